Context: an optimization exercise on an open-source flow, tuned for small area, a short achievable clock period and few clock cycles per item. The choices shown serve that exercise and are no tape-out recipe.
RTL that was checked went through simulation tests only; none was proved equivalent to the original.
The runs stand in the order in which they began. Some may have run side by side, so a run need not build on the results above it, and the first need not be the original design.
The series may have gaps, and a smaller design here may also do less where the tests do not look.
Function not checked in runs 5, 6, 10 to 14, 18 and 19: the RTL went through the layout flow alone.

[flow/run.sh]
#!/bin/bash
# synth_recipe.tcl (not shown) runs the flow's synth.tcl, then flattens the netlist and writes it again
# the make line also repeats each setting of config.mk as NAME=value (left out here)
make -C /OpenROAD-flow-scripts/flow DESIGN_CONFIG=/design/flow/config.mk WORK_HOME=/design/flow/orfs CLKGATE_MAP_FILE= SYNTH_SCRIPT=/design/flow/synth_recipe.tcl finish
[flow/config.mk]
export PLATFORM = sky130hd
export DESIGN_NAME = fasthash64_stream
export DESIGN_NICKNAME = fasthash64_stream
export VERILOG_FILES = /design/flow/design.v
export SDC_FILE = /design/flow/constraint.sdc
export NUM_CORES = 4
export LEC_CHECK = 0
export CAP_MARGIN = 20
export CORE_MARGIN = 2
export CORE_UTILIZATION = 40
export SLEW_MARGIN = 20
[flow/constraint.sdc]
create_clock -name core_clock -period 11.0 [get_ports {clk}]
set_input_delay 2.2000 -clock core_clock [delete_from_list [all_inputs] [get_ports {clk}]]
set_output_delay 2.2000 -clock core_clock [all_outputs]
set_load 0.01 [all_outputs]
[flow/design.v]
package fh64_pkg;
    localparam logic [63:0] FH_M       = 64'h8803_55f2_1e6d_1965;
    localparam logic [63:0] FH_MIXK    = 64'h2127_599b_f432_5c37;
    localparam logic [63:0] SEED_RESET = 64'd42;
    localparam int unsigned WORD_W  = 64;
    localparam int unsigned COUNT_W = 4;
    localparam int unsigned LEN_W   = 32;
    localparam int unsigned TDATA_W = 104;    
    localparam logic [COUNT_W-1:0] FULL_COUNT = 4'd8;
    typedef struct packed {
        logic [WORD_W-1:0] pre;        
        logic [LEN_W-1:0]  msg_len;
        logic              first;
        logic              absorb;     
        logic              last;
    } item_t;
    typedef enum logic [2:0] {
        ST_IDLE,
        ST_DISPATCH,
        ST_LEN,
        ST_WORD,
        ST_HASH,
        ST_FIN,
        ST_EMIT
    } fsm_state_t;
    function automatic logic [63:0] mix_pre(input logic [63:0] x);
        mix_pre = x ^ (x >> 23);
    endfunction
    function automatic logic [63:0] mix_post(input logic [63:0] x);
        mix_post = x ^ (x >> 47);
    endfunction
    function automatic logic [63:0] byte_mask(input logic [COUNT_W-1:0] cnt);
        logic [63:0] m;
        m = '0;
        for (int i = 0; i < 8; i++)
        begin
            if (cnt > COUNT_W'(i))
            begin
                m[8*i +: 8] = 8'hff;
            end
        end
        byte_mask = m;
    endfunction
endpackage
module fh64_front (
    input  logic                         s_axis_tvalid,
    output logic                         s_axis_tready,
    input  logic [fh64_pkg::TDATA_W-1:0] s_axis_tdata,
    input  logic                         s_axis_tuser,
    input  logic                         s_axis_tlast,
    input  logic                         queue_full,
    output logic                         push,
    output fh64_pkg::item_t              push_item
);
    logic [fh64_pkg::WORD_W-1:0]  data_word;
    logic [fh64_pkg::COUNT_W-1:0] byte_count;
    logic [fh64_pkg::LEN_W-1:0]   message_length;
    logic [fh64_pkg::WORD_W-1:0]  masked;
    assign data_word      = s_axis_tdata[fh64_pkg::WORD_W-1:0];
    assign byte_count     = s_axis_tdata[fh64_pkg::WORD_W +: fh64_pkg::COUNT_W];
    assign message_length = s_axis_tdata[fh64_pkg::WORD_W+fh64_pkg::COUNT_W +: fh64_pkg::LEN_W];
    assign masked = data_word & fh64_pkg::byte_mask(byte_count);
    assign s_axis_tready = !queue_full;
    assign push          = s_axis_tvalid && !queue_full;
    always_comb
    begin
        push_item.pre     = fh64_pkg::mix_pre(masked);
        push_item.msg_len = message_length;
        push_item.first   = s_axis_tuser;
        push_item.absorb  = (byte_count != '0);
        push_item.last    = s_axis_tlast;
    end
endmodule
module fh64_queue #(
    parameter int unsigned DEPTH = 2
) (
    input  logic            clk,
    input  logic            rst_n,
    input  logic            push,
    input  fh64_pkg::item_t push_item,
    input  logic            pop,
    output fh64_pkg::item_t head_item,
    output logic            full,
    output logic            empty
);
    localparam int unsigned PW = (DEPTH > 1) ? $clog2(DEPTH) : 1;
    localparam int unsigned CW = $clog2(DEPTH + 1);
    localparam int unsigned IW = fh64_pkg::WORD_W + fh64_pkg::LEN_W + 3;
    logic [IW-1:0] slots [DEPTH];
    logic [PW-1:0] wr_ptr_reg, wr_ptr_next;
    logic [PW-1:0] rd_ptr_reg, rd_ptr_next;
    logic [CW-1:0] count_reg, count_next;
    assign full      = (count_reg == CW'(DEPTH));
    assign empty     = (count_reg == '0);
    assign head_item = fh64_pkg::item_t'(slots[rd_ptr_reg]);
    always_comb
    begin
        wr_ptr_next = wr_ptr_reg;
        rd_ptr_next = rd_ptr_reg;
        count_next  = count_reg;
        if (push)
        begin
            wr_ptr_next = (wr_ptr_reg == PW'(DEPTH - 1)) ? '0 : wr_ptr_reg + 1'b1;
        end
        if (pop)
        begin
            rd_ptr_next = (rd_ptr_reg == PW'(DEPTH - 1)) ? '0 : rd_ptr_reg + 1'b1;
        end
        if (push && !pop)
        begin
            count_next = count_reg + 1'b1;
        end
        else if (pop && !push)
        begin
            count_next = count_reg - 1'b1;
        end
    end
    always_ff @(posedge clk or negedge rst_n)
    begin
        if (!rst_n)
        begin
            wr_ptr_reg <= '0;
            rd_ptr_reg <= '0;
            count_reg  <= '0;
        end
        else
        begin
            wr_ptr_reg <= wr_ptr_next;
            rd_ptr_reg <= rd_ptr_next;
            count_reg  <= count_next;
        end
    end
    always_ff @(posedge clk)
    begin
        if (push)
        begin
            slots[wr_ptr_reg] <= IW'(push_item);
        end
    end
endmodule
module fh64_mul (
    input  logic        clk,
    input  logic        rst_n,
    input  logic        start,
    input  logic [63:0] a,
    input  logic [63:0] b,
    output logic        done,
    output logic [63:0] p
);
    logic [63:0] pl_reg, pl_next;
    logic [31:0] pa_reg, pa_next;
    logic [31:0] pb_reg, pb_next;
    logic [63:0] p_reg, p_next;
    logic        v1_reg, v2_reg;
    assign pl_next = a[31:0] * b[31:0];
    assign pa_next = a[63:32] * b[31:0];
    assign pb_next = a[31:0] * b[63:32];
    assign p_next  = pl_reg + {pa_reg + pb_reg, 32'b0};
    assign done = v2_reg;
    assign p    = p_reg;
    always_ff @(posedge clk or negedge rst_n)
    begin
        if (!rst_n)
        begin
            v1_reg <= 1'b0;
            v2_reg <= 1'b0;
        end
        else
        begin
            v1_reg <= start;
            v2_reg <= v1_reg;
        end
    end
    always_ff @(posedge clk)
    begin
        if (start)
        begin
            pl_reg <= pl_next;
            pa_reg <= pa_next;
            pb_reg <= pb_next;
        end
        if (v1_reg)
        begin
            p_reg <= p_next;
        end
    end
endmodule
module fh64_back (
    input  logic            clk,
    input  logic            rst_n,
    input  logic            cfg_wr_en,
    input  logic [63:0]     cfg_wr_data,
    input  logic            queue_empty,
    input  fh64_pkg::item_t head_item,
    output logic            pop,
    output logic            m_axis_tvalid,
    input  logic            m_axis_tready,
    output logic [63:0]     m_axis_tdata
);
    fh64_pkg::fsm_state_t  state_reg, state_next;
    fh64_pkg::item_t       cur_reg, cur_next;
    logic [63:0] hash_reg, hash_next;
    logic [63:0] res_reg, res_next;
    logic [63:0] seed_reg;
    logic        out_valid_reg, out_valid_next;
    logic [63:0] out_data_reg, out_data_next;
    logic        mul_start;
    logic [63:0] mul_a, mul_b;
    logic        mul_done;
    logic [63:0] mul_p;
    fh64_mul u_mul (
        .clk   (clk),
        .rst_n (rst_n),
        .start (mul_start),
        .a     (mul_a),
        .b     (mul_b),
        .done  (mul_done),
        .p     (mul_p)
    );
    assign m_axis_tvalid = out_valid_reg;
    assign m_axis_tdata  = out_data_reg;
    always_comb
    begin
        state_next     = state_reg;
        cur_next       = cur_reg;
        hash_next      = hash_reg;
        res_next       = res_reg;
        out_valid_next = out_valid_reg && !m_axis_tready;
        out_data_next  = out_data_reg;
        pop            = 1'b0;
        mul_start      = 1'b0;
        mul_a          = fh64_pkg::mix_pre(hash_reg);
        mul_b          = fh64_pkg::FH_MIXK;
        case (state_reg)
            fh64_pkg::ST_IDLE:
            begin
                if (!queue_empty)
                begin
                    pop        = 1'b1;
                    cur_next   = head_item;
                    state_next = fh64_pkg::ST_DISPATCH;
                end
            end
            fh64_pkg::ST_DISPATCH:
            begin
                if (cur_reg.first)
                begin
                    mul_start  = 1'b1;
                    mul_a      = {32'b0, cur_reg.msg_len};
                    mul_b      = fh64_pkg::FH_M;
                    state_next = fh64_pkg::ST_LEN;
                end
                else if (cur_reg.absorb)
                begin
                    mul_start  = 1'b1;
                    mul_a      = cur_reg.pre;
                    mul_b      = fh64_pkg::FH_MIXK;
                    state_next = fh64_pkg::ST_WORD;
                end
                else if (cur_reg.last)
                begin
                    mul_start  = 1'b1;
                    mul_a      = fh64_pkg::mix_pre(hash_reg);
                    mul_b      = fh64_pkg::FH_MIXK;
                    state_next = fh64_pkg::ST_FIN;
                end
                else
                begin
                    state_next = fh64_pkg::ST_IDLE;
                end
            end
            fh64_pkg::ST_LEN:
            begin
                if (mul_done)
                begin
                    hash_next     = seed_reg ^ mul_p;
                    cur_next.first = 1'b0;
                    state_next    = fh64_pkg::ST_DISPATCH;
                end
            end
            fh64_pkg::ST_WORD:
            begin
                if (mul_done)
                begin
                    mul_start  = 1'b1;
                    mul_a      = hash_reg ^ fh64_pkg::mix_post(mul_p);
                    mul_b      = fh64_pkg::FH_M;
                    state_next = fh64_pkg::ST_HASH;
                end
            end
            fh64_pkg::ST_HASH:
            begin
                if (mul_done)
                begin
                    hash_next       = mul_p;
                    cur_next.absorb = 1'b0;
                    state_next      = fh64_pkg::ST_DISPATCH;
                end
            end
            fh64_pkg::ST_FIN:
            begin
                if (mul_done)
                begin
                    res_next   = fh64_pkg::mix_post(mul_p);
                    state_next = fh64_pkg::ST_EMIT;
                end
            end
            fh64_pkg::ST_EMIT:
            begin
                if (!out_valid_reg || m_axis_tready)
                begin
                    out_valid_next = 1'b1;
                    out_data_next  = res_reg;
                    state_next     = fh64_pkg::ST_IDLE;
                end
            end
            default:
            begin
                state_next = fh64_pkg::ST_IDLE;
            end
        endcase
    end
    always_ff @(posedge clk or negedge rst_n)
    begin
        if (!rst_n)
        begin
            state_reg     <= fh64_pkg::ST_IDLE;
            hash_reg      <= '0;
            seed_reg      <= fh64_pkg::SEED_RESET;
            out_valid_reg <= 1'b0;
        end
        else
        begin
            state_reg     <= state_next;
            hash_reg      <= hash_next;
            out_valid_reg <= out_valid_next;
            if (cfg_wr_en)
            begin
                seed_reg <= cfg_wr_data;
            end
        end
    end
    always_ff @(posedge clk)
    begin
        cur_reg      <= cur_next;
        res_reg      <= res_next;
        out_data_reg <= out_data_next;
    end
endmodule
module fasthash64_stream #(
    parameter int unsigned QUEUE_DEPTH = 2
) (
    input  logic                         clk,
    input  logic                         rst_n,
    input  logic                         cfg_wr_en,
    input  logic [63:0]                  cfg_wr_data,
    input  logic                         s_axis_tvalid,
    output logic                         s_axis_tready,
    input  logic [fh64_pkg::TDATA_W-1:0] s_axis_tdata,
    input  logic                         s_axis_tuser,
    input  logic                         s_axis_tlast,
    output logic                         m_axis_tvalid,
    input  logic                         m_axis_tready,
    output logic [63:0]                  m_axis_tdata
);
    logic  queue_full;
    logic  queue_empty;
    logic  push;
    logic  pop;
    fh64_pkg::item_t push_item;
    fh64_pkg::item_t head_item;
    fh64_front u_front (
        .s_axis_tvalid (s_axis_tvalid),
        .s_axis_tready (s_axis_tready),
        .s_axis_tdata  (s_axis_tdata),
        .s_axis_tuser  (s_axis_tuser),
        .s_axis_tlast  (s_axis_tlast),
        .queue_full    (queue_full),
        .push          (push),
        .push_item     (push_item)
    );
    fh64_queue #(
        .DEPTH (QUEUE_DEPTH)
    ) u_queue (
        .clk       (clk),
        .rst_n     (rst_n),
        .push      (push),
        .push_item (push_item),
        .pop       (pop),
        .head_item (head_item),
        .full      (queue_full),
        .empty     (queue_empty)
    );
    fh64_back u_back (
        .clk           (clk),
        .rst_n         (rst_n),
        .cfg_wr_en     (cfg_wr_en),
        .cfg_wr_data   (cfg_wr_data),
        .queue_empty   (queue_empty),
        .head_item     (head_item),
        .pop           (pop),
        .m_axis_tvalid (m_axis_tvalid),
        .m_axis_tready (m_axis_tready),
        .m_axis_tdata  (m_axis_tdata)
    );
endmodule
==> metrics.cfg, run 1 <==
[status]
outcome = no timing/DRC/antenna violations

[yosys]
synth_top_area_cell = fa_1
syn_area_sq_mm = 0.0788
synth.distinct_cells = 99
syn_area_per_cell_sq_um = 11.5
synthTopCellsByArea = fa_1 30%, edfxtp_1 24%, ha_1 14%
synthAdderAreaFrac_pct = 44.8
synthXorXnorAreaFrac_pct = 5.20
yosysSeqAreaShare_pct = 27.9
async_reset_ff_share_pct = 18.3
yosysMostFrequentCell = inv_1
synth_ff_type = edfxtp_1
synth_comb_area_leader = adder cells
synth-compound-area-share_pct = 6.30
synth_seq_cells = 755
yosysTopAreaCellShare_pct = 30.3
synth_edf_count = 617
yosys_warnings = 4
synthTopCellsByCount = 1700 x inv_1, 1193 x fa_1, 911 x ha_1
synth-simple-area-share_pct = 4.57
synthCells = 6864
synth_mux_area_share_pct = 2.54

[final_layout]
largest_reg_flops = 198
syn_to_final_growth_pct = 12.5
drive_gt1_share_pct = 7.94
final_nets = 9600

[critical_path]
cp_common_cell = fa_1
cpPeakStageDelay_ps = 870
cp_max_fo = 17
required_ps = 11570
rr_worst_depth = 30
critPathBufInv = 8
crit_arrival_ps = 11020
startpoint_type = register
critical_path_class = register to register
cp.depth = 30
slowest_stage = and3_1
worst_path_dominant_cell_family = adder cells
crit_path_end_kind = register

[grt]
grt_util_met2_pct = 42.2
grt_util_met3_pct = 3.76
grt_pass1_wl_um = 379000
grt_use_met1_pct = 36.2
grt_most_used_layer = met2
overflow = 0
grt_pass1_vias = 55200
antenna_found_initial = 21
grt_start_max_net_pins = 92
grt_usage_pct = 26.5

[timing]
report.final.hold_viol_count = 0
max_freq_mhz = 95.7
finalSetupTns_ps = 0
skew_ps = 63.6
finalCritPeriodShare_pct = 95.0
rsz0062_at_grt = false
finalSetupViolations = 0
hold-worst-slack_ps = 398
drv_slew = 0
relSlewSlack_pct = 22.5
min_period_ps = 10450
tightestPinTransition_ps = 1160

[cts]
ctsHoldBuffers = 0
cts_max_level = 3
cts_resized = 0
numClockSinks = 755
tritoncts = done
clockRootBuffer = clkbuf_16
post_cts_buffers = 0
numCtsBuffers = 84
clk_latency_ps = 710
clk_path_buf_depth = 3
path_clk_slew_ps = 60

[placed_design]
routabilityCongestion = 1.02
io_buffers = 236
dp.final_hpwl_um = 220000

[routing]
vias = 51700
drc = 0
wl_per_cell_um = 26.0
ant_nets = 0
totalWireLength_um = 260000
first_pass_iters = 8
vias_per_cell = 5.16
drtIter0Drc = 4132

[hold_path]
hold_class = register to register
hold_path_depth = 0

[die]
die_x_um = 448
die_area_sq_mm = 0.201
core_sq_mm = 0.195
start_util_pct = 40.3
die_h_um = 448
io_pins = 241
num_rows = 162

[run]
maxCapViolations = 0

## final timing paths
| check | to | from | slack (ps) |
|---|---|---|---|
| setup / recovery | u_back.u_mul.pl_reg[52] | u_back.state_reg[1] | 550 |
| hold / removal | u_back.out_data_reg[0] | u_back.res_reg[0] | 400 |
| setup reg to reg | u_back.u_mul.pl_reg[52] | u_back.state_reg[1] | 550 |
| hold reg to reg | u_back.out_data_reg[0] | u_back.res_reg[0] | 400 |
| max in group asynchronous | u_queue.rd_ptr_reg | rst_n | 7970 |
| min in group asynchronous | u_back.seed_reg[33] | rst_n | 1620 |
## cells in the final DEF, fill, tap and decap left out, drive strengths merged, types with 20 or more instances in the layout
| master | n |
|---|---|
| nor3 | 36 |
| dfrtp | 135 |
| a21oi | 219 |
| a31oi | 22 |
| and3 | 25 |
| nand3 | 36 |
| and2 | 36 |
| xor2 | 196 |
| inv | 1706 |
| clkdlybuf4s50 | 234 |
| buf | 218 |
| nor2 | 174 |
| ha | 911 |
| clkbuf | 106 |
| a22oi | 40 |
| clkinv | 36 |
| conb | 25 |
| edfxtp | 617 |
| o21ai | 180 |
| mux2 | 161 |
| xnor2 | 267 |
| o21a | 25 |
| a211oi | 20 |
| o21bai | 24 |
| nand2 | 369 |
| nand2b | 24 |
| a21o | 103 |
| fa | 1193 |
## per-stage QoR
stage | setup slack [ps] | utilization [%] | instances | area, sq um
final | 550 | 45.4 | 10000 | 88700
after global routing | 158 | 45.4 | 10000 | 88700
after CTS | 415 | 45.4 | 10000 | 88700
after detailed placement | 497 | 43.9 | 9859 | 85900
after global placement | 561 | 43.9 | 9858 | 85900
after floorplan | 1710 | - | 6887 | 78900
## kinds of logic (layout without fill, tap and decap cells)
kind of cell / Yosys count / in the layout
AOI/OAI and AO/OA: 761 / 761
buffers and inverters: 1806 / 2311
and+or+nand+nor: 789 / 789
other: 2 / 30
xor gates and xnor gates: 464 / 464
muxes: 180 / 180
adders and majority gates: 2107 / 2107
DFF: 755 / 755
## worst register-to-register path, delay by kind of cell, from the launching register on
kind,cells,cell delay [ps]
adders and majority gates,9,4330
and+or+nand+nor,8,2800
DFF,1,600
AOI/OAI and AO/OA,5,1200
buffers and inverters,8,1400
## cell type report
class	instances	area [sq um]
antenna	5	12.5
clock buffer	106	2200
clock inverter	51	583
fill	18200	107000
inverter	1702	6390
multi-input combinational	4326	50200
sequential	755	22000
tap	2624	3280
timing repair buffer	452	4040
## per-layer routing
metal / routed length, um / up-vias / share of wire [%]
met5: 91 / - / 0.035
met4: 12900 / 14 / 4.9
met3: 17400 / 397 / 6.7
met2: 120000 / 1803 / 46
met1: 110000 / 26700 / 42
li1: - / 22800 / -
Testbench counts, summed over its fixed seeds: cycles 53,789, words 6,859.
Power of run 1 is left out: the tool's default activity adds up to more than one toggle a clock period on the data nets, which glitch-free logic cannot reach.
## Run 2: large edit since run 1, in outline
flow/design.v: 406 -> 2854 lines; modules unchanged: 0
  fh64_front: edited, 29 -> 14 lines
  fh64_queue: edited, 67 -> 45 lines
  fh64_mul_k: new, 1228 lines, not shown
  fh64_mul_m: new, 1364 lines, shown in part
  fh64_back: edited, 162 -> 114 lines
  fasthash64_stream: edited, 57 -> 62 lines
  removed: fh64_mul
  code outside the modules changed too, not shown
==> module fh64_front as of run 2 <==
module fh64_front (
    input  logic [fh64_pkg::TDATA_W-1:0] s_axis_tdata,
    output logic [63:0]                  pre,
    output logic [31:0]                  msg_len,
    output logic                         absorb
);
    logic [fh64_pkg::WORD_W-1:0]  data_word;
    logic [fh64_pkg::COUNT_W-1:0] byte_count;
    assign data_word  = s_axis_tdata[fh64_pkg::WORD_W-1:0];
    assign byte_count = s_axis_tdata[fh64_pkg::WORD_W +: fh64_pkg::COUNT_W];
    assign msg_len    = s_axis_tdata[fh64_pkg::WORD_W+fh64_pkg::COUNT_W +: fh64_pkg::LEN_W];
    assign pre    = fh64_pkg::mix_pre(data_word & fh64_pkg::byte_mask(byte_count));
    assign absorb = (byte_count != '0);
endmodule
==> module fh64_queue as of run 2 <==
module fh64_queue (
    input  logic        clk,
    input  logic        rst_n,
    input  logic        load,         
    input  logic        in_valid,     
    input  logic [63:0] in_pre,
    input  logic [31:0] in_len,
    input  logic        in_first,
    input  logic        in_absorb,
    input  logic        in_last,
    input  logic        take,         
    output logic        valid,
    output logic [63:0] pre,
    output logic [31:0] msg_len,
    output logic        first,
    output logic        absorb,
    output logic        last
);
    always_ff @(posedge clk or negedge rst_n)
    begin
        if (!rst_n)
        begin
            valid <= 1'b0;
        end
        else if (load)
        begin
            valid <= in_valid;
        end
        else if (take)
        begin
            valid <= 1'b0;
        end
    end
    always_ff @(posedge clk)
    begin
        if (load)
        begin
            pre     <= in_pre;
            msg_len <= in_len;
            first   <= in_first;
            absorb  <= in_absorb;
            last    <= in_last;
        end
    end
endmodule
==> module fh64_mul_m as of run 2, first 5 of 1364 lines <==
module fh64_mul_m (
    input  logic [63:0] a,
    output logic [63:0] p
);
    logic [63:0] r0, r1;
==> module fh64_back as of run 2 <==
module fh64_back (
    input  logic        clk,
    input  logic        rst_n,
    input  logic        cfg_wr_en,
    input  logic [63:0] cfg_wr_data,
    input  logic        v1,
    input  logic [63:0] pre1,
    input  logic [31:0] len1,
    input  logic        f1,
    input  logic        a1,
    input  logic        l1,
    output logic        take1,
    output logic        ready,
    output logic        m_axis_tvalid,
    input  logic        m_axis_tready,
    output logic [63:0] m_axis_tdata
);
    logic        v2, f2, a2, l2;
    logic [63:0] x2;
    logic [63:0] h;
    logic [63:0] seed;
    logic        pend;       
    logic        fin;        
    logic        out_v;
    logic [63:0] out_d;
    logic        fin_go, m_ok, len_op, m_done, abs_op, xs_op;
    logic [63:0] k_in, k_p, k_mix;
    logic [63:0] m_in, m_p;
    assign fin_go = fin && (!out_v || m_axis_tready);
    assign m_ok   = !fin || fin_go;
    assign len_op = v2 && f2 && m_ok;
    assign m_done = v2 && !f2 && m_ok;
    assign abs_op = m_done && a2;
    assign xs_op  = m_done && !a2 && pend;
    assign take1 = !fin && v1 && (!v2 || !f2);
    assign ready = (!v1 || take1) && !(take1 && f1) && !(v2 && f2 && fin && out_v);
    assign k_in  = fin ? fh64_pkg::mix_pre(h) : pre1;
    fh64_mul_k u_mul_k (
        .a (k_in),
        .p (k_p)
    );
    assign k_mix = fh64_pkg::mix_post(k_p);
    assign m_in = (v2 && f2) ? {32'b0, len1} : (h ^ x2);
    fh64_mul_m u_mul_m (
        .a (m_in),
        .p (m_p)
    );
    assign m_axis_tvalid = out_v;
    assign m_axis_tdata  = out_d;
    always_ff @(posedge clk or negedge rst_n)
    begin
        if (!rst_n)
        begin
            v2    <= 1'b0;
            f2    <= 1'b0;
            h     <= '0;
            seed  <= fh64_pkg::SEED_RESET;
            pend  <= 1'b0;
            fin   <= 1'b0;
            out_v <= 1'b0;
        end
        else
        begin
            if (take1)
            begin
                v2 <= 1'b1;
                f2 <= f1;
            end
            else if (m_done)
            begin
                v2 <= 1'b0;
            end
            else if (len_op)
            begin
                f2 <= 1'b0;
            end
            if (len_op || abs_op)
            begin
                h <= m_p;
            end
            else if (xs_op)
            begin
                h <= h ^ seed;
            end
            if (len_op)
            begin
                pend <= 1'b1;
            end
            else if (m_done)
            begin
                pend <= 1'b0;
            end
            fin   <= (fin && !fin_go) || (m_done && l2);
            out_v <= fin_go || (out_v && !m_axis_tready);
            if (cfg_wr_en)
            begin
                seed <= cfg_wr_data;
            end
        end
    end
    always_ff @(posedge clk)
    begin
        if (take1)
        begin
            x2 <= k_mix ^ (f1 ? seed : 64'b0);
            a2 <= a1;
            l2 <= l1;
        end
        if (fin_go)
        begin
            out_d <= k_mix;
        end
    end
endmodule
==> module fasthash64_stream as of run 2 <==
module fasthash64_stream (
    input  logic                         clk,
    input  logic                         rst_n,
    input  logic                         cfg_wr_en,
    input  logic [63:0]                  cfg_wr_data,
    input  logic                         s_axis_tvalid,
    output logic                         s_axis_tready,
    input  logic [fh64_pkg::TDATA_W-1:0] s_axis_tdata,
    input  logic                         s_axis_tuser,
    input  logic                         s_axis_tlast,
    output logic                         m_axis_tvalid,
    input  logic                         m_axis_tready,
    output logic [63:0]                  m_axis_tdata
);
    logic [63:0] in_pre;
    logic [31:0] in_len;
    logic        in_absorb;
    logic        v1, f1, a1, l1, take1;
    logic [63:0] pre1;
    logic [31:0] len1;
    fh64_front u_front (
        .s_axis_tdata (s_axis_tdata),
        .pre          (in_pre),
        .msg_len      (in_len),
        .absorb       (in_absorb)
    );
    fh64_queue u_queue (
        .clk       (clk),
        .rst_n     (rst_n),
        .load      (s_axis_tready),
        .in_valid  (s_axis_tvalid),
        .in_pre    (in_pre),
        .in_len    (in_len),
        .in_first  (s_axis_tuser),
        .in_absorb (in_absorb),
        .in_last   (s_axis_tlast),
        .take      (take1),
        .valid     (v1),
        .pre       (pre1),
        .msg_len   (len1),
        .first     (f1),
        .absorb    (a1),
        .last      (l1)
    );
    fh64_back u_back (
        .clk           (clk),
        .rst_n         (rst_n),
        .cfg_wr_en     (cfg_wr_en),
        .cfg_wr_data   (cfg_wr_data),
        .v1            (v1),
        .pre1          (pre1),
        .len1          (len1),
        .f1            (f1),
        .a1            (a1),
        .l1            (l1),
        .take1         (take1),
        .ready         (s_axis_tready),
        .m_axis_tvalid (m_axis_tvalid),
        .m_axis_tready (m_axis_tready),
        .m_axis_tdata  (m_axis_tdata)
    );
endmodule
==> run 2 against run 1 <==
Net effect: still clean on timing, DRC and antenna; worst setup slack improved by 1200 ps; global-route usage increased by 5.4 points; count of clock-buffer cells in the layout decreased by 47; synthesized area decreased by 30%; non-clock buffer count decreased by 67; register-to-register slack improved by 1200 ps; largest cell class unchanged.
==> metrics.cfg, run 2 <==
[critical_path]
crit_arrival_ps = 9590  ; -1430 ps
critPathBufInv = 4  ; -4
critical_path_class = register to register
timing.rr.end = u_back.x2[16]
required_ps = 11340  ; -230 ps
rr_startpoint = u_back.fin
slowest_stage = fa_1
ff2ff_setup_slack_ps = 1750  ; +1200 ps
crit_path_end_kind = register
rr_worst_depth = 23  ; -23%
critical_path.startpoint = u_back.fin
cp_max_fo = 36  ; +19
crit_chain = inv_2, buf_4, nor2_1, a21oi_2, buf_4, inv_1, fa_1, fa_1, fa_1, fa_1, fa_1, fa_1, fa_1, ha_1, a21oi_1, o21bai_1, a21o_1, a21o_1, a21oi_1, a21boi_2, o21bai_4, xor2_2, xnor3_1
cp_common_cell = fa_1
cpPeakStageDelay_ps = 620  ; -250 ps
startpoint_type = register
worst_path_dominant_cell_family = adder cells

[yosys]
synthCells = 5159  ; -25%
syn_area_per_cell_sq_um = 10.6  ; -7.4%
synthXorXnorAreaFrac_pct = 9.32  ; +4.1 points
synth_mux_area_share_pct = 1.92  ; -0.62 points
synthAdderAreaFrac_pct = 47.2  ; +2.4 points
synth_ff_type = edfxtp_1
yosysTopAreaCellShare_pct = 42.4  ; +12 points
synth_top_area_cell = fa_1
synth_comb_area_leader = adder cells
yosysSeqAreaShare_pct = 18.7  ; -9.2 points
syn_area_sq_mm = 0.0549  ; -30%
synthTopCellsByArea = fa_1 42%, edfxtp_1 13%, inv_1 8.8%
yosysMostFrequentCell = inv_1
synth.distinct_cells = 92  ; -7.1%
synthTopCellsByCount = 1281 x inv_1, 1163 x fa_1, 426 x xnor2_1
synth_seq_cells = 363  ; -52%
synth-compound-area-share_pct = 7.02  ; +0.72 points
yosys_warnings = 3  ; -1
async_reset_ff_share_pct = 36.9  ; +19 points
synth-simple-area-share_pct = 6.21  ; +1.6 points
synth_edf_count = 229  ; -63%

[cts]
cts_max_level = 2  ; -1
numCtsBuffers = 44  ; -48%
cts_resized = 0  ; unchanged
clk_path_buf_depth = 3  ; unchanged
tritoncts = done
numClockSinks = 363  ; -52%
path_clk_slew_ps = 60  ; about the same
post_cts_buffers = 0  ; unchanged
ctsHoldBuffers = 0  ; unchanged
clk_latency_ps = 650  ; -60 ps
clockRootBuffer = clkbuf_16

[hold_path]
hp-start = u_queue.absorb
hold_path_depth = 0  ; unchanged
hold_class = register to register
min_to = u_back.a2

[die]
core_sq_mm = 0.136  ; -30%
io_pins = 241  ; unchanged
die_x_um = 374  ; -16%
num_rows = 135  ; -17%
die_h_um = 374  ; -16%
start_util_pct = 40.4  ; +0.054 points
die_area_sq_mm = 0.140  ; -30%

[placed_design]
routabilityCongestion = 1.02  ; about the same
io_buffers = 236  ; unchanged
postPlaceCellArea_sq_mm = 0.0603  ; -30%
dp.final_hpwl_um = 180000  ; -18%
placedCellCount = 7207  ; -27%

[final_layout]
multi_input_area_sq_mm = 0.0395  ; -21%
finalInstanceArea_sq_mm = 0.0617  ; -30%
final_cells = 7291  ; -27%
final_common_cell = inv_1
final_nets = 7015  ; -27%
drive_gt1_share_pct = 7.15  ; -0.79 points
most-common-layout-cells = 1280 x inv_1, 1163 x fa_1, 426 x xnor2_1
final.fill_count = 12900  ; -29%
syn_to_final_growth_pct = 12.6  ; about the same
seq_area_sq_mm = 0.0102  ; -53%

[timing]
tightestPinTransition_ps = 1130  ; -32.4 ps
relSlewSlack_pct = 24.1  ; +1.6 points
finalCritPeriodShare_pct = 84.1  ; -11 points
finalSetupTns_ps = 0  ; unchanged
drv_slew = 0  ; unchanged
rsz0062_at_grt = false
max_freq_mhz = 108  ; +13%
min_period_ps = 9250  ; -1200 ps
report.final.hold_viol_count = 0  ; unchanged
finalSetupViolations = 0  ; unchanged
skew_ps = 60.5  ; -3.04 ps

[routing]
totalWireLength_um = 220000  ; -15%
drtIter0Drc = 3666  ; -11%
first_pass_iters = 5  ; -3
vias = 39100  ; -25%
ant_nets = 0  ; unchanged
wl_per_cell_um = 30.2  ; +16%
vias_per_cell = 5.36  ; +3.8%
drc = 0  ; unchanged

[grt]
antenna_found_initial = 11  ; -48%
grt_pass1_vias = 41300  ; -25%
grt_start_max_net_pins = 85  ; -7.6%
grt_pass1_wl_um = 311000  ; -18%
overflow = 0  ; unchanged
grt_usage_pct = 31.9  ; +5.4 points

[status]
outcome = no timing/DRC/antenna violations

[run]
maxCapViolations = 0  ; unchanged

## run 2: cell families (layout without fill, tap and decap cells)
group	Yosys count	in the layout
flops	363	363
other cells	0	3
mux	97	97
fa+ha+maj	1372	1372
compound gates	610	610
xor+xnor	563	563
simple gates	751	751
buf+inv	1403	1751
## run 2: layout make-up
cell class	instances	share of cell area [%]
repair buffers	385	5.65
well taps	1781	3.61
flip-flops and latches	363	16.6
diodes	3	0.0122
inverters	1285	7.82
clock buffers	59	1.98
clock inverters	22	0.346
multi-input cells	3393	64.0
## run 2: worst reg2reg max path, cell delays in order, from the launching register on
cell and delay (ps):
dfrtp_2 400, inv_2 510, buf_4 450, nor2_1 110, a21oi_2 110, buf_4 460, inv_1 590, fa_1 630
fa_1 480, fa_1 490, fa_1 510, fa_1 470, fa_1 430, fa_1 410, ha_1 380, a21oi_1 190
o21bai_1 140, a21o_1 190, a21o_1 160, a21oi_1 250, a21boi_2 420, o21bai_4 120, xor2_2 570, xnor3_1 520
## run 2: metal layers
metal | GRT usage (%) | up-vias | wire length [um]
met1 | 40.8 | 20300 | 83400
met5 | 0 | - | 28
met2 | 50.0 | 1973 | 99800
li1 | - | 16300 | -
met4 | 17.3 | 4 | 14900
met3 | 7.69 | 517 | 22000
## run 2: how the worst max path moves through the flow
stage / to / depth (start not counted)
2_1_floorplan: u_back.h[62] / 25
4_1_cts: u_back.x2[16] / 23
3_3_place_gp: u_back.x2[16] / 25
5_1_grt: u_back.h[62] / 26
6_report: u_back.x2[16] / 23
3_5_place_dp: u_back.x2[16] / 23
## run 2: metrics by stage
| step | setup WS, ps | util (%) | hold WS [ps] |
|---|---|---|---|
| 3_5_place_dp | 1870 | 44.4 | 405 |
| 4_1_cts | 1790 | 45.5 | 418 |
| 3_3_place_gp | 1630 | 44.4 | 404 |
| 6_report | 1750 | 45.5 | 420 |
| 5_1_grt | 1430 | 45.5 | 428 |
| 2_1_floorplan | 2180 | - | 400 |
Testbench counts for the RTL of run 2, summed over its fixed seeds: cycles 7,851, words 6,859.
Power of run 2 is left out for the same reason.
==> run 3, diff against run 2 <==
--- a/flow/config.mk
+++ b/flow/config.mk
@@ -7,5 +7,7 @@
 export LEC_CHECK = 0
+export ABC_CLOCK_PERIOD_IN_PS = 5000
 export CAP_MARGIN = 20
 export CORE_MARGIN = 2
-export CORE_UTILIZATION = 40
+export CORE_UTILIZATION = 50
+export SETUP_SLACK_MARGIN = 4.5
 export SLEW_MARGIN = 20
==> run 3 against run 2 <==
Net effect: worst hold slack about the same; final cell count up 3.9%; global-route usage up 9.8 points; utilization up 22 points; routed wire length up 5.8%; register-to-register slack better by 1800 ps; synthesized area unchanged; via count up 11%; maximum frequency up 24%; critical path type unchanged; critical endpoint is now u_back.x2[8].
==> metrics.cfg, run 3 <==
[grt]
antenna_found_initial = 8  ; -3
overflow = 0  ; unchanged
grt_pass1_wl_um = 325000  ; +4.6%
grt_usage_pct = 41.7  ; +9.8 points
grt_pass1_vias = 45400  ; +9.8%
grt_start_max_net_pins = 72  ; -15%

[critical_path]
critical_path.startpoint = u_back.h[42]
rr_worst_depth = 28  ; +22%
cp_max_fo = 4  ; -89%
crit_arrival_ps = 7840  ; -1750 ps
critical_path_class = register to register
startpoint_type = register
critPathBufInv = 8  ; +4
worst_path_dominant_cell_family = adder cells
rr_startpoint = u_back.h[42]
required_ps = 11390  ; +50 ps
slowest_stage = dfrtp_2
cpPeakStageDelay_ps = 540  ; -80 ps
ff2ff_setup_slack_ps = 3550  ; +1800 ps
crit_path_end_kind = register
cp_common_cell = fa_1
timing.rr.end = u_back.x2[8]
cp.depth = 28  ; +22%

[status]
outcome = no timing/DRC/antenna violations

[cts]
path_clk_slew_ps = 60  ; about the same
cts_max_level = 2  ; unchanged
ctsHoldBuffers = 0  ; unchanged
numClockSinks = 363  ; unchanged
tritoncts = done
clockRootBuffer = clkbuf_16
numCtsBuffers = 44  ; unchanged
clk_latency_ps = 660  ; about the same
clk_path_buf_depth = 3  ; unchanged

[die]
die_area_sq_mm = 0.112  ; -20%
die_x_um = 335  ; -10%
io_pins = 241  ; unchanged
die_h_um = 335  ; -10%
num_rows = 121  ; -10%
start_util_pct = 50.4  ; +10 points
core_sq_mm = 0.109  ; -20%

[yosys]
syn_area_per_cell_sq_um = 10.6  ; unchanged
synthTopCellsByCount = 1281 x inv_1, 1163 x fa_1, 426 x xnor2_1
synth.distinct_cells = 92  ; unchanged
synthTopCellsByArea = fa_1 42%, edfxtp_1 13%, inv_1 8.8%
yosysTopAreaCellShare_pct = 42.4  ; unchanged
synth_ff_type = edfxtp_1
synth_edf_count = 229  ; unchanged
synth_seq_cells = 363  ; unchanged
yosysMostFrequentCell = inv_1
syn_area_sq_mm = 0.0549  ; unchanged
async_reset_ff_share_pct = 36.9  ; unchanged
yosysSeqAreaShare_pct = 18.7  ; unchanged
yosys_warnings = 3  ; unchanged
synth_top_area_cell = fa_1
synthCells = 5159  ; unchanged

[timing]
tightestPinTransition_ps = 1040  ; -94.8 ps
drv_slew = 0  ; unchanged
rsz0062_at_grt = true
report.final.hold_viol_count = 0  ; unchanged
finalCritPeriodShare_pct = 67.7  ; -16 points
min_period_ps = 7450  ; -1800 ps
finalSetupViolations = 0  ; unchanged
max_freq_mhz = 134  ; +24%
finalSetupTns_ps = 0  ; unchanged
skew_ps = 51.7  ; -8.82 ps
relSlewSlack_pct = 30.5  ; +6.4 points

[routing]
drtIter0Drc = 4474  ; +22%
vias = 43500  ; +11%
totalWireLength_um = 233000  ; +5.8%
drc = 0  ; unchanged
first_pass_iters = 8  ; +3
vias_per_cell = 5.74  ; +7.2%
ant_nets = 0  ; unchanged
wl_per_cell_um = 30.7  ; +1.8%

[placed_design]
io_buffers = 236  ; unchanged
dp.final_hpwl_um = 169000  ; -6.2%
routabilityCongestion = 1.04  ; +1.9%
postPlaceCellArea_sq_mm = 0.0604  ; +0.11%

[final_layout]
syn_to_final_growth_pct = 34.0
finalInstanceArea_sq_mm = 0.0735  ; +19%
final_nets = 7668  ; +9.3%
drive_gt1_share_pct = 29.8  ; +23 points
most-common-layout-cells = 1146 x inv_1, 1027 x fa_1, 532 x buf_4
final_common_cell = inv_1

[hold_path]
min_to = u_back.a2
hp-start = u_queue.absorb
hold_class = register to register
hold_path_depth = 0  ; unchanged

[run]
maxCapViolations = 0  ; unchanged

run 3: changes by cell type in the layout (fill, tap and decap cells not counted), moves of 74 or more:
cell,previous run,this run
buf_12,0,89
buf_4,149,532
buf_6,1,143
clkinvlp_4,4,78
fa_1,1163,1027
fa_2,0,136
ha_1,205,123
inv_1,1280,1146
xnor2_1,426,337
run 3: metal layers:
metal	share of wire [%]	track usage [%]
met1	34	49.4
met2	45	64.0
met3	12	14.0
met4	9.3	29.2
met5	0.064	0
run 3: through the flow:
step / worst slack [ps] / hold slack (ps) / utilization (%) / cells
after detailed placement: 1750 / 405 / 55.5 / 6802
after CTS: 3760 / 418 / 65.0 / 7416
after global placement: 1740 / 403 / 55.5 / 6802
after floorplan: 3940 / 400 / - / 5159
after global routing: 3510 / 430 / 67.5 / 7575
final: 3550 / 419 / 67.5 / 7577
run 3: logic make-up (layout without fill, tap and decap cells):
family,count (synthesis),count (layout),share of synthesized area [%]
AOI/OAI and AO/OA,610,610,7.02
xor gates and xnor gates,563,563,9.32
adders and majority gates,1372,1372,47.2
buffers and inverters,1403,2400,9.68
DFF,363,363,18.7
muxes,97,97,1.92
other,0,2,0
and+or+nand+nor,751,756,6.21
run 3: worst reg2reg max path, delay by kind of cell (launching register included):
family,cells,cell delay (ps)
compound gates,4,1010
xor+xnor,4,850
fa+ha+maj,6,2580
buf+inv,8,1140
flops,1,540
simple gates,6,1080
run 3: cell type report:
| type | count | area, sq um |
|---|---|---|
| fillers | 8141 | 35300 |
| repair buffers | 1027 | 10300 |
| diodes | 2 | 5.00 |
| multi-input cells | 3398 | 44300 |
| clock inverters | 22 | 308 |
| inverters | 1285 | 5160 |
| flip-flops and latches | 363 | 10300 |
| repair inverters | 6 | 153 |
| well taps | 1414 | 1770 |
| clock buffers | 60 | 1230 |
run 3: worst max-delay path by stage:
stage	slack, ps	to
after floorplan	3940	u_back.x2[13]
after global placement	1740	u_back.x2[8]
after detailed placement	1750	u_back.x2[8]
after CTS	3760	u_back.out_d[16]
after global routing	3510	u_back.x2[8]
final	3550	u_back.x2[8]
run 3: timing repair:
item,in CTS,in global routing
cloned,19,1
setup buffers,513,158
gates resized for setup,900,323
pin swaps,212,238
setup endpoints to repair,166,139
Power of run 3 is left out for the same reason.
==> run 4, diff against run 3 <==
--- a/flow/config.mk
+++ b/flow/config.mk
@@ -7,6 +7,5 @@
 export LEC_CHECK = 0
-export ABC_CLOCK_PERIOD_IN_PS = 5000
 export CAP_MARGIN = 20
 export CORE_MARGIN = 2
-export CORE_UTILIZATION = 50
+export CORE_UTILIZATION = 40
 export SETUP_SLACK_MARGIN = 4.5
==> run 4 against run 3 <==
Net effect: still clean; sequential share of layout area hardly changed; synthesized area stayed put; final cell count is 4.5% higher; global-route usage is 6.7 points lower; design area hardly changed; worst hold slack better by 1.4 ps; sequential cell count stayed put; routed wire length is 4.9% higher; count of clock-buffer cells in the layout is 2 lower; die area is 25% higher; highest routed layer unchanged.
==> metrics.cfg, run 4 <==
[hold_path]
hold_class = register to register
hp-start = u_queue.absorb
hold_path_depth = 0  ; unchanged
min_to = u_back.a2

[critical_path]
crit_path_end_kind = register
cpPeakStageDelay_ps = 580  ; +40 ps
required_ps = 11350  ; -40 ps
startpoint_type = register
ff2ff_setup_slack_ps = 3730  ; +180 ps
rr_startpoint = u_back.fin
cp_max_fo = 6  ; +2
rr_worst_depth = 31  ; +11%
crit_arrival_ps = 7610  ; -230 ps
timing.rr.end = u_back.out_d[16]
critical_path_class = register to register
slowest_stage = fa_2

[routing]
vias = 42900  ; -1.5%
vias_per_cell = 5.41  ; -5.7%
wl_per_cell_um = 30.8  ; +0.33%
drc = 0  ; unchanged
first_pass_iters = 5  ; -3
ant_nets = 0  ; unchanged
totalWireLength_um = 244000  ; +4.9%
drtIter0Drc = 3871  ; -13%

[yosys]
synthCells = 5159  ; unchanged
yosysSeqAreaShare_pct = 18.7  ; unchanged
syn_area_sq_mm = 0.0549  ; unchanged
synth_edf_count = 229  ; unchanged
synth_comb_area_leader = adder cells
syn_area_per_cell_sq_um = 10.6  ; unchanged
synth_top_area_cell = fa_1
synthXorXnorAreaFrac_pct = 9.32  ; unchanged
synth-simple-area-share_pct = 6.21  ; unchanged
synth_seq_cells = 363  ; unchanged
synth-compound-area-share_pct = 7.02  ; unchanged
synthTopCellsByCount = 1281 x inv_1, 1163 x fa_1, 426 x xnor2_1
yosys_warnings = 3  ; unchanged
synth_ff_type = edfxtp_1
yosysTopAreaCellShare_pct = 42.4  ; unchanged
async_reset_ff_share_pct = 36.9  ; unchanged
yosysMostFrequentCell = inv_1
synth.distinct_cells = 92  ; unchanged
synthTopCellsByArea = fa_1 42%, edfxtp_1 13%, inv_1 8.8%
synthAdderAreaFrac_pct = 47.2  ; unchanged
synth_mux_area_share_pct = 1.92  ; unchanged

[timing]
skew_ps = 34.4  ; -17.4 ps
tightestPinTransition_ps = 1070  ; +38.1 ps
relSlewSlack_pct = 28.4  ; -2.0 points
max_freq_mhz = 138  ; +2.5%
rsz0062_at_grt = true
drv_slew = 0  ; unchanged
finalSetupTns_ps = 0  ; unchanged
finalSetupViolations = 0  ; unchanged
finalCritPeriodShare_pct = 66.1  ; -1.6 points
report.final.hold_viol_count = 0  ; unchanged
min_period_ps = 7270  ; -180 ps

[placed_design]
dp.final_hpwl_um = 182000  ; +7.7%
io_buffers = 236  ; unchanged
routabilityCongestion = 1.03  ; -1.2%

[final_layout]
diodes = 0  ; -2
final_common_cell = inv_1
most-common-layout-cells = 1142 x inv_1, 1029 x fa_1, 497 x buf_4
final.fill_count = 11800  ; +45%
drive_gt1_share_pct = 29.2  ; -0.58 points
syn_to_final_growth_pct = 34.1  ; about the same
final_nets = 7647  ; -0.27%

[cts]
numCtsBuffers = 43  ; -2.3%
clk_path_buf_depth = 3  ; unchanged
clk_latency_ps = 640  ; -20 ps
cts_max_level = 2  ; unchanged
path_clk_slew_ps = 60  ; about the same
tritoncts = done
numClockSinks = 363  ; unchanged
clockRootBuffer = clkbuf_16

[status]
outcome = no timing/DRC/antenna violations

[grt]
grt_start_max_net_pins = 84  ; +17%
grt_pass1_vias = 44800  ; -1.3%
grt_use_met1_pct = 43.6  ; -5.8 points
grt_most_used_layer = met2
antenna_found_initial = 9  ; +1
grt_pass1_wl_um = 340000  ; +4.5%
grt_usage_pct = 35.0  ; -6.7 points
overflow = 0  ; unchanged
grt_util_met2_pct = 55.0  ; -9.0 points
grt_util_met3_pct = 8.67  ; -5.3 points

[die]
die_area_sq_mm = 0.140  ; +25%
die_h_um = 374  ; +12%
start_util_pct = 40.4  ; -10 points
core_sq_mm = 0.136  ; +25%
num_rows = 135  ; +12%
die_x_um = 374  ; +12%
io_pins = 241  ; unchanged

[run]
maxCapViolations = 0  ; unchanged

run 4: kinds of logic after synthesis:
logic type,count (synthesis)
buffers and inverters,1403
adders and majority gates,1372
and+or+nand+nor,751
AOI/OAI and AO/OA,610
xor gates and xnor gates,563
DFF,363
muxes,97
run 4: how the worst max path moves through the flow:
stage               slack [ps]  depth (start not counted)               end        from
floorplan                 3940                         27     u_back.x2[13]  u_back.fin
global placement          2080                         22     u_back.x2[16]  u_back.fin
detailed placement        2070                         22     u_back.x2[16]  u_back.fin
CTS                       3790                         31  u_back.out_d[16]  u_back.fin
global route              3610                         29     u_back.x2[16]  u_back.fin
finish                    3730                         31  u_back.out_d[16]  u_back.fin
run 4: layout make-up:
class                      instances  area, sq um  share of cell area (%)
timing repair buffer            1010        10400                    14.1
sequential                       363        10300                    14.0
timing repair inverter             4         92.6                   0.126
clock buffer                      58         1230                    1.67
inverter                        1285         5160                    7.01
tap                             1781         2230                    3.03
multi-input combinational       3397        44000                    59.8
clock inverter                    22          170                   0.231
run 4: worst max-delay path: cells and delay by family, from the launching register on:
| family | cells | cell delay, ps |
|---|---|---|
| AO/OA/AOI/OAI | 9 | 1490 |
| XOR/XNOR | 2 | 290 |
| AND/OR/NAND/NOR | 2 | 280 |
| adder cells (fa/ha/maj) | 7 | 3190 |
| flip-flops | 1 | 530 |
| buffers and inverters | 11 | 1150 |
run 4: metrics by stage:
stage               utilization [%]  std cells  hold slack [ps]  setup WS [ps]  cell area (sq um)
detailed placement             44.9       7185              408           2070              61000
global placement               44.9       7185              407           2080              61000
global route                   54.2       7920              440           3610              73600
floorplan                         -       5159              400           3940              56100
finish                         54.2       7920              421           3730              73600
CTS                            52.0       7771              420           3790              70700
run 4: per-layer routing:
layer / vias to the layer above / part of all wire, %
li1: 17600 / -
met1: 22300 / 36
met2: 2300 / 45
met3: 743 / 9.9
met4: 6 / 8.2
met5: - / 0.016
run 4: timing repair:
item | 4_1_cts | 5_1_grt
resized for setup | 810 | 392
pin swaps | 159 | 218
setup buffers | 487 | 149
hold buffers | 0 | 0
gates cloned | 19 | 0
setup endpoints to repair | 163 | 143
Power of run 4 is left out for the same reason.
==> run 5, diff against run 4 <==
--- a/flow/design.v
+++ b/flow/design.v
@@ -2695,3 +2695,3 @@
 );
-    logic        v2, f2, a2, l2;
+    logic        v2, f2, a2, l2, s2;
     logic [63:0] x2;
@@ -2720,3 +2720,3 @@
     assign k_mix = fh64_pkg::mix_post(k_p);
-    assign m_in = (v2 && f2) ? {32'b0, len1} : (h ^ x2);
+    assign m_in = (v2 && f2) ? {32'b0, len1} : (h ^ (x2 ^ (s2 ? seed : 64'b0)));
     fh64_mul_m u_mul_m (
@@ -2782,3 +2782,4 @@
         begin
-            x2 <= k_mix ^ (f1 ? seed : 64'b0);
+            x2 <= k_mix;
+            s2 <= f1;
             a2 <= a1;
--- a/flow/config.mk
+++ b/flow/config.mk
@@ -10,3 +10,3 @@
 export CORE_UTILIZATION = 40
-export SETUP_SLACK_MARGIN = 4.5
+export SETUP_SLACK_MARGIN = 3.0
 export SLEW_MARGIN = 20
==> run 5 against run 4 <==
Net effect: design area shrank 13%; critical path type unchanged; critical path depth shrank 8; non-clock buffer count shrank 529; routed wire length shrank 0.56%; utilization shrank 7.7 points; clock skew grew 40 ps; sequential share of layout area grew 2.1 points; largest cell class unchanged; sequential cell count grew 1; first-iteration DRC count grew 8.3%; worst hold slack gained 14 ps; still clean; synthesized cell count grew 4.4%; synthesized area grew 0.72%.
==> metrics.cfg, run 5 <==
[grt]
grt_pass1_wl_um = 339000  ; -0.33%
overflow = 0  ; unchanged
grt_pass1_vias = 43900  ; -2.0%
grt_usage_pct = 34.8  ; -0.21 points
antenna_found_initial = 10  ; +1
grt_start_max_net_pins = 73  ; -13%

[yosys]
async_reset_ff_share_pct = 36.8  ; -0.10 points
syn_area_per_cell_sq_um = 10.3  ; -3.5%
yosysSeqAreaShare_pct = 18.6  ; -0.079 points
yosysTopAreaCellShare_pct = 38.3  ; -4.1 points
synth_seq_cells = 364  ; +0.28%
synthTopCellsByCount = 1195 x inv_1, 1057 x fa_1, 528 x xnor2_1
synthCells = 5387  ; +4.4%
synth.distinct_cells = 89  ; -3.3%
synth_ff_type = edfxtp_1
synth_top_area_cell = fa_1
yosysMostFrequentCell = inv_1
synthTopCellsByArea = fa_1 38%, edfxtp_1 12%, xnor2_1 8.4%
synth_edf_count = 230  ; +0.44%
syn_area_sq_mm = 0.0553  ; +0.72%
yosys_warnings = 3  ; unchanged

[cts]
path_clk_slew_ps = 60  ; about the same
clk_latency_ps = 670  ; +30 ps
ctsHoldBuffers = 0  ; unchanged
clk_path_buf_depth = 3  ; unchanged
numClockSinks = 364  ; +0.28%
clockRootBuffer = clkbuf_16
tritoncts = done
cts_max_level = 2  ; unchanged
numCtsBuffers = 45  ; +4.7%

[critical_path]
startpoint_type = register
crit_arrival_ps = 8260  ; +650 ps
crit_path_end_kind = register
cpPeakStageDelay_ps = 580  ; about the same
crit_chain = xnor2_1, nor2_1, a21oi_1, buf_4, inv_1, ha_1, xor2_1, fa_1, inv_1, fa_1, inv_1, fa_1, inv_1, fa_1, fa_1, ha_1, a31o_2, a21oi_1, nand2_1, o21ai_1, o21ai_2, a21boi_2, xnor2_1
critical_path_class = register to register
cp_max_fo = 14  ; +8
slowest_stage = fa_1
required_ps = 11260  ; -90 ps
cp_common_cell = fa_1

[timing]
finalCritPeriodShare_pct = 72.7  ; +6.7 points
relSlewSlack_pct = 29.6  ; +1.2 points
skew_ps = 73.9  ; +39.5 ps
max_freq_mhz = 125  ; -9.2%
min_period_ps = 8000  ; +735 ps
report.final.hold_viol_count = 0  ; unchanged
rsz0062_at_grt = true
tightestPinTransition_ps = 1060  ; -18.1 ps
finalSetupTns_ps = 0  ; unchanged
layout_setup_ws_ps = 3000  ; -735 ps
finalSetupViolations = 0  ; unchanged
drv_slew = 0  ; unchanged

[routing]
ant_nets = 0  ; unchanged
wl_per_cell_um = 32.0  ; +3.7%
drtIter0Drc = 4191  ; +8.3%
vias_per_cell = 5.49  ; +1.4%
vias = 41700  ; -2.8%
drc = 0  ; unchanged
totalWireLength_um = 243000  ; -0.56%
first_pass_iters = 5  ; unchanged

[placed_design]
dp_slack_ps = 1840  ; -234 ps
routabilityCongestion = 1.06  ; +3.5%
dp.final_hpwl_um = 199000  ; +9.2%
io_buffers = 236  ; unchanged

[final_layout]
most-common-layout-cells = 1170 x inv_1, 1053 x fa_1, 504 x xnor2_1
final_common_cell = inv_1
final_nets = 7270  ; -4.9%
final_core_util_pct = 46.5  ; -7.7 points
final.fill_count = 13200  ; +11%
syn_to_final_growth_pct = 15.5
drive_gt1_share_pct = 10.6  ; -19 points

[die]
io_pins = 241  ; unchanged
core_sq_mm = 0.137  ; +1.1%
num_rows = 136  ; +0.74%
die_h_um = 376  ; +0.35%
start_util_pct = 40.2  ; -0.16 points
die_x_um = 376  ; +0.35%
die_area_sq_mm = 0.141  ; +0.71%

[status]
outcome = no timing/DRC/antenna violations

[hold_path]
hold_class = register to register

[run]
maxCapViolations = 0  ; unchanged

## run 5: stage by stage
step / hold slack, ps / cell area [sq um] / std cells
final: 435 / 63800 / 7596
after global routing: 451 / 63800 / 7595
after global placement: 406 / 60900 / 7436
after CTS: 433 / 63100 / 7565
after detailed placement: 419 / 60900 / 7436
after floorplan: 400 / 55400 / 5387
## run 5: cell families (layout without fill, tap and decap cells)
kind of cell               Yosys count  after routing  share of synthesized area (%)
muxes                               99             99                           1.95
other                                0              1                              0
adders and majority gates         1336           1336                           44.6
buffers and inverters             1357           1769                           9.25
AOI/OAI and AO/OA                  731            731                           8.10
DFF                                364            364                           18.6
and+or+nand+nor                    815            817                           6.63
xor gates and xnor gates           685            685                           10.9
## run 5: layout make-up
class	count	area, sq um	share of cell area (%)
multi-input cells	3668	40700	63.8
flip-flops and latches	364	10300	16.1
inverters	1205	4620	7.24
repair buffers	481	4450	6.98
well taps	1794	2240	3.52
clock buffers	66	1270	1.99
clock inverters	17	234	0.367
diodes	1	2.50	0.00392
## run 5: final timing paths
path | startpoint | end | slack, ps | cells after the start
max in group asynchronous | rst_n | u_back.f2 | 7930 | 2
min in group asynchronous | rst_n | u_back.seed[18] | 1600 | 1
setup / recovery | u_back.h[48] | u_back.x2[5] | 3000 | 23
hold / removal | u_queue.last | u_back.l2 | 430 | 0
hold reg to reg | u_queue.last | u_back.l2 | 430 | 0
setup reg to reg | u_back.h[48] | u_back.x2[5] | 3000 | 23
## run 5: worst max-delay path, delay by kind of cell (launching register included)
kind                     cells  cell delay [ps]
AO/OA/AOI/OAI                6             1930
XOR/XNOR                     3              970
adder cells (fa/ha/maj)      7             3150
buffers and inverters        5              810
flip-flops                   1              540
AND/OR/NAND/NOR              2              190
## run 5: per-layer routing
layer | vias to the layer above | track usage (%) | wire, um
met1 | 21400 | 42.5 | 88700
li1 | 17400 | - | -
met4 | 0 | 22.0 | 19600
met3 | 641 | 7.57 | 21900
met2 | 2227 | 56.0 | 113000
met5 | - | 0 | 0
## run 5: repair_timing
item | CTS | global route
resized for setup | 80 | 99
endpoints found under the setup margin | 91 | 60
gates cloned | 4 | 0
setup buffers | 42 | 30
pin swaps | 0 | 5
Power of run 5 is left out for the same reason.
==> run 6, diff against run 5 <==
--- a/flow/config.mk
+++ b/flow/config.mk
@@ -10,3 +10,3 @@
 export CORE_UTILIZATION = 40
-export SETUP_SLACK_MARGIN = 3.0
+export SETUP_SLACK_MARGIN = 4.5
 export SLEW_MARGIN = 20
==> run 6 against run 5 <==
Net effect: still clean on timing, DRC and antenna; via count grew 9.4%; first-iteration DRC count grew 11%; global-route usage grew 2.1 points; register-to-register slack gained 550 ps; synthesized area is the same; clock skew shrank 1.4 ps; count of clock-buffer cells in the layout shrank 11; non-clock buffer count grew 570; final cell count grew 7.7%; synthesized cell count is the same; die area is the same; worst hold slack gained 4.4 ps.
==> metrics.cfg, run 6 <==
[status]
outcome = no timing/DRC/antenna violations

[yosys]
synthTopCellsByArea = fa_1 38%, edfxtp_1 12%, xnor2_1 8.4%
synth_ff_type = edfxtp_1
yosysMostFrequentCell = inv_1
synth_top_area_cell = fa_1
synth.distinct_cells = 89  ; unchanged
synth_seq_cells = 364  ; unchanged
synth_edf_count = 230  ; unchanged
async_reset_ff_share_pct = 36.8  ; unchanged
synthTopCellsByCount = 1195 x inv_1, 1057 x fa_1, 528 x xnor2_1
yosysSeqAreaShare_pct = 18.6  ; unchanged
yosysTopAreaCellShare_pct = 38.3  ; unchanged
syn_area_sq_mm = 0.0553  ; unchanged
synthCells = 5387  ; unchanged
yosys_warnings = 3  ; unchanged
syn_area_per_cell_sq_um = 10.3  ; unchanged

[placed_design]
routabilityCongestion = 1.06  ; -0.26%
io_buffers = 236  ; unchanged
dp.final_hpwl_um = 194000  ; -2.4%
dp_slack_ps = 2120  ; +276 ps

[routing]
drtIter0Drc = 4636  ; +11%
first_pass_iters = 5  ; unchanged
ant_nets = 0  ; unchanged
drc = 0  ; unchanged
wl_per_cell_um = 31.9  ; -0.23%
vias_per_cell = 5.57  ; +1.6%
vias = 45600  ; +9.4%
totalWireLength_um = 261000  ; +7.4%

[cts]
clk_path_buf_depth = 3  ; unchanged
path_clk_slew_ps = 60  ; about the same
numCtsBuffers = 44  ; -2.2%
tritoncts = done
cts_max_level = 2  ; unchanged
numClockSinks = 364  ; unchanged
clk_latency_ps = 700  ; +30 ps
clockRootBuffer = clkbuf_16
ctsHoldBuffers = 0  ; unchanged

[timing]
tightestPinTransition_ps = 1060  ; +8.27 ps
hold-worst-slack_ps = 439  ; +4.37 ps
relSlewSlack_pct = 29.1  ; -0.55 points
finalSetupViolations = 0  ; unchanged
max_freq_mhz = 134  ; +7.3%
finalCritPeriodShare_pct = 67.8  ; -5.0 points
layout_setup_ws_ps = 3540  ; +545 ps
min_period_ps = 7460  ; -545 ps
report.final.hold_viol_count = 0  ; unchanged
rsz0062_at_grt = true
skew_ps = 72.5  ; -1.36 ps
finalSetupTns_ps = 0  ; unchanged
drv_slew = 0  ; unchanged

[critical_path]
cp_common_cell = fa_2
rr_worst_depth = 25  ; +8.7%
crit_path_end_kind = register
slowest_stage = dfrtp_1
startpoint_type = register
critical_path_class = register to register
cpPeakStageDelay_ps = 660  ; +80 ps
required_ps = 11410  ; +150 ps
cp_max_fo = 4  ; -10
crit_arrival_ps = 7870  ; -390 ps

[die]
die_area_sq_mm = 0.141  ; unchanged
num_rows = 136  ; unchanged
core_sq_mm = 0.137  ; unchanged
start_util_pct = 40.2  ; unchanged
io_pins = 241  ; unchanged
die_x_um = 376  ; unchanged
die_h_um = 376  ; unchanged

[final_layout]
most-common-layout-cells = 1043 x inv_1, 892 x fa_1, 537 x buf_4
seq_area_sq_mm = 0.0103  ; +0.29%
final.fill_count = 11800  ; -10%
syn_to_final_growth_pct = 35.6
multi_input_area_sq_mm = 0.0452  ; +11%
final_common_cell = inv_1
final_core_util_pct = 54.6  ; +8.1 points
drive_gt1_share_pct = 30.9  ; +20 points
final_nets = 7844  ; +7.9%

[grt]
grt_start_max_net_pins = 77  ; +5.5%
grt_pass1_vias = 47200  ; +7.6%
grt_pass1_wl_um = 358000  ; +5.8%
antenna_found_initial = 19  ; +9
overflow = 0  ; unchanged
grt_usage_pct = 36.9  ; +2.1 points

[hold_path]
hold_class = register to register
hold_path_depth = 0  ; unchanged

[run]
maxCapViolations = 0  ; unchanged

[run 6: cell types whose count changed in the layout (fill, tap and decap cells not counted), sizes merged]
cell,previous run,this run
and2,48,49
buf,244,813
bufbuf,2,3
bufinv,3,4
clkbuf,67,56
clkinv,11,26
clkinvlp,25,70
diode,1,10
inv,1183,1135
[run 6: final cells by class]
class                      instances  area share (%)
timing repair buffer            1051            14.4
multi-input combinational       3669            60.3
sequential                       364            13.8
antenna                           10          0.0334
tap                             1794            3.00
clock buffer                      55            1.58
timing repair inverter             4          0.0985
clock inverter                    26           0.446
inverter                        1205            6.46
[run 6: repair_timing]
action                     in CTS  in global routing
gates resized for setup      1016                353
setup buffers                 519                144
setup endpoints to repair     162                132
pin swaps                     256                244
gates cloned                   17                  2
[run 6: worst max-delay path, delay by kind of cell (launching register included)]
family / cells / cell delay [ps]
adder cells (fa/ha/maj): 9 / 3510
AND/OR/NAND/NOR: 5 / 860
buffers and inverters: 5 / 800
AO/OA/AOI/OAI: 3 / 770
flip-flops: 1 / 660
XOR/XNOR: 3 / 560
[run 6: logic make-up (layout without fill, tap and decap cells)]
group	Yosys count	after routing	synth area share [%]
other	0	10	0
xor gates and xnor gates	685	685	10.9
and+or+nand+nor	815	818	6.63
AOI/OAI and AO/OA	731	731	8.10
muxes	99	99	1.95
DFF	364	364	18.6
adders and majority gates	1336	1336	44.6
buffers and inverters	1357	2341	9.25
[run 6: routing by layer]
metal | part of all wire [%] | track usage [%]
met5 | 0.030 | 0
met4 | 10 | 29.8
met3 | 11 | 10.5
met2 | 45 | 56.6
met1 | 34 | 43.3
[run 6: final timing paths]
path / startpoint / end / slack, ps
max: u_back.h[32] / u_back.x2[13] / 3540
min: u_queue.absorb / u_back.a2 / 440
max reg2reg: u_back.h[32] / u_back.x2[13] / 3540
min reg2reg: u_queue.absorb / u_back.a2 / 440
max in group asynchronous: rst_n / u_back.seed[43] / 7990
min in group asynchronous: rst_n / u_back.seed[7] / 1580
[run 6: per-stage QoR]
step | std cells | instance area [sq um]
4_1_cts | 8022 | 72300
6_report | 8178 | 74900
2_1_floorplan | 5387 | 56700
3_3_place_gp | 7405 | 61500
5_1_grt | 8169 | 74900
3_5_place_dp | 7405 | 61500
Power of run 6 is left out for the same reason.
==> run 7, diff against run 6 <==
--- a/flow/design.v
+++ b/flow/design.v
@@ -2760,3 +2760,3 @@
             begin
-                h <= h ^ seed;
+                h <= m_in;
             end
--- a/flow/config.mk
+++ b/flow/config.mk
@@ -10,3 +10,3 @@
 export CORE_UTILIZATION = 40
-export SETUP_SLACK_MARGIN = 4.5
+export SETUP_SLACK_MARGIN = 2.0
 export SLEW_MARGIN = 20
==> run 7 against run 6 <==
Net effect: first-iteration DRC count increased by 1.4%; still clean; maximum frequency decreased by 16%; via count decreased by 9.0%; non-clock buffer count decreased by 647; synthesized cell count decreased by 2.2%; synthesized area decreased by 0.94%; global-route usage decreased by 2.0 points; sequential share of layout area increased by 2.8 points.
==> metrics.cfg, run 7 <==
[status]
outcome = no timing/DRC/antenna violations

[timing]
relSlewSlack_pct = 16.0  ; -13 points
report.final.hold_viol_count = 0  ; unchanged
rsz0062_at_grt = true
finalCritPeriodShare_pct = 80.9  ; +13 points
drv_slew = 0  ; unchanged
skew_ps = 54.9  ; -17.6 ps
finalSetupViolations = 0  ; unchanged
finalSetupTns_ps = 0  ; unchanged
tightestPinTransition_ps = 1250  ; +186 ps
min_period_ps = 8900  ; +1450 ps
max_freq_mhz = 112  ; -16%

[final_layout]
syn_to_final_growth_pct = 13.1
most-common-layout-cells = 1187 x inv_1, 1061 x fa_1, 465 x xnor2_1
final.fill_count = 13000  ; +9.6%
drive_gt1_share_pct = 7.89  ; -23 points
final_nets = 7088  ; -9.6%
final_common_cell = inv_1

[cts]
tritoncts = done
path_clk_slew_ps = 60  ; about the same
clockRootBuffer = clkbuf_16
cts_max_level = 2  ; unchanged
numClockSinks = 364  ; unchanged
numCtsBuffers = 46  ; +4.5%
ctsHoldBuffers = 0  ; unchanged
clk_latency_ps = 670  ; -30 ps
clk_path_buf_depth = 3  ; unchanged

[critical_path]
worst_path_dominant_cell_family = adder cells
critPathBufInv = 9  ; +4
crit_path_end_kind = register
critical_path_class = register to register
slowest_stage = fa_1
required_ps = 11360  ; -50 ps
crit_arrival_ps = 9260  ; +1390 ps
startpoint_type = register
cpPeakStageDelay_ps = 630  ; -30 ps
cp_max_fo = 43  ; +39

[routing]
vias_per_cell = 5.61  ; +0.61%
first_pass_iters = 6  ; +1
wl_per_cell_um = 32.9  ; +3.0%
vias = 41500  ; -9.0%
drtIter0Drc = 4700  ; +1.4%
ant_nets = 0  ; unchanged
totalWireLength_um = 243000  ; -6.8%
drc = 0  ; unchanged

[yosys]
yosys_warnings = 3  ; unchanged
synthTopCellsByCount = 1188 x inv_1, 1061 x fa_1, 469 x xnor2_1
syn_area_sq_mm = 0.0547  ; -0.94%
synthCells = 5270  ; -2.2%
synth_seq_cells = 364  ; unchanged
yosysSeqAreaShare_pct = 18.8  ; +0.18 points
synth_ff_type = edfxtp_1
yosysTopAreaCellShare_pct = 38.8  ; +0.51 points
syn_area_per_cell_sq_um = 10.4  ; +1.3%
synth_edf_count = 230  ; unchanged
async_reset_ff_share_pct = 36.8  ; unchanged
synthTopCellsByArea = fa_1 39%, edfxtp_1 13%, inv_1 8.1%
synth.distinct_cells = 79  ; -11%
synth_top_area_cell = fa_1
yosysMostFrequentCell = inv_1

[die]
die_x_um = 374  ; -0.47%
die_h_um = 374  ; -0.47%
die_area_sq_mm = 0.140  ; -0.93%
start_util_pct = 40.4  ; +0.12 points
io_pins = 241  ; unchanged
num_rows = 135  ; -0.74%
core_sq_mm = 0.136  ; -1.2%

[grt]
grt_usage_pct = 34.9  ; -2.0 points
antenna_found_initial = 17  ; -2
grt_pass1_wl_um = 338000  ; -5.8%
overflow = 0  ; unchanged
grt_start_max_net_pins = 71  ; -7.8%
grt_pass1_vias = 43500  ; -7.8%

[hold_path]
hold_class = register to register

[placed_design]
io_buffers = 236  ; unchanged
dp.final_hpwl_um = 198000  ; +2.1%
routabilityCongestion = 1.07  ; +0.90%

[run]
maxCapViolations = 0  ; unchanged

==> run 7: path summary, 6_finish.rpt <==
check                      slack (ps)  cells after the start               to            from
setup / recovery                 2100                     27  u_back.out_d[3]      u_back.fin
hold / removal                    430                      0        u_back.a2  u_queue.absorb
setup reg to reg                 2100                     27  u_back.out_d[3]      u_back.fin
hold reg to reg                   430                      0        u_back.a2  u_queue.absorb
max in group asynchronous        7810                      2       u_back.fin           rst_n
min in group asynchronous        1600                      1     u_back.h[30]           rst_n
==> run 7: cell families after synthesis <==
| group | synth area share (%) |
|---|---|
| xor gates and xnor gates | 9.89 |
| buffers and inverters | 9.23 |
| muxes | 2.10 |
| adders and majority gates | 45.1 |
| DFF | 18.8 |
| AOI/OAI and AO/OA | 8.77 |
| and+or+nand+nor | 6.11 |
==> run 7: stage by stage <==
stage	area [sq um]	util, %	worst slack [ps]	hold WS [ps]	std cells
detailed placement	60300	44.5	1870	406	7308
finish	61900	45.6	2100	426	7398
CTS	61800	45.6	2090	428	7395
floorplan	54700	-	2550	400	5270
global placement	60300	44.5	1900	407	7308
global route	61900	45.6	1860	429	7396
==> run 7: worst reg2reg max path, delay by kind of cell (launching register included) <==
kind | cells | cell delay, ps
AND/OR/NAND/NOR | 4 | 840
AO/OA/AOI/OAI | 5 | 1740
flip-flops | 1 | 400
buffers and inverters | 9 | 1730
XOR/XNOR | 2 | 640
adder cells (fa/ha/maj) | 7 | 3310
==> run 7: repair_timing <==
item                                   4_1_cts  5_1_grt
resized for setup                            4        6
setup buffers                                2        0
endpoints found under the hold margin        0        0
cloned                                       0        1
setup endpoints to repair                    4       20
pin swaps                                    1        1
==> run 7: area by class of cell <==
type                    count  area (sq um)  area share (%)
clock inverters            25           302           0.487
diodes                      2          5.00         0.00808
repair buffers            404          3650            5.89
flip-flops and latches    364         10300            16.6
clock buffers              60          1210            1.96
well taps                1781          2230            3.60
inverters                1197          4500            7.26
multi-input cells        3565         39800            64.2
==> run 7: routing by layer <==
metal	GRT usage [%]	vias to the layer above	share of wire (%)
met5	0	-	0.029
met4	25.6	12	9.1
met3	7.00	691	9.4
met2	53.8	2342	44
met1	43.8	21400	37
li1	-	17000	-
Testbench counts for the RTL of run 7, summed over its fixed seeds: cycles 7,851, words 6,859.
Power of run 7 is left out for the same reason.
==> run 8, diff against run 7 <==
==> flow/flow/run.sh (new file) <==
#!/bin/bash
# Standard flow, with one netlist clean-up between synthesis and floorplan:
# netfix2.py chooses the polarity of each full adder so that the adder
# trees need far fewer inverters (a full adder is self-dual). Registers and
# all other cells are left as synthesis made them.
set -euo pipefail
R=orfs/results/sky130hd/fasthash64_stream/base
bash standard.sh synth > synth.log 2>&1
cp $R/1_2_yosys.v yosys_standard.v
python3 flow/netfix2.py yosys_standard.v $R/1_2_yosys.v > netfix.log 2>&1
rm -f $R/1_synth.odb $R/1_synth.sdc
bash standard.sh > layout.log 2>&1
==> flow/flow/netfix2.py (new file) <==
#!/usr/bin/env python3
"""Re-time the polarity of full adders in a Yosys netlist to cut inverters.

A full adder is self-dual: FA(~a, ~b, ~c) = (~sum, ~carry). Yosys's adder
extraction leaves many inverters between full adders. This script removes
every inverter (except ones driving ports), gives each full adder a polarity
(whether it computes on complemented signals) chosen by simulated annealing
to need the fewest inverters, then puts back one inverter for each signal
that some load needs complemented.
Usage: netfix2.py IN.v OUT.v [seed]
"""
import math
import random
import re
import sys

INV = re.compile(r"^sky130_fd_sc_hd__(clk)?inv(lp)?_\d+$")
FA = re.compile(r"^sky130_fd_sc_hd__fa_\d+$")
OUTPINS = {"X", "Y", "Q", "Q_N", "SUM", "COUT", "HI", "LO", "GCLK"}

def esc(n):
    return n + " " if n.startswith("\\") else n

def main(src, dst, seed=1):
    text = open(src).read()
    m = re.search(r"^module\s+(\S+)\((.*?)\);", text, re.M | re.S)
    head_end = m.end()
    end = text.rindex("endmodule")
    stmts = [s.strip() for s in text[head_end:end].split(";") if s.strip()]
    decls, cells, order, ports = [], {}, [], set()
    for s in stmts:
        if s.startswith(("input", "output", "wire", "inout")):
            decls.append(s)
            if not s.startswith("wire"):
                for tok in s.split()[1:]:
                    if not tok.startswith("["):
                        ports.add(tok.lstrip("\\"))
            continue
        if s.startswith("assign"):
            raise SystemExit("assign statements not supported")
        mm = re.match(r"^(\S+)\s+(\\\S+\s|\S+)\s*\((.*)\)$", s, re.S)
        typ, name, conns = mm.group(1), mm.group(2).strip(), mm.group(3)
        pins = {}
        for pm in re.finditer(r"\.(\w+)\(\s*((?:\\\S+\s)|[^()]*?)\s*\)", conns):
            pins[pm.group(1)] = pm.group(2).strip()
        cells[name] = [typ, pins]
        order.append(name)

    def is_port(n):
        return n.split("[")[0].lstrip("\\").strip() in ports

    driver = {}
    for c in order:
        for p, n in cells[c][1].items():
            if p in OUTPINS:
                driver[n] = c
    # removable inverters: input is not a constant, output is not a port
    removable = set()
    for c in order:
        t, pins = cells[c]
        if INV.match(t) and not is_port(pins["Y"]) and not pins["A"].startswith(("1'", "0'")):
            removable.add(c)

    def resolve(n):
        """net -> (base net, parity) through removable inverters"""
        par = 0
        seen = 0
        while n in driver and driver[n] in removable:
            n = cells[driver[n]][1]["A"]
            par ^= 1
            seen += 1
            if seen > 100:
                raise SystemExit("inverter loop")
        return n, par

    fas = [c for c in order if FA.match(cells[c][0])]
    fa_idx = {c: i for i, c in enumerate(fas)}
    # loads: list of (cell, pin, base, parity); FA-driven bases know their FA
    loads = []
    for c in order:
        if c in removable:
            continue
        t, pins = cells[c]
        for p, n in pins.items():
            if p in OUTPINS or n.startswith(("1'", "0'")):
                continue
            b, par = resolve(n)
            loads.append((c, p, b, par))
    pinned = set()
    for c in fas:
        for p in ("SUM", "COUT"):
            if is_port(cells[c][1][p]):
                pinned.add(fa_idx[c])
    bases = {}
    def bid(b):
        if b not in bases:
            bases[b] = len(bases)
        return bases[b]
    base_drv_fa = {}
    for c in fas:
        for p in ("SUM", "COUT"):
            base_drv_fa[bid(cells[c][1][p])] = fa_idx[c]
    nb = None
    L = []   # (fa index of consumer or -1, base id, parity)
    for (c, p, b, par) in loads:
        L.append((fa_idx[c] if c in fa_idx and p in ("A", "B", "CIN") else -1, bid(b), par))
    nb = len(bases)
    pol = [0] * len(fas)
    drvfa = [-1] * nb
    for b, f in base_drv_fa.items():
        drvfa[b] = f
    # physical demand of a load = par ^ pol[consumer] ^ pol[driver of base]
    cnt = [[0, 0] for _ in range(nb)]
    fa_in = [[] for _ in fas]      # base ids of each FA's inputs (with repeats)
    fa_out = [[] for _ in fas]
    for (f, b, par) in L:
        d = par ^ (pol[f] if f >= 0 else 0) ^ (pol[drvfa[b]] if drvfa[b] >= 0 else 0)
        cnt[b][d] += 1
        if f >= 0:
            fa_in[f].append(b)
    for b, f in base_drv_fa.items():
        fa_out[f].append(b)
    # per-FA input demand parities for incremental updates: we track demand by
    # recomputing from L entries indexed per FA
    fa_loads = [[] for _ in fas]
    for k, (f, b, par) in enumerate(L):
        if f >= 0:
            fa_loads[f].append(k)

    def cost_b(b):
        return 1 if cnt[b][1] > 0 else 0

    def dem(k):
        f, b, par = L[k]
        return par ^ (pol[f] if f >= 0 else 0) ^ (pol[drvfa[b]] if drvfa[b] >= 0 else 0)

    def flip(f):
        touched = set()
        for k in fa_loads[f]:
            b = L[k][1]
            d = dem(k)
            cnt[b][d] -= 1
            cnt[b][1 - d] += 1
            touched.add(b)
        for b in fa_out[f]:
            cnt[b][0], cnt[b][1] = cnt[b][1], cnt[b][0]
            touched.add(b)
        pol[f] ^= 1
        return touched

    total = sum(cost_b(b) for b in range(nb))
    start = total
    rng = random.Random(seed)
    cand = [f for f in range(len(fas)) if f not in pinned]
    iters = 400 * len(cand)
    T0, T1 = 2.0, 0.05
    best = total
    best_pol = pol[:]
    for it in range(iters):
        T = T0 * (T1 / T0) ** (it / iters)
        f = rng.choice(cand)
        aff = set(L[k][1] for k in fa_loads[f]) | set(fa_out[f])
        before = sum(cost_b(b) for b in aff)
        flip(f)
        after = sum(cost_b(b) for b in aff)
        delta = after - before
        if delta <= 0 or rng.random() < math.exp(-delta / T):
            total += delta
            if total < best:
                best = total
                best_pol = pol[:]
        else:
            flip(f)
    # apply best
    for f in range(len(fas)):
        if pol[f] != best_pol[f]:
            flip(f)
    total = sum(cost_b(b) for b in range(nb))
    ninv_removed = len(removable)
    print(f"netfix2: removable inverters {ninv_removed}, needed before {start}, after {total}", file=sys.stderr)

    # rebuild: new FA output nets for flipped FAs
    base_name = {v: k for k, v in bases.items()}
    phys = {}   # base id -> physical net carrying (value ^ pol of driver)
    for b in range(nb):
        phys[b] = base_name[b]
    invnet = {}
    newcells = {}
    k_inv = [0]
    def inv_of(b):
        if b not in invnet:
            k_inv[0] += 1
            n = f"_pfx{k_inv[0]}_"
            newcells[f"_pfxi{k_inv[0]}_"] = ["sky130_fd_sc_hd__inv_1", {"A": phys[b], "Y": n}]
            invnet[b] = n
        return invnet[b]
    # loads reconnect
    for k, (c, p, bname, par) in enumerate(loads):
        b = L[k][1]
        d = dem(k)
        cells[c][1][p] = inv_of(b) if d else phys[b]
    for c in removable:
        del cells[c]
    out = [text[:head_end]]
    for d in decls:
        out.append("  " + d + " ;")
    for n in sorted(invnet.values()):
        out.append(f"  wire {n};")
    for name in order + list(newcells):
        cell = cells.get(name) or newcells.get(name)
        if cell is None:
            continue
        typ, pins = cell
        conn = ",\n".join(f"    .{p}({esc(n)})" for p, n in pins.items())
        out.append(f"  {typ} {esc(name)} (\n{conn}\n  );")
    out.append("endmodule")
    open(dst, "w").write("\n".join(out) + "\n" + text[end + len("endmodule"):].lstrip("\n"))

if __name__ == "__main__":
    main(sys.argv[1], sys.argv[2], int(sys.argv[3]) if len(sys.argv) > 3 else 1)
==> flow/standard.sh (new file) <==
#!/bin/bash
# synth_recipe.tcl (not shown) runs the flow's synth.tcl, then flattens the netlist and writes it again
# the make line also repeats each setting of config.mk as NAME=value (left out here)
make -C /OpenROAD-flow-scripts/flow DESIGN_CONFIG=/design/flow/config.mk WORK_HOME=/design/flow/orfs CLKGATE_MAP_FILE= SYNTH_SCRIPT=/design/flow/synth_recipe.tcl "${@:-finish}"
--- a/flow/config.mk
+++ b/flow/config.mk
@@ -10,3 +10,3 @@
 export CORE_UTILIZATION = 40
-export SETUP_SLACK_MARGIN = 2.0
+export SETUP_SLACK_MARGIN = 3.0
 export SLEW_MARGIN = 20
removed: flow/run.sh
==> run 8 against run 7 <==
Net effect: worst setup slack gained 1000 ps; count of clock-buffer cells in the layout grew 6; register-to-register slack gained 1000 ps; clock skew shrank 17 ps; via count shrank 4.9%; worst hold slack lost 8.4 ps; design area shrank 2.7%; maximum frequency grew 13%; die area shrank 5.4%.
==> metrics.cfg, run 8 <==
[status]
outcome = no timing/DRC/antenna violations

[yosys]
yosys_warnings = 3  ; unchanged
syn_area_per_cell_sq_um = 11.6  ; +11%
syn_area_sq_mm = 0.0517  ; -5.5%
synthCells = 4471  ; -15%

[die]
die_area_sq_mm = 0.132  ; -5.4%
start_util_pct = 40.4  ; +0.061 points
num_rows = 131  ; -3.0%
die_h_um = 364  ; -2.7%
die_x_um = 364  ; -2.7%
io_pins = 241  ; unchanged
core_sq_mm = 0.128  ; -5.6%

[timing]
tightestPinTransition_ps = 1260  ; +14.1 ps
rsz0062_at_grt = true
finalCritPeriodShare_pct = 71.8  ; -9.1 points
skew_ps = 38.0  ; -16.9 ps
drv_slew = 0  ; unchanged
max_freq_mhz = 127  ; +13%
relSlewSlack_pct = 15.1  ; -0.91 points
finalSetupViolations = 0  ; unchanged
report.final.hold_viol_count = 0  ; unchanged
min_period_ps = 7900  ; -1000 ps
finalSetupTns_ps = 0  ; unchanged

[cts]
clk_path_buf_depth = 3  ; unchanged
path_clk_slew_ps = 60  ; about the same
cts_max_level = 2  ; unchanged
numClockSinks = 364  ; unchanged
ctsHoldBuffers = 0  ; unchanged
tritoncts = done
clk_latency_ps = 660  ; about the same
clockRootBuffer = clkbuf_16
numCtsBuffers = 45  ; -2.2%

[routing]
vias = 39500  ; -4.9%
drtIter0Drc = 4585  ; -2.4%
vias_per_cell = 5.93  ; +5.8%
drc = 0  ; unchanged
wl_per_cell_um = 34.8  ; +5.9%
ant_nets = 0  ; unchanged
totalWireLength_um = 231000  ; -4.8%
first_pass_iters = 5  ; -1

[grt]
grt_pass1_wl_um = 320000  ; -5.1%
overflow = 0  ; unchanged
grt_start_max_net_pins = 77  ; +8.5%
antenna_found_initial = 13  ; -4
grt_pass1_vias = 41100  ; -5.5%
grt_usage_pct = 35.3  ; +0.40 points

[critical_path]
cp_common_cell = xnor2_1
required_ps = 11380  ; +20 ps
critPathBufInv = 5  ; -4
crit_arrival_ps = 8280  ; -980 ps
critical_path_class = register to register
startpoint_type = register
worst_path_dominant_cell_family = adder cells
cp_max_fo = 44  ; +2.3%
crit_path_end_kind = register
cpPeakStageDelay_ps = 760  ; +130 ps
slowest_stage = nor3_1
crit_chain = inv_16, nor2_1, a21oi_2, buf_4, inv_1, ha_1, nor3_1, fa_1, fa_1, fa_1, fa_1, fa_1, fa_1, inv_1, xnor2_1, xnor2_1, xnor2_1, xnor2_1, xnor2_1, xnor2_1, xnor2_2, xnor2_1, buf_4, xor2_1

[final_layout]
final.fill_count = 11800  ; -8.8%
syn_to_final_growth_pct = 16.5
final_nets = 6390  ; -9.8%
final_common_cell = fa_1
most-common-layout-cells = 1061 x fa_1, 452 x xnor2_1, 362 x inv_1
drive_gt1_share_pct = 12.9  ; +5.0 points

[hold_path]
hold_class = register to register

[placed_design]
io_buffers = 236  ; unchanged
routabilityCongestion = 1.08  ; +0.45%
dp.final_hpwl_um = 184000  ; -7.1%

[run]
maxCapViolations = 0  ; unchanged

-- run 8: cell type report --
| cell class | count | area (sq um) | share of cell area, % |
|---|---|---|---|
| Multi-Input combinational cell | 3568 | 40100 | 66.5 |
| Sequential cell | 364 | 10300 | 17.1 |
| Timing Repair Buffer | 503 | 4540 | 7.54 |
| Tap cell | 1729 | 2160 | 3.59 |
| Inverter | 398 | 1630 | 2.70 |
| Clock buffer | 66 | 1340 | 2.22 |
| Clock inverter | 18 | 195 | 0.324 |
| Antenna cell | 4 | 10.0 | 0.0166 |
-- run 8: timing repair --
item	CTS	global route
setup endpoints to repair	107	73
pin swaps	2	8
setup buffers	52	54
resized for setup	61	83
cloned	2	3
-- run 8: worst paths after layout --
kind                           startpoint                to  slack, ps  cells after the start
hold / removal             u_queue.absorb         u_back.a2        420                      0
setup / recovery               u_back.fin  u_back.out_d[16]       3100                     24
setup reg to reg               u_back.fin  u_back.out_d[16]       3100                     24
hold reg to reg            u_queue.absorb         u_back.a2        420                      0
min in group asynchronous           rst_n   u_back.seed[58]       1600                      1
max in group asynchronous           rst_n      u_back.h[21]       7860                      2
-- run 8: stage by stage --
step	instance area (sq um)	hold WS [ps]	util [%]	std cells	worst slack, ps
after floorplan	51800	400	-	4471	3020
after global routing	60200	442	47.1	6646	2920
final	60300	417	47.1	6650	3100
after CTS	59400	419	46.4	6589	2890
after global placement	57200	405	44.6	6451	1820
after detailed placement	57200	405	44.6	6451	1790
-- run 8: metal layers --
layer / wire length, um / GRT usage, % / part of all wire (%)
met4: 17600 / 21.3 / 7.6
met3: 28000 / 11.6 / 12
met1: 84800 / 44.4 / 37
met2: 101000 / 53.1 / 44
met5: 142 / 0 / 0.061
Power of run 8 is left out for the same reason.
==> run 9, diff against run 8 <==
--- a/flow/config.mk
+++ b/flow/config.mk
@@ -7,2 +7,3 @@
 export LEC_CHECK = 0
+export ABC_CLOCK_PERIOD_IN_PS = 7000
 export CAP_MARGIN = 20
==> run 9 against run 8 <==
Net effect: still clean on timing, DRC and antenna; via count unchanged; final cell count stayed put; design area is the same; global-route usage unchanged; critical path depth stayed put; first-iteration DRC count stayed put; clock skew unchanged; routed wire length unchanged; sequential share of layout area did not move; critical endpoint unchanged.
==> metrics.cfg, run 9 <==
[timing]
min_period_ps = 7900  ; unchanged
report.final.hold_viol_count = 0  ; unchanged
finalSetupViolations = 0  ; unchanged
max_freq_mhz = 127  ; unchanged
relSlewSlack_pct = 15.1  ; unchanged
finalSetupTns_ps = 0  ; unchanged
skew_ps = 38.0  ; unchanged
finalCritPeriodShare_pct = 71.8  ; unchanged
drv_slew = 0  ; unchanged
tightestPinTransition_ps = 1260  ; unchanged
rsz0062_at_grt = true

[die]
die_area_sq_mm = 0.132  ; unchanged
io_pins = 241  ; unchanged
num_rows = 131  ; unchanged
die_h_um = 364  ; unchanged
start_util_pct = 40.4  ; unchanged
die_x_um = 364  ; unchanged
core_sq_mm = 0.128  ; unchanged

[yosys]
syn_area_sq_mm = 0.0517  ; unchanged
syn_area_per_cell_sq_um = 11.6  ; unchanged
synthCells = 4471  ; unchanged
yosys_warnings = 3  ; unchanged

[critical_path]
crit_path_end_kind = register
slowest_stage = nor3_1
startpoint_type = register
cp_common_cell = xnor2_1
required_ps = 11380  ; about the same
crit_arrival_ps = 8280  ; about the same
critical_path_class = register to register
rr_worst_depth = 24  ; unchanged
cpPeakStageDelay_ps = 760  ; about the same
cp_max_fo = 44  ; unchanged
crit_chain = inv_16, nor2_1, a21oi_2, buf_4, inv_1, ha_1, nor3_1, fa_1, fa_1, fa_1, fa_1, fa_1, fa_1, inv_1, xnor2_1, xnor2_1, xnor2_1, xnor2_1, xnor2_1, xnor2_1, xnor2_2, xnor2_1, buf_4, xor2_1

[routing]
totalWireLength_um = 231000  ; unchanged
wl_per_cell_um = 34.8  ; unchanged
first_pass_iters = 5  ; unchanged
ant_nets = 0  ; unchanged
vias_per_cell = 5.93  ; unchanged
vias = 39500  ; unchanged
drc = 0  ; unchanged
drtIter0Drc = 4585  ; unchanged

[grt]
antenna_found_initial = 13  ; unchanged
grt_usage_pct = 35.3  ; unchanged
overflow = 0  ; unchanged
grt_pass1_vias = 41100  ; unchanged
grt_pass1_wl_um = 320000  ; unchanged
grt_start_max_net_pins = 77  ; unchanged

[run]
maxCapViolations = 0  ; unchanged

[cts]
numCtsBuffers = 45  ; unchanged
clockRootBuffer = clkbuf_16
clk_path_buf_depth = 3  ; unchanged
clk_latency_ps = 660  ; about the same
numClockSinks = 364  ; unchanged
path_clk_slew_ps = 60  ; about the same
ctsHoldBuffers = 0  ; unchanged
cts_max_level = 2  ; unchanged
tritoncts = done

[placed_design]
io_buffers = 236  ; unchanged
dp.final_hpwl_um = 184000  ; unchanged
routabilityCongestion = 1.08  ; unchanged

[final_layout]
final_nets = 6390  ; unchanged
final_core_util_pct = 47.1  ; unchanged
syn_to_final_growth_pct = 16.5  ; unchanged
drive_gt1_share_pct = 12.9  ; unchanged
most-common-layout-cells = 1061 x fa_1, 452 x xnor2_1, 362 x inv_1
final_common_cell = fa_1
final.fill_count = 11800  ; unchanged

[status]
outcome = no timing/DRC/antenna violations

[hold_path]
hold_class = register to register
hold_path_depth = 0  ; unchanged

run 9: cell counts in the layout (fill, tap and decap cells not counted):
Identical to the previous run, type by type.
run 9: metal layers:
| layer | GRT usage [%] | wire length (um) | share of wire, % | vias to the layer above |
|---|---|---|---|---|
| met5 | 0 | 142 | 0.061 | - |
| met4 | 21.3 | 17600 | 7.6 | 22 |
| met3 | 11.6 | 28000 | 12 | 725 |
| met2 | 53.1 | 101000 | 44 | 2593 |
| met1 | 44.4 | 84800 | 37 | 20500 |
| li1 | - | - | - | 15600 |
run 9: final cells by class:
| cell class | instances | area [sq um] | share of cell area (%) |
|---|---|---|---|
| Antenna cell | 4 | 10.0 | 0.0166 |
| Clock buffer | 66 | 1340 | 2.22 |
| Clock inverter | 18 | 195 | 0.324 |
| Inverter | 398 | 1630 | 2.70 |
| Multi-Input combinational cell | 3568 | 40100 | 66.5 |
| Sequential cell | 364 | 10300 | 17.1 |
| Tap cell | 1729 | 2160 | 3.59 |
| Timing Repair Buffer | 503 | 4540 | 7.54 |
run 9: critical path: cells and delay by family (launching register included):
kind / cells / cell delay, ps
buffers and inverters: 5 / 1260
adder cells (fa/ha/maj): 7 / 3070
flip-flops: 1 / 580
AO/OA/AOI/OAI: 1 / 100
AND/OR/NAND/NOR: 2 / 850
XOR/XNOR: 9 / 1710
run 9: worst paths after layout:
| check | from | end | slack, ps |
|---|---|---|---|
| min reg2reg | u_queue.absorb | u_back.a2 | 420 |
| max in group asynchronous | rst_n | u_back.h[21] | 7860 |
| min | u_queue.absorb | u_back.a2 | 420 |
| max reg2reg | u_back.fin | u_back.out_d[16] | 3100 |
| min in group asynchronous | rst_n | u_back.seed[58] | 1600 |
| max | u_back.fin | u_back.out_d[16] | 3100 |
run 9: metrics by stage:
stage / instances / cell area [sq um] / hold slack [ps] / worst slack [ps]
after floorplan: 4471 / 51800 / 400 / 3020
after global routing: 6646 / 60200 / 442 / 2920
after global placement: 6451 / 57200 / 405 / 1820
final: 6650 / 60300 / 417 / 3100
after detailed placement: 6451 / 57200 / 405 / 1790
after CTS: 6589 / 59400 / 419 / 2890
run 9: timing repair:
action,4_1_cts,5_1_grt
pin swaps,2,8
setup endpoints to repair,107,73
cloned,2,3
gates resized for setup,61,83
hold endpoints to repair,0,0
setup buffers,52,54
Power of run 9 is left out for the same reason.
==> run 10, diff against run 9 <==
--- a/flow/design.v
+++ b/flow/design.v
@@ -51,2 +51,4 @@
     input  logic        in_last,
+    input  logic        load_fin,     
+    input  logic [63:0] fin_pre,
     input  logic        take,         
@@ -76,5 +78,12 @@
     begin
+        if (load_fin)
+        begin
+            pre <= fin_pre;
+        end
+        else if (load)
+        begin
+            pre <= in_pre;
+        end
         if (load)
         begin
-            pre     <= in_pre;
             msg_len <= in_len;
@@ -2691,2 +2700,4 @@
     output logic        ready,
+    output logic        load_fin,
+    output logic [63:0] fin_pre,
     output logic        m_axis_tvalid,
@@ -2706,2 +2717,3 @@
     logic [63:0] m_in, m_p;
+    logic [63:0] h_next;
     assign fin_go = fin && (!out_v || m_axis_tready);
@@ -2713,4 +2725,7 @@
     assign take1 = !fin && v1 && (!v2 || !f2);
-    assign ready = (!v1 || take1) && !(take1 && f1) && !(v2 && f2 && fin && out_v);
-    assign k_in  = fin ? fh64_pkg::mix_pre(h) : pre1;
+    assign ready = (!v1 || take1) && !(take1 && f1) && !(fin && out_v) && !(v2 && !f2 && l2);
+    assign load_fin = m_done && l2;
+    assign h_next   = abs_op ? m_p : (xs_op ? m_in : h);
+    assign fin_pre  = fh64_pkg::mix_pre(h_next);
+    assign k_in  = pre1;
     fh64_mul_k u_mul_k (
@@ -2811,2 +2826,4 @@
     logic        v1, f1, a1, l1, take1;
+    logic        load_fin;
+    logic [63:0] fin_pre;
     logic [63:0] pre1;
@@ -2829,2 +2846,4 @@
         .in_last   (s_axis_tlast),
+        .load_fin  (load_fin),
+        .fin_pre   (fin_pre),
         .take      (take1),
@@ -2850,2 +2869,4 @@
         .ready         (s_axis_tready),
+        .load_fin      (load_fin),
+        .fin_pre       (fin_pre),
         .m_axis_tvalid (m_axis_tvalid),
--- a/flow/config.mk
+++ b/flow/config.mk
@@ -7,3 +7,2 @@
 export LEC_CHECK = 0
-export ABC_CLOCK_PERIOD_IN_PS = 7000
 export CAP_MARGIN = 20
==> run 10 against run 9 <==
Net effect: still clean; sequential cell count did not move; non-clock buffer count rose by 43; synthesized cell count fell by 4.4%; global-route usage fell by 1.1 points; critical path type unchanged; largest cell class unchanged; highest routed layer unchanged.
==> metrics.cfg, run 10 <==
[grt]
grt_pass1_vias = 39100  ; -4.8%
grt_use_met1_pct = 44.6  ; +0.20 points
grt_usage_pct = 34.2  ; -1.1 points
grt_pass1_wl_um = 307000  ; -4.2%
grt_util_met3_pct = 12.1  ; +0.48 points
antenna_found_initial = 10  ; -3
grt_util_met2_pct = 49.6  ; -3.5 points
grt_most_used_layer = met2
overflow = 0  ; unchanged
grt_start_max_net_pins = 100  ; +30%

[routing]
wl_per_cell_um = 34.4  ; -1.2%
vias = 37900  ; -3.9%
drc = 0  ; unchanged
first_pass_iters = 6  ; +1
drtIter0Drc = 4769  ; +4.0%
vias_per_cell = 5.90  ; -0.63%
totalWireLength_um = 221000  ; -4.4%
ant_nets = 0  ; unchanged

[placed_design]
postPlaceCellArea_sq_mm = 0.0559  ; -2.2%
routabilityCongestion = 1.07  ; -0.55%
dp_slack_ps = 1640  ; -151 ps
io_buffers = 236  ; unchanged
dp.final_hpwl_um = 177000  ; -4.1%

[critical_path]
cpPeakStageDelay_ps = 720  ; -40 ps
rr_worst_depth = 22  ; -8.3%
slowest_stage = xnor2_1
required_ps = 11350  ; -30 ps
ff2ff_setup_slack_ps = 2980  ; -120 ps
startpoint_type = register
cp_max_fo = 13  ; -70%
crit_path_end_kind = register
critical_path_class = register to register
cp_common_cell = fa_1
crit_chain = xnor2_1, xnor2_1, nor2_1, a21oi_4, buf_4, fa_1, fa_1, fa_1, fa_1, fa_1, fa_1, ha_2, nand3_1, or3_1, or2_2, o211a_4, o31ai_4, mux2_4, a31oi_4, buf_6, xor2_1, a21oi_1
timing.rr.end = u_queue.pre[39]
rr_startpoint = u_back.h[7]
crit_arrival_ps = 8370  ; +90 ps

[timing]
rsz0062_at_grt = true
finalSetupTns_ps = 0  ; unchanged
report.final.hold_viol_count = 0  ; unchanged
hold-worst-slack_ps = 425  ; +7.24 ps
max_freq_mhz = 125  ; -1.4%
finalSetupViolations = 0  ; unchanged
min_period_ps = 8020  ; +116 ps
skew_ps = 58.7  ; +20.6 ps
relSlewSlack_pct = 24.0  ; +8.8 points
layout_setup_ws_ps = 2980  ; -116 ps
drv_slew = 0  ; unchanged
tightestPinTransition_ps = 1130  ; -135 ps
finalCritPeriodShare_pct = 72.9  ; +1.1 points

[final_layout]
finalInstanceArea_sq_mm = 0.0601  ; -0.25%
most-common-layout-cells = 1123 x fa_1, 357 x nand2_1, 342 x xnor2_1
syn_to_final_growth_pct = 18.9
final_common_cell = fa_1
drive_gt1_share_pct = 14.7  ; +1.8 points
final.fill_count = 11400  ; -3.5%
final_nets = 6248  ; -2.2%

[yosys]
synthCells = 4275  ; -4.4%
syn_area_per_cell_sq_um = 11.8  ; +2.2%
syn_area_sq_mm = 0.0506  ; -2.3%
yosys_warnings = 3  ; unchanged

[status]
outcome = no timing/DRC/antenna violations

[cts]
numClockSinks = 364  ; unchanged
tritoncts = done
clockRootBuffer = clkbuf_16
path_clk_slew_ps = 60  ; about the same
numCtsBuffers = 41  ; -8.9%
clk_latency_ps = 630  ; -30 ps
cts_max_level = 2  ; unchanged
ctsHoldBuffers = 0  ; unchanged
clk_path_buf_depth = 3  ; unchanged

[die]
io_pins = 241  ; unchanged
die_area_sq_mm = 0.129  ; -2.2%
die_h_um = 360  ; -1.1%
core_sq_mm = 0.126  ; -1.9%
num_rows = 130  ; -0.76%
start_util_pct = 40.3  ; -0.14 points
die_x_um = 360  ; -1.1%

[hold_path]
min_to = u_back.a2
hold_class = register to register
hold_path_depth = 0  ; unchanged
hp-start = u_queue.absorb

[run]
maxCapViolations = 0  ; unchanged

[run 10: changes by cell type in the layout (fill, tap and decap cells not counted), sizes merged, moves of 13 or more]
cell | before | now
a211oi | 54 | 28
a21oi | 293 | 253
and2 | 38 | 23
buf | 267 | 307
fa | 1061 | 1134
ha | 274 | 199
inv | 372 | 286
nand2 | 258 | 363
nand4 | 30 | 16
o211ai | 22 | 9
o21ai | 159 | 229
o21bai | 32 | 18
or2 | 39 | 23
xnor2 | 469 | 378
[run 10: per-stage QoR]
step / cells / utilization, %
finish: 6432 / 47.9
global route: 6427 / 47.9
CTS: 6317 / 46.5
detailed placement: 6187 / 44.5
global placement: 6187 / 44.5
floorplan: 4275 / -
[run 10: routing by layer]
metal	wire length, um	part of all wire (%)	vias up
met5	19	0.0086	-
li1	-	-	15000
met4	16400	7.4	2
met2	93500	42	2590
met1	83300	38	19700
met3	28000	13	605
[run 10: area by class of cell]
| class | instances | area, sq um | share of cell area [%] |
|---|---|---|---|
| inverters | 319 | 1330 | 2.21 |
| clock buffers | 60 | 1180 | 1.96 |
| well taps | 1650 | 2060 | 3.43 |
| repair buffers | 546 | 5130 | 8.53 |
| clock inverters | 16 | 178 | 0.296 |
| diodes | 9 | 22.5 | 0.0375 |
| flip-flops and latches | 364 | 10300 | 17.1 |
| multi-input cells | 3468 | 39900 | 66.4 |
[run 10: critical path, delay by kind of cell (launching register included)]
| kind | cells | cell delay, ps |
|---|---|---|
| buf+inv | 2 | 620 |
| compound gates | 5 | 1010 |
| simple gates | 4 | 970 |
| fa+ha+maj | 7 | 3280 |
| xor+xnor | 3 | 1060 |
| mux | 1 | 360 |
| flops | 1 | 430 |
[run 10: repair_timing]
item | 4_1_cts | 5_1_grt
setup endpoints to repair | 84 | 71
gates resized for setup | 116 | 153
pin swaps | 6 | 25
cloned | 4 | 4
setup buffers | 50 | 102
[run 10: worst max-delay path by stage]
stage	startpoint	end	slack, ps	depth (start not counted)
floorplan	u_back.s2	u_queue.pre[39]	3010	28
global placement	u_back.f2	u_queue.pre[39]	1670	25
detailed placement	u_back.f2	u_queue.pre[39]	1640	25
CTS	u_back.s2	u_queue.pre[39]	2850	29
global route	u_back.s2	u_queue.pre[30]	2880	29
finish	u_back.h[7]	u_queue.pre[39]	2980	22
Power of run 10 is left out for the same reason.
==> run 11, diff against run 10 <==
--- a/flow/flow/run.sh
+++ b/flow/flow/run.sh
@@ -4,4 +4,8 @@
 # trees need far fewer inverters (a full adder is self-dual). Registers and
-# all other cells are left as synthesis made them.
+# all other cells are left as synthesis made them. Port buffers use the
+# smallest buffer cell.
 set -euo pipefail
+# Port buffers: the smallest buffer cell (placement's repair resizes any
+# that need more drive).
+export BUFFER_PORTS_ARGS="-buffer_cell sky130_fd_sc_hd__buf_1"
 R=orfs/results/sky130hd/fasthash64_stream/base
==> run 11 against run 10 <==
Net effect: still clean; die area unchanged; synthesized cell count unchanged; non-clock buffer count increased by 5; worst setup slack improved by 37 ps; sequential share of layout area increased by 0.52 points; first-iteration DRC count increased by 9.0%; synthesized area unchanged; register-to-register slack improved by 40 ps; largest cell class unchanged; highest routed layer unchanged.
==> metrics.cfg, run 11 <==
[critical_path]
worst_path_dominant_cell_family = adder cells
critPathBufInv = 4  ; +2
cp_common_cell = fa_1
slowest_stage = fa_1
required_ps = 11310  ; -40 ps
critical_path_class = register to register
crit_arrival_ps = 8290  ; -80 ps
crit_path_end_kind = register
cp_max_fo = 7  ; -6
startpoint_type = register
cpPeakStageDelay_ps = 540  ; -180 ps

[grt]
antenna_found_initial = 9  ; -1
grt_start_max_net_pins = 92  ; -8.0%
overflow = 0  ; unchanged
grt_pass1_vias = 39300  ; +0.42%
grt_usage_pct = 33.7  ; -0.46 points
grt_pass1_wl_um = 303000  ; -1.3%

[timing]
finalSetupTns_ps = 0  ; unchanged
report.final.hold_viol_count = 0  ; unchanged
max_freq_mhz = 125  ; +0.46%
relSlewSlack_pct = 19.0  ; -4.9 points
min_period_ps = 7980  ; -37.0 ps
finalCritPeriodShare_pct = 72.5  ; -0.34 points
finalSetupViolations = 0  ; unchanged
layout_setup_ws_ps = 3020  ; +37.0 ps
rsz0062_at_grt = true
hold-worst-slack_ps = 425  ; +0.711 ps
tightestPinTransition_ps = 1200  ; +73.3 ps
drv_slew = 0  ; unchanged
skew_ps = 44.4  ; -14.3 ps

[die]
core_sq_mm = 0.126  ; unchanged
die_h_um = 360  ; unchanged
start_util_pct = 40.3  ; unchanged
num_rows = 130  ; unchanged
io_pins = 241  ; unchanged
die_x_um = 360  ; unchanged
die_area_sq_mm = 0.129  ; unchanged

[final_layout]
final_common_cell = fa_1
seq_area_sq_mm = 0.0103  ; about the same
drive_gt1_share_pct = 14.6  ; -0.12 points
final.fill_count = 11600  ; +1.6%
final_nets = 6254  ; +0.096%
final_core_util_pct = 46.5  ; -1.4 points
multi_input_area_sq_mm = 0.0398  ; -0.34%
syn_to_final_growth_pct = 15.4
most-common-layout-cells = 1127 x fa_1, 357 x nand2_1, 339 x xnor2_1

[cts]
ctsHoldBuffers = 0  ; unchanged
path_clk_slew_ps = 70  ; about the same
clockRootBuffer = clkbuf_16
numCtsBuffers = 41  ; unchanged
clk_latency_ps = 620  ; about the same
clk_path_buf_depth = 3  ; unchanged
numClockSinks = 364  ; unchanged
cts_max_level = 2  ; unchanged
tritoncts = done

[yosys]
yosys_warnings = 3  ; unchanged
synthCells = 4275  ; unchanged
syn_area_sq_mm = 0.0506  ; unchanged
syn_area_per_cell_sq_um = 11.8  ; unchanged

[status]
outcome = no timing/DRC/antenna violations

[routing]
first_pass_iters = 7  ; +1
totalWireLength_um = 218000  ; -1.4%
drtIter0Drc = 5200  ; +9.0%
ant_nets = 0  ; unchanged
drc = 0  ; unchanged
vias_per_cell = 6.00  ; +1.7%
vias = 38600  ; +1.7%
wl_per_cell_um = 33.9  ; -1.4%

[placed_design]
dp.final_hpwl_um = 172000  ; -2.5%
routabilityCongestion = 1.06  ; -0.79%
io_buffers = 236  ; unchanged
dp_slack_ps = 1900  ; +267 ps

[hold_path]
hold_class = register to register

[run]
maxCapViolations = 0  ; unchanged

==> run 11: worst reg2reg max path, cell delays in order, from the launching register on <==
cell and delay [ps]:
dfrtp_1 520, xnor2_2 350, xnor2_1 160, nor2_1 80, a21oi_4 350, buf_4 280
inv_1 190, ha_2 390, xnor2_1 120, inv_1 80, fa_1 390, fa_1 500
fa_1 430, fa_1 540, fa_1 500, ha_1 480, nand4_1 150, a21oi_1 130
o21ai_0 130, or2_2 350, o211ai_1 340, a21oi_1 140, xnor2_1 330, mux2i_1 200
buf_4 250, xor2_1 200, o21ai_0 90
==> run 11: what timing repair did <==
action / 4_1_cts / 5_1_grt
gates resized for setup: 151 / 99
setup endpoints to repair: 82 / 66
cloned: 6 / 0
setup buffers: 75 / 76
pin swaps: 12 / 15
==> run 11: layout make-up <==
| cell class | instances | area share [%] |
|---|---|---|
| multi-input combinational | 3469 | 68.2 |
| antenna | 5 | 0.0214 |
| sequential | 364 | 17.6 |
| clock inverter | 17 | 0.259 |
| timing repair buffer | 551 | 6.11 |
| inverter | 319 | 2.30 |
| clock buffer | 59 | 1.98 |
| tap | 1650 | 3.54 |
==> run 11: routing by layer <==
layer	part of all wire (%)	track usage [%]	vias to the layer above
li1	-	-	15100
met1	37	43.3	20000
met2	42	48.8	2811
met3	13	12.6	702
met4	7.7	19.5	4
met5	0.0078	0	-
==> run 11: final timing paths <==
path / from / endpoint / slack, ps / cells past startpoint
max in group asynchronous: rst_n / u_back.h[26] / 7440 / 3
max reg2reg: u_back.h[12] / u_queue.pre[29] / 3020 / 26
max: u_back.h[12] / u_queue.pre[29] / 3020 / 26
min: u_queue.absorb / u_back.a2 / 430 / 0
min reg2reg: u_queue.absorb / u_back.a2 / 430 / 0
min in group asynchronous: rst_n / u_back.seed[58] / 1560 / 1
==> run 11: stage by stage <==
step / cell area (sq um) / cells
6_report: 58400 / 6434
4_1_cts: 57300 / 6352
5_1_grt: 58400 / 6433
3_5_place_dp: 54400 / 6195
2_1_floorplan: 50700 / 4275
3_3_place_gp: 54400 / 6195
Power of run 11 is left out for the same reason.
==> run 12, diff against run 11 <==
--- a/flow/config.mk
+++ b/flow/config.mk
@@ -10,3 +10,3 @@
 export CORE_UTILIZATION = 40
-export SETUP_SLACK_MARGIN = 3.0
+export SETUP_SLACK_MARGIN = 3.5
 export SLEW_MARGIN = 20
==> run 12 against run 11 <==
Net effect: critical path depth rose by 4; critical endpoint is now u_queue.pre[38]; worst setup slack improved by 260 ps; synthesized area did not move; still clean; die area did not move; clock skew fell by 18 ps; worst hold slack got worse by 2.9 ps; via count rose by 1.2%; routed wire length rose by 3.3%; maximum frequency rose by 3.4%; non-clock buffer count rose by 135; count of clock-buffer cells in the layout fell by 6; first-iteration DRC count fell by 6.7%.
==> metrics.cfg, run 12 <==
[yosys]
synthCells = 4275  ; unchanged
syn_area_sq_mm = 0.0506  ; unchanged
yosys_warnings = 3  ; unchanged
syn_area_per_cell_sq_um = 11.8  ; unchanged

[cts]
clk_latency_ps = 610  ; about the same
ctsHoldBuffers = 0  ; unchanged
numCtsBuffers = 41  ; unchanged
clockRootBuffer = clkbuf_16
path_clk_slew_ps = 70  ; about the same
tritoncts = done
clk_path_buf_depth = 3  ; unchanged
numClockSinks = 364  ; unchanged
cts_max_level = 2  ; unchanged

[routing]
vias = 39000  ; +1.2%
first_pass_iters = 5  ; -2
wl_per_cell_um = 34.3  ; +1.2%
totalWireLength_um = 225000  ; +3.3%
drtIter0Drc = 4853  ; -6.7%
ant_nets = 0  ; unchanged
drc = 0  ; unchanged
vias_per_cell = 5.94  ; -0.90%

[critical_path]
slowest_stage = fa_2
crit_path_end_kind = register
startpoint_type = register
cp_max_fo = 21  ; +14
crit_arrival_ps = 8060  ; -230 ps
critical_path_class = register to register
cpPeakStageDelay_ps = 590  ; +50 ps
ff2ff_setup_slack_ps = 3280  ; +260 ps
required_ps = 11350  ; +40 ps
cp_common_cell = fa_2

[die]
num_rows = 130  ; unchanged
die_h_um = 360  ; unchanged
die_area_sq_mm = 0.129  ; unchanged
die_x_um = 360  ; unchanged
core_sq_mm = 0.126  ; unchanged
io_pins = 241  ; unchanged
start_util_pct = 40.3  ; unchanged

[grt]
grt_pass1_vias = 40100  ; +1.9%
antenna_found_initial = 13  ; +4
grt_util_met3_pct = 10.7  ; -1.9 points
grt_usage_pct = 34.8  ; +1.1 points
grt_pass1_wl_um = 312000  ; +2.9%
overflow = 0  ; unchanged
grt_util_met2_pct = 50.7  ; +1.9 points
grt_most_used_layer = met2
grt_start_max_net_pins = 81  ; -12%
grt_use_met1_pct = 45.9  ; +2.7 points

[timing]
finalSetupTns_ps = 0  ; unchanged
finalSetupViolations = 0  ; unchanged
tightestPinTransition_ps = 1120  ; -81.5 ps
relSlewSlack_pct = 24.5  ; +5.5 points
min_period_ps = 7720  ; -263 ps
finalCritPeriodShare_pct = 70.2  ; -2.4 points
rsz0062_at_grt = true
max_freq_mhz = 130  ; +3.4%
skew_ps = 26.2  ; -18.2 ps
drv_slew = 0  ; unchanged
report.final.hold_viol_count = 0  ; unchanged

[final_layout]
drive_gt1_share_pct = 21.3  ; +6.7 points
syn_to_final_growth_pct = 21.2
final_common_cell = fa_1
most-common-layout-cells = 1085 x fa_1, 351 x buf_4, 347 x nand2_1
final_nets = 6386  ; +2.1%

[status]
outcome = no timing/DRC/antenna violations

[placed_design]
io_buffers = 236  ; unchanged
dp.final_hpwl_um = 178000  ; +3.4%
routabilityCongestion = 1.04  ; -2.0%

[hold_path]
hold_class = register to register

[run]
maxCapViolations = 0  ; unchanged

run 12: repair_timing:
action / 4_1_cts / 5_1_grt
pin swaps: 88 / 71
cloned: 4 / 0
setup buffers: 179 / 103
endpoints found under the setup margin: 123 / 88
resized for setup: 413 / 190
run 12: worst paths after layout:
path                                 from              end  depth (start not counted)
max in group asynchronous           rst_n     u_back.h[25]                          3
setup reg to reg                u_back.s2  u_queue.pre[38]                         30
hold reg to reg            u_queue.absorb        u_back.a2                          0
min in group asynchronous           rst_n  u_back.seed[12]                          2
setup / recovery                u_back.s2  u_queue.pre[38]                         30
hold / removal             u_queue.absorb        u_back.a2                          0
run 12: layout make-up:
type	instances	area, sq um
fill	11300	64300
multi-input combinational	3466	41200
sequential	364	10300
timing repair buffer	686	4990
tap	1650	2060
inverter	319	1410
clock buffer	53	1160
clock inverter	23	209
antenna	6	15.0
run 12: through the flow:
stage | util (%) | std cells | hold WS (ps) | cell area, sq um | worst slack (ps)
global placement | 43.5 | 6199 | 411 | 54600 | 1750
global route | 48.8 | 6563 | 431 | 61300 | 3130
finish | 48.8 | 6567 | 423 | 61300 | 3280
floorplan | - | 4275 | 400 | 50800 | 3370
detailed placement | 43.5 | 6199 | 407 | 54600 | 1630
CTS | 47.5 | 6458 | 423 | 59600 | 3420
run 12: worst max-delay path, delay by kind of cell (launching register included):
kind                     cells  cell delay [ps]
XOR/XNOR                     2              240
buffers and inverters        7             1350
flip-flops                   1              440
AND/OR/NAND/NOR              6             1020
AO/OA/AOI/OAI                7             1120
adder cells (fa/ha/maj)      8             3240
run 12: per-layer routing:
layer  vias to the layer above  wire length (um)
li1                      15300                 -
met3                       686             28600
met2                      2911             95300
met4                         4             17500
met1                     20100             84100
met5                         -                18
Power of run 12 is left out for the same reason.
==> run 13, diff against run 12 <==
--- a/flow/config.mk
+++ b/flow/config.mk
@@ -10,3 +10,3 @@
 export CORE_UTILIZATION = 40
-export SETUP_SLACK_MARGIN = 3.5
+export SETUP_SLACK_MARGIN = 4.0
 export SLEW_MARGIN = 20
==> run 13 against run 12 <==
Net effect: critical path type unchanged; design area is 4.8% higher; via count up 2.0%; synthesized area is the same; still clean on timing, DRC and antenna.
==> metrics.cfg, run 13 <==
[die]
start_util_pct = 40.3  ; unchanged
die_h_um = 360  ; unchanged
die_area_sq_mm = 0.129  ; unchanged
die_x_um = 360  ; unchanged
core_sq_mm = 0.126  ; unchanged
num_rows = 130  ; unchanged
io_pins = 241  ; unchanged

[routing]
wl_per_cell_um = 33.8  ; -1.5%
first_pass_iters = 5  ; unchanged
totalWireLength_um = 228000  ; +0.96%
ant_nets = 0  ; unchanged
drc = 0  ; unchanged
vias = 39800  ; +2.0%
vias_per_cell = 5.91  ; -0.48%
drtIter0Drc = 4774  ; -1.6%

[cts]
clk_latency_ps = 640  ; +30 ps
numClockSinks = 364  ; unchanged
tritoncts = done
numCtsBuffers = 41  ; unchanged
path_clk_slew_ps = 70  ; about the same
cts_max_level = 2  ; unchanged
clockRootBuffer = clkbuf_16
clk_path_buf_depth = 3  ; unchanged

[final_layout]
most-common-layout-cells = 1049 x fa_1, 437 x buf_4, 318 x nand2_1
drive_gt1_share_pct = 27.0  ; +5.7 points
final_cells = 6733  ; +2.5%
final_nets = 6553  ; +2.6%
final_common_cell = fa_1
syn_to_final_growth_pct = 27.0
final.fill_count = 11100  ; -1.9%

[grt]
antenna_found_initial = 12  ; -1
grt_pass1_wl_um = 316000  ; +1.5%
grt_start_max_net_pins = 76  ; -6.2%
overflow = 0  ; unchanged
grt_pass1_vias = 41400  ; +3.3%
grt_usage_pct = 35.2  ; +0.41 points

[timing]
max_freq_mhz = 132  ; +1.5%
finalSetupViolations = 0  ; unchanged
drv_slew = 0  ; unchanged
min_period_ps = 7600  ; -114 ps
rsz0062_at_grt = true
skew_ps = 71.7  ; +45.5 ps
relSlewSlack_pct = 14.4  ; -10 points
layout_setup_ws_ps = 3400  ; +114 ps
tightestPinTransition_ps = 1280  ; +164 ps
report.final.hold_viol_count = 0  ; unchanged
finalSetupTns_ps = 0  ; unchanged
finalCritPeriodShare_pct = 69.1  ; -1.0 points

[placed_design]
dp.final_hpwl_um = 176000  ; -1.2%
routabilityCongestion = 1.08  ; +3.5%
dp_slack_ps = 1970  ; +339 ps
placedCellCount = 6217  ; +0.29%
io_buffers = 236  ; unchanged

[critical_path]
startpoint_type = register
rr_worst_depth = 30  ; unchanged
crit_arrival_ps = 7960  ; -100 ps
crit_path_end_kind = register
slowest_stage = fa_2
critical_path_class = register to register
cpPeakStageDelay_ps = 570  ; -20 ps
ff2ff_setup_slack_ps = 3400  ; +110 ps
cp_max_fo = 6  ; -71%
timing.rr.end = u_queue.pre[39]
rr_startpoint = u_back.s2
required_ps = 11360  ; about the same

[yosys]
syn_area_per_cell_sq_um = 11.8  ; unchanged
yosys_warnings = 3  ; unchanged
syn_area_sq_mm = 0.0506  ; unchanged
synthCells = 4275  ; unchanged

[hold_path]
hold_path_depth = 0  ; unchanged
min_to = u_back.a2
hp-start = u_queue.absorb
hold_class = register to register

[run]
maxCapViolations = 0  ; unchanged

[status]
outcome = no timing/DRC/antenna violations

==> run 13: worst max path at each step <==
stage / from / endpoint / slack (ps) / depth (start not counted)
3_3_place_gp: u_back.f2 / u_queue.pre[23] / 2020 / 24
6_report: u_back.s2 / u_queue.pre[39] / 3400 / 30
4_1_cts: u_back.s2 / u_queue.pre[39] / 3450 / 27
2_1_floorplan: u_back.s2 / u_queue.pre[39] / 3760 / 30
3_5_place_dp: u_back.v2 / u_queue.pre[23] / 1970 / 24
5_1_grt: u_back.s2 / u_queue.pre[39] / 3280 / 28
==> run 13: routing by layer <==
| metal | GRT usage [%] | wire (um) | share of wire, % | up-vias |
|---|---|---|---|---|
| li1 | - | - | - | 15600 |
| met4 | 22.4 | 18200 | 8.0 | 4 |
| met3 | 13.5 | 30400 | 13 | 766 |
| met5 | 0 | 33 | 0.014 | - |
| met1 | 44.5 | 83000 | 36 | 20600 |
| met2 | 50.7 | 95900 | 42 | 2745 |
==> run 13: critical path: cells and delay by family, from the launching register on <==
family | cells | cell delay, ps
fa+ha+maj | 6 | 2680
buf+inv | 10 | 1350
compound gates | 6 | 1310
simple gates | 4 | 700
xor+xnor | 3 | 470
flops | 1 | 440
mux | 1 | 360
==> run 13: final cells by class <==
class / instances / area, sq um / share of cell area [%]
multi-input cells: 3470 / 42100 / 65.6
flip-flops and latches: 364 / 10300 / 16.0
repair buffers: 849 / 6930 / 10.8
well taps: 1650 / 2060 / 3.21
inverters: 319 / 1470 / 2.28
clock buffers: 55 / 1120 / 1.74
clock inverters: 21 / 258 / 0.401
diodes: 5 / 12.5 / 0.0195
==> run 13: metrics by stage <==
stage	util, %	instance area, sq um	hold WS [ps]
CTS	49.2	61800	422
global route	51.2	64200	448
detailed placement	43.8	55000	406
floorplan	-	51200	400
global placement	43.8	55000	401
finish	51.2	64200	417
==> run 13: repair_timing <==
item | in CTS | in global routing
setup endpoints to repair | 145 | 117
gates cloned | 11 | 0
pin swaps | 176 | 134
gates resized for setup | 614 | 313
setup buffers | 289 | 135
hold buffers | 0 | 0
Power of run 13 is left out for the same reason.
==> run 14, diff against run 13 <==
--- a/flow/config.mk
+++ b/flow/config.mk
@@ -10,3 +10,5 @@
 export CORE_UTILIZATION = 40
-export SETUP_SLACK_MARGIN = 4.0
+export CTS_BUF_LIST = sky130_fd_sc_hd__clkbuf_4 sky130_fd_sc_hd__clkbuf_8
+export CTS_CLUSTER_SIZE = 24
+export SETUP_SLACK_MARGIN = 3.0
 export SLEW_MARGIN = 20
==> run 14 against run 13 <==
Net effect: register-to-register slack got worse by 390 ps; die area stayed put; sequential share of layout area grew 1.6 points; worst hold slack improved by 9.9 ps; routed wire length fell by 4.5%; critical path type unchanged; clock skew is 23 ps higher.
==> metrics.cfg, run 14 <==
[cts]
tritoncts = done
cts_max_level = 2  ; unchanged
path_clk_slew_ps = 70  ; about the same
clockRootBuffer = clkbuf_8
numClockSinks = 364  ; unchanged
clk_latency_ps = 790  ; +150 ps
numCtsBuffers = 61  ; +49%
clk_path_buf_depth = 3  ; unchanged

[routing]
vias_per_cell = 5.91  ; -0.12%
wl_per_cell_um = 33.5  ; -1.0%
first_pass_iters = 6  ; +1
ant_nets = 0  ; unchanged
drc = 0  ; unchanged
drtIter0Drc = 4775  ; +0.021%
vias = 38400  ; -3.6%
totalWireLength_um = 217000  ; -4.5%

[grt]
grt_pass1_vias = 39500  ; -4.5%
antenna_found_initial = 13  ; +1
overflow = 0  ; unchanged
grt_start_max_net_pins = 92  ; +21%
grt_usage_pct = 33.6  ; -1.6 points
grt_pass1_wl_um = 303000  ; -4.2%

[timing]
tightestPinTransition_ps = 1180  ; -106 ps
finalSetupViolations = 0  ; unchanged
report.final.hold_viol_count = 0  ; unchanged
relSlewSlack_pct = 21.0  ; +6.6 points
drv_slew = 0  ; unchanged
skew_ps = 94.3  ; +22.6 ps
finalCritPeriodShare_pct = 72.7  ; +3.6 points
min_period_ps = 8000  ; +392 ps
rsz0062_at_grt = true
finalSetupTns_ps = 0  ; unchanged
max_freq_mhz = 125  ; -4.9%

[die]
num_rows = 130  ; unchanged
die_h_um = 360  ; unchanged
die_area_sq_mm = 0.129  ; unchanged
die_x_um = 360  ; unchanged
core_sq_mm = 0.126  ; unchanged
start_util_pct = 40.3  ; unchanged
io_pins = 241  ; unchanged

[final_layout]
final_core_util_pct = 46.6  ; -4.6 points
final_common_cell = fa_1
syn_to_final_growth_pct = 15.7
final_cells = 6498  ; -3.5%
final.fill_count = 11600  ; +4.4%
drive_gt1_share_pct = 15.7  ; -11 points
final_nets = 6295  ; -3.9%
most-common-layout-cells = 1129 x fa_1, 358 x nand2_1, 340 x xnor2_1

[critical_path]
rr_worst_depth = 27  ; -10%
crit_path_end_kind = register
startpoint_type = register
crit_arrival_ps = 8470  ; +510 ps
required_ps = 11480  ; +120 ps
timing.rr.end = u_queue.pre[39]
critical_path_class = register to register
rr_startpoint = u_back.v2
cp_max_fo = 8  ; +2
ff2ff_setup_slack_ps = 3000  ; -390 ps

[placed_design]
dp.final_hpwl_um = 172000  ; -2.1%
routabilityCongestion = 1.06  ; -1.4%
placedCellCount = 6195  ; -0.35%
io_buffers = 236  ; unchanged

[hold_path]
hold_class = register to register
min_to = u_back.a2
hp-start = u_queue.absorb
hold_path_depth = 0  ; unchanged

[run]
maxCapViolations = 0  ; unchanged

[yosys]
syn_area_sq_mm = 0.0506  ; unchanged
yosys_warnings = 3  ; unchanged
synthCells = 4275  ; unchanged
syn_area_per_cell_sq_um = 11.8  ; unchanged

[status]
outcome = no timing/DRC/antenna violations

-- run 14: worst max-delay path, cell delays in order, from the launching register on --
cell	delay, ps
dfrtp_2	480
and2_4	350
buf_4	180
nor2_1	50
a21oi_2	210
clkinvlp_4	270
buf_4	210
ha_1	200
a211oi_2	290
inv_1	100
fa_1	540
fa_1	450
fa_2	370
fa_2	600
fa_2	510
ha_4	350
and4_4	250
nand2_1	130
o21ai_1	160
o21ai_1	90
or2_2	330
o211a_2	330
o31ai_4	230
mux2_2	390
a31oi_2	210
buf_6	200
xor2_2	140
a21oi_1	80
-- run 14: layout make-up --
class / count / area, sq um / area share [%]
multi-input combinational: 3468 / 39800 / 68.0
sequential: 364 / 10300 / 17.5
timing repair buffer: 573 / 3750 / 6.41
tap: 1650 / 2060 / 3.53
inverter: 319 / 1350 / 2.30
clock buffer: 83 / 1020 / 1.74
clock inverter: 33 / 250 / 0.428
antenna: 8 / 20.0 / 0.0342
-- run 14: worst max-delay path by stage --
stage | startpoint | to | slack, ps | depth (start not counted)
after floorplan | u_back.s2 | u_queue.pre[39] | 3010 | 28
after global placement | u_back.f2 | u_queue.pre[39] | 1940 | 25
after detailed placement | u_back.h[25] | u_queue.pre[30] | 1900 | 25
after CTS | u_back.s2 | u_queue.pre[34] | 2890 | 28
after global routing | u_back.s2 | u_queue.pre[39] | 2880 | 29
final | u_back.v2 | u_queue.pre[39] | 3000 | 27
-- run 14: repair_timing --
action	CTS	global route
endpoints found under the setup margin	83	74
resized for setup	133	128
pin swaps	9	17
hold buffers	0	0
setup buffers	85	88
gates cloned	3	2
-- run 14: metrics by stage --
| stage | hold WS [ps] | worst slack [ps] | cell area [sq um] |
|---|---|---|---|
| final | 427 | 3000 | 58500 |
| after global routing | 448 | 2880 | 58500 |
| after CTS | 427 | 2890 | 57100 |
| after detailed placement | 412 | 1900 | 54400 |
| after global placement | 404 | 1940 | 54400 |
| after floorplan | 400 | 3010 | 50700 |
-- run 14: metal layers --
layer	GRT usage, %	vias to the layer above	share of wire [%]
met5	0	-	0.040
met4	20.6	6	8.0
met3	12.4	718	14
met2	48.2	2767	42
met1	43.3	19800	36
li1	-	15100	-
Power of run 14 is left out for the same reason.
==> run 15, diff against run 14 <==
--- a/flow/design.v
+++ b/flow/design.v
@@ -2706,3 +2706,3 @@
 );
-    logic        v2, f2, a2, l2, s2;
+    logic        v2, f2, a2, l2;
     logic [63:0] x2;
@@ -2735,3 +2735,3 @@
     assign k_mix = fh64_pkg::mix_post(k_p);
-    assign m_in = (v2 && f2) ? {32'b0, len1} : (h ^ (x2 ^ (s2 ? seed : 64'b0)));
+    assign m_in = (v2 && f2) ? {32'b0, len1} : (h ^ x2);
     fh64_mul_m u_mul_m (
@@ -2797,4 +2797,3 @@
         begin
-            x2 <= k_mix;
-            s2 <= f1;
+            x2 <= k_mix ^ (f1 ? seed : 64'b0);
             a2 <= a1;
--- a/flow/config.mk
+++ b/flow/config.mk
@@ -10,4 +10,2 @@
 export CORE_UTILIZATION = 40
-export CTS_BUF_LIST = sky130_fd_sc_hd__clkbuf_4 sky130_fd_sc_hd__clkbuf_8
-export CTS_CLUSTER_SIZE = 24
 export SETUP_SLACK_MARGIN = 3.0
==> run 15 against run 14 <==
Net effect: sequential cell count shrank 1; first-iteration DRC count up 4.0%; sequential share of layout area shrank 0.17 points; die area rose by 2.5%; utilization is 1.0 points lower; global-route usage increased by 1.7 points; critical path type unchanged.
==> metrics.cfg, run 15 <==
[cts]
numCtsBuffers = 44  ; -28%
tritoncts = done
clk_path_buf_depth = 3  ; unchanged
clk_latency_ps = 650  ; -140 ps
clockRootBuffer = clkbuf_16
cts_max_level = 2  ; unchanged
path_clk_slew_ps = 60  ; about the same
numClockSinks = 363  ; -0.27%

[yosys]
syn_area_sq_mm = 0.0518  ; +2.5%
synthCells = 4437  ; +3.8%
syn_area_per_cell_sq_um = 11.7  ; -1.2%
yosys_warnings = 3  ; unchanged

[final_layout]
multi_input_area_sq_mm = 0.0404  ; +1.5%
final_common_cell = fa_1
drive_gt1_share_pct = 12.7  ; -2.9 points
syn_to_final_growth_pct = 13.6
final.fill_count = 12300  ; +5.6%
seq_area_sq_mm = 0.0102  ; -0.33%
most-common-layout-cells = 1120 x fa_1, 364 x xnor2_1, 347 x nand2_1
final_nets = 6341  ; +0.73%

[placed_design]
routabilityCongestion = 1.06  ; -0.27%
io_buffers = 236  ; unchanged
dp.final_hpwl_um = 190000  ; +10%

[timing]
skew_ps = 58.4  ; -35.9 ps
min_period_ps = 7920  ; -75.7 ps
finalSetupViolations = 0  ; unchanged
finalSetupTns_ps = 0  ; unchanged
report.final.hold_viol_count = 0  ; unchanged
finalCritPeriodShare_pct = 72.0  ; -0.69 points
rsz0062_at_grt = true
drv_slew = 0  ; unchanged
relSlewSlack_pct = 14.9  ; -6.1 points
tightestPinTransition_ps = 1270  ; +89.1 ps
max_freq_mhz = 126  ; +0.96%

[routing]
ant_nets = 0  ; unchanged
vias = 39500  ; +3.0%
drc = 0  ; unchanged
drtIter0Drc = 4968  ; +4.0%
first_pass_iters = 6  ; unchanged
wl_per_cell_um = 35.3  ; +5.6%
totalWireLength_um = 234000  ; +7.6%
vias_per_cell = 5.97  ; +1.1%

[critical_path]
timing.rr.end = u_queue.pre[21]
startpoint_type = register
crit_arrival_ps = 8230  ; -240 ps
rr_worst_depth = 24  ; -11%
cp_max_fo = 21  ; +13
crit_path_end_kind = register
crit_end = u_queue.pre[21]
required_ps = 11310  ; -170 ps
rr_startpoint = u_back.v2
critical_path_class = register to register
critical_path.startpoint = u_back.v2
ff2ff_setup_slack_ps = 3080  ; +80 ps

[hold_path]
hold_class = register to register
hold_path_depth = 0  ; unchanged

[die]
start_util_pct = 40.1  ; -0.13 points
num_rows = 132  ; +1.5%
io_pins = 241  ; unchanged
die_area_sq_mm = 0.133  ; +2.5%
die_x_um = 364  ; +1.2%
core_sq_mm = 0.129  ; +2.9%
die_h_um = 364  ; +1.2%

[grt]
overflow = 0  ; unchanged
grt_usage_pct = 35.3  ; +1.7 points
grt_pass1_wl_um = 319000  ; +5.4%
grt_pass1_vias = 40600  ; +2.7%
grt_start_max_net_pins = 134  ; +46%
antenna_found_initial = 5  ; -8

[run]
maxCapViolations = 0  ; unchanged

[status]
outcome = no timing/DRC/antenna violations

==> run 15: cell types whose count changed in the layout (fill, tap and decap cells not counted), sizes merged, moves of 9 or more <==
cell	change
nand2	-9
fa	-10
o21ai	-12
o211ai	+13
nor2b	+9
a21oi	+29
inv	+10
nand3	+19
clkinv	-9
buf	-66
nor3	+14
a21o	+10
clkbuf	-33
==> run 15: worst max-delay path: stages (launching register included) <==
cell       delay [ps]
dfrtp_2           480
and2_4            250
buf_12            140
clkbuf_16         210
a21oi_4           300
inv_1             240
ha_1              490
xnor2_1           330
inv_1              90
fa_1              410
fa_1              440
fa_1              450
fa_1              400
fa_1              590
ha_1              440
a31o_2            270
a21oi_1           170
and3b_1           190
nand2_1            80
o2111a_1          360
nor2_1            140
xor2_1            460
a21oi_1           280
xnor2_1           260
a21oi_1            90
==> run 15: worst min-delay path by stage <==
| stage | from | end | slack (ps) |
|---|---|---|---|
| after floorplan | u_queue.absorb | u_back.a2 | 400 |
| after global placement | u_queue.absorb | u_back.a2 | 410 |
| after detailed placement | u_queue.absorb | u_back.a2 | 420 |
| after CTS | u_queue.absorb | u_back.a2 | 430 |
| after global routing | u_queue.absorb | u_back.a2 | 440 |
| final | u_queue.absorb | u_back.a2 | 430 |
==> run 15: repair_timing <==
item,in CTS,in global routing
pin swaps,3,8
endpoints found under the setup margin,99,55
gates resized for setup,66,78
cloned,0,2
setup buffers,70,78
hold buffers,0,0
==> run 15: stage by stage <==
step | hold slack [ps] | instances | setup WS [ps] | cell area [sq um] | util (%)
after floorplan | 400 | 4437 | 2990 | 51900 | -
after global placement | 407 | 6386 | 1830 | 55400 | 42.9
after detailed placement | 421 | 6386 | 1810 | 55400 | 42.9
after CTS | 431 | 6538 | 3010 | 57900 | 44.8
after global routing | 443 | 6618 | 2940 | 58900 | 45.6
final | 435 | 6619 | 3080 | 58900 | 45.6
==> run 15: final cells by class <==
class / count / area share (%)
Antenna cell: 1 / 0.00425
Inverter: 327 / 2.32
Sequential cell: 363 / 17.4
Clock inverter: 30 / 0.697
Timing Repair Buffer: 504 / 5.32
Multi-Input combinational cell: 3600 / 68.6
Tap cell: 1742 / 3.70
Clock buffer: 52 / 1.97
==> run 15: routing by layer <==
layer,up-vias,wire (um),global-route usage [%]
li1,15600,-,-
met1,20700,85500,43.8
met2,2571,104000,54.2
met3,679,27200,11.5
met4,2,17600,20.5
met5,-,1,0
Testbench counts for the RTL of run 15, summed over its fixed seeds: cycles 7,851, words 6,859.
Power of run 15 is left out for the same reason.
==> run 16, diff against run 15 <==
--- a/flow/config.mk
+++ b/flow/config.mk
@@ -7,2 +7,3 @@
 export LEC_CHECK = 0
+export ABC_AREA = 1
 export CAP_MARGIN = 20
==> run 16 against run 15 <==
Net effect: routed wire length increased by 12%; via count up 14%; maximum frequency is essentially flat; clock skew fell by 21 ps; design area grew 2.7%; register-to-register slack barely moved; highest routed layer unchanged.
==> metrics.cfg, run 16 <==
[hold_path]
hold_class = register to register

[timing]
min_period_ps = 7920  ; +0.770 ps
skew_ps = 37.7  ; -20.7 ps
rsz0062_at_grt = true
max_freq_mhz = 126  ; about the same
relSlewSlack_pct = 20.0  ; +5.1 points
drv_slew = 0  ; unchanged
finalSetupViolations = 0  ; unchanged
finalSetupTns_ps = 0  ; unchanged
finalCritPeriodShare_pct = 72.0  ; about the same
tightestPinTransition_ps = 1190  ; -80.4 ps
report.final.hold_viol_count = 0  ; unchanged

[routing]
wl_per_cell_um = 33.8  ; -4.5%
drtIter0Drc = 5107  ; +2.8%
totalWireLength_um = 263000  ; +12%
first_pass_iters = 6  ; unchanged
drc = 0  ; unchanged
vias_per_cell = 5.78  ; -3.2%
ant_nets = 0  ; unchanged
vias = 45100  ; +14%

[critical_path]
startpoint_type = register
crit_arrival_ps = 8300  ; +70 ps
crit_path_end_kind = register
cp_max_fo = 11  ; -48%
critical_path_class = register to register
required_ps = 11380  ; +70 ps

[grt]
grt_start_max_net_pins = 89  ; -34%
antenna_found_initial = 9  ; +4
grt_usage_pct = 38.3  ; +3.0 points
grt_pass1_wl_um = 361000  ; +13%
grt_pass1_vias = 46500  ; +15%
overflow = 0  ; unchanged

[yosys]
synthCells = 5585  ; +26%
syn_area_sq_mm = 0.0543  ; +4.7%
yosys_warnings = 3  ; unchanged
syn_area_per_cell_sq_um = 9.72  ; -17%

[placed_design]
routabilityCongestion = 1.07  ; +0.82%
io_buffers = 236  ; unchanged
dp.final_hpwl_um = 217000  ; +14%

[die]
num_rows = 135  ; +2.3%
core_sq_mm = 0.135  ; +4.6%
die_x_um = 372  ; +2.3%
io_pins = 241  ; unchanged
start_util_pct = 40.2  ; about the same
die_area_sq_mm = 0.139  ; +4.6%
die_h_um = 372  ; +2.3%

[cts]
clk_path_buf_depth = 3  ; unchanged
numCtsBuffers = 44  ; unchanged
numClockSinks = 363  ; unchanged
ctsHoldBuffers = 0  ; unchanged
tritoncts = done
clockRootBuffer = clkbuf_16
path_clk_slew_ps = 60  ; about the same
cts_max_level = 2  ; unchanged
clk_latency_ps = 650  ; about the same

[final_layout]
final_nets = 7477  ; +18%
multi_input_area_sq_mm = 0.0413  ; +2.3%
most-common-layout-cells = 1171 x nand2_1, 1112 x fa_1, 686 x inv_1
drive_gt1_share_pct = 8.45  ; -4.3 points
seq_area_sq_mm = 0.0102  ; unchanged
syn_to_final_growth_pct = 11.5
final.fill_count = 13300  ; +8.4%
final_common_cell = nand2_1

[status]
outcome = no timing/DRC/antenna violations

[run]
maxCapViolations = 0  ; unchanged

==> run 16: layer usage <==
metal	GRT usage (%)	up-vias	part of all wire, %
met5	0	-	0.020
met4	31.6	8	10
met3	8.81	767	9.3
met2	58.1	2633	44
met1	46.7	23100	37
li1	-	18600	-
==> run 16: per-stage QoR <==
stage	hold slack [ps]	cells	utilization [%]	cell area (sq um)	setup WS, ps
floorplan	400	5585	-	54300	3780
global placement	408	7637	42.9	58000	2400
detailed placement	406	7638	43.0	58000	2310
CTS	419	7757	44.3	59900	2980
global route	424	7793	44.7	60500	2940
finish	417	7795	44.8	60500	3080
==> run 16: final timing paths <==
path,start,end,slack [ps],cells after the start
max,u_back.h[18],u_queue.pre[50],3080,26
min,u_queue.absorb,u_back.a2,420,0
max reg2reg,u_back.h[18],u_queue.pre[50],3080,26
min reg2reg,u_queue.absorb,u_back.a2,420,0
max in group asynchronous,rst_n,u_back.h[55],7460,3
min in group asynchronous,rst_n,u_back.seed[10],1460,1
==> run 16: area by class of cell <==
cell class                 count  area share (%)
clock inverter                16           0.265
tap                         1781            3.69
inverter                     712            4.56
multi-input combinational   4415            68.4
timing repair buffer         440            4.17
sequential                   363            16.9
antenna                        2         0.00828
clock buffer                  66            2.04
==> run 16: critical path, cell delays in order (launching register included) <==
cell,delay (ps)
dfrtp_1,520
xnor2_2,440
nand2_1,170
o21ai_4,90
buf_6,280
inv_1,110
ha_1,310
a211oi_1,420
inv_1,120
fa_1,500
fa_1,560
fa_1,450
fa_1,400
fa_1,400
ha_1,500
nand2_1,200
nor2_1,130
inv_1,90
o21bai_1,260
nor2_1,90
nand2_1,230
nand2_1,140
o21ai_1,530
xnor2_1,350
nand2_1,140
nand3_1,130
o21ai_0,100
==> run 16: what timing repair did <==
item / in CTS / in global routing
setup buffers: 37 / 34
setup endpoints to repair: 73 / 71
resized for setup: 34 / 86
gates cloned: 0 / 1
pin swaps: 0 / 4
Power of run 16 is left out for the same reason.
==> run 17, diff against run 16 <==
--- a/flow/design.v
+++ b/flow/design.v
@@ -2706,7 +2706,6 @@
 );
-    logic        v2, f2, a2, l2;
-    logic [63:0] x2;
-    logic [63:0] h;
+    logic        v2, a2, l2;
+    logic        lensel;     
+    logic [63:0] a;
     logic [63:0] seed;
-    logic        pend;       
     logic        fin;        
@@ -2714,20 +2713,18 @@
     logic [63:0] out_d;
-    logic        fin_go, m_ok, len_op, m_done, abs_op, xs_op;
-    logic [63:0] k_in, k_p, k_mix;
+    logic        fin_go, m_ok, len_op, m_done, abs_op, first_in;
+    logic        sel_p, sel_a;
+    logic [63:0] k_p, k_mix, x_in;
     logic [63:0] m_in, m_p;
-    logic [63:0] h_next;
     assign fin_go = fin && (!out_v || m_axis_tready);
     assign m_ok   = !fin || fin_go;
-    assign len_op = v2 && f2 && m_ok;
-    assign m_done = v2 && !f2 && m_ok;
+    assign len_op = lensel && m_ok;
+    assign m_done = v2 && !lensel && m_ok;
     assign abs_op = m_done && a2;
-    assign xs_op  = m_done && !a2 && pend;
-    assign take1 = !fin && v1 && (!v2 || !f2);
-    assign ready = (!v1 || take1) && !(take1 && f1) && !(fin && out_v) && !(v2 && !f2 && l2);
+    assign take1    = !fin && v1 && !lensel;
+    assign first_in = take1 && f1;
+    assign ready = (!v1 || take1) && !first_in && !(fin && out_v) && !(v2 && !lensel && l2);
     assign load_fin = m_done && l2;
-    assign h_next   = abs_op ? m_p : (xs_op ? m_in : h);
-    assign fin_pre  = fh64_pkg::mix_pre(h_next);
-    assign k_in  = pre1;
+    assign fin_pre  = fh64_pkg::mix_pre(abs_op ? m_p : a);
     fh64_mul_k u_mul_k (
-        .a (k_in),
+        .a (pre1),
         .p (k_p)
@@ -2735,3 +2732,4 @@
     assign k_mix = fh64_pkg::mix_post(k_p);
-    assign m_in = (v2 && f2) ? {32'b0, len1} : (h ^ x2);
+    assign x_in  = k_mix ^ (f1 ? seed : 64'b0);
+    assign m_in = lensel ? {32'b0, len1} : a;
     fh64_mul_m u_mul_m (
@@ -2740,2 +2738,4 @@
     );
+    assign sel_p = len_op || (abs_op && !first_in);
+    assign sel_a = len_op || (!abs_op && !first_in);
     assign m_axis_tvalid = out_v;
@@ -2746,9 +2746,8 @@
         begin
-            v2    <= 1'b0;
-            f2    <= 1'b0;
-            h     <= '0;
-            seed  <= fh64_pkg::SEED_RESET;
-            pend  <= 1'b0;
-            fin   <= 1'b0;
-            out_v <= 1'b0;
+            v2     <= 1'b0;
+            lensel <= 1'b0;
+            a      <= '0;
+            seed   <= fh64_pkg::SEED_RESET;
+            fin    <= 1'b0;
+            out_v  <= 1'b0;
         end
@@ -2758,4 +2757,4 @@
             begin
-                v2 <= 1'b1;
-                f2 <= f1;
+                v2     <= 1'b1;
+                lensel <= f1;
             end
@@ -2763,3 +2762,3 @@
             begin
-                v2 <= 1'b0;
+                v2     <= 1'b0;
             end
@@ -2767,20 +2766,5 @@
             begin
-                f2 <= 1'b0;
-            end
-            if (len_op || abs_op)
-            begin
-                h <= m_p;
-            end
-            else if (xs_op)
-            begin
-                h <= m_in;
-            end
-            if (len_op)
-            begin
-                pend <= 1'b1;
-            end
-            else if (m_done)
-            begin
-                pend <= 1'b0;
+                lensel <= 1'b0;
             end
+            a <= (sel_p ? m_p : 64'b0) ^ (sel_a ? a : 64'b0) ^ (take1 ? x_in : 64'b0);
             fin   <= (fin && !fin_go) || (m_done && l2);
@@ -2797,3 +2781,2 @@
         begin
-            x2 <= k_mix ^ (f1 ? seed : 64'b0);
             a2 <= a1;
--- a/flow/config.mk
+++ b/flow/config.mk
@@ -7,3 +7,2 @@
 export LEC_CHECK = 0
-export ABC_AREA = 1
 export CAP_MARGIN = 20
==> run 17 against run 16 <==
Net effect: still clean on timing, DRC and antenna; global-route usage shrank 5.6 points; first-iteration DRC count shrank 20%; sequential share of layout area shrank 2.2 points; count of clock-buffer cells in the layout shrank 22; clock skew grew 15 ps; sequential cell count shrank 65; maximum frequency shrank 0.77%; critical path depth shrank 6; non-clock buffer count grew 116; routed wire length shrank 23%; highest routed layer unchanged.
==> metrics.cfg, run 17 <==
[status]
outcome = no timing/DRC/antenna violations

[run]
maxCapViolations = 0  ; unchanged

[die]
die_area_sq_mm = 0.125  ; -9.5%
start_util_pct = 40.3  ; +0.16 points
die_x_um = 354  ; -4.9%
io_pins = 241  ; unchanged
core_sq_mm = 0.122  ; -9.9%
num_rows = 128  ; -5.2%
die_h_um = 354  ; -4.9%

[critical_path]
ff2ff_setup_slack_ps = 3020  ; -60 ps
slowest_stage = fa_1
critical_path_class = register to register
critPathBufInv = 2  ; -2
crit_path_end_kind = register
worst_path_dominant_cell_family = adder cells
required_ps = 11470  ; +90 ps
crit_arrival_ps = 8450  ; +150 ps
cp_max_fo = 6  ; -5
crit_chain = inv_1, buf_4, fa_1, fa_1, fa_1, fa_1, fa_1, fa_1, fa_1, ha_1, a21oi_1, o21ai_0, a21o_1, a21o_1, a31o_2, a31oi_2, xnor2_4, xnor2_4, mux2i_2, xnor2_1
cp_common_cell = fa_1
startpoint_type = register
cpPeakStageDelay_ps = 560  ; about the same

[final_layout]
most-common-layout-cells = 1239 x fa_1, 342 x nand2_1, 280 x buf_4
final_cells = 6085  ; -22%
final_common_cell = fa_1
drive_gt1_share_pct = 14.8  ; +6.4 points
final_nets = 5972  ; -20%
syn_to_final_growth_pct = 15.0
finalInstanceArea_sq_mm = 0.0564  ; -6.7%

[cts]
clk_latency_ps = 610  ; -40 ps
clk_path_buf_depth = 3  ; unchanged
cts_max_level = 2  ; unchanged
clockRootBuffer = clkbuf_16
tritoncts = done
numClockSinks = 298  ; -18%
path_clk_slew_ps = 60  ; about the same
numCtsBuffers = 38  ; -14%

[timing]
rsz0062_at_grt = true
skew_ps = 53.0  ; +15.3 ps
finalCritPeriodShare_pct = 72.6  ; +0.56 points
finalSetupViolations = 0  ; unchanged
finalSetupTns_ps = 0  ; unchanged
relSlewSlack_pct = 25.9  ; +5.9 points
drv_slew = 0  ; unchanged
report.final.hold_viol_count = 0  ; unchanged
min_period_ps = 7980  ; +61.5 ps
max_freq_mhz = 125  ; -0.77%
tightestPinTransition_ps = 1100  ; -83.2 ps

[routing]
ant_nets = 0  ; unchanged
vias = 35800  ; -21%
first_pass_iters = 6  ; unchanged
drc = 0  ; unchanged
wl_per_cell_um = 33.4  ; -0.96%
vias_per_cell = 5.88  ; +1.8%
drtIter0Drc = 4108  ; -20%
totalWireLength_um = 203000  ; -23%

[grt]
grt_usage_pct = 32.7  ; -5.6 points
grt_pass1_wl_um = 284000  ; -21%
grt_start_max_net_pins = 75  ; -16%
overflow = 0  ; unchanged
antenna_found_initial = 9  ; unchanged
grt_pass1_vias = 37600  ; -19%

[placed_design]
placedCellCount = 5805  ; -24%
routabilityCongestion = 1.03  ; -3.1%
dp.final_hpwl_um = 165000  ; -24%
postPlaceCellArea_sq_mm = 0.0526  ; -9.4%
io_buffers = 236  ; unchanged

[yosys]
syn_area_per_cell_sq_um = 12.4  ; +28%
synthCells = 3955  ; -29%
syn_area_sq_mm = 0.0491  ; -9.6%
yosys_warnings = 3  ; unchanged

[hold_path]
hold_class = register to register

## run 17: worst paths after layout
kind / startpoint / end / cells past startpoint
setup / recovery: u_queue.pre[17] / u_back.a[16] / 20
hold / removal: u_queue.last / u_back.l2 / 0
setup reg to reg: u_queue.pre[17] / u_back.a[16] / 20
hold reg to reg: u_queue.last / u_back.l2 / 0
max in group asynchronous: rst_n / u_back.a[2] / 3
min in group asynchronous: rst_n / u_back.seed[12] / 1
## run 17: through the flow
stage / hold slack [ps] / util [%] / setup slack, ps
floorplan: 400 / - / 3020
global placement: 422 / 43.2 / 1550
detailed placement: 413 / 43.2 / 1530
CTS: 429 / 45.4 / 2990
global route: 441 / 46.3 / 2910
finish: 423 / 46.3 / 3020
## run 17: per-layer routing
metal / vias up / wire length, um / GRT usage, % / share of wire, %
li1: 14000 / - / - / -
met5: - / 36 / 0 / 0.018
met1: 18900 / 72300 / 40.4 / 36
met4: 6 / 14000 / 18.0 / 6.9
met2: 2232 / 92800 / 50.6 / 46
met3: 584 / 24400 / 11.2 / 12
## run 17: layout make-up
| class | instances | area, sq um |
|---|---|---|
| sequential | 298 | 8290 |
| antenna | 4 | 10.0 |
| multi-input combinational | 3310 | 40000 |
| timing repair inverter | 1 | 7.51 |
| tap | 1625 | 2030 |
| inverter | 222 | 1020 |
| clock buffer | 44 | 1010 |
| clock inverter | 25 | 347 |
| fill | 11200 | 65300 |
| timing repair buffer | 556 | 3670 |
## run 17: repair_timing
item                                    4_1_cts  5_1_grt
setup buffers                               106      100
pin swaps                                     1        1
endpoints found under the setup margin      104       50
gates resized for setup                      77       76
hold buffers                                  0        0
cloned                                        1        0
Testbench counts for the RTL of run 17, summed over its fixed seeds: cycles 7,851, words 6,859.
Power of run 17 is left out for the same reason.
==> run 18, diff against run 17 <==
--- a/flow/design.v
+++ b/flow/design.v
@@ -2732,3 +2732,3 @@
     assign k_mix = fh64_pkg::mix_post(k_p);
-    assign x_in  = k_mix ^ (f1 ? seed : 64'b0);
+    assign x_in  = k_mix;
     assign m_in = lensel ? {32'b0, len1} : a;
@@ -2768,3 +2768,4 @@
             end
-            a <= (sel_p ? m_p : 64'b0) ^ (sel_a ? a : 64'b0) ^ (take1 ? x_in : 64'b0);
+            a <= (sel_p ? m_p : 64'b0) ^ (sel_a ? a : 64'b0) ^ (take1 ? x_in : 64'b0)
+                 ^ (len_op ? seed : 64'b0);
             fin   <= (fin && !fin_go) || (m_done && l2);
--- a/flow/config.mk
+++ b/flow/config.mk
@@ -9,3 +9,4 @@
 export CORE_MARGIN = 2
-export CORE_UTILIZATION = 40
+export CORE_UTILIZATION = 55
+export PLACE_DENSITY = 0.7
 export SETUP_SLACK_MARGIN = 3.0
==> run 18 against run 17 <==
Net effect: synthesized cell count up 0.63%; final cell count down 8.3%; sequential cell count unchanged; die area down 28%; critical endpoint is now u_back.a[12]; clock skew up 3.1 ps; largest cell class unchanged; worst setup slack worse by 9.2 ps; routed wire length down 8.9%; worst hold slack better by 0.89 ps; synthesized area down 0.72%.
==> metrics.cfg, run 18 <==
[critical_path]
cpPeakStageDelay_ps = 760  ; +200 ps
startpoint_type = register
crit_arrival_ps = 8470  ; +20 ps
critPathBufInv = 1  ; -1
cp_common_cell = fa_1
crit_chain = inv_1, fa_1, fa_1, fa_1, fa_1, fa_1, fa_1, fa_1, ha_1, and2_1, nand4_1, or3_1, o32ai_4, or2_1, a31oi_1, o21ai_2, xor2_4, xnor2_1, nand2_1, xnor2_1
worst_path_dominant_cell_family = adder cells
cp_max_fo = 7  ; +1
slowest_stage = edfxtp_1
required_ps = 11480  ; about the same
crit_path_end_kind = register
critical_path_class = register to register

[routing]
ant_nets = 0  ; unchanged
drtIter0Drc = 4166  ; +1.4%
vias = 36200  ; +1.1%
totalWireLength_um = 185000  ; -8.9%
wl_per_cell_um = 33.2  ; -0.62%
first_pass_iters = 7  ; +1
vias_per_cell = 6.49  ; +10%
drc = 0  ; unchanged

[timing]
skew_ps = 56.0  ; +3.05 ps
report.final.hold_viol_count = 0  ; unchanged
relSlewSlack_pct = 21.8  ; -4.1 points
finalCritPeriodShare_pct = 72.6  ; +0.084 points
max_freq_mhz = 125  ; -0.11%
rsz0062_at_grt = true
tightestPinTransition_ps = 1160  ; +61.2 ps
finalSetupViolations = 0  ; unchanged
hold-worst-slack_ps = 424  ; +0.894 ps
drv_slew = 0  ; unchanged
finalSetupTns_ps = 0  ; unchanged
min_period_ps = 7990  ; +9.21 ps

[final_layout]
syn_to_final_growth_pct = 12.6
final.fill_count = 6980  ; -37%
final_common_cell = fa_1
drive_gt1_share_pct = 12.3  ; -2.5 points
finalInstanceArea_sq_mm = 0.0548  ; -2.8%
final_nets = 5928  ; -0.74%
most-common-layout-cells = 1225 x fa_1, 315 x nand2_1, 281 x xnor2_1

[yosys]
yosys_warnings = 3  ; unchanged
synthCells = 3980  ; +0.63%
syn_area_per_cell_sq_um = 12.2  ; -1.3%
syn_area_sq_mm = 0.0487  ; -0.72%

[placed_design]
dp.final_hpwl_um = 149000  ; -10%
io_buffers = 236  ; unchanged
postPlaceCellArea_sq_mm = 0.0517  ; -1.7%
routabilityCongestion = 1.06  ; +2.9%

[status]
outcome = no timing/DRC/antenna violations

[grt]
antenna_found_initial = 5  ; -4
grt_pass1_wl_um = 265000  ; -6.7%
overflow = 0  ; unchanged
grt_start_max_net_pins = 69  ; -8.0%
grt_usage_pct = 42.1  ; +9.3 points
grt_pass1_vias = 38200  ; +1.7%

[die]
die_area_sq_mm = 0.0910  ; -28%
die_h_um = 302  ; -15%
io_pins = 241  ; unchanged
num_rows = 109  ; -15%
die_x_um = 302  ; -15%
start_util_pct = 55.3  ; +15 points
core_sq_mm = 0.0881  ; -28%

[cts]
clk_latency_ps = 600  ; about the same
path_clk_slew_ps = 70  ; about the same
ctsHoldBuffers = 0  ; unchanged
clockRootBuffer = clkbuf_16
clk_path_buf_depth = 3  ; unchanged
tritoncts = done
numClockSinks = 298  ; unchanged
numCtsBuffers = 34  ; -11%
cts_max_level = 2  ; unchanged

[run]
maxCapViolations = 0  ; unchanged

[hold_path]
hold_class = register to register

==> run 18: area by class of cell <==
| cell class | instances | area [sq um] | area share [%] |
|---|---|---|---|
| Antenna cell | 3 | 7.51 | 0.0137 |
| Clock buffer | 38 | 876 | 1.60 |
| Clock inverter | 24 | 324 | 0.591 |
| Inverter | 240 | 1040 | 1.90 |
| Multi-Input combinational cell | 3320 | 39800 | 72.5 |
| Sequential cell | 298 | 8290 | 15.1 |
| Tap cell | 1165 | 1460 | 2.66 |
| Timing Repair Buffer | 492 | 3080 | 5.61 |
==> run 18: per-layer routing <==
| layer | vias up | share of wire (%) | global-route usage, % |
|---|---|---|---|
| li1 | 14100 | - | - |
| met1 | 18600 | 33 | 51.0 |
| met2 | 2766 | 44 | 62.1 |
| met3 | 754 | 14 | 15.5 |
| met4 | 2 | 9.6 | 30.6 |
| met5 | - | 0.0070 | 0 |
==> run 18: final timing paths <==
check	startpoint	end	slack (ps)	cells past startpoint
min in group asynchronous	rst_n	u_back.seed[8]	1870	2
max	u_queue.pre[36]	u_back.a[12]	3010	20
max reg2reg	u_queue.pre[36]	u_back.a[12]	3010	20
max in group asynchronous	rst_n	u_back.lensel	7420	3
min reg2reg	u_queue.absorb	u_back.a2	420	0
min	u_queue.absorb	u_back.a2	420	0
==> run 18: worst reg2reg max path, cell delays in order, from the launching register on <==
cell and delay [ps]:
edfxtp_1 760, inv_1 450, fa_1 560, fa_1 460
fa_1 550, fa_1 450, fa_1 440, fa_1 440
fa_1 410, ha_1 410, and2_1 240, nand4_1 220
or3_1 410, o32ai_4 380, or2_1 260, a31oi_1 240
o21ai_2 300, xor2_4 340, xnor2_1 230, nand2_1 190
xnor2_1 180
==> run 18: timing repair <==
action | 4_1_cts | 5_1_grt
setup buffers | 89 | 61
setup endpoints to repair | 110 | 77
pin swaps | 2 | 3
resized for setup | 65 | 80
endpoints found under the hold margin | 0 | 0
==> run 18: metrics by stage <==
stage	std cells	setup slack, ps	utilization [%]
after detailed placement	5363	1060	58.7
after floorplan	3980	3000	-
after CTS	5514	3010	61.2
final	5580	3010	62.2
after global routing	5577	2950	62.2
after global placement	5363	1100	58.6
Power of run 18 is left out for the same reason.
==> run 19, diff against run 18 <==
--- a/flow/config.mk
+++ b/flow/config.mk
@@ -9,4 +9,4 @@
 export CORE_MARGIN = 2
-export CORE_UTILIZATION = 55
-export PLACE_DENSITY = 0.7
+export CORE_UTILIZATION = 65
+export PLACE_DENSITY = 0.8
 export SETUP_SLACK_MARGIN = 3.0
==> run 19 against run 18 <==
Net effect: critical path depth decreased by 2; non-clock buffer count is the same; global-route usage grew 9.3 points; worst setup slack got worse by 89 ps; utilization rose by 11 points; routed wire length up 3.4%; synthesized area unchanged; critical path type unchanged.
==> metrics.cfg, run 19 <==
[routing]
vias_per_cell = 6.98  ; +7.5%
wl_per_cell_um = 35.5  ; +7.0%
ant_nets = 0  ; unchanged
drtIter0Drc = 5213  ; +25%
first_pass_iters = 8  ; +1
vias = 37600  ; +3.9%
totalWireLength_um = 192000  ; +3.4%
drc = 0  ; unchanged

[critical_path]
critical_path.startpoint = u_queue.pre[36]
startpoint_type = register
crit_path_end_kind = register
cp_max_fo = 7  ; unchanged
crit_arrival_ps = 8550  ; +80 ps
ff2ff_setup_slack_ps = 2920  ; -90 ps
critical_path_class = register to register
required_ps = 11470  ; about the same
rr_startpoint = u_queue.pre[36]

[final_layout]
drive_gt1_share_pct = 12.5  ; +0.17 points
final.fill_count = 4898  ; -30%
syn_to_final_growth_pct = 12.3
final_nets = 5930  ; +0.034%
most-common-layout-cells = 1225 x fa_1, 314 x nand2_1, 278 x xnor2_1
final_common_cell = fa_1

[timing]
skew_ps = 59.8  ; +3.78 ps
finalCritPeriodShare_pct = 73.5  ; +0.81 points
relSlewSlack_pct = 15.8  ; -6.0 points
finalSetupViolations = 0  ; unchanged
report.final.hold_viol_count = 0  ; unchanged
drv_slew = 0  ; unchanged
finalSetupTns_ps = 0  ; unchanged
min_period_ps = 8080  ; +89.4 ps
tightestPinTransition_ps = 1250  ; +86.9 ps
rsz0062_at_grt = true
max_freq_mhz = 124  ; -1.1%

[placed_design]
routabilityCongestion = 1.09  ; +2.2%
dp.final_hpwl_um = 148000  ; -0.26%
io_buffers = 236  ; unchanged

[cts]
tritoncts = done
path_clk_slew_ps = 60  ; about the same
numClockSinks = 298  ; unchanged
numCtsBuffers = 36  ; +5.9%
clk_path_buf_depth = 3  ; unchanged
clockRootBuffer = clkbuf_16
cts_max_level = 2  ; unchanged
clk_latency_ps = 610  ; about the same

[die]
io_pins = 241  ; unchanged
die_h_um = 278  ; -7.9%
core_sq_mm = 0.0743  ; -16%
num_rows = 100  ; -8.3%
die_area_sq_mm = 0.0771  ; -15%
start_util_pct = 65.5  ; +10 points
die_x_um = 278  ; -7.9%

[grt]
grt_pass1_wl_um = 276000  ; +4.1%
antenna_found_initial = 19  ; +14
grt_start_max_net_pins = 68  ; -1.4%
grt_pass1_vias = 40100  ; +4.8%
grt_usage_pct = 51.4  ; +9.3 points
overflow = 0  ; unchanged

[yosys]
yosys_warnings = 3  ; unchanged
syn_area_sq_mm = 0.0487  ; unchanged
synthCells = 3980  ; unchanged
syn_area_per_cell_sq_um = 12.2  ; unchanged

[hold_path]
hp-start = u_queue.absorb
hold_class = register to register

[status]
outcome = no timing/DRC/antenna violations

[run]
maxCapViolations = 0  ; unchanged

-- run 19: changes by cell type in the layout (fill, tap and decap cells not counted), moves of 4 or more --
cell      change
o21ai_1       +6
buf_4         -6
o21ai_0       -5
buf_12        +4
xnor2_2       +5
clkinv_1      -4
-- run 19: worst max-delay path, stage by stage, from the launching register on --
cell and delay [ps]:
edfxtp_1 780, inv_1 430, fa_1 620, fa_1 450
fa_1 450, fa_1 560, fa_1 430, fa_1 400
fa_1 420, ha_1 380, and2_1 220, nand4_1 240
or3_1 420, o32ai_4 400, or2_1 220, xor2_1 900
nand2_1 250, xnor2_1 290, xnor2_1 140
-- run 19: layout make-up --
cell class	instances	area (sq um)	share of cell area, %
inverters	240	1040	1.91
multi-input cells	3320	39700	72.6
repair buffers	492	3130	5.73
flip-flops and latches	298	8290	15.2
well taps	969	1210	2.22
diodes	6	15.0	0.0274
clock inverters	22	335	0.613
clock buffers	44	962	1.76
-- run 19: timing repair --
item	4_1_cts	5_1_grt
hold buffers	0	0
setup buffers	86	57
endpoints found under the setup margin	107	74
cloned	0	0
pin swaps	1	1
gates resized for setup	57	79
-- run 19: routing by layer --
layer | global-route usage (%) | vias to the layer above | share of wire [%]
met3 | 22.2 | 1158 | 15
met4 | 45.1 | 22 | 12
met1 | 59.3 | 18900 | 30
li1 | - | 14100 | -
met2 | 73.4 | 3405 | 43
met5 | 0.625 | - | 0.11
-- run 19: path summary, 6_finish.rpt --
kind | end | depth (start not counted)
hold / removal | u_back.a2 | 0
hold reg to reg | u_back.a2 | 0
max in group asynchronous | u_back.a[39] | 3
setup / recovery | u_back.a[53] | 18
min in group asynchronous | u_back.seed[41] | 1
setup reg to reg | u_back.a[53] | 18
-- run 19: through the flow --
stage | utilization, % | hold WS [ps] | area, sq um | worst slack [ps] | instances
floorplan | - | 400 | 49000 | 3000 | 3980
global placement | 69.2 | 405 | 51400 | 1730 | 5170
detailed placement | 69.2 | 423 | 51400 | 1580 | 5170
CTS | 72.4 | 437 | 53800 | 3010 | 5322
global route | 73.6 | 453 | 54700 | 2860 | 5386
finish | 73.6 | 435 | 54700 | 2920 | 5391
Power of run 19 is left out for the same reason.
==> run 20, diff against run 19 <==
--- a/flow/design.v
+++ b/flow/design.v
@@ -2732,3 +2732,3 @@
     assign k_mix = fh64_pkg::mix_post(k_p);
-    assign x_in  = k_mix;
+    assign x_in  = k_mix ^ (f1 ? seed : 64'b0);
     assign m_in = lensel ? {32'b0, len1} : a;
@@ -2768,4 +2768,3 @@
             end
-            a <= (sel_p ? m_p : 64'b0) ^ (sel_a ? a : 64'b0) ^ (take1 ? x_in : 64'b0)
-                 ^ (len_op ? seed : 64'b0);
+            a <= (sel_p ? m_p : 64'b0) ^ (sel_a ? a : 64'b0) ^ (take1 ? x_in : 64'b0);
             fin   <= (fin && !fin_go) || (m_done && l2);
--- a/flow/config.mk
+++ b/flow/config.mk
@@ -9,4 +9,4 @@
 export CORE_MARGIN = 2
-export CORE_UTILIZATION = 65
-export PLACE_DENSITY = 0.8
+export CORE_UTILIZATION = 55
+export PLACE_DENSITY = 0.7
 export SETUP_SLACK_MARGIN = 3.0
==> run 20 against run 19 <==
Net effect: still clean on timing, DRC and antenna; sequential share of layout area about the same; utilization shrank 12 points; final cell count up 3.2%; non-clock buffer count increased by 7; via count fell by 4.3%; register-to-register slack better by 220 ps; critical path type unchanged; critical endpoint is now u_back.a[62]; highest routed layer unchanged.
==> metrics.cfg, run 20 <==
[timing]
layout_setup_ws_ps = 3140  ; +216 ps
rsz0062_at_grt = false
finalSetupTns_ps = 0  ; unchanged
finalSetupViolations = 0  ; unchanged
drv_slew = 0  ; unchanged
max_freq_mhz = 127  ; +2.8%
hold-worst-slack_ps = 412  ; -23.4 ps
report.final.hold_viol_count = 0  ; unchanged
skew_ps = 37.7  ; -22.1 ps
min_period_ps = 7860  ; -216 ps
tightestPinTransition_ps = 1200  ; -53.0 ps
finalCritPeriodShare_pct = 71.5  ; -2.0 points
relSlewSlack_pct = 19.2  ; +3.4 points

[grt]
grt_pass1_wl_um = 267000  ; -3.3%
grt_pass1_vias = 38400  ; -4.3%
grt_usage_pct = 42.2  ; -9.3 points
grt_start_max_net_pins = 90  ; +32%
antenna_found_initial = 5  ; -14
overflow = 0  ; unchanged

[final_layout]
syn_to_final_growth_pct = 11.7
multi_input_area_sq_mm = 0.0398  ; +0.31%
seq_area_sq_mm = 0.00829  ; unchanged
final.fill_count = 7024  ; +43%
final_nets = 5912  ; -0.30%
final_common_cell = fa_1
drive_gt1_share_pct = 12.9  ; +0.40 points
most-common-layout-cells = 1237 x fa_1, 343 x nand2_1, 275 x xnor2_1

[cts]
clk_latency_ps = 580  ; -30 ps
clockRootBuffer = clkbuf_16
clk_path_buf_depth = 3  ; unchanged
numCtsBuffers = 36  ; unchanged
numClockSinks = 298  ; unchanged
path_clk_slew_ps = 60  ; about the same
cts_max_level = 2  ; unchanged
tritoncts = done

[hold_path]
min_to = u_back.l2
hp-start = u_queue.last
hold_path_depth = 0  ; unchanged
hold_class = register to register

[yosys]
yosys_warnings = 3  ; unchanged
synthCells = 3955  ; -0.63%
syn_area_per_cell_sq_um = 12.4  ; +1.4%
syn_area_sq_mm = 0.0491  ; +0.73%

[critical_path]
crit_arrival_ps = 8310  ; -240 ps
worst_path_dominant_cell_family = adder cells
ff2ff_setup_slack_ps = 3140  ; +220 ps
critical_path_class = register to register
crit_chain = inv_1, buf_4, fa_1, fa_1, fa_1, fa_1, fa_1, fa_1, fa_1, fa_1, ha_1, nand3_1, nor2_1, and2_1, nand3_1, nor2_1, o211ai_1, a21boi_1, xnor2_2, xnor2_1, nor2_1, xnor2_1
required_ps = 11440  ; -30 ps
slowest_stage = edfxtp_1
cp_common_cell = fa_1
rr_startpoint = u_queue.pre[17]
cpPeakStageDelay_ps = 970  ; +70 ps
cp_max_fo = 9  ; +2
startpoint_type = register
rr_worst_depth = 22  ; +4
timing.rr.end = u_back.a[62]
crit_path_end_kind = register
critPathBufInv = 2  ; +1

[die]
io_pins = 241  ; unchanged
die_area_sq_mm = 0.0916  ; +19%
start_util_pct = 55.5  ; -10 points
die_x_um = 303  ; +9.0%
die_h_um = 303  ; +9.0%
num_rows = 109  ; +9.0%
core_sq_mm = 0.0884  ; +19%

[routing]
vias_per_cell = 6.47  ; -7.3%
wl_per_cell_um = 33.7  ; -5.1%
vias = 36000  ; -4.3%
drtIter0Drc = 4217  ; -19%
totalWireLength_um = 188000  ; -2.0%
ant_nets = 0  ; unchanged
drc = 0  ; unchanged
first_pass_iters = 5  ; -3

[status]
outcome = no timing/DRC/antenna violations

[run]
maxCapViolations = 0  ; unchanged

[placed_design]
routabilityCongestion = 1.08  ; -0.45%
dp_slack_ps = 2150  ; +571 ps
dp.final_hpwl_um = 152000  ; +2.3%
io_buffers = 236  ; unchanged

## run 20: stage by stage
step / util (%) / instances / instance area (sq um)
final: 62.0 / 5565 / 54800
after global placement: 58.6 / 5322 / 51800
after detailed placement: 58.6 / 5322 / 51800
after global routing: 62.0 / 5560 / 54800
after CTS: 60.8 / 5448 / 53700
after floorplan: - / 3955 / 49200
## run 20: what timing repair did
action | in CTS | in global routing
resized for setup | 36 | 56
setup buffers | 60 | 112
hold buffers | 0 | 0
pin swaps | 1 | 2
endpoints found under the setup margin | 78 | 47
hold endpoints to repair | 0 | 0
## run 20: final cells by class
cell class	instances	share of cell area, %
Clock buffer	57	1.92
Timing Repair Buffer	499	5.52
Antenna cell	5	0.0228
Clock inverter	9	0.228
Inverter	222	1.84
Tap cell	1165	2.66
Multi-Input combinational cell	3310	72.7
Sequential cell	298	15.1
## run 20: per-layer routing
layer  global-route usage [%]  part of all wire, %  routed length, um
met1                     51.5                   34              63300
met2                     64.3                   45              83900
met3                     14.2                   13              23800
met4                     27.7                  8.9              16700
met5                        0                0.013                 25
## run 20: how the worst max path moves through the flow
stage	endpoint	start	cells after the start
2_1_floorplan	u_queue.pre[38]	u_back.lensel	24
3_3_place_gp	u_queue.pre[38]	u_back.lensel	22
3_5_place_dp	u_queue.pre[38]	u_back.lensel	22
4_1_cts	u_back.a[62]	u_queue.pre[9]	22
5_1_grt	u_queue.pre[16]	u_back.lensel	23
6_report	u_back.a[62]	u_queue.pre[17]	22
Testbench counts for the RTL of run 20, summed over its fixed seeds: cycles 7,851, words 6,859.
Power of run 20 is left out for the same reason.
==> run 21, diff against run 20 <==
--- a/flow/config.mk
+++ b/flow/config.mk
@@ -11,3 +11,3 @@
 export PLACE_DENSITY = 0.7
-export SETUP_SLACK_MARGIN = 3.0
+export SETUP_SLACK_MARGIN = 3.25
 export SLEW_MARGIN = 20
==> run 21 against run 20 <==
Net effect: via count grew 1.1%; non-clock buffer count grew 42; worst setup slack improved by 180 ps; synthesized area did not move; critical endpoint is now u_back.a[56]; maximum frequency grew 2.4%; critical path type unchanged.
==> metrics.cfg, run 21 <==
[critical_path]
timing.rr.end = u_back.a[56]
ff2ff_setup_slack_ps = 3320  ; +180 ps
cpPeakStageDelay_ps = 600  ; -370 ps
critical_path_class = register to register
crit_chain = buf_4, inv_1, fa_1, fa_1, fa_1, fa_1, fa_1, fa_1, ha_1, nand2_1, nor2_1, nand4_1, a211oi_2, a211oi_4, a41oi_4, a21oi_2, xnor2_1, xor2_1, nor2_1, xnor3_1
crit_path_end_kind = register
cp_common_cell = fa_1
required_ps = 11460  ; +20 ps
crit_arrival_ps = 8140  ; -170 ps
rr_worst_depth = 20  ; -9.1%
slowest_stage = fa_1
cp_max_fo = 9  ; unchanged
startpoint_type = register
rr_startpoint = u_queue.pre[19]

[timing]
finalCritPeriodShare_pct = 69.8  ; -1.6 points
min_period_ps = 7680  ; -181 ps
rsz0062_at_grt = true
finalSetupViolations = 0  ; unchanged
finalSetupTns_ps = 0  ; unchanged
skew_ps = 32.2  ; -5.49 ps
report.final.hold_viol_count = 0  ; unchanged
relSlewSlack_pct = 23.9  ; +4.6 points
tightestPinTransition_ps = 1130  ; -68.6 ps
drv_slew = 0  ; unchanged
hold-worst-slack_ps = 440  ; +28.3 ps
max_freq_mhz = 130  ; +2.4%

[cts]
tritoncts = done
clk_path_buf_depth = 3  ; unchanged
numClockSinks = 298  ; unchanged
numCtsBuffers = 36  ; unchanged
cts_max_level = 2  ; unchanged
path_clk_slew_ps = 60  ; about the same
clk_latency_ps = 590  ; about the same
clockRootBuffer = clkbuf_16
ctsHoldBuffers = 0  ; unchanged

[hold_path]
min_to = u_back.a2
hold_path_depth = 0  ; unchanged
hold_class = register to register
hp-start = u_queue.absorb

[die]
start_util_pct = 55.5  ; unchanged
die_area_sq_mm = 0.0916  ; unchanged
num_rows = 109  ; unchanged
die_h_um = 303  ; unchanged
core_sq_mm = 0.0884  ; unchanged
die_x_um = 303  ; unchanged
io_pins = 241  ; unchanged

[final_layout]
drive_gt1_share_pct = 15.0  ; +2.1 points
final_common_cell = fa_1
final_core_util_pct = 63.3  ; +1.3 points
final_nets = 5954  ; +0.71%
most-common-layout-cells = 1239 x fa_1, 339 x nand2_1, 270 x xnor2_1
syn_to_final_growth_pct = 14.0

[yosys]
synthCells = 3955  ; unchanged
syn_area_sq_mm = 0.0491  ; unchanged
yosys_warnings = 3  ; unchanged
syn_area_per_cell_sq_um = 12.4  ; unchanged

[routing]
drtIter0Drc = 4188  ; -0.69%
wl_per_cell_um = 33.9  ; +0.55%
vias = 36400  ; +1.1%
first_pass_iters = 6  ; +1
totalWireLength_um = 190000  ; +1.3%
vias_per_cell = 6.49  ; +0.30%
drc = 0  ; unchanged
ant_nets = 0  ; unchanged

[grt]
grt_pass1_wl_um = 271000  ; +1.4%
overflow = 0  ; unchanged
grt_start_max_net_pins = 86  ; -4.4%
grt_pass1_vias = 38800  ; +1.2%
grt_usage_pct = 42.8  ; +0.66 points
antenna_found_initial = 5  ; unchanged

[status]
outcome = no timing/DRC/antenna violations

[placed_design]
routabilityCongestion = 1.06  ; -2.5%
io_buffers = 236  ; unchanged
dp.final_hpwl_um = 152000  ; +0.41%

[run]
maxCapViolations = 0  ; unchanged

-- run 21: worst max-delay path by stage --
stage | from | end | slack (ps) | cells past startpoint
5_1_grt | u_back.lensel | u_queue.pre[38] | 3150 | 25
6_report | u_queue.pre[19] | u_back.a[56] | 3320 | 20
2_1_floorplan | u_back.lensel | u_queue.pre[38] | 3270 | 21
4_1_cts | u_back.lensel | u_queue.pre[29] | 3140 | 23
3_5_place_dp | u_back.lensel | u_queue.pre[29] | 1840 | 19
3_3_place_gp | u_back.lensel | u_queue.pre[29] | 1900 | 19
-- run 21: metal layers --
metal / vias to the layer above / global-route usage [%] / wire length [um]
met5: - / 0 / 0
met4: 0 / 28.4 / 17500
met3: 837 / 14.4 / 24600
met2: 2705 / 65.7 / 85300
met1: 18800 / 51.9 / 62900
li1: 14000 / - / -
-- run 21: metrics by stage --
stage | cell area, sq um | setup WS [ps] | instances
after global placement | 51900 | 1900 | 5323
after global routing | 55900 | 3150 | 5603
final | 55900 | 3320 | 5607
after floorplan | 49300 | 3270 | 3955
after CTS | 54600 | 3140 | 5507
after detailed placement | 51900 | 1840 | 5323
-- run 21: worst max-delay path: cells and delay by family, from the launching register on --
family          cells  cell delay, ps
fa+ha+maj           7            3360
buf+inv             2             830
simple gates        4            1060
xor+xnor            3             980
flops               1             360
compound gates      4             960
-- run 21: area by class of cell --
| type | count | area (sq um) |
|---|---|---|
| Multi-Input combinational cell | 3310 | 40300 |
| Fill cell | 6925 | 32500 |
| Sequential cell | 298 | 8290 |
| Timing Repair Buffer | 541 | 3640 |
| Tap cell | 1165 | 1460 |
| Inverter | 222 | 1040 |
| Clock buffer | 42 | 965 |
| Clock inverter | 23 | 262 |
| Antenna cell | 6 | 15.0 |
-- run 21: timing repair --
action,in CTS,in global routing
gates cloned,0,1
gates resized for setup,90,92
pin swaps,1,9
setup buffers,119,93
endpoints found under the setup margin,97,80
Power of run 21 is left out for the same reason.
==> run 22, diff against run 21 <==
--- a/flow/config.mk
+++ b/flow/config.mk
@@ -9,5 +9,5 @@
 export CORE_MARGIN = 2
-export CORE_UTILIZATION = 55
-export PLACE_DENSITY = 0.7
-export SETUP_SLACK_MARGIN = 3.25
+export CORE_UTILIZATION = 50
+export PLACE_DENSITY = 0.65
+export SETUP_SLACK_MARGIN = 3.0
 export SLEW_MARGIN = 20
==> run 22 against run 21 <==
Net effect: critical endpoint is now u_queue.pre[60]; routed wire length grew 6.5%; worst hold slack lost 17 ps; final cell count grew 1.6%; critical path depth grew 2; utilization shrank 6.1 points; highest routed layer is now met5; critical path type unchanged; global-route usage shrank 1.6 points; still clean; synthesized area is the same; non-clock buffer count shrank 27; worst setup slack lost 290 ps; die area grew 9.9%.
==> metrics.cfg, run 22 <==
[status]
outcome = no timing/DRC/antenna violations

[grt]
antenna_found_initial = 8  ; +3
grt_pass1_vias = 38400  ; -1.1%
grt_pass1_wl_um = 282000  ; +4.1%
overflow = 0  ; unchanged
grt_start_max_net_pins = 87  ; +1.2%
grt_usage_pct = 41.2  ; -1.6 points

[critical_path]
crit_chain = buf_4, mux2i_4, buf_6, clkinvlp_4, buf_4, buf_4, fa_1, fa_1, fa_1, fa_1, fa_1, ha_1, a21o_1, a21o_1, a21o_1, a221oi_2, o21bai_1, o21bai_2, o21a_1, o311ai_4, nor2_1, o21ai_0
cpPeakStageDelay_ps = 530  ; -70 ps
rr_startpoint = u_back.lensel
ff2ff_setup_slack_ps = 3030  ; -290 ps
rr_worst_depth = 22  ; +10%
worst_path_dominant_cell_family = adder cells
critical_path.startpoint = u_back.lensel
cp.depth = 22  ; +10%
timing.rr.end = u_queue.pre[60]
slowest_stage = dfrtp_4
startpoint_type = register
crit_path_end_kind = register
critPathBufInv = 5  ; +3
critical_path_class = register to register
crit_arrival_ps = 8260  ; +120 ps
cp_max_fo = 13  ; +4
required_ps = 11290  ; -170 ps
crit_end = u_queue.pre[60]
cp_common_cell = fa_1

[routing]
ant_nets = 0  ; unchanged
route.met2.wl_um = 90300  ; +5.9%
wl_per_cell_um = 35.6  ; +4.9%
drc = 0  ; unchanged
wl_met1_um = 67700  ; +7.6%
totalWireLength_um = 203000  ; +6.5%
first_pass_iters = 6  ; unchanged
wl_met3_um = 24400  ; -0.78%
vias = 36200  ; -0.58%
topRoutingLayerUsed = met5
drtIter0Drc = 3871  ; -7.6%
vias_per_cell = 6.35  ; -2.1%

[timing]
rsz0062_at_grt = true
finalSetupViolations = 0  ; unchanged
finalSetupTns_ps = 0  ; unchanged
tightestPinTransition_ps = 1290  ; +163 ps
max_freq_mhz = 125  ; -3.6%
finalCritPeriodShare_pct = 72.5  ; +2.6 points
relSlewSlack_pct = 13.2  ; -11 points
min_period_ps = 7970  ; +289 ps
skew_ps = 43.3  ; +11.1 ps
drv_slew = 0  ; unchanged
report.final.hold_viol_count = 0  ; unchanged

[run]
maxCapViolations = 0  ; unchanged

[final_layout]
final_nets = 5928  ; -0.44%
syn_to_final_growth_pct = 12.9
final_common_cell = fa_1
drive_gt1_share_pct = 13.5  ; -1.5 points
most-common-layout-cells = 1240 x fa_1, 344 x nand2_1, 276 x xnor2_1
finalInstanceArea_sq_mm = 0.0554  ; -0.90%

[placed_design]
postPlaceCellArea_sq_mm = 0.0521  ; +0.40%
io_buffers = 236  ; unchanged
dp.final_hpwl_um = 162000  ; +6.3%
routabilityCongestion = 1.03  ; -2.2%

[cts]
numCtsBuffers = 37  ; +2.8%
numClockSinks = 298  ; unchanged
tritoncts = done
cts_max_level = 2  ; unchanged
path_clk_slew_ps = 80  ; +20 ps
clk_path_buf_depth = 3  ; unchanged
clockRootBuffer = clkbuf_16
clk_latency_ps = 600  ; about the same

[die]
die_h_um = 317  ; +4.8%
die_x_um = 317  ; +4.8%
core_sq_mm = 0.0970  ; +9.8%
num_rows = 114  ; +4.6%
io_pins = 241  ; unchanged
start_util_pct = 50.6  ; -4.9 points
die_area_sq_mm = 0.101  ; +9.9%

[yosys]
yosys_warnings = 3  ; unchanged
syn_area_per_cell_sq_um = 12.4  ; unchanged
syn_area_sq_mm = 0.0491  ; unchanged
synthCells = 3955  ; unchanged

[hold_path]
hold_class = register to register

-- run 22: through the flow --
stage	setup slack (ps)	hold slack [ps]	util, %	cells
2_1_floorplan	3020	400	-	3955
3_5_place_dp	1900	405	53.7	5452
6_report	3030	423	57.1	5696
5_1_grt	2920	442	57.1	5689
3_3_place_gp	2000	406	53.7	5452
4_1_cts	3010	422	56.2	5613
-- run 22: worst min-delay path by stage --
stage	start	end	slack, ps	cells past startpoint
after floorplan	u_queue.absorb	u_back.a2	400	0
after global placement	u_queue.absorb	u_back.a2	410	0
after detailed placement	u_queue.absorb	u_back.a2	400	0
after CTS	u_queue.absorb	u_back.a2	420	0
after global routing	u_queue.absorb	u_back.a2	440	0
final	u_queue.absorb	u_back.a2	420	0
-- run 22: repair_timing --
item	4_1_cts	5_1_grt
resized for setup	58	56
setup endpoints to repair	88	60
setup buffers	95	71
pin swaps	1	1
hold buffers	0	0
-- run 22: cell type report --
cell class / instances / area (sq um)
fillers: 8302 / 41600
multi-input cells: 3310 / 39900
flip-flops and latches: 298 / 8290
repair buffers: 514 / 3340
well taps: 1276 / 1600
clock buffers: 50 / 1050
inverters: 222 / 998
clock inverters: 16 / 173
diodes: 10 / 25.0
-- run 22: routing by layer --
metal | vias to the layer above | GRT usage [%]
li1 | 14000 | -
met1 | 18800 | 48.7
met2 | 2630 | 62.4
met3 | 797 | 13.9
met4 | 2 | 31.7
met5 | - | 0
Power of run 22 is left out for the same reason.

## port drivers added, routing unchanged
No port has a modelled driver above. Below, the same layouts with a new extraction and two added sets of constraints. Step 1 sets driving cells, clkbuf_16 on the clock port and buf_2 on the other inputs (assumed; they add their load-dependent delay and slew). Step 2 times the ports against the registers' clock, not the clock port: input delays grow and output delays shrink by t, the midpoint of the rising clock arrivals with the driver on. a / b / c = ideal / step 1 / step 2; a / b = the first two.
run | t (ns) | setup slack, ns | slew at the worst register clock pin (ns) | cell pins on the clock port's net
run 1 | 0.764 | 0.550 / 0.550 / 0.550 | 0.07 / 0.07 | 1
run 2 | 0.690 | 1.754 / 1.754 / 1.754 | 0.09 / 0.09 | 1
run 3 | 0.703 | 3.554 / 3.554 / 3.554 | 0.08 / 0.08 | 1
run 4 | 0.683 | 3.734 / 3.734 / 3.734 | 0.07 / 0.07 | 1
run 5 | 0.699 | 3.000 / 3.000 / 3.000 | 0.08 / 0.08 | 1
run 6 | 0.736 | 3.545 / 3.545 / 3.545 | 0.08 / 0.08 | 1
run 7 | 0.701 | 2.099 / 2.099 / 2.099 | 0.08 / 0.08 | 1
run 8 | 0.713 | 3.099 / 3.099 / 3.099 | 0.08 / 0.08 | 1
run 9 | 0.713 | 3.099 / 3.099 / 3.099 | 0.08 / 0.08 | 1
run 10 | 0.661 | 2.983 / 2.983 / 2.983 | 0.08 / 0.08 | 1
run 11 | 0.665 | 3.020 / 3.020 / 3.020 | 0.08 / 0.08 | 1
run 12 | 0.662 | 3.283 / 3.283 / 3.283 | 0.07 / 0.07 | 1
run 13 | 0.676 | 3.396 / 3.396 / 3.396 | 0.07 / 0.07 | 1
run 14 | 0.803 | 3.005 / 3.005 / 3.005 | 0.11 / 0.11 | 1
run 15 | 0.681 | 3.080 / 3.080 / 3.080 | 0.09 / 0.09 | 1
run 16 | 0.710 | 3.080 / 3.080 / 3.080 | 0.07 / 0.07 | 1
run 17 | 0.657 | 3.018 / 3.018 / 3.018 | 0.08 / 0.08 | 1
run 18 | 0.639 | 3.009 / 3.009 / 3.009 | 0.08 / 0.08 | 1
run 19 | 0.631 | 2.920 / 2.920 / 2.920 | 0.08 / 0.08 | 1
run 20 | 0.623 | 3.136 / 3.136 / 3.136 | 0.07 / 0.07 | 1
run 21 | 0.631 | 3.317 / 3.317 / 3.317 | 0.07 / 0.07 | 1
run 22 | 0.642 | 3.028 / 3.028 / 3.028 | 0.08 / 0.08 | 1
After both steps setup and hold are still met in every run listed.
